Background: an optimization exercise with open tools, aiming at small area and a short achievable clock period. Do not read the settings as production practice. RTL that was checked went through simulation tests only; none was proved equivalent to the original. Order is by start time. A run may have started before the one above it ended, and the first run may already hold edits. The series may have gaps, and a smaller design here may also do less where the tests do not look. For runs 2 and 7, only the layout was checked, not whether the RTL still works. Power is estimated from default activity; no workload was simulated.

File: run.sh
#!/bin/bash
# synth_recipe.tcl (not shown) runs the flow's synth.tcl, then flattens the netlist and writes it again
# the make line also repeats each setting of config.mk as NAME=value (left out here)
make -C /OpenROAD-flow-scripts/flow DESIGN_CONFIG=/design/flow/config.mk WORK_HOME=/design/flow/orfs CLKGATE_MAP_FILE= SYNTH_SCRIPT=/design/flow/synth_recipe.tcl finish
File: config.mk
export PLATFORM = sky130hd
export DESIGN_NAME = bnn_neuron_top
export DESIGN_NICKNAME = bnn_neuron_top
export VERILOG_FILES = /design/flow/design.v
export SDC_FILE = /design/flow/constraint.sdc
export NUM_CORES = 4
export LEC_CHECK = 0
export CAP_MARGIN = 20
export CORE_MARGIN = 2
export CORE_UTILIZATION = 40
export SLEW_MARGIN = 20
File: constraint.sdc
create_clock -name core_clock -period 8.0 [get_ports {clk}]
set_input_delay 1.6000 -clock core_clock [delete_from_list [all_inputs] [get_ports {clk}]]
set_output_delay 1.6000 -clock core_clock [all_outputs]
set_load 0.01 [all_outputs]
File: design.v
`default_nettype none
package bnn_pkg;
	localparam int WORD_WIDTH = 32;
	localparam int VEC_WORDS = 128 / WORD_WIDTH;
	localparam int COUNT_WIDTH = $clog2(128) + 1;
	localparam int ADDR_WIDTH = $clog2(8);
	typedef logic [VEC_WORDS-1:0][WORD_WIDTH-1:0] vec_t;
	typedef logic [COUNT_WIDTH-1:0] count_t;
	typedef logic [16-1:0] acc_t;
	typedef logic [ADDR_WIDTH-1:0] entry_addr_t;
	typedef enum logic [1:0] {
		SEL_ACT = 2'd0,
		SEL_WGT = 2'd1,
		SEL_THR = 2'd2
	} store_sel_t;
endpackage
`default_nettype wire
`default_nettype none
module neuron_param_store (
	input  wire                      clk,
	input  wire                      rstn,
	input  wire                      wr_en,
	input  bnn_pkg::store_sel_t      wr_sel,
	input  bnn_pkg::entry_addr_t     wr_addr,
	input  bnn_pkg::vec_t            wr_data,
	input  wire                      sample,
	input  bnn_pkg::entry_addr_t     addr,
	output bnn_pkg::vec_t            act_q,
	output bnn_pkg::vec_t            wgt_q,
	output bnn_pkg::acc_t            thr_q,
	output logic                     fetch_valid
);
	bnn_pkg::vec_t act_mem [8];
	bnn_pkg::vec_t wgt_mem [8];
	bnn_pkg::acc_t thr_mem [8];
	bnn_pkg::acc_t wr_thr;
	assign wr_thr = wr_data[0][16-1:0];
	always_ff @(posedge clk) begin
		if (wr_en) begin
			case (wr_sel)
				bnn_pkg::SEL_ACT: begin
					act_mem[wr_addr] <= wr_data;
				end
				bnn_pkg::SEL_WGT: begin
					wgt_mem[wr_addr] <= wr_data;
				end
				bnn_pkg::SEL_THR: begin
					thr_mem[wr_addr] <= wr_thr;
				end
				default: begin
				end
			endcase
		end
	end
	always_ff @(posedge clk) begin
		if (rstn) begin
			act_q <= '0;
			wgt_q <= '0;
			thr_q <= '0;
		end else if (sample) begin
			act_q <= act_mem[addr];
			wgt_q <= wgt_mem[addr];
			thr_q <= thr_mem[addr];
		end
	end
	always_ff @(posedge clk) begin
		if (rstn) begin
			fetch_valid <= 1'b0;
		end else begin
			fetch_valid <= sample;
		end
	end
endmodule
`default_nettype wire
`default_nettype none
module xnor_popcount_tree #(
	parameter int N = 128
) (
	input  wire                      clk,
	input  wire                      rstn,
	input  wire [N-1:0]              act,
	input  wire [N-1:0]              wgt,
	input  wire                      in_valid,
	output logic [$clog2(N):0]       count_q,
	output logic                     count_valid
);
	localparam int LEVELS = $clog2(N);
	if ((1 << LEVELS) != N) begin : g_width_check
		$error("xnor_popcount_tree needs N to be a power of two");
	end
	logic [N-1:0] match;
	assign match = act ~^ wgt;
	for (genvar lv = 0; lv <= LEVELS; lv++) begin : g_level
		logic [(N >> lv)*(lv+1)-1:0] part;
		if (lv == 0) begin : g_leaf
			assign part = match;
		end else begin : g_add
			for (genvar i = 0; i < (N >> lv); i++) begin : g_node
				assign part[i*(lv+1) +: lv+1] =
					(lv+1)'(g_level[lv-1].part[(2*i)*lv +: lv]) +
					(lv+1)'(g_level[lv-1].part[(2*i+1)*lv +: lv]);
			end
		end
	end
	logic [LEVELS:0] count_d;
	assign count_d = g_level[LEVELS].part;
	always_ff @(posedge clk) begin
		if (rstn) begin
			count_q <= '0;
		end else if (in_valid) begin
			count_q <= count_d;
		end
	end
	always_ff @(posedge clk) begin
		if (rstn) begin
			count_valid <= 1'b0;
		end else begin
			count_valid <= in_valid;
		end
	end
endmodule
`default_nettype wire
`default_nettype none
module threshold_accumulator (
	input  wire                      clk,
	input  wire                      rstn,
	input  bnn_pkg::count_t          count,
	input  wire                      count_valid,
	input  bnn_pkg::acc_t            thr,
	input  wire                      acc_clear,
	output bnn_pkg::acc_t            pre_activation,
	output logic                     fire
);
	bnn_pkg::acc_t thr_d;
	bnn_pkg::acc_t thr_cap;
	bnn_pkg::acc_t acc_next;
	assign acc_next = pre_activation + bnn_pkg::acc_t'(count);
	always_ff @(posedge clk) begin
		if (rstn) begin
			thr_d <= '0;
		end else begin
			thr_d <= thr;
		end
	end
	always_ff @(posedge clk) begin
		if (rstn) begin
			pre_activation <= '0;
			thr_cap <= '0;
		end else if (acc_clear) begin
			pre_activation <= '0;
			thr_cap <= '0;
		end else if (count_valid) begin
			pre_activation <= acc_next;
			thr_cap <= thr_d;
		end
	end
	assign fire = pre_activation > thr_cap;
endmodule
`default_nettype wire
`default_nettype none
module bnn_neuron_top (
	input  wire                      clk,
	input  wire                      rstn,
	input  wire                      wr_en,
	input  bnn_pkg::store_sel_t      wr_sel,
	input  bnn_pkg::entry_addr_t     wr_addr,
	input  bnn_pkg::vec_t            wr_data,
	input  wire                      sample,
	input  bnn_pkg::entry_addr_t     addr,
	input  wire                      acc_clear,
	output bnn_pkg::acc_t            pre_activation,
	output logic                     fire
);
	bnn_pkg::vec_t  act_q;
	bnn_pkg::vec_t  wgt_q;
	bnn_pkg::acc_t  thr_q;
	logic           fetch_valid;
	bnn_pkg::count_t count_q;
	logic           count_valid;
	neuron_param_store i_param_store (
		.clk         (clk),
		.rstn        (rstn),
		.wr_en       (wr_en),
		.wr_sel      (wr_sel),
		.wr_addr     (wr_addr),
		.wr_data     (wr_data),
		.sample      (sample),
		.addr        (addr),
		.act_q       (act_q),
		.wgt_q       (wgt_q),
		.thr_q       (thr_q),
		.fetch_valid (fetch_valid)
	);
	xnor_popcount_tree #(
		.N (128)
	) i_popcount_tree (
		.clk         (clk),
		.rstn        (rstn),
		.act         (act_q),
		.wgt         (wgt_q),
		.in_valid    (fetch_valid),
		.count_q     (count_q),
		.count_valid (count_valid)
	);
	threshold_accumulator i_accumulator (
		.clk            (clk),
		.rstn           (rstn),
		.count          (count_q),
		.count_valid    (count_valid),
		.thr            (thr_q),
		.acc_clear      (acc_clear),
		.pre_activation (pre_activation),
		.fire           (fire)
	);
endmodule
`default_nettype wire
==> results.ini, run 1 <==
[synthesis]
syn-cell-area_sq_um = 97320
avgSynthCellArea_sq_um = 20.39
ys_ff_latch = 2506
syn-instance-count = 4772
synth-edff-count = 2176
ys_async_sr_fraction = 0
ys_seq_area_frac = 0.7393
synth_warnings = 3
ys.flop_type = edfxtp_1
synth_cell_types = 56
syn-num-nets = 5078

[timing]
tightest_slew_ps = 1130
whs_ps = 464.7
hold_viol = 0
worst_clock_skew_ps = 66.32
max_slew_margin = 0.2450
setup-tns-final_ps = 0
drv_slew = 0
fin_crit_ps = 7435
rsz0062_at_grt = false
setup_viol = 0
fmax_mhz = 134.5
min_period_over_period = 0.9294

[global_routing]
grt_pass1_wl_microns = 324300
grt_usage = 0.1775
antenna_found_initial = 42
grt_max_degree = 171
grt_pass1_vias = 47080
overflow = 0

[floorplanning]
row_count = 181
die_area_sq_um = 247300
start_util = 0.4013
core_area_sq_um = 242500
io_pins = 158
die_w_microns = 497.3
die_h_microns = 497.3

[layout]
multi_input_area_sq_um = 23620
area_growth_pct = 14.19
design_area_sq_um = 111100
register_area_sq_um = 71950
drive_gt1_frac = 0.1960
fin_nets = 5335
nFillCells = 20170
final_cell_count_no_fill = 8440

[power_and_ir_drop]
ir_worst_vdd_mv = 2.060
power.static_leakage_uw = 0.03613
powerDensity_nw_per_um2 = 396.3

[min_path]
hold_path.class = flip-flop to flip-flop

[critical_path]
max_stage_delay_ps = 620
start_kind = flip-flop
cp.required_ps = 8750
cpMaxStageDelayCell = fa_1
crit_path_frequent_cell = fa_1
critPathArrivalTime_ps = 8190
crit_type = flip-flop to flip-flop
worst-path-buf-inv = 6
cp_top_family = adder cells
end_kind = flip-flop
cp_max_fo = 3
crit_chain = xor2_1 -> fa_1 -> inv_1 -> fa_1 -> fa_1 -> inv_1 -> fa_1 -> inv_1 -> fa_1 -> fa_1 -> fa_1 -> fa_1 -> inv_1 -> fa_1 -> inv_1 -> fa_1 -> ha_1 -> inv_1 -> fa_1 -> nor2b_1 -> o21ai_0 -> nand2b_1 -> xnor2_1 -> o22ai_1

[clocking]
htree_levels = 5
cts_buffers = 277
cts_hold_buffers = 0
clk_pin_slew_worst_paths_ps = 60
clk_path_buf_depth = 4
clock_latency_ps = 910
cts_setup_buffers = 0
cts_resized = 0
cts_sinks = 2506
cts_tree = done
cts_root_buffer = clkbuf_16

[placed_design]
portBuffers = 157
routabilityCongestion = 0.7684
dpl.hpwl_microns = 118300
place_area_sq_um = 102700
place_inst = 7952

[route]
wl_per_cell_microns = 26.15
drt-met1-wl_microns = 95940
routed_wl_microns = 220700
viasPerCell = 5.394
wl_met3_microns = 10710
top_layer_used = met5
met2WireLength_microns = 109500
initialDrtViolationCount = 3474
drt_pass1_iterations = 5
vias = 45520
drtAntennaViolNets = 0
drc = 0

[run]
cap_violations = 0

[status]
status = finished clean

==> synthesized netlist by cell type, drive strengths merged, types with 2 or more instances <==
library cell  instances  area (sq um)
nand3b                5         37.54
nor3                  4         20.02
xor2                 65         569.3
clkbuf              137         571.8
nand4                 4         25.02
o21bai                2         15.01
o21ai                14         70.06
nor2                336          1261
buf                 119         848.3
nor2b                21         131.4
and3                  2         12.51
or3                   5         31.28
nand3                 7         35.03
mux4                544         12250
edfxtp             2176         65340
ha                   49         613.1
xnor2                70         613.1
mux2i               295          2953
o211ai                7         52.55
a21oi                16         80.08
o21a                  2         15.01
nand2                15         56.30
or3b                  3         26.28
a31oi                 4         25.02
inv                 120         450.4
nand2b                4         25.02
a21o                  4         30.03
dfxtp               330          6606
fa                  116          2322
nor3b                 2         15.01
a211oi              277          2079
==> stage by stage <==
stage	worst slack, ps	util	total power [uW]
global placement	517.6	0.4233	32830
floorplan	-175.6	-	29580
detailed placement	517.4	0.4233	32800
finish	565.1	0.4582	44040
CTS	541.2	0.4581	44750
global route	246.0	0.4581	46360
==> final cells by class <==
| class | instances | share of cell area |
|---|---|---|
| clock inverter | 103 | 0.007172 |
| multi-input combinational | 1889 | 0.2125 |
| clock buffer | 377 | 0.06868 |
| sequential | 2506 | 0.6474 |
| tap | 3202 | 0.03605 |
| inverter | 121 | 0.004087 |
| antenna | 8 | 0.0001801 |
| timing repair buffer | 234 | 0.02385 |
==> cells in the final DEF (no fill, tap or decap), types with 3 or more instances in the layout <==
cell type / n
edfxtp_1: 2176
mux4_2: 544
dfxtp_1: 330
nor2_1: 320
mux2i_1: 295
clkbuf_16: 281
a211oi_1: 277
clkdlybuf4s50_1: 152
inv_1: 120
fa_1: 116
clkbuf_1: 72
xnor2_1: 70
xor2_1: 65
ha_1: 49
clkinv_2: 43
buf_4: 39
buf_12: 38
clkinv_1: 30
clkbuf_8: 24
nor2b_1: 21
nor2_4: 16
a21oi_1: 16
nand2_1: 15
o21ai_0: 13
inv_6: 12
bufinv_16: 9
diode_2: 8
nand3_1: 7
o211ai_1: 7
clkinvlp_4: 6
nand3b_1: 5
or3_1: 5
buf_8: 5
a21o_1: 4
nand4_1: 4
a31oi_1: 4
nor3_1: 4
nand2b_1: 4
or3b_2: 3
==> routing by layer <==
metal  GRT usage  up-vias
met5           0        -
met1      0.2444    24410
met2      0.2956     1033
li1            -    19720
met4     0.04294       28
met3     0.02933      331
==> state kept, by name, indices dropped and copies added (netlist names) <==
| name | flops |
|---|---|
| i_popcount_tree.count_valid | 1 |
| i_param_store.wgt_mem | 1024 |
| i_accumulator.pre_activation | 16 |
| i_param_store.thr_q | 16 |
| i_param_store.thr_mem | 128 |
| i_accumulator.thr_cap | 16 |
| i_param_store.wgt_q | 128 |
| i_param_store.act_mem | 1024 |
| i_param_store.act_q | 128 |
| i_popcount_tree.count_q | 8 |
| i_param_store.fetch_valid | 1 |
| i_accumulator.thr_d | 16 |
==> cell families after synthesis <==
kind of cell | Yosys count | share of synthesized area
AO/OA/AOI/OAI | 334 | 0.02503
XOR/XNOR | 135 | 0.01215
adder cells (fa/ha/maj) | 165 | 0.03016
buffers and inverters | 377 | 0.01926
flip-flops | 2506 | 0.7393
multiplexers | 839 | 0.1562
AND/OR/NAND/NOR | 416 | 0.01790
==> power by group <==
part,internal [uW],switching [uW]
Sequential,14500,122
Clock,6970,4930
Combinational,8040,9500
Total,29500,14600
==> final timing paths <==
check / cells after the start / to / slack (ps) / from
worst min register to register: 1 / i_accumulator.thr_d[6] / 460 / i_param_store.thr_q[6]
worst min-delay path: 1 / i_accumulator.thr_d[6] / 460 / i_param_store.thr_q[6]
worst max-delay path: 24 / i_popcount_tree.count_q[4] / 570 / i_param_store.wgt_q[69]
worst max register to register: 24 / i_popcount_tree.count_q[4] / 570 / i_param_store.wgt_q[69]
==> inputs of run 2 (changes only) <==
==> design.v (replaced) <==
`default_nettype none
package bnn_pkg;
	localparam int WORD_WIDTH = 32;
	localparam int VEC_WORDS = 128 / WORD_WIDTH;
	localparam int COUNT_WIDTH = $clog2(128) + 1;
	localparam int ADDR_WIDTH = $clog2(8);
	typedef logic [VEC_WORDS-1:0][WORD_WIDTH-1:0] vec_t;
	typedef logic [COUNT_WIDTH-1:0] count_t;
	typedef logic [16-1:0] acc_t;
	typedef logic [ADDR_WIDTH-1:0] entry_addr_t;
	typedef enum logic [1:0] {
		SEL_ACT = 2'd0,
		SEL_WGT = 2'd1,
		SEL_THR = 2'd2
	} store_sel_t;
endpackage
`default_nettype wire
`default_nettype none
module neuron_param_store (
	input  wire                      clk,
	input  wire                      wr_en,
	input  bnn_pkg::store_sel_t      wr_sel,
	input  bnn_pkg::entry_addr_t     wr_addr,
	input  bnn_pkg::vec_t            wr_data,
	input  bnn_pkg::entry_addr_t     addr,
	output bnn_pkg::acc_t            thr_q,
	output logic [8-1:0]  vec_wr_q,
	output logic [128-1:0] rd_act,
	output logic [128-1:0] rd_wgt
);
	localparam int E = 8;
	localparam int W = 128;
	bnn_pkg::acc_t thr_mem [E];
	logic [W-1:0] act_sel [E];
	logic [W-1:0] wgt_sel [E];
	for (genvar e = 0; e < E; e++) begin : g_entry
		logic [W-1:0]  act;
		logic [W-1:0]  wgt;
		logic          we_act;
		logic          we_wgt;
		logic          we_thr;
		assign we_act = wr_en && wr_addr == e && wr_sel == bnn_pkg::SEL_ACT;
		assign we_wgt = wr_en && wr_addr == e && wr_sel == bnn_pkg::SEL_WGT;
		assign we_thr = wr_en && wr_addr == e && wr_sel == bnn_pkg::SEL_THR;
		always_ff @(posedge clk) begin
			if (we_act) begin
				act <= wr_data;
			end
			if (we_wgt) begin
				wgt <= wr_data;
			end
			if (we_thr) begin
				thr_mem[e] <= wr_data[0][16-1:0];
			end
		end
		assign act_sel[e] = vec_wr_q[e] ? act : '0;
		assign wgt_sel[e] = vec_wr_q[e] ? wgt : '0;
	end
	always_comb begin
		rd_act = '0;
		rd_wgt = '0;
		for (int e = 0; e < E; e++) begin
			rd_act = rd_act | act_sel[e];
			rd_wgt = rd_wgt | wgt_sel[e];
		end
	end
	always_ff @(posedge clk) begin
		vec_wr_q <= '0;
		if (wr_en && !wr_sel[1]) begin
			vec_wr_q[wr_addr] <= 1'b1;
		end
		thr_q <= thr_mem[addr];
	end
endmodule
`default_nettype wire
`default_nettype none
module xnor_popcount_tree (
	input  wire                      clk,
	input  wire [127:0]            act,
	input  wire [127:0]            wgt,
	output logic [7:0]        row0,
	output logic [7:0]        row1,
	output logic [7:0]        row2
);
	logic [127:0] x;
	assign x = act ~^ wgt;
	logic [57:0] p1_d, p1_q;
	logic [10:0] p2_d, p2_q;
	logic s1, c2, s3, c4, s5, c6, s7, c8, s9, c10, s11, c12, s13, c14, s15, c16, s17, c18, s19, c20, s21, c22, s23, c24, s25, c26, s27, c28, s29, c30, s31, c32, s33, c34, s35, c36, s37, c38, s39, c40, s41, c42, s43, c44, s45, c46, s47, c48, s49, c50, s51, c52, s53, c54, s55, c56, s57, c58, s59, c60, s61, c62, s63, c64, s65, c66, s67, c68, s69, c70, s71, c72, s73, c74, s75, c76, s77, c78, s79, c80, s81, c82, s83, c84, s85, c86, s87, c88, s89, c90, s91, c92, s93, c94, s95, c96, s97, c98, s99, c100, s101, c102, s103, c104, s105, c106, s107, c108, s109, c110, s111, c112, s113, c114, s115, c116, s117, c118, s119, c120, s121, c122, s123, c124, s125, c126, s127, c128, s129, c130, s131, c132, s133, c134, s135, c136, s137, c138, s139, c140, s141, c142, s143, c144, s145, c146, s147, c148, s149, c150, s151, c152, s153, c154, s155, c156, s157, c158, s159, c160, s161, c162, s163, c164, s165, c166, s167, c168, s169, c170, s171, c172, s173, c174, s175, c176, s177, c178, s179, c180, s181, c182, s183, c184, s185, c186, s187, c188, s189, c190, s191, c192, s193, c194, s195, c196, s197, c198, s199, c200, s201, c202, s203, c204, s205, c206, s207, c208, s209, c210, s211, c212, s213, c214, s215, c216, s217, c218, s219, c220, s221, c222, s223, c224, s225, c226, s227, c228, s229, c230, s231, c232, s233, c234;
	assign s1 = x[0] ^ x[1] ^ x[2];
	assign c2 = (x[0] & x[1]) | (x[0] & x[2]) | (x[1] & x[2]);
	assign s3 = x[3] ^ x[4] ^ x[5];
	assign c4 = (x[3] & x[4]) | (x[3] & x[5]) | (x[4] & x[5]);
	assign s5 = x[6] ^ x[7] ^ x[8];
	assign c6 = (x[6] & x[7]) | (x[6] & x[8]) | (x[7] & x[8]);
	assign s7 = x[9] ^ x[10] ^ x[11];
	assign c8 = (x[9] & x[10]) | (x[9] & x[11]) | (x[10] & x[11]);
	assign s9 = x[12] ^ x[13] ^ x[14];
	assign c10 = (x[12] & x[13]) | (x[12] & x[14]) | (x[13] & x[14]);
	assign s11 = x[15] ^ x[16] ^ x[17];
	assign c12 = (x[15] & x[16]) | (x[15] & x[17]) | (x[16] & x[17]);
	assign s13 = x[18] ^ x[19] ^ x[20];
	assign c14 = (x[18] & x[19]) | (x[18] & x[20]) | (x[19] & x[20]);
	assign s15 = x[21] ^ x[22] ^ x[23];
	assign c16 = (x[21] & x[22]) | (x[21] & x[23]) | (x[22] & x[23]);
	assign s17 = x[24] ^ x[25] ^ x[26];
	assign c18 = (x[24] & x[25]) | (x[24] & x[26]) | (x[25] & x[26]);
	assign s19 = x[27] ^ x[28] ^ x[29];
	assign c20 = (x[27] & x[28]) | (x[27] & x[29]) | (x[28] & x[29]);
	assign s21 = x[30] ^ x[31] ^ x[32];
	assign c22 = (x[30] & x[31]) | (x[30] & x[32]) | (x[31] & x[32]);
	assign s23 = x[33] ^ x[34] ^ x[35];
	assign c24 = (x[33] & x[34]) | (x[33] & x[35]) | (x[34] & x[35]);
	assign s25 = x[36] ^ x[37] ^ x[38];
	assign c26 = (x[36] & x[37]) | (x[36] & x[38]) | (x[37] & x[38]);
	assign s27 = x[39] ^ x[40] ^ x[41];
	assign c28 = (x[39] & x[40]) | (x[39] & x[41]) | (x[40] & x[41]);
	assign s29 = x[42] ^ x[43] ^ x[44];
	assign c30 = (x[42] & x[43]) | (x[42] & x[44]) | (x[43] & x[44]);
	assign s31 = x[45] ^ x[46] ^ x[47];
	assign c32 = (x[45] & x[46]) | (x[45] & x[47]) | (x[46] & x[47]);
	assign s33 = x[48] ^ x[49] ^ x[50];
	assign c34 = (x[48] & x[49]) | (x[48] & x[50]) | (x[49] & x[50]);
	assign s35 = x[51] ^ x[52] ^ x[53];
	assign c36 = (x[51] & x[52]) | (x[51] & x[53]) | (x[52] & x[53]);
	assign s37 = x[54] ^ x[55] ^ x[56];
	assign c38 = (x[54] & x[55]) | (x[54] & x[56]) | (x[55] & x[56]);
	assign s39 = x[57] ^ x[58] ^ x[59];
	assign c40 = (x[57] & x[58]) | (x[57] & x[59]) | (x[58] & x[59]);
	assign s41 = x[60] ^ x[61] ^ x[62];
	assign c42 = (x[60] & x[61]) | (x[60] & x[62]) | (x[61] & x[62]);
	assign s43 = x[63] ^ x[64] ^ x[65];
	assign c44 = (x[63] & x[64]) | (x[63] & x[65]) | (x[64] & x[65]);
	assign s45 = x[66] ^ x[67] ^ x[68];
	assign c46 = (x[66] & x[67]) | (x[66] & x[68]) | (x[67] & x[68]);
	assign s47 = x[69] ^ x[70] ^ x[71];
	assign c48 = (x[69] & x[70]) | (x[69] & x[71]) | (x[70] & x[71]);
	assign s49 = x[72] ^ x[73] ^ x[74];
	assign c50 = (x[72] & x[73]) | (x[72] & x[74]) | (x[73] & x[74]);
	assign s51 = x[75] ^ x[76] ^ x[77];
	assign c52 = (x[75] & x[76]) | (x[75] & x[77]) | (x[76] & x[77]);
	assign s53 = x[78] ^ x[79] ^ x[80];
	assign c54 = (x[78] & x[79]) | (x[78] & x[80]) | (x[79] & x[80]);
	assign s55 = x[81] ^ x[82] ^ x[83];
	assign c56 = (x[81] & x[82]) | (x[81] & x[83]) | (x[82] & x[83]);
	assign s57 = x[84] ^ x[85] ^ x[86];
	assign c58 = (x[84] & x[85]) | (x[84] & x[86]) | (x[85] & x[86]);
	assign s59 = x[87] ^ x[88] ^ x[89];
	assign c60 = (x[87] & x[88]) | (x[87] & x[89]) | (x[88] & x[89]);
	assign s61 = x[90] ^ x[91] ^ x[92];
	assign c62 = (x[90] & x[91]) | (x[90] & x[92]) | (x[91] & x[92]);
	assign s63 = x[93] ^ x[94] ^ x[95];
	assign c64 = (x[93] & x[94]) | (x[93] & x[95]) | (x[94] & x[95]);
	assign s65 = x[96] ^ x[97] ^ x[98];
	assign c66 = (x[96] & x[97]) | (x[96] & x[98]) | (x[97] & x[98]);
	assign s67 = x[99] ^ x[100] ^ x[101];
	assign c68 = (x[99] & x[100]) | (x[99] & x[101]) | (x[100] & x[101]);
	assign s69 = x[102] ^ x[103] ^ x[104];
	assign c70 = (x[102] & x[103]) | (x[102] & x[104]) | (x[103] & x[104]);
	assign s71 = x[105] ^ x[106] ^ x[107];
	assign c72 = (x[105] & x[106]) | (x[105] & x[107]) | (x[106] & x[107]);
	assign s73 = x[108] ^ x[109] ^ x[110];
	assign c74 = (x[108] & x[109]) | (x[108] & x[110]) | (x[109] & x[110]);
	assign s75 = x[111] ^ x[112] ^ x[113];
	assign c76 = (x[111] & x[112]) | (x[111] & x[113]) | (x[112] & x[113]);
	assign s77 = x[114] ^ x[115] ^ x[116];
	assign c78 = (x[114] & x[115]) | (x[114] & x[116]) | (x[115] & x[116]);
	assign s79 = x[117] ^ x[118] ^ x[119];
	assign c80 = (x[117] & x[118]) | (x[117] & x[119]) | (x[118] & x[119]);
	assign s81 = x[120] ^ x[121] ^ x[122];
	assign c82 = (x[120] & x[121]) | (x[120] & x[122]) | (x[121] & x[122]);
	assign s83 = x[123] ^ x[124] ^ x[125];
	assign c84 = (x[123] & x[124]) | (x[123] & x[125]) | (x[124] & x[125]);
	assign s85 = s1 ^ s3 ^ s5;
	assign c86 = (s1 & s3) | (s1 & s5) | (s3 & s5);
	assign s87 = s7 ^ s9 ^ s11;
	assign c88 = (s7 & s9) | (s7 & s11) | (s9 & s11);
	assign s89 = s13 ^ s15 ^ s17;
	assign c90 = (s13 & s15) | (s13 & s17) | (s15 & s17);
	assign s91 = s19 ^ s21 ^ s23;
	assign c92 = (s19 & s21) | (s19 & s23) | (s21 & s23);
	assign s93 = s25 ^ s27 ^ s29;
	assign c94 = (s25 & s27) | (s25 & s29) | (s27 & s29);
	assign s95 = s31 ^ s33 ^ s35;
	assign c96 = (s31 & s33) | (s31 & s35) | (s33 & s35);
	assign s97 = s37 ^ s39 ^ s41;
	assign c98 = (s37 & s39) | (s37 & s41) | (s39 & s41);
	assign s99 = s43 ^ s45 ^ s47;
	assign c100 = (s43 & s45) | (s43 & s47) | (s45 & s47);
	assign s101 = s49 ^ s51 ^ s53;
	assign c102 = (s49 & s51) | (s49 & s53) | (s51 & s53);
	assign s103 = s55 ^ s57 ^ s59;
	assign c104 = (s55 & s57) | (s55 & s59) | (s57 & s59);
	assign s105 = s61 ^ s63 ^ s65;
	assign c106 = (s61 & s63) | (s61 & s65) | (s63 & s65);
	assign s107 = s67 ^ s69 ^ s71;
	assign c108 = (s67 & s69) | (s67 & s71) | (s69 & s71);
	assign s109 = s73 ^ s75 ^ s77;
	assign c110 = (s73 & s75) | (s73 & s77) | (s75 & s77);
	assign s111 = s79 ^ s81 ^ s83;
	assign c112 = (s79 & s81) | (s79 & s83) | (s81 & s83);
	assign s113 = c2 ^ c4 ^ c6;
	assign c114 = (c2 & c4) | (c2 & c6) | (c4 & c6);
	assign s115 = c8 ^ c10 ^ c12;
	assign c116 = (c8 & c10) | (c8 & c12) | (c10 & c12);
	assign s117 = c14 ^ c16 ^ c18;
	assign c118 = (c14 & c16) | (c14 & c18) | (c16 & c18);
	assign s119 = c20 ^ c22 ^ c24;
	assign c120 = (c20 & c22) | (c20 & c24) | (c22 & c24);
	assign s121 = c26 ^ c28 ^ c30;
	assign c122 = (c26 & c28) | (c26 & c30) | (c28 & c30);
	assign s123 = c32 ^ c34 ^ c36;
	assign c124 = (c32 & c34) | (c32 & c36) | (c34 & c36);
	assign s125 = c38 ^ c40 ^ c42;
	assign c126 = (c38 & c40) | (c38 & c42) | (c40 & c42);
	assign s127 = c44 ^ c46 ^ c48;
	assign c128 = (c44 & c46) | (c44 & c48) | (c46 & c48);
	assign s129 = c50 ^ c52 ^ c54;
	assign c130 = (c50 & c52) | (c50 & c54) | (c52 & c54);
	assign s131 = c56 ^ c58 ^ c60;
	assign c132 = (c56 & c58) | (c56 & c60) | (c58 & c60);
	assign s133 = c62 ^ c64 ^ c66;
	assign c134 = (c62 & c64) | (c62 & c66) | (c64 & c66);
	assign s135 = c68 ^ c70 ^ c72;
	assign c136 = (c68 & c70) | (c68 & c72) | (c70 & c72);
	assign s137 = c74 ^ c76 ^ c78;
	assign c138 = (c74 & c76) | (c74 & c78) | (c76 & c78);
	assign s139 = c80 ^ c82 ^ c84;
	assign c140 = (c80 & c82) | (c80 & c84) | (c82 & c84);
	assign s141 = p1_q[0] ^ p1_q[1] ^ p1_q[2];
	assign c142 = (p1_q[0] & p1_q[1]) | (p1_q[0] & p1_q[2]) | (p1_q[1] & p1_q[2]);
	assign s143 = p1_q[3] ^ p1_q[4] ^ p1_q[5];
	assign c144 = (p1_q[3] & p1_q[4]) | (p1_q[3] & p1_q[5]) | (p1_q[4] & p1_q[5]);
	assign s145 = p1_q[6] ^ p1_q[7] ^ p1_q[8];
	assign c146 = (p1_q[6] & p1_q[7]) | (p1_q[6] & p1_q[8]) | (p1_q[7] & p1_q[8]);
	assign s147 = p1_q[9] ^ p1_q[10] ^ p1_q[11];
	assign c148 = (p1_q[9] & p1_q[10]) | (p1_q[9] & p1_q[11]) | (p1_q[10] & p1_q[11]);
	assign s149 = p1_q[12] ^ p1_q[13] ^ p1_q[14];
	assign c150 = (p1_q[12] & p1_q[13]) | (p1_q[12] & p1_q[14]) | (p1_q[13] & p1_q[14]);
	assign s151 = p1_q[16] ^ p1_q[17] ^ p1_q[18];
	assign c152 = (p1_q[16] & p1_q[17]) | (p1_q[16] & p1_q[18]) | (p1_q[17] & p1_q[18]);
	assign s153 = p1_q[19] ^ p1_q[20] ^ p1_q[21];
	assign c154 = (p1_q[19] & p1_q[20]) | (p1_q[19] & p1_q[21]) | (p1_q[20] & p1_q[21]);
	assign s155 = p1_q[22] ^ p1_q[23] ^ p1_q[24];
	assign c156 = (p1_q[22] & p1_q[23]) | (p1_q[22] & p1_q[24]) | (p1_q[23] & p1_q[24]);
	assign s157 = p1_q[25] ^ p1_q[26] ^ p1_q[27];
	assign c158 = (p1_q[25] & p1_q[26]) | (p1_q[25] & p1_q[27]) | (p1_q[26] & p1_q[27]);
	assign s159 = p1_q[28] ^ p1_q[29] ^ p1_q[30];
	assign c160 = (p1_q[28] & p1_q[29]) | (p1_q[28] & p1_q[30]) | (p1_q[29] & p1_q[30]);
	assign s161 = p1_q[31] ^ p1_q[32] ^ p1_q[33];
	assign c162 = (p1_q[31] & p1_q[32]) | (p1_q[31] & p1_q[33]) | (p1_q[32] & p1_q[33]);
	assign s163 = p1_q[34] ^ p1_q[35] ^ p1_q[36];
	assign c164 = (p1_q[34] & p1_q[35]) | (p1_q[34] & p1_q[36]) | (p1_q[35] & p1_q[36]);
	assign s165 = p1_q[37] ^ p1_q[38] ^ p1_q[39];
	assign c166 = (p1_q[37] & p1_q[38]) | (p1_q[37] & p1_q[39]) | (p1_q[38] & p1_q[39]);
	assign s167 = p1_q[40] ^ p1_q[41] ^ p1_q[42];
	assign c168 = (p1_q[40] & p1_q[41]) | (p1_q[40] & p1_q[42]) | (p1_q[41] & p1_q[42]);
	assign s169 = p1_q[44] ^ p1_q[45] ^ p1_q[46];
	assign c170 = (p1_q[44] & p1_q[45]) | (p1_q[44] & p1_q[46]) | (p1_q[45] & p1_q[46]);
	assign s171 = p1_q[47] ^ p1_q[48] ^ p1_q[49];
	assign c172 = (p1_q[47] & p1_q[48]) | (p1_q[47] & p1_q[49]) | (p1_q[48] & p1_q[49]);
	assign s173 = p1_q[50] ^ p1_q[51] ^ p1_q[52];
	assign c174 = (p1_q[50] & p1_q[51]) | (p1_q[50] & p1_q[52]) | (p1_q[51] & p1_q[52]);
	assign s175 = p1_q[53] ^ p1_q[54] ^ p1_q[55];
	assign c176 = (p1_q[53] & p1_q[54]) | (p1_q[53] & p1_q[55]) | (p1_q[54] & p1_q[55]);
	assign s177 = s141 ^ s143 ^ s145;
	assign c178 = (s141 & s143) | (s141 & s145) | (s143 & s145);
	assign s179 = s147 ^ s149 ^ p1_q[15];
	assign c180 = (s147 & s149) | (s147 & p1_q[15]) | (s149 & p1_q[15]);
	assign s181 = c142 ^ c144 ^ c146;
	assign c182 = (c142 & c144) | (c142 & c146) | (c144 & c146);
	assign s183 = c148 ^ c150 ^ s151;
	assign c184 = (c148 & c150) | (c148 & s151) | (c150 & s151);
	assign s185 = s153 ^ s155 ^ s157;
	assign c186 = (s153 & s155) | (s153 & s157) | (s155 & s157);
	assign s187 = s159 ^ s161 ^ s163;
	assign c188 = (s159 & s161) | (s159 & s163) | (s161 & s163);
	assign s189 = s165 ^ s167 ^ p1_q[43];
	assign c190 = (s165 & s167) | (s165 & p1_q[43]) | (s167 & p1_q[43]);
	assign s191 = c152 ^ c154 ^ c156;
	assign c192 = (c152 & c154) | (c152 & c156) | (c154 & c156);
	assign s193 = c158 ^ c160 ^ c162;
	assign c194 = (c158 & c160) | (c158 & c162) | (c160 & c162);
	assign s195 = c164 ^ c166 ^ c168;
	assign c196 = (c164 & c166) | (c164 & c168) | (c166 & c168);
	assign s197 = s169 ^ s171 ^ s173;
	assign c198 = (s169 & s171) | (s169 & s173) | (s171 & s173);
	assign s199 = s175 ^ p1_q[56] ^ p1_q[57];
	assign c200 = (s175 & p1_q[56]) | (s175 & p1_q[57]) | (p1_q[56] & p1_q[57]);
	assign s201 = c170 ^ c172 ^ c174;
	assign c202 = (c170 & c172) | (c170 & c174) | (c172 & c174);
	assign s203 = c178 ^ c180 ^ s181;
	assign c204 = (c178 & c180) | (c178 & s181) | (c180 & s181);
	assign s205 = s183 ^ s185 ^ s187;
	assign c206 = (s183 & s185) | (s183 & s187) | (s185 & s187);
	assign s207 = c182 ^ c184 ^ c186;
	assign c208 = (c182 & c184) | (c182 & c186) | (c184 & c186);
	assign s209 = c188 ^ c190 ^ s191;
	assign c210 = (c188 & c190) | (c188 & s191) | (c190 & s191);
	assign s211 = s193 ^ s195 ^ s197;
	assign c212 = (s193 & s195) | (s193 & s197) | (s195 & s197);
	assign s213 = c192 ^ c194 ^ c196;
	assign c214 = (c192 & c194) | (c192 & c196) | (c194 & c196);
	assign s215 = c198 ^ c200 ^ s201;
	assign c216 = (c198 & c200) | (c198 & s201) | (c200 & s201);
	assign s217 = s203 ^ s205 ^ s189;
	assign c218 = (s203 & s205) | (s203 & s189) | (s205 & s189);
	assign s219 = c204 ^ c206 ^ s207;
	assign c220 = (c204 & c206) | (c204 & s207) | (c206 & s207);
	assign s221 = s209 ^ s211 ^ s199;
	assign c222 = (s209 & s211) | (s209 & s199) | (s211 & s199);
	assign s223 = c208 ^ c210 ^ c212;
	assign c224 = (c208 & c210) | (c208 & c212) | (c210 & c212);
	assign s225 = s213 ^ s215 ^ c176;
	assign c226 = (s213 & s215) | (s213 & c176) | (s215 & c176);
	assign s227 = c214 ^ c216 ^ c202;
	assign c228 = (c214 & c216) | (c214 & c202) | (c216 & c202);
	assign s229 = c218 ^ s219 ^ s221;
	assign c230 = (c218 & s219) | (c218 & s221) | (s219 & s221);
	assign s231 = c220 ^ c222 ^ s223;
	assign c232 = (c220 & c222) | (c220 & s223) | (c222 & s223);
	assign s233 = c224 ^ c226 ^ s227;
	assign c234 = (c224 & c226) | (c224 & s227) | (c226 & s227);
	assign p1_d[0] = s85;
	assign p1_d[1] = s87;
	assign p1_d[2] = s89;
	assign p1_d[3] = s91;
	assign p1_d[4] = s93;
	assign p1_d[5] = s95;
	assign p1_d[6] = s97;
	assign p1_d[7] = s99;
	assign p1_d[8] = s101;
	assign p1_d[9] = s103;
	assign p1_d[10] = s105;
	assign p1_d[11] = s107;
	assign p1_d[12] = s109;
	assign p1_d[13] = s111;
	assign p1_d[14] = x[126];
	assign p1_d[15] = x[127];
	assign p1_d[16] = c86;
	assign p1_d[17] = c88;
	assign p1_d[18] = c90;
	assign p1_d[19] = c92;
	assign p1_d[20] = c94;
	assign p1_d[21] = c96;
	assign p1_d[22] = c98;
	assign p1_d[23] = c100;
	assign p1_d[24] = c102;
	assign p1_d[25] = c104;
	assign p1_d[26] = c106;
	assign p1_d[27] = c108;
	assign p1_d[28] = c110;
	assign p1_d[29] = c112;
	assign p1_d[30] = s113;
	assign p1_d[31] = s115;
	assign p1_d[32] = s117;
	assign p1_d[33] = s119;
	assign p1_d[34] = s121;
	assign p1_d[35] = s123;
	assign p1_d[36] = s125;
	assign p1_d[37] = s127;
	assign p1_d[38] = s129;
	assign p1_d[39] = s131;
	assign p1_d[40] = s133;
	assign p1_d[41] = s135;
	assign p1_d[42] = s137;
	assign p1_d[43] = s139;
	assign p1_d[44] = c114;
	assign p1_d[45] = c116;
	assign p1_d[46] = c118;
	assign p1_d[47] = c120;
	assign p1_d[48] = c122;
	assign p1_d[49] = c124;
	assign p1_d[50] = c126;
	assign p1_d[51] = c128;
	assign p1_d[52] = c130;
	assign p1_d[53] = c132;
	assign p1_d[54] = c134;
	assign p1_d[55] = c136;
	assign p1_d[56] = c138;
	assign p1_d[57] = c140;
	assign p2_d[0] = s177;
	assign p2_d[1] = s179;
	assign p2_d[2] = s217;
	assign p2_d[3] = s229;
	assign p2_d[4] = c230;
	assign p2_d[5] = s231;
	assign p2_d[6] = s225;
	assign p2_d[7] = c232;
	assign p2_d[8] = s233;
	assign p2_d[9] = c234;
	assign p2_d[10] = c228;
	always_ff @(posedge clk) begin
		p1_q <= p1_d;
		p2_q <= p2_d;
	end
	assign row0 = {1'b0, 1'b0, p2_q[9], p2_q[7], p2_q[4], p2_q[3], p2_q[2], p2_q[0]};
	assign row1 = {1'b0, 1'b0, p2_q[10], p2_q[8], p2_q[5], 1'b0, 1'b0, p2_q[1]};
	assign row2 = {1'b0, 1'b0, 1'b0, 1'b0, p2_q[6], 1'b0, 1'b0, 1'b0};
endmodule
`default_nettype wire
`default_nettype none
module threshold_accumulator (
	input  wire                      clk,
	input  wire                      rstn,
	input  wire [7:0]                row0,
	input  wire [7:0]                row1,
	input  wire [7:0]                row2,
	input  wire [8-1:0]   wr_oh2,
	input  wire [8-1:0]   wr_oh1,
	input  wire                      sample,
	input  bnn_pkg::entry_addr_t     addr,
	input  bnn_pkg::acc_t            thr,
	input  wire                      acc_clear,
	output bnn_pkg::acc_t            pre_activation,
	output logic                     fire
);
	localparam int E = 8;
	logic [7:0] cnt_mem [E];
	logic [7:0] cnt_sum;
	logic [7:0] cnt_last;
	assign cnt_sum = row0 + row1 + row2;
	always_ff @(posedge clk) begin
		for (int e = 0; e < E; e++) begin
			if (wr_oh2[e]) begin
				cnt_mem[e] <= cnt_sum;
			end
		end
		cnt_last <= cnt_sum;
	end
	logic                  smp_v0;
	bnn_pkg::entry_addr_t  smp_addr0;
	logic                  smp_v1;
	logic [7:0]            cnt_rd;
	logic                  hit_row;
	logic                  hit_last;
	bnn_pkg::acc_t         thr1;
	always_ff @(posedge clk) begin
		smp_v0    <= sample && !rstn;
		smp_addr0 <= addr;
		smp_v1    <= smp_v0 && !rstn;
		cnt_rd    <= cnt_mem[smp_addr0];
		hit_row   <= wr_oh1[smp_addr0];
		hit_last  <= wr_oh2[smp_addr0];
		thr1      <= thr;
	end
	logic [7:0] cnt_add;
	bnn_pkg::acc_t acc_next;
	assign cnt_add = hit_row ? cnt_sum : (hit_last ? cnt_last : cnt_rd);
	assign acc_next = pre_activation + bnn_pkg::acc_t'(cnt_add);
	logic [7:0] pre_lo;
	logic [7:0] pre_hi;
	logic [7:0] pre_hi_inc;
	logic [7:0] thr_lo;
	logic [7:0] thr_hi;
	logic [9:0] lo_bound0;
	logic [9:0] lo_bound1;
	logic [9:0] cnt_ext;
	logic       carry_lo;
	logic       lo_gt0;
	logic       lo_gt1;
	logic       fire_next;
	assign pre_lo     = pre_activation[7:0];
	assign pre_hi     = pre_activation[15:8];
	assign pre_hi_inc = pre_hi + 8'd1;
	assign thr_lo     = thr1[7:0];
	assign thr_hi     = thr1[15:8];
	assign lo_bound0  = 10'd256 + {2'b00, thr_lo} - {2'b00, pre_lo};
	assign lo_bound1  = lo_bound0 + 10'd256;
	assign cnt_ext    = 10'd256 + {2'b00, cnt_add};
	assign carry_lo   = cnt_add > ~pre_lo;
	assign lo_gt0     = cnt_ext > lo_bound0;
	assign lo_gt1     = cnt_ext > lo_bound1;
	assign fire_next = carry_lo ?
		(pre_hi_inc > thr_hi || (pre_hi_inc == thr_hi && lo_gt1)) :
		(pre_hi > thr_hi || (pre_hi == thr_hi && lo_gt0));
	always_ff @(posedge clk) begin
		if (rstn || acc_clear) begin
			pre_activation <= '0;
			fire <= 1'b0;
		end else if (smp_v1) begin
			pre_activation <= acc_next;
			fire <= fire_next;
		end
	end
endmodule
`default_nettype wire
`default_nettype none
module bnn_neuron_top (
	input  wire                      clk,
	input  wire                      rstn,
	input  wire                      wr_en,
	input  bnn_pkg::store_sel_t      wr_sel,
	input  bnn_pkg::entry_addr_t     wr_addr,
	input  bnn_pkg::vec_t            wr_data,
	input  wire                      sample,
	input  bnn_pkg::entry_addr_t     addr,
	input  wire                      acc_clear,
	output bnn_pkg::acc_t            pre_activation,
	output logic                     fire
);
	logic [8-1:0]   wr_oh0;
	logic [8-1:0]   wr_oh1;
	logic [8-1:0]   wr_oh2;
	logic [128-1:0] rd_act;
	logic [128-1:0] rd_wgt;
	bnn_pkg::acc_t             thr_q;
	logic [7:0]                row0;
	logic [7:0]                row1;
	logic [7:0]                row2;
	neuron_param_store i_param_store (
		.clk      (clk),
		.wr_en    (wr_en),
		.wr_sel   (wr_sel),
		.wr_addr  (wr_addr),
		.wr_data  (wr_data),
		.addr     (addr),
		.thr_q    (thr_q),
		.vec_wr_q (wr_oh0),
		.rd_act   (rd_act),
		.rd_wgt   (rd_wgt)
	);
	xnor_popcount_tree i_popcount_tree (
		.clk  (clk),
		.act  (rd_act),
		.wgt  (rd_wgt),
		.row0 (row0),
		.row1 (row1),
		.row2 (row2)
	);
	always_ff @(posedge clk) begin
		wr_oh1 <= wr_oh0;
		wr_oh2 <= wr_oh1;
	end
	threshold_accumulator i_accumulator (
		.clk            (clk),
		.rstn           (rstn),
		.row0           (row0),
		.row1           (row1),
		.row2           (row2),
		.wr_oh2         (wr_oh2),
		.wr_oh1         (wr_oh1),
		.sample         (sample),
		.addr           (addr),
		.thr            (thr_q),
		.acc_clear      (acc_clear),
		.pre_activation (pre_activation),
		.fire           (fire)
	);
endmodule
`default_nettype wire
--- a/config.mk
+++ b/config.mk
@@ -5,7 +5,10 @@
 export SDC_FILE = /design/flow/constraint.sdc
 export NUM_CORES = 4
 export LEC_CHECK = 0
+export ABC_CLOCK_PERIOD_IN_PS = 3000
 export CAP_MARGIN = 20
 export CORE_MARGIN = 2
 export CORE_UTILIZATION = 40
+export SETUP_SLACK_MARGIN = 5.0
 export SLEW_MARGIN = 20
+export TNS_END_PERCENT = 100
==> results.ini, run 2 <==
[status]
status = finished clean

[route]
wl_per_cell_microns = 29.74  ; +14%
initialDrtViolationCount = 6016  ; +73%
drt_pass1_iterations = 6  ; +1
viasPerCell = 5.821  ; +7.9%
routed_wl_microns = 247700  ; +12%
drtAntennaViolNets = 0  ; unchanged
vias = 48490  ; +6.5%
drc = 0  ; unchanged

[critical_path]
crit_type = flip-flop to flip-flop
cp_max_fo = 5  ; +2
critPathArrivalTime_ps = 4080  ; -4110 ps
cp.required_ps = 8760  ; about the same
start_kind = flip-flop
end_kind = flip-flop

[clocking]
clk_pin_slew_worst_paths_ps = 60  ; about the same
clk_path_buf_depth = 3  ; -1
htree_levels = 4  ; -1
cts_hold_buffers = 0  ; unchanged
cts_sinks = 2405  ; -4.0%
cts_tree = done
cts_root_buffer = clkbuf_16
cts_buffers = 225  ; -19%
clock_latency_ps = 870  ; -40 ps

[min_path]
hold_path.class = flip-flop to flip-flop

[synthesis]
synth_top_cell_by_area = edfxtp_1
ys_seq_area_frac = 0.7964  ; +0.05708
ys_ff_latch = 2405  ; -4.0%
syn-cell-area_sq_um = 88610  ; -9.0%
ys.flop_type = edfxtp_1
synth-edff-count = 2240  ; +2.9%
syn-instance-count = 4816  ; +0.92%
synth.most_common_cell = edfxtp_1
synthTopCellsByArea = edfxtp_1, a22oi_1, dfxtp_1, fa_1, nand4_1
ys_async_sr_fraction = 0  ; unchanged
synth_warnings = 8  ; +5
avgSynthCellArea_sq_um = 18.40  ; -9.8%
synth_cell_types = 63  ; +13%
syn-num-nets = 5132  ; +1.1%
ys_top_cells_by_count = edfxtp_1, a22oi_1, nand4_1
synth_top_area_share = 0.7591  ; +0.08769

[floorplanning]
die_area_sq_um = 225300  ; -8.9%
start_util = 0.4029  ; +0.001636
die_h_microns = 474.7  ; -4.5%
row_count = 172  ; -5.0%
io_pins = 158  ; unchanged
die_w_microns = 474.7  ; -4.5%
core_area_sq_um = 219900  ; -9.3%

[timing]
fmax_mhz = 301.7  ; +120%
max_slew_margin = 0.2508  ; +0.005818
fin_crit_ps = 3314  ; -4120 ps
worst_clock_skew_ps = 68.69  ; +2.377 ps
hold_viol = 0  ; unchanged
rsz0062_at_grt = true
setup-tns-final_ps = 0  ; unchanged
drv_slew = 0  ; unchanged
setup_viol = 0  ; unchanged
tightest_slew_ps = 1120  ; -9.556 ps
min_period_over_period = 0.4143  ; -0.5151

[power_and_ir_drop]
ir_worst_vdd_mv = 1.415  ; -31%
p_total_uw = 29140  ; -34%
powerDensity_nw_per_um2 = 278.1  ; -30%
intPower_uw = 21840  ; -26%
power.static_leakage_uw = 0.03279  ; -9.3%
power_switching_uw = 7303  ; -50%
p_clk_frac = 0.364  ; +0.094
swShare = 0.2506  ; -0.07979
seqPwrFrac = 0.495  ; +0.163
comb_power_share = 0.142  ; -0.256

[layout]
register_area_sq_um = 70670  ; -1.8%
final_common_cell = edfxtp_1
multi_input_area_sq_um = 17550  ; -26%
final_cell_mix = edfxtp_1, a22oi_1, nand4_1
drive_gt1_frac = 0.1477  ; -0.04826
fin_nets = 5489  ; +2.9%
area_growth_pct = 18.28
postLayoutCoreUtil = 0.4765  ; +0.01835
nFillCells = 18280  ; -9.4%
top_regs = i_param_store.g_entry.act x1024, i_param_store.g_entry.wgt x1024, i_param_store.thr_mem x128

[global_routing]
overflow = 0  ; unchanged
grt_usage = 0.2134  ; +0.03589
grt_max_degree = 90  ; -47%
grt_pass1_wl_microns = 347400  ; +7.1%
antenna_found_initial = 39  ; -7.1%
grt_pass1_vias = 47630  ; +1.2%

[placed_design]
dpl.hpwl_microns = 117600  ; -0.65%
portBuffers = 157  ; unchanged
routabilityCongestion = 0.7981  ; +3.9%

[run]
cap_violations = 0  ; unchanged

run 2: logic make-up after synthesis:
logic type	Yosys count	share of synthesized area
flops	2405	0.7964
compound gates	1194	0.09904
simple gates	441	0.02787
buf+inv	386	0.01651
fa+ha+maj	175	0.03479
xor+xnor	153	0.01512
mux	62	0.01031
run 2: what timing repair did:
item	4_1_cts	5_1_grt
pin swaps	63	38
setup endpoints to repair	1987	1103
cloned	19	10
setup buffers	106	20
gates resized for setup	288	73
run 2: final timing paths:
| kind | start | to | slack, ps | cells after the start |
|---|---|---|---|---|
| worst min-delay path | i_param_store.thr_q[12] | i_accumulator.thr1[12] | 330 | 0 |
| worst min register to register | i_param_store.thr_q[12] | i_accumulator.thr1[12] | 330 | 0 |
| worst max-delay path | i_popcount_tree.p2_q[5] | i_accumulator.pre_activation[13] | 4690 | 16 |
| worst max register to register | i_popcount_tree.p2_q[5] | i_accumulator.pre_activation[13] | 4690 | 16 |
run 2: per-layer routing:
| metal | track usage | wire (microns) | vias up | share of wire |
|---|---|---|---|---|
| met3 | 0.03990 | 21130 | 371 | 0.085 |
| met1 | 0.3003 | 102900 | 25570 | 0.42 |
| met2 | 0.3414 | 117300 | 2085 | 0.47 |
| met4 | 0.05628 | 6220 | 42 | 0.025 |
| li1 | - | - | 20420 | - |
| met5 | 0 | 240 | - | 0.00097 |
run 2: final cells by class:
class	instances	area share
Antenna cell	4	0.00009551
Timing Repair inverter	3	0.0001433
Clock inverter	118	0.01239
Multi-Input combinational cell	2025	0.1674
Clock buffer	304	0.05771
Tap cell	2958	0.03531
Sequential cell	2405	0.6743
Inverter	129	0.004787
Timing Repair Buffer	384	0.04780
run 2: metrics by stage:
stage               area, sq um  worst slack (ps)  std cells  hold WS [ps]
floorplan                 88870              3652       4816         309.6
global placement          94140              3221       7748         313.5
detailed placement        94150              3243       7749         312.1
CTS                      104100              4812       8296         326.0
global route             104800              4550       8327         329.3
finish                   104800              4686       8330         326.7
run 2: worst max-delay path, stage by stage (launching register included):
cell and delay [ps]:
dfxtp_2 330, ha_4 250, buf_12 120, a31oi_4 210, nor2b_1 70, o21ai_1 170
nand2b_1 170, xnor2_4 200, a21o_4 230, ha_4 280, buf_6 100, inv_4 30
nor2_4 90, o32a_1 210, a41oi_2 190, or3_4 450, a21oi_2 130
run 2: power groups by stage:
stage	registers, uW	clock network [uW]	logic, uW
finish	14400	10600	4130
global route	14400	11200	4440
CTS	14400	10700	3940
detailed placement	14700	0	3420
global placement	14700	0	3350
floorplan	14600	0	1670
==> inputs of run 3 (changes only) <==
--- a/design.v
+++ b/design.v
@@ -444,43 +444,22 @@
 		hit_last  <= wr_oh2[smp_addr0];
 		thr1      <= thr;
 	end
-	logic [7:0] cnt_add;
+	logic [7:0] op0;
+	logic [7:0] op1;
+	logic [7:0] op2;
 	bnn_pkg::acc_t acc_next;
-	assign cnt_add = hit_row ? cnt_sum : (hit_last ? cnt_last : cnt_rd);
-	assign acc_next = pre_activation + bnn_pkg::acc_t'(cnt_add);
-	logic [7:0] pre_lo;
-	logic [7:0] pre_hi;
-	logic [7:0] pre_hi_inc;
-	logic [7:0] thr_lo;
-	logic [7:0] thr_hi;
-	logic [9:0] lo_bound0;
-	logic [9:0] lo_bound1;
-	logic [9:0] cnt_ext;
-	logic       carry_lo;
-	logic       lo_gt0;
-	logic       lo_gt1;
-	logic       fire_next;
-	assign pre_lo     = pre_activation[7:0];
-	assign pre_hi     = pre_activation[15:8];
-	assign pre_hi_inc = pre_hi + 8'd1;
-	assign thr_lo     = thr1[7:0];
-	assign thr_hi     = thr1[15:8];
-	assign lo_bound0  = 10'd256 + {2'b00, thr_lo} - {2'b00, pre_lo};
-	assign lo_bound1  = lo_bound0 + 10'd256;
-	assign cnt_ext    = 10'd256 + {2'b00, cnt_add};
-	assign carry_lo   = cnt_add > ~pre_lo;
-	assign lo_gt0     = cnt_ext > lo_bound0;
-	assign lo_gt1     = cnt_ext > lo_bound1;
-	assign fire_next = carry_lo ?
-		(pre_hi_inc > thr_hi || (pre_hi_inc == thr_hi && lo_gt1)) :
-		(pre_hi > thr_hi || (pre_hi == thr_hi && lo_gt0));
+	assign op0 = hit_row ? row0 : (hit_last ? cnt_last : cnt_rd);
+	assign op1 = hit_row ? row1 : '0;
+	assign op2 = hit_row ? row2 : '0;
+	assign acc_next = pre_activation + bnn_pkg::acc_t'(op0) + bnn_pkg::acc_t'(op1) +
+		bnn_pkg::acc_t'(op2);
 	always_ff @(posedge clk) begin
 		if (rstn || acc_clear) begin
 			pre_activation <= '0;
 			fire <= 1'b0;
 		end else if (smp_v1) begin
 			pre_activation <= acc_next;
-			fire <= fire_next;
+			fire <= acc_next > thr1;
 		end
 	end
 endmodule
==> config.mk (replaced) <==
export PLATFORM = sky130hd
export DESIGN_NAME = bnn_neuron_top
export DESIGN_NICKNAME = bnn_neuron_top
export VERILOG_FILES = /design/flow/design.v
export SDC_FILE = /design/flow/constraint.sdc
export NUM_CORES = 4
export LEC_CHECK = 0
export CAP_MARGIN = 20
export CORE_MARGIN = 2
export CORE_UTILIZATION = 40
export SLEW_MARGIN = 20
==> results.ini, run 3 <==
[global_routing]
grt_pass1_vias = 47220  ; -0.86%
antenna_found_initial = 35  ; -10%
grt_max_degree = 129  ; +43%
overflow = 0  ; unchanged
grt_usage = 0.1989  ; -0.01454
grt_pass1_wl_microns = 328300  ; -5.5%

[clocking]
clk_path_buf_depth = 3  ; unchanged
clk_pin_slew_worst_paths_ps = 60  ; about the same
cts_root_buffer = clkbuf_16
cts_setup_buffers = 0  ; -100%
cts_tree = done
cts_sinks = 2405  ; unchanged
cts_resized = 0  ; -100%
clock_latency_ps = 910  ; +40 ps
cts_hold_buffers = 0  ; unchanged
cts_buffers = 231  ; +2.7%
htree_levels = 4  ; unchanged

[critical_path]
cp_max_fo = 9  ; +4
critPathArrivalTime_ps = 5250  ; +1170 ps
start_kind = flip-flop
crit_type = flip-flop to flip-flop
rr_worst_depth = 18  ; +2
cp.required_ps = 8730  ; -30 ps
r2r-start = i_accumulator.hit_last
end_kind = flip-flop
regToRegSetupSlack_ps = 3480  ; -1210 ps
r2r-end = i_accumulator.fire

[layout]
drive_gt1_frac = 0.08855  ; -0.05917
design_area_sq_um = 101500  ; -3.2%
area_growth_pct = 14.47
register_area_sq_um = 70600  ; -0.11%
final_common_cell = edfxtp_1
top_regs = i_param_store.g_entry.act x1024, i_param_store.g_entry.wgt x1024, i_param_store.thr_mem x128
multi_input_area_sq_um = 16530  ; -5.8%
fin_nets = 5365  ; -2.3%
final_cell_count_no_fill = 8220  ; -1.3%
final_cell_mix = edfxtp_1, a22oi_1, nand4_1
nFillCells = 18560  ; +1.5%

[power_and_ir_drop]
power.static_leakage_uw = 0.03205  ; -2.2%
power_switching_uw = 7487  ; +2.5%
swShare = 0.2572  ; +0.006580
ir_worst_vdd_mv = 1.308  ; -7.6%
comb_power_share = 0.132  ; -0.010
intPower_uw = 21630  ; -0.98%
powerDensity_nw_per_um2 = 286.9  ; +3.2%
p_clk_frac = 0.372  ; +0.008
seqPwrFrac = 0.496  ; about the same

[synthesis]
ys.flop_type = edfxtp_1
ys_top_cells_by_count = edfxtp_1, a22oi_1, nand4_1
ys_async_sr_fraction = 0  ; unchanged
synth_cell_types = 61  ; -3.2%
syn-instance-count = 4860  ; +0.91%
ys_seq_area_frac = 0.7960  ; about the same
synth-edff-count = 2240  ; unchanged
synth_warnings = 8  ; unchanged
synthTopCellsByArea = edfxtp_1, a22oi_1, dfxtp_1, fa_1, nand4_1
syn-num-nets = 5173  ; +0.80%
synth_top_cell_by_area = edfxtp_1
synth.most_common_cell = edfxtp_1
avgSynthCellArea_sq_um = 18.24  ; -0.86%
ys_ff_latch = 2405  ; unchanged
syn-cell-area_sq_um = 88650  ; about the same
synth_top_area_share = 0.7588  ; about the same

[route]
drc = 0  ; unchanged
drtAntennaViolNets = 0  ; unchanged
vias = 46850  ; -3.4%
wl_per_cell_microns = 27.52  ; -7.4%
initialDrtViolationCount = 4637  ; -23%
viasPerCell = 5.700  ; -2.1%
drt_pass1_iterations = 6  ; unchanged
routed_wl_microns = 226300  ; -8.7%

[floorplanning]
core_area_sq_um = 219900  ; unchanged
die_h_microns = 474.8  ; about the same
start_util = 0.4031  ; about the same
row_count = 172  ; unchanged
io_pins = 158  ; unchanged
die_area_sq_um = 225400  ; about the same
die_w_microns = 474.8  ; about the same

[timing]
min_period_over_period = 0.5654  ; +0.1511
hold_viol = 0  ; unchanged
drv_slew = 0  ; unchanged
fmax_mhz = 221.1  ; -27%
fin_crit_ps = 4523  ; +1208 ps
worst_clock_skew_ps = 100.9  ; +32.16 ps
setup_viol = 0  ; unchanged
max_slew_margin = 0.1537  ; -0.09714
final.setup.worst_slack_ps = 3477  ; -1208 ps
rsz0062_at_grt = false
tightest_slew_ps = 1270  ; +149.2 ps

[min_path]
holdCritStartpoint = i_param_store.thr_q[13]
min_to = i_accumulator.thr1[13]
hold_path.class = flip-flop to flip-flop
hold-path-cell-count = 0  ; unchanged

[placed_design]
place_inst = 7777  ; +0.36%
dpl.hpwl_microns = 113300  ; -3.6%
place_area_sq_um = 93820  ; -0.36%
routabilityCongestion = 0.7843  ; -1.7%
portBuffers = 157  ; unchanged
dpl_worst_slack_ps = 3188  ; -54.78 ps

[status]
status = finished clean

[run]
cap_violations = 0  ; unchanged

[run 3: changes by cell type after synthesis, moves of 8 or more]
cell	before	now
mux4_2	22	11
clkbuf_1	219	169
xor2_1	53	92
o21ai_0	50	30
nor2_1	67	86
a21oi_1	35	46
nand3_1	8	16
mux2i_1	26	36
inv_1	129	164
xnor2_1	100	54
buf_2	11	60
[run 3: cell families after synthesis]
kind of cell | after synthesis | synth area share
AOI/OAI and AO/OA | 1181 | 0.09832
xor gates and xnor gates | 146 | 0.01442
adders and majority gates | 172 | 0.03469
buffers and inverters | 427 | 0.01901
DFF | 2405 | 0.7960
muxes | 59 | 0.008384
and+or+nand+nor | 470 | 0.02913
[run 3: worst max-delay path: stages (launching register included)]
cell      delay, ps
dfxtp_1         580
mux2i_1         240
nor2_1           50
a21oi_1         200
fa_1            420
inv_1            80
fa_1            440
ha_1            320
a211oi_2         90
o211ai_1        330
a21o_1          340
nand3_1         140
xnor2_1         170
ha_1            300
nand4_1         120
nor3_1          280
nand4_1         130
o211ai_1        140
a21oi_1          60
[run 3: power by group through the flow]
stage	logic, uW	clock network [uW]	registers (uW)
detailed placement	3840	0	14700
floorplan	1680	0	14600
finish	3840	10800	14400
CTS	3850	11000	14400
global placement	3790	0	14700
global route	4240	11500	14500
[run 3: final cells by class]
| class | count | area share |
|---|---|---|
| Clock buffer | 297 | 0.06021 |
| Antenna cell | 11 | 0.0002713 |
| Tap cell | 2958 | 0.03647 |
| Multi-Input combinational cell | 2028 | 0.1629 |
| Inverter | 165 | 0.006103 |
| Clock inverter | 135 | 0.01524 |
| Timing Repair Buffer | 221 | 0.02311 |
| Sequential cell | 2405 | 0.6957 |
[run 3: routing by layer]
layer / vias up / wire [microns] / track usage
li1: 20110 / - / -
met1: 24650 / 96030 / 0.2752
met4: 22 / 6288 / 0.06170
met2: 1719 / 107000 / 0.3158
met3: 355 / 16810 / 0.04162
met5: - / 127 / 0
[run 3: worst max path at each step]
stage                                      start                               end  slack [ps]  cells after the start
after global routing      i_accumulator.hit_last                i_accumulator.fire        3130                     18
after detailed placement              wr_addr[1]  i_param_store.g_entry[0].act[46]        3190                      8
after CTS                 i_accumulator.hit_last                i_accumulator.fire        3480                     18
after floorplan                        wr_sel[1]   i_param_store.g_entry[5].act[0]         -20                      3
final                     i_accumulator.hit_last                i_accumulator.fire        3480                     18
after global placement                 wr_sel[1]  i_param_store.g_entry[3].wgt[49]        3220                      4
[run 3: stage by stage]
step                      TNS (ps)  total power, uW  hold slack, ps  utilization
after CTS                        0            29310           323.4       0.4614
final                            0            29120           323.6       0.4614
after global placement           0            18490           310.3       0.4265
after detailed placement         0            18550           313.2       0.4266
after global routing             0            30210           326.2       0.4613
after floorplan             -20600            16320           309.6            -
==> inputs of run 4 (changes only) <==
--- a/design.v
+++ b/design.v
@@ -444,22 +444,72 @@
 		hit_last  <= wr_oh2[smp_addr0];
 		thr1      <= thr;
 	end
-	logic [7:0] op0;
-	logic [7:0] op1;
-	logic [7:0] op2;
+	logic [7:0] cnt_old;
+	assign cnt_old = hit_last ? cnt_last : cnt_rd;
+	bnn_pkg::acc_t sum_q;
+	function automatic logic [16-1:0] add_count(input logic [16-1:0] sum,
+			input logic use_rows, input logic [7:0] r0, input logic [7:0] r1,
+			input logic [7:0] r2, input logic [7:0] c_old);
+		logic [16-1:0] s_old;
+		logic [16-1:0] s_row;
+		s_old = sum + bnn_pkg::acc_t'(c_old);
+		s_row = sum + bnn_pkg::acc_t'(r0) + bnn_pkg::acc_t'(r1) + bnn_pkg::acc_t'(r2);
+		add_count = use_rows ? s_row : s_old;
+	endfunction
 	bnn_pkg::acc_t acc_next;
-	assign op0 = hit_row ? row0 : (hit_last ? cnt_last : cnt_rd);
-	assign op1 = hit_row ? row1 : '0;
-	assign op2 = hit_row ? row2 : '0;
-	assign acc_next = pre_activation + bnn_pkg::acc_t'(op0) + bnn_pkg::acc_t'(op1) +
-		bnn_pkg::acc_t'(op2);
+	bnn_pkg::acc_t pre_next;
+	assign acc_next = add_count(sum_q, hit_row, row0, row1, row2, cnt_old);
+	assign pre_next = add_count(pre_activation, hit_row, row0, row1, row2, cnt_old);
+	logic [7:0] pre_lo;
+	logic [7:0] pre_hi;
+	logic [7:0] pre_hi_inc;
+	logic [7:0] thr_lo;
+	logic [7:0] thr_hi;
+	logic [9:0] lo_bound0;
+	logic [9:0] lo_bound1;
+	logic       gt_hi0;
+	logic       gt_hi1;
+	logic       eq_hi0;
+	logic       eq_hi1;
+	assign pre_lo     = sum_q[7:0];
+	assign pre_hi     = sum_q[15:8];
+	assign pre_hi_inc = pre_hi + 8'd1;
+	assign thr_lo     = thr1[7:0];
+	assign thr_hi     = thr1[15:8];
+	assign lo_bound0  = 10'd256 + {2'b00, thr_lo} - {2'b00, pre_lo};
+	assign lo_bound1  = lo_bound0 + 10'd256;
+	assign gt_hi0     = pre_hi > thr_hi;
+	assign gt_hi1     = pre_hi_inc > thr_hi;
+	assign eq_hi0     = pre_hi == thr_hi;
+	assign eq_hi1     = pre_hi_inc == thr_hi;
+	function automatic logic fire_for(input logic [7:0] c, input logic [7:0] p_lo,
+			input logic [9:0] b0, input logic [9:0] b1, input logic g0, input logic g1,
+			input logic e0, input logic e1);
+		logic [9:0] c_ext;
+		c_ext = 10'd256 + {2'b00, c};
+		if (c > ~p_lo) begin
+			fire_for = g1 || (e1 && c_ext > b1);
+		end else begin
+			fire_for = g0 || (e0 && c_ext > b0);
+		end
+	endfunction
+	logic fire_old;
+	logic fire_row;
+	logic fire_next;
+	assign fire_old  = fire_for(cnt_old, pre_lo, lo_bound0, lo_bound1, gt_hi0, gt_hi1,
+		eq_hi0, eq_hi1);
+	assign fire_row  = fire_for(cnt_sum, pre_lo, lo_bound0, lo_bound1, gt_hi0, gt_hi1,
+		eq_hi0, eq_hi1);
+	assign fire_next = hit_row ? fire_row : fire_old;
 	always_ff @(posedge clk) begin
 		if (rstn || acc_clear) begin
+			sum_q <= '0;
 			pre_activation <= '0;
 			fire <= 1'b0;
 		end else if (smp_v1) begin
-			pre_activation <= acc_next;
-			fire <= acc_next > thr1;
+			sum_q <= acc_next;
+			pre_activation <= pre_next;
+			fire <= fire_next;
 		end
 	end
 endmodule
--- a/config.mk
+++ b/config.mk
@@ -5,7 +5,12 @@
 export SDC_FILE = /design/flow/constraint.sdc
 export NUM_CORES = 4
 export LEC_CHECK = 0
+export ABC_CLOCK_PERIOD_IN_PS = 3000
 export CAP_MARGIN = 20
 export CORE_MARGIN = 2
 export CORE_UTILIZATION = 40
+export CTS_CLUSTER_DIAMETER = 150
+export CTS_CLUSTER_SIZE = 30
+export SETUP_SLACK_MARGIN = 5.0
 export SLEW_MARGIN = 20
+export TNS_END_PERCENT = 100
==> results.ini, run 4 <==
[status]
status = finished clean

[synthesis]
ys_ff_latch = 2421  ; +0.67%
synthTopCellsByArea = edfxtp_1, a22oi_1, dfxtp_1, fa_1, nand4_1
ys_async_sr_fraction = 0  ; unchanged
synth-edff-count = 2240  ; unchanged
syn-num-nets = 5468  ; +5.7%
synth_top_area_share = 0.7401  ; -0.01869
syn-instance-count = 5090  ; +4.7%
synth.most_common_cell = edfxtp_1
ys.flop_type = edfxtp_1
ys_top_cells_by_count = edfxtp_1, a22oi_1, nand4_1
syn-cell-area_sq_um = 90890  ; +2.5%
avgSynthCellArea_sq_um = 17.86  ; -2.1%
synth_top_cell_by_area = edfxtp_1
synth_cell_types = 69  ; +13%
ys_seq_area_frac = 0.7800  ; -0.01608
synth_warnings = 8  ; unchanged

[critical_path]
crit_chain = fa_2 -> inv_2 -> fa_2 -> fa_2 -> fa_2 -> inv_2 -> fa_2
crit_path_frequent_cell = fa_2
start_kind = flip-flop
cpMaxStageDelayCell = fa_2
crit_type = flip-flop to flip-flop
regToRegSetupSlack_ps = 4760  ; +1290 ps
cp.required_ps = 8680  ; -50 ps
r2r-start = i_popcount_tree.p1_q[47]
max_stage_delay_ps = 590  ; about the same
r2r-end = i_popcount_tree.p2_q[3]
critPathArrivalTime_ps = 3920  ; -1330 ps
end_kind = flip-flop
cp_max_fo = 1  ; -8
rr_worst_depth = 7  ; -11

[floorplanning]
core_area_sq_um = 225300  ; +2.4%
row_count = 174  ; +1.2%
start_util = 0.4034  ; about the same
io_pins = 158  ; unchanged
die_w_microns = 480.7  ; +1.2%
die_area_sq_um = 231000  ; +2.5%
die_h_microns = 480.7  ; +1.2%

[power_and_ir_drop]
powerDensity_nw_per_um2 = 252.4  ; -12%
ir_worst_vdd_mv = 0.8615  ; -34%
p_total_uw = 25800  ; -11%
power.static_leakage_uw = 0.03154  ; -1.6%

[clocking]
clk_pin_slew_worst_paths_ps = 120  ; +60 ps
cts_tree = done
cts_buffers = 90  ; -61%
cts_root_buffer = clkbuf_16
htree_levels = 3  ; -1
clk_path_buf_depth = 3  ; unchanged
cts_sinks = 2421  ; +0.67%
clock_latency_ps = 790  ; -120 ps

[placed_design]
dpl_worst_slack_ps = 3226  ; +37.63 ps
routabilityCongestion = 0.8139  ; +3.8%
dpl.hpwl_microns = 124500  ; +9.9%
portBuffers = 157  ; unchanged

[global_routing]
grt_max_degree = 97  ; -25%
grt_pass1_vias = 48210  ; +2.1%
overflow = 0  ; unchanged
grt_pass1_wl_microns = 356300  ; +8.5%
antenna_found_initial = 35  ; unchanged
grt_usage = 0.2118  ; +0.01297

[route]
initialDrtViolationCount = 6041  ; +30%
viasPerCell = 5.891  ; +3.4%
vias = 49250  ; +5.1%
drc = 0  ; unchanged
wl_per_cell_microns = 29.89  ; +8.6%
drt_pass1_iterations = 5  ; -1
drtAntennaViolNets = 0  ; unchanged
routed_wl_microns = 249800  ; +10%

[layout]
drive_gt1_frac = 0.1136  ; +0.02501
area_growth_pct = 12.45
fin_nets = 5654  ; +5.4%
final_common_cell = edfxtp_1
final_cell_mix = edfxtp_1, a22oi_1, nand4_1
top_regs = i_param_store.g_entry.act x1024, i_param_store.g_entry.wgt x1024, i_param_store.thr_mem x128

[timing]
hold_viol = 0  ; unchanged
drv_slew = 0  ; unchanged
final.setup.worst_slack_ps = 4764  ; +1287 ps
tightest_slew_ps = 1138  ; -132.0 ps
min_period_over_period = 0.4045  ; -0.1609
fmax_mhz = 309.0  ; +40%
setup-tns-final_ps = 0  ; unchanged
rsz0062_at_grt = true
whs_ps = 339.7  ; +16.13 ps
fin_crit_ps = 3236  ; -1287 ps
max_slew_margin = 0.2393  ; +0.08561
setup_viol = 0  ; unchanged
worst_clock_skew_ps = 45.73  ; -55.12 ps

[min_path]
hold_path.class = flip-flop to flip-flop
holdCritStartpoint = i_param_store.thr_q[10]
hold-path-cell-count = 0  ; unchanged
min_to = i_accumulator.thr1[10]

[run]
cap_violations = 0  ; unchanged

## run 4: cell types whose count changed after synthesis, moves of 9 or more
cell,previous run,this run
clkbuf_1,169,229
ha_1,49,106
xnor2_1,54,109
buf_2,60,6
xor2_1,92,58
a21oi_1,46,68
dfxtp_1,165,181
mux2i_1,36,21
nor2_1,86,98
o21ai_0,30,41
a211oi_1,4,14
nor2b_1,14,23
## run 4: repair_timing
| item | in CTS | in global routing |
|---|---|---|
| hold buffers | 0 | 0 |
| setup buffers | 89 | 12 |
| gates cloned | 22 | 1 |
| endpoints found under the setup margin | 2028 | 248 |
| resized for setup | 306 | 88 |
| pin swaps | 74 | 47 |
## run 4: worst max-delay path, delay by kind of cell, from the launching register on
kind                       cells  cell delay [ps]
DFF                            1              340
adders and majority gates      5             2710
buffers and inverters          2               80
## run 4: cells by family after synthesis
logic type | share of synthesized area
AND/OR/NAND/NOR | 0.03191
buffers and inverters | 0.01763
adder cells (fa/ha/maj) | 0.04345
AO/OA/AOI/OAI | 0.1025
flip-flops | 0.7800
XOR/XNOR | 0.01609
multiplexers | 0.008508
## run 4: cell type report
type                            instances  area, sq um
Sequential cell                      2421        71000
Clock inverter                          5        66.31
Clock buffer                          165         2608
Inverter                              159        608.1
Antenna cell                           13        32.53
Tap cell                             2992         3744
Multi-Input combinational cell       2246        19490
Timing Repair Buffer                  358         4652
Fill cell                           19030       123100
## run 4: where the power goes
group / total (uW) / internal, uW / switching (uW) / leakage, uW
Combinational: 5300 / 2060 / 3240 / 0.00857
Sequential: 14500 / 14300 / 191 / 0.0217
Clock: 5960 / 2260 / 3700 / 0.00127
Total: 25800 / 18700 / 7130 / 0.0315
## run 4: routing by layer
metal  up-vias  global-route usage  share of wire
li1      20870                   -              -
met1     26070              0.3048           0.42
met2      2018              0.3437           0.48
met3       262             0.03281          0.078
met4        28             0.03972          0.018
met5         -                   0        0.00068
## run 4: worst max path at each step
stage	start	end	slack (ps)	cells after the start
3_3_place_gp	wr_addr[2]	i_param_store.g_entry[1].wgt[2]	3230	6
5_1_grt	i_popcount_tree.p1_q[36]	i_popcount_tree.p2_q[3]	4710	9
6_report	i_popcount_tree.p1_q[47]	i_popcount_tree.p2_q[3]	4760	7
4_1_cts	i_accumulator.sum_q[1]	i_accumulator.fire	4770	15
2_1_floorplan	wr_addr[1]	i_param_store.g_entry[0].act[0]	3640	5
3_5_place_dp	wr_addr[2]	i_param_store.g_entry[1].wgt[22]	3230	6
## run 4: stage by stage
stage                     instance area [sq um]  std cells    util
after floorplan                           91160       5090       -
after global placement                    96380       8051  0.4277
after detailed placement                  96390       8052  0.4278
after CTS                                101700       8333  0.4514
after global routing                     102200       8348  0.4534
final                                    102200       8359  0.4536
==> inputs of run 5 (changes only) <==
--- a/config.mk
+++ b/config.mk
@@ -9,7 +9,7 @@
 export CAP_MARGIN = 20
 export CORE_MARGIN = 2
 export CORE_UTILIZATION = 40
-export CTS_CLUSTER_DIAMETER = 150
+export CTS_CLUSTER_DIAMETER = 100
 export CTS_CLUSTER_SIZE = 30
 export SETUP_SLACK_MARGIN = 5.0
 export SLEW_MARGIN = 20
==> results.ini, run 5 <==
[critical_path]
crit_type = flip-flop to flip-flop
end_kind = flip-flop
critPathArrivalTime_ps = 3960  ; +40 ps
r2r-start = i_popcount_tree.p1_q[52]
cp_max_fo = 1  ; unchanged
rr_worst_depth = 7  ; unchanged
cp.required_ps = 8690  ; about the same
regToRegSetupSlack_ps = 4740  ; -30 ps
start_kind = flip-flop
r2r-end = i_popcount_tree.p2_q[3]

[layout]
postLayoutCoreUtil = 0.4550  ; +0.001399
final_cell_count_no_fill = 8353  ; -0.072%
fin_nets = 5654  ; unchanged
final_common_cell = edfxtp_1
area_growth_pct = 12.79
final_cell_mix = edfxtp_1, a22oi_1, nand4_1
nFillCells = 18970  ; -0.27%
drive_gt1_frac = 0.1170  ; +0.003449
multi_input_area_sq_um = 19520  ; +0.16%
register_area_sq_um = 71000  ; unchanged
top_regs = i_param_store.g_entry.act x1024, i_param_store.g_entry.wgt x1024, i_param_store.thr_mem x128

[synthesis]
syn-instance-count = 5090  ; unchanged
ys.flop_type = edfxtp_1
ys_ff_latch = 2421  ; unchanged
syn-cell-area_sq_um = 90890  ; unchanged
avgSynthCellArea_sq_um = 17.86  ; unchanged
synth-edff-count = 2240  ; unchanged
ys_top_cells_by_count = edfxtp_1, a22oi_1, nand4_1
ys_async_sr_fraction = 0  ; unchanged
syn-num-nets = 5468  ; unchanged
ys_seq_area_frac = 0.7800  ; unchanged
synth_top_area_share = 0.7401  ; unchanged
synth_top_cell_by_area = edfxtp_1
synthTopCellsByArea = edfxtp_1, a22oi_1, dfxtp_1, fa_1, nand4_1
synth_cell_types = 69  ; unchanged
synth_warnings = 8  ; unchanged
synth.most_common_cell = edfxtp_1

[floorplanning]
core_area_sq_um = 225300  ; unchanged
row_count = 174  ; unchanged
die_h_microns = 480.7  ; unchanged
die_area_sq_um = 231000  ; unchanged
start_util = 0.4034  ; unchanged
io_pins = 158  ; unchanged
die_w_microns = 480.7  ; unchanged

[min_path]
hold_path.class = flip-flop to flip-flop
holdCritStartpoint = i_param_store.thr_q[11]
hold-path-cell-count = 0  ; unchanged
min_to = i_accumulator.thr1[11]

[clocking]
cts_sinks = 2421  ; unchanged
clock_latency_ps = 810  ; +20 ps
htree_levels = 3  ; unchanged
cts_hold_buffers = 0  ; unchanged
clk_pin_slew_worst_paths_ps = 110  ; about the same
clk_path_buf_depth = 3  ; unchanged
cts_tree = done
cts_buffers = 96  ; +6.7%
cts_root_buffer = clkbuf_16

[global_routing]
antenna_found_initial = 41  ; +17%
use_met2 = 0.3461  ; +0.002472
overflow = 0  ; unchanged
grt_pass1_vias = 48400  ; +0.40%
grt_usage = 0.2159  ; +0.004088
use_met3 = 0.03970  ; +0.006886
grt_max_degree = 89  ; -8.2%
grt.busiest_layer = met2
grt_pass1_wl_microns = 360000  ; +1.0%
grtUsageMet1 = 0.3065  ; +0.001675

[timing]
rsz0062_at_grt = true
fmax_mhz = 306.4  ; -0.85%
max_slew_margin = 0.2498  ; +0.01055
setup_viol = 0  ; unchanged
tightest_slew_ps = 1122  ; -15.77 ps
min_period_over_period = 0.4079  ; +0.003466
whs_ps = 336.9  ; -2.796 ps
hold_viol = 0  ; unchanged
drv_slew = 0  ; unchanged
setup-tns-final_ps = 0  ; unchanged
final.setup.worst_slack_ps = 4736  ; -27.73 ps
worst_clock_skew_ps = 56.27  ; +10.54 ps
fin_crit_ps = 3264  ; +27.73 ps

[placed_design]
portBuffers = 157  ; unchanged
routabilityCongestion = 0.8139  ; unchanged
dpl_worst_slack_ps = 3226  ; unchanged
place_inst = 8052  ; unchanged
dpl.hpwl_microns = 124500  ; unchanged

[route]
vias = 49550  ; +0.63%
initialDrtViolationCount = 6082  ; +0.68%
viasPerCell = 5.932  ; +0.70%
routed_wl_microns = 254900  ; +2.0%
wl_per_cell_microns = 30.52  ; +2.1%
drc = 0  ; unchanged
drtAntennaViolNets = 0  ; unchanged
drt_pass1_iterations = 5  ; unchanged

[power_and_ir_drop]
powerDensity_nw_per_um2 = 254.4  ; +0.77%
power.static_leakage_uw = 0.03166  ; +0.40%
ir_worst_vdd_mv = 0.8788  ; +2.0%

[run]
cap_violations = 0  ; unchanged

[status]
status = finished clean

==> run 5: cell counts after synthesis <==
No cell type changed its count.
==> run 5: final cells by class <==
cell class | count | share of cell area
Antenna cell | 11 | 0.0002685
Clock buffer | 149 | 0.02537
Clock inverter | 23 | 0.003234
Inverter | 159 | 0.005919
Multi-Input combinational cell | 2246 | 0.1904
Sequential cell | 2421 | 0.6926
Tap cell | 2992 | 0.03652
Timing Repair Buffer | 352 | 0.04568
==> run 5: kinds of logic after synthesis <==
logic type,after synthesis,share of synthesized area
simple gates,522,0.03191
mux,55,0.008508
buf+inv,424,0.01763
fa+ha+maj,237,0.04345
xor+xnor,167,0.01609
flops,2421,0.7800
compound gates,1264,0.1025
==> run 5: per-stage QoR <==
stage                     area, sq um  power [uW]
after floorplan                 91160       16890
after global placement          96380       19160
after detailed placement        96390       19240
after CTS                      102000       25850
after global routing           102500       26920
final                          102500       26080
==> run 5: how the worst max path moves through the flow <==
stage | to | depth (start not counted) | start | slack (ps)
floorplan | i_param_store.g_entry[0].act[0] | 5 | wr_addr[1] | 3640
global placement | i_param_store.g_entry[1].wgt[2] | 6 | wr_addr[2] | 3230
detailed placement | i_param_store.g_entry[1].wgt[22] | 6 | wr_addr[2] | 3230
CTS | i_accumulator.fire | 13 | i_popcount_tree.p2_q[5] | 4780
global route | i_accumulator.fire | 15 | i_accumulator.sum_q[1] | 4680
finish | i_popcount_tree.p2_q[3] | 7 | i_popcount_tree.p1_q[52] | 4740
==> run 5: critical path, cell delays in order (launching register included) <==
cell	delay [ps]
dfxtp_2	340
fa_2	560
inv_2	40
fa_2	560
fa_2	440
fa_2	570
inv_2	40
fa_2	590
==> run 5: power breakdown <==
part | leakage [uW] | total (uW) | switching (uW) | internal (uW)
combinational | 0.00857 | 5350 | 3280 | 2070
sequential | 0.0217 | 14500 | 188 | 14300
clock | 0.00139 | 6200 | 3850 | 2350
==> run 5: what timing repair did <==
item | CTS | global route
setup buffers | 80 | 12
gates cloned | 25 | 1
resized for setup | 303 | 103
endpoints found under the setup margin | 2008 | 148
pin swaps | 68 | 54
endpoints found under the hold margin | 0 | 0
==> run 5: routing by layer <==
metal  vias up  share of wire
met2      2168           0.47
met1     26190           0.42
met5         -        0.00082
met4        34          0.023
met3       292          0.086
li1      20870              -
==> inputs of run 6 (changes only) <==
==> flow/run.sh (new file) <==
#!/bin/bash
# Standard layout, with one synthesis change: no full/half adder cells.
# The flow's extract_fa step maps the carry-save popcount tree and the
# adders onto sky130 fa/ha cells, whose sum output is slow; left as plain
# gates, ABC maps them to faster xor/and-or logic. Registers are unchanged.
set -u
cfg="${FLOW_CONFIG:-config.mk}"
cp standard.sh standard.sh.txt
printf '\n# no adder cells\nexport ADDER_MAP_FILE =\n' >> "$cfg"
bash standard.sh > standard.log 2>&1
status=$?
echo "standard.sh exit $status"
exit $status
==> standard.sh (new file) <==
#!/bin/bash
# synth_recipe.tcl (not shown) runs the flow's synth.tcl, then flattens the netlist and writes it again
# the make line also repeats each setting of config.mk as NAME=value (left out here)
make -C /OpenROAD-flow-scripts/flow DESIGN_CONFIG=/design/flow/config.mk WORK_HOME=/design/flow/orfs CLKGATE_MAP_FILE= SYNTH_SCRIPT=/design/flow/synth_recipe.tcl "${@:-finish}"
--- a/config.mk
+++ b/config.mk
@@ -14,3 +14,6 @@
 export SETUP_SLACK_MARGIN = 5.0
 export SLEW_MARGIN = 20
 export TNS_END_PERCENT = 100
+
+# no adder cells
+export ADDER_MAP_FILE =
removed: run.sh
==> results.ini, run 6 <==
[power_and_ir_drop]
p_total_uw = 26130  ; +0.21%
seqPwrFrac = 0.557  ; about the same
power_switching_uw = 7360  ; +0.66%
comb_power_share = 0.199  ; -0.006
ir_worst_vdd_mv = 0.7524  ; -14%
power.static_leakage_uw = 0.03203  ; +1.2%
p_clk_frac = 0.244  ; +0.006
swShare = 0.2817  ; +0.001262
intPower_uw = 18770  ; about the same
powerDensity_nw_per_um2 = 252.1  ; -0.89%

[timing]
setup-tns-final_ps = 0  ; unchanged
fin_crit_ps = 3039  ; -224.4 ps
tightest_slew_ps = 1127  ; +5.227 ps
hold_viol = 0  ; unchanged
fmax_mhz = 329.0  ; +7.4%
rsz0062_at_grt = true
max_slew_margin = 0.2463  ; -0.003495
drv_slew = 0  ; unchanged
setup_viol = 0  ; unchanged
worst_clock_skew_ps = 65.87  ; +9.602 ps
min_period_over_period = 0.3799  ; -0.02805

[clocking]
htree_levels = 3  ; unchanged
clock_latency_ps = 820  ; about the same
cts_tree = done
clk_pin_slew_worst_paths_ps = 110  ; about the same
cts_buffers = 97  ; +1.0%
cts_root_buffer = clkbuf_16
cts_sinks = 2421  ; unchanged
clk_path_buf_depth = 3  ; unchanged

[synthesis]
ys.flop_type = edfxtp_1
ys_top_cells_by_count = edfxtp_1, a22oi_1, nand4_1
synth_top_cell_by_area = edfxtp_1
syn-instance-count = 5374  ; +5.6%
synth-edff-count = 2240  ; unchanged
synthTopCellsByArea = edfxtp_1, a22oi_1, dfxtp_1, xnor2_1, xor2_1
ys_async_sr_fraction = 0  ; unchanged
synth_warnings = 8  ; unchanged
ys_ff_latch = 2421  ; unchanged
synth_top_area_share = 0.7369  ; -0.003185
synth.most_common_cell = edfxtp_1
synth_cell_types = 84  ; +22%
ys_seq_area_frac = 0.7766  ; -0.003357
syn-cell-area_sq_um = 91280  ; +0.43%
syn-num-nets = 5515  ; +0.86%
avgSynthCellArea_sq_um = 16.99  ; -4.9%

[layout]
final_cell_mix = edfxtp_1, a22oi_1, nand4_1
design_area_sq_um = 103600  ; +1.1%
final_common_cell = edfxtp_1
drive_gt1_frac = 0.1140  ; -0.002996
fin_nets = 5739  ; +1.5%
final_cell_count_no_fill = 8687  ; +4.0%
postLayoutCoreUtil = 0.4565  ; +0.001515
area_growth_pct = 13.55
top_regs = i_param_store.g_entry.act x1024, i_param_store.g_entry.wgt x1024, i_param_store.thr_mem x128

[critical_path]
critPathArrivalTime_ps = 3500  ; -460 ps
cp.required_ps = 8460  ; -230 ps
end_kind = flip-flop
start_kind = input port
max_stage_delay_ps = 390  ; -200 ps
crit_type = input port to flip-flop
cp_max_fo = 27  ; +26
cpMaxStageDelayCell = nand2b_2
crit_chain = clkdlybuf4s15_2 -> nand2b_2 -> nor2_2 -> and2_4 -> buf_12 -> buf_16

[floorplanning]
row_count = 175  ; +0.57%
die_area_sq_um = 232000  ; +0.43%
core_area_sq_um = 227100  ; +0.77%
io_pins = 158  ; unchanged
die_w_microns = 481.7  ; +0.21%
start_util = 0.4020  ; -0.001348
die_h_microns = 481.7  ; +0.21%

[run]
cap_violations = 0  ; unchanged

[global_routing]
antenna_found_initial = 42  ; +2.4%
grt_usage = 0.2209  ; +0.005007
grt_pass1_vias = 49620  ; +2.5%
grt_pass1_wl_microns = 370000  ; +2.8%
grt_max_degree = 94  ; +5.6%
overflow = 0  ; unchanged

[placed_design]
routabilityCongestion = 0.7878  ; -3.2%
place_area_sq_um = 96610  ; +0.22%
portBuffers = 157  ; unchanged
place_inst = 8334  ; +3.5%
dpl.hpwl_microns = 129600  ; +4.1%

[route]
vias = 51970  ; +4.9%
drtAntennaViolNets = 0  ; unchanged
wl_per_cell_microns = 30.43  ; -0.28%
viasPerCell = 5.983  ; +0.85%
drc = 0  ; unchanged
routed_wl_microns = 264400  ; +3.7%
drt_pass1_iterations = 5  ; unchanged
initialDrtViolationCount = 6054  ; -0.46%

[status]
status = finished clean

[min_path]
hold_path.class = flip-flop to flip-flop

-- run 6: cell count changes after synthesis, sizes merged, moves of 89 or more --
cell / change
fa: -131
ha: -106
inv: -111
maj3: +89
xnor2: +109
xor2: +153
-- run 6: cells by family after synthesis --
group / Yosys count / share of synthesized area
XOR/XNOR: 432 / 0.04197
buffers and inverters: 342 / 0.01431
multiplexers: 58 / 0.008512
AO/OA/AOI/OAI: 1389 / 0.1114
AND/OR/NAND/NOR: 643 / 0.03734
flip-flops: 2421 / 0.7766
adder cells (fa/ha/maj): 89 / 0.009842
-- run 6: worst paths after layout --
kind | start | to | slack [ps] | cells after the start
max | wr_addr[1] | i_param_store.g_entry[5].wgt[78] | 4960 | 6
min | i_param_store.thr_q[2] | i_accumulator.thr1[2] | 330 | 0
max reg2reg | i_popcount_tree.p2_q[5] | i_accumulator.sum_q[12] | 5020 | 11
min reg2reg | i_param_store.thr_q[2] | i_accumulator.thr1[2] | 330 | 0
-- run 6: repair_timing --
item	4_1_cts	5_1_grt
hold buffers	0	0
cloned	50	8
pin swaps	18	27
setup endpoints to repair	2077	1227
resized for setup	327	97
setup buffers	87	29
-- run 6: final cells by class --
class | instances | area, sq um
Tap cell | 3009 | 3765
Antenna cell | 12 | 30.03
Sequential cell | 2421 | 71000
Clock inverter | 22 | 376.6
Clock buffer | 145 | 2704
Inverter | 48 | 183.9
Multi-Input combinational cell | 2626 | 20110
Fill cell | 19280 | 123400
Timing Repair Buffer | 404 | 5478
-- run 6: power by group through the flow --
stage	clock (uW)	combinational (uW)	sequential (uW)
finish	6370	5200	14600
global route	6850	5490	14600
CTS	6470	5040	14500
detailed placement	0	4850	14800
global placement	0	4790	14800
floorplan	0	3170	14700
-- run 6: stage by stage --
stage	worst slack, ps	hold WS [ps]
floorplan	1302	309.6
detailed placement	2931	314.7
finish	4961	326.5
global placement	2926	314.6
global route	4876	340.0
CTS	4880	331.6
-- run 6: layer usage --
metal | vias to the layer above | global-route usage | routed length, microns
met5 | - | 0 | 162
met4 | 26 | 0.05011 | 6084
met3 | 320 | 0.03386 | 22000
met2 | 2193 | 0.3615 | 127200
met1 | 27320 | 0.3115 | 108900
li1 | 22120 | - | -
-- run 6: worst max-delay path, delay by kind of cell --
family | cells | cell delay [ps]
simple gates | 3 | 1040
buf+inv | 3 | 730
==> inputs of run 7 (changes only) <==
--- a/design.v
+++ b/design.v
@@ -31,6 +31,8 @@
 	localparam int E = 8;
 	localparam int W = 128;
 	bnn_pkg::acc_t thr_mem [E];
+	logic [E-1:0] rd_sel_act_q [2];
+	logic [E-1:0] rd_sel_wgt_q [2];
 	logic [W-1:0] act_sel [E];
 	logic [W-1:0] wgt_sel [E];
 	for (genvar e = 0; e < E; e++) begin : g_entry
@@ -53,8 +55,10 @@
 				thr_mem[e] <= wr_data[0][16-1:0];
 			end
 		end
-		assign act_sel[e] = vec_wr_q[e] ? act : '0;
-		assign wgt_sel[e] = vec_wr_q[e] ? wgt : '0;
+		for (genvar h = 0; h < 2; h++) begin : g_half
+			assign act_sel[e][h*W/2 +: W/2] = rd_sel_act_q[h][e] ? act[h*W/2 +: W/2] : '0;
+			assign wgt_sel[e][h*W/2 +: W/2] = rd_sel_wgt_q[h][e] ? wgt[h*W/2 +: W/2] : '0;
+		end
 	end
 	always_comb begin
 		rd_act = '0;
@@ -69,6 +73,14 @@
 		if (wr_en && !wr_sel[1]) begin
 			vec_wr_q[wr_addr] <= 1'b1;
 		end
+		for (int e = 0; e < E; e++) begin
+			rd_sel_act_q[0][e] <= wr_en && wr_addr == e && (wr_sel == bnn_pkg::SEL_ACT ||
+				wr_sel == bnn_pkg::SEL_WGT);
+			rd_sel_act_q[1][e] <= wr_en && wr_addr == e && wr_sel < 2'd2;
+			rd_sel_wgt_q[0][e] <= wr_en && wr_addr == e && wr_sel != bnn_pkg::SEL_THR &&
+				wr_sel != 2'd3;
+			rd_sel_wgt_q[1][e] <= wr_en && wr_addr == e && !(wr_sel[1] || (wr_sel[0] && wr_sel[1]));
+		end
 		thr_q <= thr_mem[addr];
 	end
 endmodule
==> flow/run.sh (replaced) <==
#!/bin/bash
set -u
cfg="${FLOW_CONFIG:-config.mk}"
cp standard.sh standard.sh.txt
printf '\n# no adder cells\nexport ADDER_MAP_FILE =\n' >> "$cfg"
printf '# repair target\nexport SETUP_SLACK_MARGIN = 5.4\n' >> "$cfg"
printf '# plain port buffers\nexport BUFFER_PORTS_ARGS = -buffer_cell sky130_fd_sc_hd__buf_2\n' >> "$cfg"
bash standard.sh > standard.log 2>&1
status=$?
echo "standard.sh exit $status"
exit $status
--- a/config.mk
+++ b/config.mk
@@ -11,9 +11,12 @@
 export CORE_UTILIZATION = 40
 export CTS_CLUSTER_DIAMETER = 100
 export CTS_CLUSTER_SIZE = 30
-export SETUP_SLACK_MARGIN = 5.0
 export SLEW_MARGIN = 20
 export TNS_END_PERCENT = 100
 
 # no adder cells
 export ADDER_MAP_FILE =
+# repair target
+export SETUP_SLACK_MARGIN = 5.4
+# plain port buffers
+export BUFFER_PORTS_ARGS = -buffer_cell sky130_fd_sc_hd__buf_2
==> results.ini, run 7 <==
[status]
status = finished clean

[synthesis]
synth-edff-count = 2240  ; unchanged
ys_seq_area_frac = 0.7730  ; -0.003641
ys.flop_type = edfxtp_1
ys_async_sr_fraction = 0  ; unchanged
synth_warnings = 10  ; +2
synth.most_common_cell = edfxtp_1
synth_cell_types = 94  ; +12%
synth_top_area_share = 0.7269  ; -0.01002
ys_ff_latch = 2453  ; +1.3%
syn-num-nets = 5641  ; +2.3%
avgSynthCellArea_sq_um = 16.83  ; -0.94%
synthTopCellsByArea = edfxtp_1, a22oi_1, dfxtp_1, xnor2_1, xor2_1
syn-cell-area_sq_um = 92540  ; +1.4%
ys_top_cells_by_count = edfxtp_1, a22oi_1, nand4_1
synth_top_cell_by_area = edfxtp_1
syn-instance-count = 5500  ; +2.3%

[clocking]
cts_buffers = 95  ; -2.1%
clk_path_buf_depth = 3  ; unchanged
htree_levels = 3  ; unchanged
cts_hold_buffers = 0  ; unchanged
clock_latency_ps = 820  ; about the same
clk_pin_slew_worst_paths_ps = 120  ; about the same
cts_sinks = 2453  ; +1.3%
cts_root_buffer = clkbuf_16
cts_tree = done

[floorplanning]
die_h_microns = 485.0  ; +0.68%
core_area_sq_um = 229900  ; +1.2%
die_area_sq_um = 235200  ; +1.4%
die_w_microns = 485.0  ; +0.68%
start_util = 0.4025  ; +0.0005108
io_pins = 158  ; unchanged
row_count = 176  ; +0.57%

[critical_path]
crit_chain = buf_6
r2r-end = i_accumulator.pre_activation[15]
cp_max_fo = 2  ; -93%
cpMaxStageDelayCell = dfxtp_4
worst-path-buf-inv = 1  ; -2
rr_worst_depth = 12  ; +1
cp_top_family = flip-flops
end_kind = output port
cp.required_ps = 6400  ; -2060 ps
regToRegSetupSlack_ps = 5120  ; +100 ps
start_kind = flip-flop
critPathArrivalTime_ps = 1330  ; -2170 ps
r2r-start = i_accumulator.pre_activation[0]
max_stage_delay_ps = 390  ; about the same
crit_type = flip-flop to output port

[route]
wl_per_cell_microns = 32.34  ; +6.3%
drt_pass1_iterations = 7  ; +2
routed_wl_microns = 292700  ; +11%
drtAntennaViolNets = 0  ; unchanged
viasPerCell = 6.069  ; +1.4%
drc = 0  ; unchanged
vias = 54940  ; +5.7%
initialDrtViolationCount = 7695  ; +27%

[layout]
area_growth_pct = 17.86
fin_nets = 6088  ; +6.1%
nFillCells = 19100  ; -0.93%
register_area_sq_um = 71760  ; +1.1%
multi_input_area_sq_um = 21470  ; +6.8%
final_cell_mix = edfxtp_1, a22oi_1, nand4_1
drive_gt1_frac = 0.1938  ; +0.07984
top_regs = i_param_store.g_entry.act x1024, i_param_store.g_entry.wgt x1024, i_param_store.thr_mem x128
design_area_sq_um = 109100  ; +5.2%
final_common_cell = edfxtp_1

[power_and_ir_drop]
intPower_uw = 19830  ; +5.6%
swShare = 0.2845  ; +0.002846
comb_power_share = 0.242  ; +0.043
p_clk_frac = 0.226  ; -0.018
powerDensity_nw_per_um2 = 254.1  ; +0.78%
ir_worst_vdd_mv = 0.7537  ; +0.18%
seqPwrFrac = 0.532  ; -0.025
power_switching_uw = 7885  ; +7.1%
power.static_leakage_uw = 0.03459  ; +8.0%

[run]
cap_violations = 0  ; unchanged

[placed_design]
routabilityCongestion = 0.7916  ; +0.48%
place_area_sq_um = 96950  ; +0.36%
dpl.hpwl_microns = 132400  ; +2.1%
portBuffers = 157  ; unchanged

[min_path]
holdCritStartpoint = i_param_store.vec_wr_q[2]
hold-path-cell-count = 0  ; unchanged
hold_path.class = flip-flop to flip-flop
min_to = wr_oh1[2]

[global_routing]
grt_max_degree = 53  ; -44%
antenna_found_initial = 53  ; +26%
grt_pass1_wl_microns = 392900  ; +6.2%
grt_pass1_vias = 51400  ; +3.6%
grt_usage = 0.2322  ; +0.01123
overflow = 0  ; unchanged

[timing]
drv_slew = 0  ; unchanged
worst_clock_skew_ps = 52.52  ; -13.36 ps
setup-tns-final_ps = 0  ; unchanged
rsz0062_at_grt = true
min_period_over_period = 0.3663  ; -0.01362
max_slew_margin = 0.4395  ; +0.1932
fmax_mhz = 341.3  ; +3.7%
setup_viol = 0  ; unchanged
tightest_slew_ps = 840.8  ; -286.2 ps
fin_crit_ps = 2930  ; -109.0 ps
hold_viol = 0  ; unchanged

run 7: changes by cell type in the layout (fill, tap and decap cells not counted), moves of 21 or more:
cell / change
clkdlybuf4s50_1: -128
buf_2: +113
buf_4: +79
buf_12: +59
buf_16: +47
xor2_1: -43
buf_6: +37
clkbuf_16: +33
dfxtp_4: +30
xor2_2: +28
maj3_2: +22
nor2_1: +22
xnor2_2: +21
run 7: cell families after synthesis:
logic type / count (synthesis) / synth area share
buffers and inverters: 363 / 0.01514
multiplexers: 68 / 0.009181
AND/OR/NAND/NOR: 698 / 0.03989
flip-flops: 2453 / 0.7730
AO/OA/AOI/OAI: 1384 / 0.1097
XOR/XNOR: 443 / 0.04320
adder cells (fa/ha/maj): 91 / 0.009897
run 7: worst max-delay path by stage:
| stage | start | endpoint | slack, ps | cells past startpoint |
|---|---|---|---|---|
| after global routing | i_accumulator.pre_activation[0] | i_accumulator.pre_activation[15] | 4990 | 12 |
| final | i_accumulator.pre_activation[0] | pre_activation[0] | 5070 | 1 |
| after CTS | i_accumulator.pre_activation[1] | pre_activation[1] | 5020 | 1 |
| after global placement | wr_addr[1] | i_param_store.g_entry[7].wgt[50] | 3570 | 5 |
| after detailed placement | wr_addr[1] | i_param_store.g_entry[7].act[2] | 3510 | 5 |
| after floorplan | wr_addr[0] | i_param_store.g_entry[0].act[0] | 1170 | 4 |
run 7: cell type report:
class,instances,area share
Clock inverter,18,0.002030
Inverter,58,0.002111
Antenna cell,12,0.0002753
Multi-Input combinational cell,2697,0.1968
Sequential cell,2453,0.6579
Clock buffer,147,0.02437
Timing Repair Buffer,642,0.08175
Tap cell,3026,0.03471
run 7: stage by stage:
step,power (uW),setup slack (ps),cells,utilization,hold slack (ps)
3_3_place_gp,19900,3567,8458,0.4217,310.5
2_1_floorplan,18360,1167,5500,-,309.6
4_1_cts,26820,5020,8909,0.4615,336.1
5_1_grt,28490,4994,9048,0.4744,346.8
6_report,27710,5070,9053,0.4744,339.8
3_5_place_dp,19970,3509,8458,0.4217,312.1
run 7: power groups by stage:
| stage | combinational, uW | clock (uW) | sequential (uW) |
|---|---|---|---|
| after floorplan | 3470 | 0 | 14900 |
| after global placement | 4870 | 0 | 15000 |
| after detailed placement | 4930 | 0 | 15000 |
| after CTS | 5770 | 6320 | 14700 |
| after global routing | 6980 | 6730 | 14800 |
| final | 6720 | 6250 | 14700 |
run 7: what timing repair did:
| item | 4_1_cts | 5_1_grt |
|---|---|---|
| gates cloned | 71 | 46 |
| pin swaps | 75 | 73 |
| gates resized for setup | 524 | 209 |
| setup buffers | 215 | 86 |
| setup endpoints to repair | 2104 | 1398 |
run 7: routing by layer:
metal / global-route usage / vias up / wire, microns / share of wire
met5: 0 / - / 215 / 0.00073
met4: 0.06458 / 36 / 9956 / 0.034
met3: 0.04366 / 431 / 31720 / 0.11
met2: 0.3688 / 2936 / 134900 / 0.46
met1: 0.3270 / 28600 / 116000 / 0.40
li1: - / 22940 / - / -
==> inputs of run 8 (changes only) <==
--- a/design.v
+++ b/design.v
@@ -31,8 +31,6 @@
 	localparam int E = 8;
 	localparam int W = 128;
 	bnn_pkg::acc_t thr_mem [E];
-	logic [E-1:0] rd_sel_act_q [2];
-	logic [E-1:0] rd_sel_wgt_q [2];
 	logic [W-1:0] act_sel [E];
 	logic [W-1:0] wgt_sel [E];
 	for (genvar e = 0; e < E; e++) begin : g_entry
@@ -55,10 +53,8 @@
 				thr_mem[e] <= wr_data[0][16-1:0];
 			end
 		end
-		for (genvar h = 0; h < 2; h++) begin : g_half
-			assign act_sel[e][h*W/2 +: W/2] = rd_sel_act_q[h][e] ? act[h*W/2 +: W/2] : '0;
-			assign wgt_sel[e][h*W/2 +: W/2] = rd_sel_wgt_q[h][e] ? wgt[h*W/2 +: W/2] : '0;
-		end
+		assign act_sel[e] = vec_wr_q[e] ? act : '0;
+		assign wgt_sel[e] = vec_wr_q[e] ? wgt : '0;
 	end
 	always_comb begin
 		rd_act = '0;
@@ -73,14 +69,6 @@
 		if (wr_en && !wr_sel[1]) begin
 			vec_wr_q[wr_addr] <= 1'b1;
 		end
-		for (int e = 0; e < E; e++) begin
-			rd_sel_act_q[0][e] <= wr_en && wr_addr == e && (wr_sel == bnn_pkg::SEL_ACT ||
-				wr_sel == bnn_pkg::SEL_WGT);
-			rd_sel_act_q[1][e] <= wr_en && wr_addr == e && wr_sel < 2'd2;
-			rd_sel_wgt_q[0][e] <= wr_en && wr_addr == e && wr_sel != bnn_pkg::SEL_THR &&
-				wr_sel != 2'd3;
-			rd_sel_wgt_q[1][e] <= wr_en && wr_addr == e && !(wr_sel[1] || (wr_sel[0] && wr_sel[1]));
-		end
 		thr_q <= thr_mem[addr];
 	end
 endmodule
--- a/config.mk
+++ b/config.mk
@@ -12,7 +12,7 @@
 export CTS_CLUSTER_DIAMETER = 100
 export CTS_CLUSTER_SIZE = 30
 export SLEW_MARGIN = 20
-export TNS_END_PERCENT = 100
+export TNS_END_PERCENT = 5
 
 # no adder cells
 export ADDER_MAP_FILE =
==> results.ini, run 8 <==
[synthesis]
synth_cell_types = 84  ; -11%
synth_xor_area_frac = 0.04197  ; -0.001227
synth_warnings = 8  ; -2
syn-instance-count = 5374  ; -2.3%
ys_async_sr_fraction = 0  ; unchanged
synth_comb_area_leader = compound AO/OA/AOI/OAI gates
synth.most_common_cell = edfxtp_1
synth-edff-count = 2240  ; unchanged
avgSynthCellArea_sq_um = 16.99  ; +0.95%
synth_fa_ha_area_frac = 0.009842  ; -0.00005542
ys_seq_area_frac = 0.7766  ; +0.003641
ys_ff_latch = 2421  ; -1.3%
synth_top_cell_by_area = edfxtp_1
synth_top_area_share = 0.7369  ; +0.01002
syn-cell-area_sq_um = 91280  ; -1.4%
synthTopCellsByArea = edfxtp_1, a22oi_1, dfxtp_1, xnor2_1, xor2_1
ys.flop_type = edfxtp_1
syn-num-nets = 5515  ; -2.2%
synth_compound_area_frac = 0.1114  ; +0.001691
synthMuxAreaShare = 0.008512  ; -0.0006684
ys_top_cells_by_count = edfxtp_1, a22oi_1, nand4_1
synth_simple_gate_area_frac = 0.03734  ; -0.002548

[placed_design]
routabilityCongestion = 0.8116  ; +2.5%
dpl_worst_slack_ps = 3421  ; -88.40 ps
portBuffers = 157  ; unchanged
place_inst = 8321  ; -1.6%
dpl.hpwl_microns = 128700  ; -2.8%
place_area_sq_um = 95820  ; -1.2%

[layout]
drive_gt1_frac = 0.1273  ; -0.06658
design_area_sq_um = 102200  ; -6.3%
fin_nets = 5704  ; -6.3%
final_cell_mix = edfxtp_1, a22oi_1, nand4_1
final_common_cell = edfxtp_1
postLayoutCoreUtil = 0.4502  ; -0.02422
nFillCells = 19310  ; +1.1%
area_growth_pct = 11.99
top_regs = i_param_store.g_entry.act x1024, i_param_store.g_entry.wgt x1024, i_param_store.thr_mem x128
final_cell_count_no_fill = 8635  ; -4.6%

[clocking]
cts_root_buffer = clkbuf_16
clock_latency_ps = 820  ; about the same
htree_levels = 3  ; unchanged
cts_tree = done
clk_path_buf_depth = 3  ; unchanged
cts_sinks = 2421  ; -1.3%
clk_pin_slew_worst_paths_ps = 110  ; about the same
cts_buffers = 94  ; -1.1%

[floorplanning]
die_h_microns = 481.7  ; -0.68%
start_util = 0.4020  ; -0.0005108
core_area_sq_um = 227100  ; -1.2%
io_pins = 158  ; unchanged
die_area_sq_um = 232000  ; -1.3%
row_count = 175  ; -0.57%
die_w_microns = 481.7  ; -0.68%

[power_and_ir_drop]
powerDensity_nw_per_um2 = 251.8  ; -0.91%
power.static_leakage_uw = 0.03168  ; -8.4%
ir_worst_vdd_mv = 0.7946  ; +5.4%

[timing]
setup-tns-final_ps = 0  ; unchanged
fin_crit_ps = 3081  ; +150.9 ps
tightest_slew_ps = 1157  ; +316.5 ps
max_slew_margin = 0.2285  ; -0.2110
drv_slew = 0  ; unchanged
min_period_over_period = 0.3851  ; +0.01886
fmax_mhz = 324.6  ; -4.9%
setup_viol = 0  ; unchanged
hold_viol = 0  ; unchanged
final.setup.worst_slack_ps = 4919  ; -150.9 ps
rsz0062_at_grt = true
worst_clock_skew_ps = 56.09  ; +3.573 ps

[min_path]
holdCritStartpoint = i_param_store.thr_q[9]
min_to = i_accumulator.thr1[9]
hold_path.class = flip-flop to flip-flop
hold-path-cell-count = 0  ; unchanged

[status]
status = finished clean

[route]
vias = 52120  ; -5.1%
viasPerCell = 6.036  ; -0.54%
drc = 0  ; unchanged
drtAntennaViolNets = 0  ; unchanged
drt_pass1_iterations = 6  ; -1
wl_per_cell_microns = 31.11  ; -3.8%
initialDrtViolationCount = 6689  ; -13%
routed_wl_microns = 268600  ; -8.2%

[global_routing]
overflow = 0  ; unchanged
grt_pass1_vias = 49570  ; -3.5%
grt_pass1_wl_microns = 374200  ; -4.8%
antenna_found_initial = 57  ; +7.5%
grt_max_degree = 129  ; +140%
grt_usage = 0.2239  ; -0.008224

[critical_path]
cp_max_fo = 21  ; +19
cp.required_ps = 8420  ; +2020 ps
rr_worst_depth = 10  ; -2
regToRegSetupSlack_ps = 5020  ; -100 ps
end_kind = flip-flop
r2r-end = i_accumulator.sum_q[13]
start_kind = input port
crit_type = input port to flip-flop
critPathArrivalTime_ps = 3500  ; +2170 ps
r2r-start = i_popcount_tree.p2_q[5]

[run]
cap_violations = 0  ; unchanged

[run 8: cell types whose count changed in the layout (fill, tap and decap cells not counted), sizes merged, moves of 10 or more]
cell	previous run	this run
nand2	104	89
inv	68	55
a221oi	30	19
buf	592	352
mux2i	35	21
clkbuf	189	141
xnor2	228	218
nor2	172	148
dfxtp	213	181
[run 8: routing by layer]
layer / global-route usage / part of all wire
met5: 0 / 0.0011
met4: 0.05265 / 0.029
met2: 0.3630 / 0.47
met1: 0.3154 / 0.41
met3: 0.03834 / 0.086
[run 8: metrics by stage]
| stage | hold WS, ps | power (uW) |
|---|---|---|
| floorplan | 309.6 | 17900 |
| global placement | 310.3 | 19400 |
| detailed placement | 312.1 | 19470 |
| CTS | 339.0 | 25670 |
| global route | 345.8 | 26580 |
| finish | 335.1 | 25740 |
[run 8: report_power, final]
group | leakage, uW | internal [uW] | switching, uW
clock network | 0.00136 | 2350 | 3800
logic | 0.00862 | 1990 | 3040
registers | 0.0217 | 14300 | 245
[run 8: worst max-delay path by stage]
stage | depth (start not counted) | to | start
after floorplan | 3 | i_param_store.g_entry[0].act[0] | wr_addr[2]
after global placement | 5 | i_param_store.g_entry[5].wgt[101] | wr_sel[1]
after detailed placement | 5 | i_param_store.g_entry[5].wgt[101] | wr_sel[1]
after CTS | 1 | pre_activation[0] | i_accumulator.pre_activation[0]
after global routing | 11 | i_accumulator.sum_q[8] | i_popcount_tree.p2_q[5]
final | 4 | i_param_store.g_entry[2].wgt[96] | wr_sel[1]
[run 8: kinds of logic (layout without fill, tap and decap cells)]
logic type / Yosys count / in the layout
AND/OR/NAND/NOR: 643 / 653
XOR/XNOR: 432 / 432
adder cells (fa/ha/maj): 89 / 89
other: 0 / 8
multiplexers: 58 / 59
flip-flops: 2421 / 2421
buffers and inverters: 342 / 575
AO/OA/AOI/OAI: 1389 / 1389
[run 8: final cells by class]
type                    count  area [sq um]  area share
clock buffers             134          2566     0.02510
well taps                3009          3765     0.03683
diodes                      8         20.02   0.0001958
repair buffers            376          4348     0.04253
clock inverters            17         267.8    0.002619
inverters                  48         180.2    0.001763
multi-input cells        2622         20070      0.1963
flip-flops and latches   2421         71000      0.6946
[run 8: worst max-delay path, cell delays in order]
cell    delay, ps
buf_2         120
or3b_4        540
nor2_4        360
and2_2        840
[run 8: what timing repair did]
| item | in CTS | in global routing |
|---|---|---|
| cloned | 37 | 11 |
| setup buffers | 88 | 19 |
| gates resized for setup | 229 | 58 |
| endpoints found under the setup margin | 2079 | 1777 |
| hold buffers | 0 | 0 |
| pin swaps | 27 | 13 |
==> inputs of run 9 (changes only) <==
==> flow/run.sh (replaced) <==
#!/bin/bash
# Standard layout, with two changes:
# - synthesis uses no full/half adder cells. The flow's extract_fa step maps
#   the carry-save popcount tree and the adders onto sky130 fa/ha cells,
#   whose sum output is slow; left as plain gates, ABC maps them to faster
#   xor/and-or logic. Registers are unchanged.
# - every port still gets its own buffer, but a plain buf_2 in place of the
#   delay buffer that buffer_ports picks by default (resizing may upsize it).
set -u
cfg="${FLOW_CONFIG:-config.mk}"
cp standard.sh standard.sh.txt
printf '\n# no adder cells\nexport ADDER_MAP_FILE =\n' >> "$cfg"
printf '# plain port buffers\nexport BUFFER_PORTS_ARGS = -buffer_cell sky130_fd_sc_hd__buf_2\n' >> "$cfg"
bash standard.sh > standard.log 2>&1
status=$?
echo "standard.sh exit $status"
exit $status
--- a/config.mk
+++ b/config.mk
@@ -11,12 +11,11 @@
 export CORE_UTILIZATION = 40
 export CTS_CLUSTER_DIAMETER = 100
 export CTS_CLUSTER_SIZE = 30
+export SETUP_SLACK_MARGIN = 5.0
 export SLEW_MARGIN = 20
-export TNS_END_PERCENT = 5
+export TNS_END_PERCENT = 100
 
 # no adder cells
 export ADDER_MAP_FILE =
-# repair target
-export SETUP_SLACK_MARGIN = 5.4
 # plain port buffers
 export BUFFER_PORTS_ARGS = -buffer_cell sky130_fd_sc_hd__buf_2
==> results.ini, run 9 <==
[synthesis]
synth_warnings = 8  ; unchanged
synth_simple_gate_area_frac = 0.03734  ; unchanged
synth.most_common_cell = edfxtp_1
ys_async_sr_fraction = 0  ; unchanged
syn-instance-count = 5374  ; unchanged
syn-num-nets = 5515  ; unchanged
ys_seq_area_frac = 0.7766  ; unchanged
synth_fa_ha_area_frac = 0.009842  ; unchanged
synth_top_cell_by_area = edfxtp_1
avgSynthCellArea_sq_um = 16.99  ; unchanged
ys_top_cells_by_count = edfxtp_1, a22oi_1, nand4_1
synth_compound_area_frac = 0.1114  ; unchanged
synthTopCellsByArea = edfxtp_1, a22oi_1, dfxtp_1, xnor2_1, xor2_1
synth_top_area_share = 0.7369  ; unchanged
syn-cell-area_sq_um = 91280  ; unchanged
synth-edff-count = 2240  ; unchanged
synth_comb_area_leader = compound AO/OA/AOI/OAI gates
ys_ff_latch = 2421  ; unchanged
ys.flop_type = edfxtp_1
synth_cell_types = 84  ; unchanged
synthMuxAreaShare = 0.008512  ; unchanged
synth_xor_area_frac = 0.04197  ; unchanged

[critical_path]
cp_top_family = simple AND/OR/NAND/NOR gates
end_kind = flip-flop
crit_type = input port to flip-flop
crit_path_frequent_cell = buf_12
max_stage_delay_ps = 510  ; -330 ps
crit_chain = buf_2 -> nand3b_1 -> buf_12 -> nor3_4 -> and2_4 -> buf_12
worst-path-buf-inv = 3  ; +2
cp.required_ps = 8470  ; +50 ps
start_kind = input port
cp_max_fo = 57  ; +170%
cpMaxStageDelayCell = and2_4
critPathArrivalTime_ps = 3550  ; +50 ps

[route]
viasPerCell = 5.940  ; -1.6%
vias = 51280  ; -1.6%
drt_pass1_iterations = 6  ; unchanged
routed_wl_microns = 258600  ; -3.7%
initialDrtViolationCount = 6159  ; -7.9%
drc = 0  ; unchanged
wl_per_cell_microns = 29.96  ; -3.7%
drtAntennaViolNets = 0  ; unchanged

[clocking]
clk_pin_slew_worst_paths_ps = 110  ; about the same
htree_levels = 3  ; unchanged
clock_latency_ps = 830  ; about the same
cts_buffers = 96  ; +2.1%
clk_path_buf_depth = 3  ; unchanged
cts_hold_buffers = 0  ; unchanged
cts_tree = done
cts_root_buffer = clkbuf_16
cts_sinks = 2421  ; unchanged

[global_routing]
grt_pass1_vias = 49260  ; -0.63%
grt_max_degree = 110  ; -15%
grt.busiest_layer = met2
grt_pass1_wl_microns = 362800  ; -3.0%
use_met2 = 0.3552  ; -0.007807
grtUsageMet1 = 0.3022  ; -0.01314
grt_usage = 0.2154  ; -0.008507
overflow = 0  ; unchanged
use_met3 = 0.03425  ; -0.004090
antenna_found_initial = 57  ; unchanged

[timing]
worst_clock_skew_ps = 71.22  ; +15.13 ps
final.setup.worst_slack_ps = 4914  ; -4.540 ps
hold_viol = 0  ; unchanged
min_period_over_period = 0.3857  ; +0.0005675
drv_slew = 0  ; unchanged
fin_crit_ps = 3086  ; +4.540 ps
fmax_mhz = 324.1  ; -0.15%
max_slew_margin = 0.2719  ; +0.04341
tightest_slew_ps = 1092  ; -65.11 ps
setup_viol = 0  ; unchanged
rsz0062_at_grt = true
setup-tns-final_ps = 0  ; unchanged

[floorplanning]
row_count = 175  ; unchanged
die_area_sq_um = 232000  ; unchanged
die_h_microns = 481.7  ; unchanged
io_pins = 158  ; unchanged
start_util = 0.4020  ; unchanged
core_area_sq_um = 227100  ; unchanged
die_w_microns = 481.7  ; unchanged

[power_and_ir_drop]
ir_worst_vdd_mv = 0.8296  ; +4.4%
power.static_leakage_uw = 0.03148  ; -0.63%
powerDensity_nw_per_um2 = 253.7  ; +0.78%

[min_path]
hold_path.class = flip-flop to flip-flop

[placed_design]
routabilityCongestion = 0.7934  ; -2.2%
dpl.hpwl_microns = 129700  ; +0.83%
dpl_worst_slack_ps = 3220  ; -201.0 ps
portBuffers = 157  ; unchanged

[status]
status = finished clean

[layout]
nFillCells = 19450  ; +0.71%
area_growth_pct = 11.48
final_cell_mix = edfxtp_1, a22oi_1, nand4_1
fin_nets = 5686  ; -0.32%
final_common_cell = edfxtp_1
drive_gt1_frac = 0.1307  ; +0.003421
top_regs = i_param_store.g_entry.act x1024, i_param_store.g_entry.wgt x1024, i_param_store.thr_mem x128

[run]
cap_violations = 0  ; unchanged

==> run 9: cell counts after synthesis <==
No cell type changed its count.
==> run 9: worst paths after layout <==
kind                                  start                          endpoint  slack (ps)  cells after the start
setup reg to reg  i_param_store.vec_wr_q[2]          i_popcount_tree.p1_q[20]        5030                      8
hold / removal      i_param_store.thr_q[13]            i_accumulator.thr1[13]         340                      0
hold reg to reg     i_param_store.thr_q[13]            i_accumulator.thr1[13]         340                      0
setup / recovery                  wr_sel[1]  i_param_store.g_entry[4].wgt[78]        4910                      6
==> run 9: layout make-up <==
cell class              count  area (sq um)  area share
diodes                     24         60.06   0.0005902
clock buffers             127          2550     0.02506
repair buffers            354          3555     0.03493
inverters                  48         182.7    0.001795
flip-flops and latches   2421         70990      0.6976
multi-input cells        2624         20280      0.1993
well taps                3009          3765     0.03700
clock inverters            27         380.4    0.003738
==> run 9: cell families after synthesis <==
group / Yosys count
muxes: 58
adders and majority gates: 89
and+or+nand+nor: 643
AOI/OAI and AO/OA: 1389
xor gates and xnor gates: 432
DFF: 2421
buffers and inverters: 342
==> run 9: repair_timing <==
| action | in CTS | in global routing |
|---|---|---|
| setup buffers | 47 | 40 |
| pin swaps | 9 | 28 |
| resized for setup | 187 | 90 |
| endpoints found under the setup margin | 1435 | 603 |
| cloned | 25 | 8 |
==> run 9: report_power, final <==
group	leakage (uW)	internal, uW	switching (uW)	total [uW]
combinational	0.00837	2020	3040	5060
sequential	0.0217	14300	255	14600
clock	0.00141	2370	3820	6200
==> run 9: metrics by stage <==
stage                     total power, uW  hold WS (ps)  utilization  cell area [sq um]  std cells
after floorplan                     17900         309.6            -              91390       5374
after global placement              19430         316.3       0.4222              95870       8336
after detailed placement            19470         318.4       0.4222              95870       8336
after CTS                           25690         342.9       0.4438             100800       8562
after global routing                26660         346.8       0.4479             101700       8614
final                               25820         341.3       0.4482             101800       8634
==> run 9: per-layer routing <==
metal	up-vias	routed length, microns
met1	26960	109200
met4	30	5883
met3	324	19010
met5	-	191
met2	1989	124400
li1	21990	-
==> inputs of run 10 (changes only) <==
--- a/design.v
+++ b/design.v
@@ -446,7 +446,6 @@
 	end
 	logic [7:0] cnt_old;
 	assign cnt_old = hit_last ? cnt_last : cnt_rd;
-	bnn_pkg::acc_t sum_q;
 	function automatic logic [16-1:0] add_count(input logic [16-1:0] sum,
 			input logic use_rows, input logic [7:0] r0, input logic [7:0] r1,
 			input logic [7:0] r2, input logic [7:0] c_old);
@@ -457,9 +456,7 @@
 		add_count = use_rows ? s_row : s_old;
 	endfunction
 	bnn_pkg::acc_t acc_next;
-	bnn_pkg::acc_t pre_next;
-	assign acc_next = add_count(sum_q, hit_row, row0, row1, row2, cnt_old);
-	assign pre_next = add_count(pre_activation, hit_row, row0, row1, row2, cnt_old);
+	assign acc_next = add_count(pre_activation, hit_row, row0, row1, row2, cnt_old);
 	logic [7:0] pre_lo;
 	logic [7:0] pre_hi;
 	logic [7:0] pre_hi_inc;
@@ -471,8 +468,8 @@
 	logic       gt_hi1;
 	logic       eq_hi0;
 	logic       eq_hi1;
-	assign pre_lo     = sum_q[7:0];
-	assign pre_hi     = sum_q[15:8];
+	assign pre_lo     = pre_activation[7:0];
+	assign pre_hi     = pre_activation[15:8];
 	assign pre_hi_inc = pre_hi + 8'd1;
 	assign thr_lo     = thr1[7:0];
 	assign thr_hi     = thr1[15:8];
@@ -503,12 +500,10 @@
 	assign fire_next = hit_row ? fire_row : fire_old;
 	always_ff @(posedge clk) begin
 		if (rstn || acc_clear) begin
-			sum_q <= '0;
 			pre_activation <= '0;
 			fire <= 1'b0;
 		end else if (smp_v1) begin
-			sum_q <= acc_next;
-			pre_activation <= pre_next;
+			pre_activation <= acc_next;
 			fire <= fire_next;
 		end
 	end
==> results.ini, run 10 <==
[timing]
tightest_slew_ps = 992.6  ; -99.53 ps
worst_clock_skew_ps = 59.01  ; -12.21 ps
setup-tns-final_ps = 0  ; unchanged
max_slew_margin = 0.3312  ; +0.05936
fmax_mhz = 320.2  ; -1.2%
fin_crit_ps = 3123  ; +37.52 ps
drv_slew = 0  ; unchanged
hold_viol = 0  ; unchanged
min_period_over_period = 0.3904  ; +0.004690
rsz0062_at_grt = true
setup_viol = 0  ; unchanged

[route]
drtAntennaViolNets = 0  ; unchanged
initialDrtViolationCount = 6352  ; +3.1%
viasPerCell = 6.005  ; +1.1%
drt_pass1_iterations = 6  ; unchanged
vias = 51110  ; -0.34%
routed_wl_microns = 260600  ; +0.76%
drc = 0  ; unchanged
wl_per_cell_microns = 30.62  ; +2.2%

[synthesis]
synth.most_common_cell = edfxtp_1
syn-instance-count = 5274  ; -1.9%
avgSynthCellArea_sq_um = 17.16  ; +1.0%
ys.flop_type = edfxtp_1
ys_async_sr_fraction = 0  ; unchanged
synth_top_area_share = 0.7432  ; +0.006275
ys_top_cells_by_count = edfxtp_1, a22oi_1, nand4_1
ys_ff_latch = 2405  ; -0.66%
synth_top_cell_by_area = edfxtp_1
syn-cell-area_sq_um = 90510  ; -0.84%
syn-num-nets = 5415  ; -1.8%
synth_cell_types = 95  ; +13%
synth-edff-count = 2240  ; unchanged
ys_seq_area_frac = 0.7797  ; +0.003074
synth_warnings = 8  ; unchanged
synthTopCellsByArea = edfxtp_1, a22oi_1, dfxtp_1, xnor2_1, xor2_1

[layout]
multi_input_area_sq_um = 19280  ; -4.9%
area_growth_pct = 11.22
postLayoutCoreUtil = 0.4476  ; -0.0005470
drive_gt1_frac = 0.1173  ; -0.01341
register_area_sq_um = 70660  ; -0.46%
final_cell_count_no_fill = 8512  ; -1.4%
final_cell_mix = edfxtp_1, a22oi_1, nand4_1
top_regs = i_param_store.g_entry.act x1024, i_param_store.g_entry.wgt x1024, i_param_store.thr_mem x128
final_common_cell = edfxtp_1
nFillCells = 19200  ; -1.3%
fin_nets = 5574  ; -2.0%

[floorplanning]
row_count = 174  ; -0.57%
core_area_sq_um = 224900  ; -0.96%
die_w_microns = 479.7  ; -0.42%
io_pins = 158  ; unchanged
start_util = 0.4025  ; +0.0004488
die_h_microns = 479.7  ; -0.42%
die_area_sq_um = 230100  ; -0.84%

[clocking]
cts_buffers = 96  ; unchanged
cts_sinks = 2405  ; -0.66%
cts_tree = done
clock_latency_ps = 810  ; -20 ps
cts_root_buffer = clkbuf_16
htree_levels = 3  ; unchanged
clk_path_buf_depth = 3  ; unchanged
clk_pin_slew_worst_paths_ps = 110  ; about the same

[global_routing]
grt_pass1_wl_microns = 367400  ; +1.3%
overflow = 0  ; unchanged
grt_pass1_vias = 49210  ; -0.11%
antenna_found_initial = 56  ; -1.8%
grt_usage = 0.2202  ; +0.004795
grt_max_degree = 90  ; -18%

[power_and_ir_drop]
ir_worst_vdd_mv = 0.7021  ; -15%
p_total_uw = 25340  ; -1.9%
powerDensity_nw_per_um2 = 251.7  ; -0.79%
power.static_leakage_uw = 0.03114  ; -1.1%

[critical_path]
crit_type = input port to flip-flop
end_kind = flip-flop
cp.required_ps = 8430  ; -40 ps
regToRegSetupSlack_ps = 4980  ; -50 ps
start_kind = input port
cp_max_fo = 52  ; -8.8%
critPathArrivalTime_ps = 3550  ; about the same

[status]
status = finished clean

[placed_design]
dpl.hpwl_microns = 125600  ; -3.2%
routabilityCongestion = 0.8149  ; +2.7%
portBuffers = 157  ; unchanged
place_inst = 8210  ; -1.5%

[run]
cap_violations = 0  ; unchanged

[min_path]
hold_path.class = flip-flop to flip-flop

==> run 10: cell types whose count changed after synthesis, moves of 7 or more <==
cell,change
clkbuf_1,-10
nor2_1,-18
a211oi_1,-7
dfxtp_1,-16
o22ai_1,-7
nand2_1,-7
nor2b_1,+7
a21oi_1,+9
nor3_1,-10
mux2_2,-9
xor2_1,-18
==> run 10: what timing repair did <==
item	4_1_cts	5_1_grt
hold buffers	0	0
endpoints found under the setup margin	1484	776
pin swaps	3	12
resized for setup	138	50
setup buffers	60	20
gates cloned	34	3
==> run 10: layer usage <==
metal / vias up / global-route usage / routed length [microns]
li1: 21620 / - / -
met1: 26770 / 0.3112 / 107600
met2: 2342 / 0.3575 / 122800
met3: 352 / 0.03424 / 22780
met4: 30 / 0.05405 / 7244
met5: - / 0 / 195
==> run 10: worst max-delay path, stage by stage <==
cell and delay, ps:
buf_2 120, or3b_4 540, nor3_4 340, and2_4 420
buf_16 410
==> run 10: kinds of logic (layout without fill, tap and decap cells) <==
group / Yosys count / count (layout) / share of synthesized area
mux: 56 / 56 / 0.008350
other cells: 0 / 12 / 0
flops: 2405 / 2405 / 0.7797
buf+inv: 337 / 562 / 0.01434
compound gates: 1363 / 1363 / 0.1110
xor+xnor: 410 / 410 / 0.04044
fa+ha+maj: 85 / 85 / 0.009414
simple gates: 618 / 627 / 0.03683
==> run 10: path summary, 6_finish.rpt <==
check | startpoint | to | depth (start not counted)
worst max-delay path | wr_addr[0] | i_param_store.g_entry[0].wgt[6] | 5
worst min-delay path | i_param_store.thr_q[2] | i_accumulator.thr1[2] | 0
worst max register to register | i_accumulator.pre_activation[9] | i_accumulator.fire | 10
worst min register to register | i_param_store.thr_q[2] | i_accumulator.thr1[2] | 0
==> run 10: power by group <==
part | total [uW] | switching, uW | internal [uW]
clock network | 6300 | 3850 | 2450
logic | 4570 | 2730 | 1840
registers | 14500 | 246 | 14200
==> run 10: layout make-up <==
class,count,share of cell area
sequential,2405,0.7020
clock buffer,152,0.02669
antenna,12,0.0002983
multi-input combinational,2541,0.1915
clock inverter,21,0.003256
tap,2992,0.03719
timing repair buffer,333,0.03695
inverter,56,0.002125
==> run 10: stage by stage <==
stage,hold slack (ps),cell area [sq um],setup WS (ps)
global placement,313.3,95000,3272
detailed placement,312.1,95000,3291
CTS,330.4,100200,4951
global route,340.7,100600,4716
finish,329.9,100700,4877
floorplan,309.6,90620,1302
==> inputs of run 11 (changes only) <==
--- a/config.mk
+++ b/config.mk
@@ -11,7 +11,7 @@
 export CORE_UTILIZATION = 40
 export CTS_CLUSTER_DIAMETER = 100
 export CTS_CLUSTER_SIZE = 30
-export SETUP_SLACK_MARGIN = 5.0
+export SETUP_SLACK_MARGIN = 4.85
 export SLEW_MARGIN = 20
 export TNS_END_PERCENT = 100
 
==> results.ini, run 11 <==
[synthesis]
synth_top_cell_by_area = edfxtp_1
synth_cell_types = 95  ; unchanged
synth_top_area_share = 0.7432  ; unchanged
synth-edff-count = 2240  ; unchanged
ys.flop_type = edfxtp_1
ys_top_cells_by_count = edfxtp_1, a22oi_1, nand4_1
avgSynthCellArea_sq_um = 17.16  ; unchanged
synthTopCellsByArea = edfxtp_1, a22oi_1, dfxtp_1, xnor2_1, xor2_1
ys_ff_latch = 2405  ; unchanged
syn-instance-count = 5274  ; unchanged
ys_seq_area_frac = 0.7797  ; unchanged
syn-num-nets = 5415  ; unchanged
syn-cell-area_sq_um = 90510  ; unchanged
synth.most_common_cell = edfxtp_1
ys_async_sr_fraction = 0  ; unchanged
synth_warnings = 8  ; unchanged

[global_routing]
grt_pass1_wl_microns = 357100  ; -2.8%
grt_max_degree = 107  ; +19%
overflow = 0  ; unchanged
antenna_found_initial = 51  ; -8.9%
grt_pass1_vias = 48550  ; -1.3%
grt_usage = 0.2123  ; -0.007900

[timing]
rsz0062_at_grt = true
min_period_over_period = 0.3982  ; +0.007785
hold_viol = 0  ; unchanged
drv_slew = 0  ; unchanged
max_slew_margin = 0.2624  ; -0.06882
worst_clock_skew_ps = 53.97  ; -5.043 ps
setup-tns-final_ps = 0  ; unchanged
tightest_slew_ps = 1098  ; +105.8 ps
setup_viol = 0  ; unchanged
fmax_mhz = 313.9  ; -2.0%
fin_crit_ps = 3185  ; +62.28 ps

[clocking]
cts_root_buffer = clkbuf_16
cts_tree = done
cts_sinks = 2405  ; unchanged
clock_latency_ps = 790  ; -20 ps
clk_pin_slew_worst_paths_ps = 100  ; about the same
cts_buffers = 96  ; unchanged
cts_hold_buffers = 0  ; unchanged
htree_levels = 3  ; unchanged
clk_path_buf_depth = 3  ; unchanged

[layout]
drive_gt1_frac = 0.1024  ; -0.01487
top_regs = i_param_store.g_entry.act x1024, i_param_store.g_entry.wgt x1024, i_param_store.thr_mem x128
final_cell_mix = edfxtp_1, a22oi_1, nand4_1
final_common_cell = edfxtp_1
fin_nets = 5524  ; -0.90%
area_growth_pct = 10.12
postLayoutCoreUtil = 0.4432  ; -0.004429
final_cell_count_no_fill = 8465  ; -0.55%
design_area_sq_um = 99670  ; -0.99%

[placed_design]
portBuffers = 157  ; unchanged
routabilityCongestion = 0.8149  ; unchanged
place_inst = 8210  ; unchanged
place_area_sq_um = 95000  ; unchanged
dpl.hpwl_microns = 125600  ; unchanged

[route]
initialDrtViolationCount = 6141  ; -3.3%
drtAntennaViolNets = 0  ; unchanged
drt-met1-wl_microns = 107900  ; +0.35%
wl_per_cell_microns = 30.13  ; -1.6%
viasPerCell = 5.978  ; -0.44%
top_layer_used = met5
routed_wl_microns = 255100  ; -2.1%
drt_pass1_iterations = 6  ; unchanged
wl_met3_microns = 19990  ; -12%
vias = 50610  ; -0.99%
met2WireLength_microns = 121500  ; -1.1%
drc = 0  ; unchanged

[power_and_ir_drop]
p_clk_frac = 0.250  ; about the same
ir_worst_vdd_mv = 0.6842  ; -2.6%
swShare = 0.2677  ; -0.001623
p_total_uw = 25250  ; -0.36%
power.static_leakage_uw = 0.03072  ; -1.3%
powerDensity_nw_per_um2 = 253.3  ; +0.63%
comb_power_share = 0.177  ; -0.003
seqPwrFrac = 0.573  ; +0.002
power_switching_uw = 6760  ; -0.96%
intPower_uw = 18490  ; -0.14%

[floorplanning]
io_pins = 158  ; unchanged
core_area_sq_um = 224900  ; unchanged
die_area_sq_um = 230100  ; unchanged
die_w_microns = 479.7  ; unchanged
die_h_microns = 479.7  ; unchanged
row_count = 174  ; unchanged
start_util = 0.4025  ; unchanged

[critical_path]
crit_type = input port to flip-flop
start_kind = input port
rr_worst_depth = 8  ; -2
end_kind = flip-flop
cp_top_family = simple AND/OR/NAND/NOR gates
worst-path-buf-inv = 2  ; unchanged
cp.required_ps = 8440  ; about the same
critPathArrivalTime_ps = 3620  ; +70 ps
crit_chain = buf_2 -> nand2b_1 -> nor2_4 -> and2_4 -> buf_16
cpMaxStageDelayCell = and2_4
max_stage_delay_ps = 520  ; -20 ps
cp_max_fo = 57  ; +9.6%
cp.depth = 5  ; unchanged

[min_path]
hold_path.class = flip-flop to flip-flop
hold-path-cell-count = 0  ; unchanged

[run]
cap_violations = 0  ; unchanged

[status]
status = finished clean

[run 11: path summary, 6_finish.rpt]
| kind | startpoint | end | slack, ps |
|---|---|---|---|
| max | wr_addr[1] | i_param_store.g_entry[3].wgt[24] | 4810 |
| min | i_param_store.thr_q[2] | i_accumulator.thr1[2] | 330 |
| max reg2reg | i_param_store.vec_wr_q[5] | i_popcount_tree.p1_q[5] | 4840 |
| min reg2reg | i_param_store.thr_q[2] | i_accumulator.thr1[2] | 330 |
[run 11: worst reg2reg max path, stage by stage, from the launching register on]
cell,delay [ps]
dfxtp_4,770
buf_6,430
a22oi_1,210
nand4_1,330
xor2_2,400
xor2_1,150
xnor2_1,460
xnor2_1,160
xnor2_1,140
[run 11: kinds of logic after synthesis]
group                    after synthesis  share of synthesized area
AND/OR/NAND/NOR                      618                    0.03683
buffers and inverters                337                    0.01434
XOR/XNOR                             410                    0.04044
flip-flops                          2405                     0.7797
AO/OA/AOI/OAI                       1363                     0.1110
multiplexers                          56                   0.008350
adder cells (fa/ha/maj)               85                   0.009414
[run 11: power groups by stage]
stage	logic (uW)	registers, uW	clock network, uW
global placement	4360	14700	0
global route	4810	14500	6770
CTS	4460	14500	6390
detailed placement	4390	14800	0
floorplan	3100	14600	0
finish	4480	14500	6300
[run 11: routing by layer]
layer	GRT usage	up-vias
met5	0	-
met4	0.04235	24
met1	0.3019	26690
met2	0.3471	2071
li1	-	21520
met3	0.03296	310
[run 11: area by class of cell]
type / count / area (sq um)
well taps: 2992 / 3744
diodes: 15 / 37.54
inverters: 56 / 210.2
fillers: 19310 / 125200
flip-flops and latches: 2405 / 70620
clock inverters: 21 / 327.8
repair buffers: 284 / 2967
clock buffers: 152 / 2686
multi-input cells: 2540 / 19070
[run 11: what timing repair did]
| action | 4_1_cts | 5_1_grt |
|---|---|---|
| gates cloned | 23 | 6 |
| pin swaps | 1 | 3 |
| gates resized for setup | 77 | 36 |
| setup buffers | 19 | 19 |
| setup endpoints to repair | 1355 | 497 |
[run 11: stage by stage]
stage                     hold WS, ps  setup slack (ps)
after global routing            340.7              4668
after detailed placement        312.1              3291
after floorplan                 309.6              1302
final                           331.6              4815
after global placement          313.3              3272
after CTS                       330.3              4784
==> inputs of run 12 (changes only) <==
==> flow/run.sh (replaced) <==
#!/bin/bash
set -u
cfg="${FLOW_CONFIG:-config.mk}"
cp standard.sh standard.sh.txt
printf '\n# no adder cells\nexport ADDER_MAP_FILE =\n' >> "$cfg"
printf '# repair target\nexport SETUP_SLACK_MARGIN = 5.15\n' >> "$cfg"
printf '# plain port buffers\nexport BUFFER_PORTS_ARGS = -buffer_cell sky130_fd_sc_hd__buf_2\n' >> "$cfg"
bash standard.sh > standard.log 2>&1
status=$?
echo "standard.sh exit $status"
exit $status
--- a/config.mk
+++ b/config.mk
@@ -11,11 +11,12 @@
 export CORE_UTILIZATION = 40
 export CTS_CLUSTER_DIAMETER = 100
 export CTS_CLUSTER_SIZE = 30
-export SETUP_SLACK_MARGIN = 4.85
 export SLEW_MARGIN = 20
 export TNS_END_PERCENT = 100
 
 # no adder cells
 export ADDER_MAP_FILE =
+# repair target
+export SETUP_SLACK_MARGIN = 5.15
 # plain port buffers
 export BUFFER_PORTS_ARGS = -buffer_cell sky130_fd_sc_hd__buf_2
==> results.ini, run 12 <==
[status]
status = finished clean

[power_and_ir_drop]
swShare = 0.2702  ; +0.002505
powerDensity_nw_per_um2 = 249.3  ; -1.6%
power_switching_uw = 6876  ; +1.7%
power.static_leakage_uw = 0.03168  ; +3.1%
ir_worst_vdd_mv = 0.7110  ; +3.9%
seqPwrFrac = 0.569  ; -0.004
comb_power_share = 0.183  ; +0.006
p_total_uw = 25450  ; +0.78%
p_clk_frac = 0.248  ; -0.002
intPower_uw = 18570  ; +0.43%

[timing]
tightest_slew_ps = 1026  ; -72.27 ps
worst_clock_skew_ps = 60.03  ; +6.069 ps
min_period_over_period = 0.3841  ; -0.01413
hold_viol = 0  ; unchanged
drv_slew = 0  ; unchanged
final.setup.worst_slack_ps = 4928  ; +113.0 ps
max_slew_margin = 0.3086  ; +0.04621
fin_crit_ps = 3072  ; -113.0 ps
whs_ps = 330.0  ; -1.608 ps
setup_viol = 0  ; unchanged
setup-tns-final_ps = 0  ; unchanged
fmax_mhz = 325.5  ; +3.7%
rsz0062_at_grt = true

[placed_design]
dpl.hpwl_microns = 125600  ; unchanged
routabilityCongestion = 0.8149  ; unchanged
dpl_worst_slack_ps = 3291  ; unchanged
portBuffers = 157  ; unchanged

[critical_path]
cp.required_ps = 8680  ; +240 ps
start_kind = flip-flop
end_kind = flip-flop
crit_type = flip-flop to flip-flop
cp_max_fo = 5  ; -91%
critPathArrivalTime_ps = 3750  ; +130 ps
r2r-end = i_accumulator.fire
regToRegSetupSlack_ps = 4930  ; +90 ps
r2r-start = i_accumulator.pre_activation[9]
rr_worst_depth = 10  ; +2

[run]
cap_violations = 0  ; unchanged

[synthesis]
ys_top_cells_by_count = edfxtp_1, a22oi_1, nand4_1
synth.most_common_cell = edfxtp_1
synth-edff-count = 2240  ; unchanged
syn-instance-count = 5274  ; unchanged
ys_async_sr_fraction = 0  ; unchanged
ys_seq_area_frac = 0.7797  ; unchanged
ys_ff_latch = 2405  ; unchanged
synth_cell_types = 95  ; unchanged
ys.flop_type = edfxtp_1
synthTopCellsByArea = edfxtp_1, a22oi_1, dfxtp_1, xnor2_1, xor2_1
avgSynthCellArea_sq_um = 17.16  ; unchanged
synth_top_cell_by_area = edfxtp_1
syn-cell-area_sq_um = 90510  ; unchanged
synth_warnings = 8  ; unchanged
syn-num-nets = 5415  ; unchanged
synth_top_area_share = 0.7432  ; unchanged

[layout]
final_common_cell = edfxtp_1
postLayoutCoreUtil = 0.4540  ; +0.01078
drive_gt1_frac = 0.1352  ; +0.03282
fin_nets = 5634  ; +2.0%
final_cell_mix = edfxtp_1, a22oi_1, nand4_1
area_growth_pct = 12.80
top_regs = i_param_store.g_entry.act x1024, i_param_store.g_entry.wgt x1024, i_param_store.thr_mem x128

[route]
drtAntennaViolNets = 0  ; unchanged
viasPerCell = 6.000  ; +0.37%
drt_pass1_iterations = 8  ; +2
drc = 0  ; unchanged
vias = 51480  ; +1.7%
wl_per_cell_microns = 31.07  ; +3.1%
routed_wl_microns = 266600  ; +4.5%
initialDrtViolationCount = 6451  ; +5.0%

[min_path]
hold-path-cell-count = 0  ; unchanged
min_to = i_accumulator.thr1[2]
hold_path.class = flip-flop to flip-flop
holdCritStartpoint = i_param_store.thr_q[2]

[clocking]
cts_buffers = 96  ; unchanged
htree_levels = 3  ; unchanged
cts_hold_buffers = 0  ; unchanged
cts_sinks = 2405  ; unchanged
clock_latency_ps = 800  ; about the same
cts_root_buffer = clkbuf_16
clk_path_buf_depth = 3  ; unchanged
cts_tree = done
clk_pin_slew_worst_paths_ps = 100  ; about the same

[global_routing]
grt_pass1_vias = 49300  ; +1.5%
grt_max_degree = 90  ; -16%
grt_pass1_wl_microns = 372600  ; +4.3%
overflow = 0  ; unchanged
antenna_found_initial = 54  ; +5.9%
grt_usage = 0.2244  ; +0.01204

[floorplanning]
die_area_sq_um = 230100  ; unchanged
die_w_microns = 479.7  ; unchanged
row_count = 174  ; unchanged
core_area_sq_um = 224900  ; unchanged
io_pins = 158  ; unchanged
die_h_microns = 479.7  ; unchanged
start_util = 0.4025  ; unchanged

## run 12: cell types whose count changed in the layout (fill, tap and decap cells not counted), moves of 19 or more
cell / previous run / this run
xor2_1: 177 / 144
buf_6: 10 / 34
buf_16: 29 / 48
dfxtp_4: 10 / 29
xor2_2: 15 / 43
buf_4: 51 / 107
## run 12: metal layers
layer / wire, microns / track usage / part of all wire / vias up
met5: 184 / 0 / 0.00069 / -
met4: 5985 / 0.05038 / 0.022 / 28
met3: 21520 / 0.03793 / 0.081 / 336
met2: 128500 / 0.3693 / 0.48 / 2219
met1: 110400 / 0.3125 / 0.41 / 27150
li1: - / - / - / 21740
## run 12: critical path, stage by stage (launching register included)
cell and delay, ps:
dfxtp_4 380, buf_4 140, and4_4 180, a2111oi_0 530, o21ai_0 240, a311oi_2 380, nor3b_4 300, mux2i_1 260
mux2i_1 110, o41a_1 310, o22ai_1 160
## run 12: through the flow
| stage | cell area, sq um | std cells |
|---|---|---|
| floorplan | 90620 | 5274 |
| global placement | 95000 | 8210 |
| detailed placement | 95000 | 8210 |
| CTS | 101100 | 8521 |
| global route | 102100 | 8563 |
| finish | 102100 | 8579 |
## run 12: cell type report
| class | count | area (sq um) |
|---|---|---|
| multi-input cells | 2542 | 19690 |
| fillers | 19060 | 122800 |
| flip-flops and latches | 2405 | 70680 |
| inverters | 56 | 210.2 |
| diodes | 19 | 47.55 |
| repair buffers | 392 | 4706 |
| clock buffers | 152 | 2686 |
| clock inverters | 21 | 327.8 |
| well taps | 2992 | 3744 |
## run 12: power by group through the flow
| stage | registers [uW] | clock network [uW] | logic [uW] |
|---|---|---|---|
| after floorplan | 14600 | 0 | 3100 |
| after global placement | 14700 | 0 | 4360 |
| after detailed placement | 14800 | 0 | 4390 |
| after CTS | 14500 | 6390 | 4550 |
| after global routing | 14500 | 6780 | 4960 |
| final | 14500 | 6310 | 4670 |
## run 12: repair_timing
item / CTS / global route
pin swaps: 9 / 33
setup buffers: 94 / 31
resized for setup: 217 / 94
setup endpoints to repair: 1721 / 723
endpoints found under the hold margin: 0 / 0
gates cloned: 44 / 8
## run 12: worst max path at each step
stage | startpoint | to | slack, ps | depth (start not counted)
finish | i_accumulator.pre_activation[9] | i_accumulator.fire | 4930 | 10
global route | i_accumulator.pre_activation[15] | i_accumulator.fire | 4680 | 10
CTS | wr_addr[0] | i_param_store.g_entry[0].act[76] | 5020 | 5
detailed placement | wr_sel[1] | i_param_store.g_entry[1].act[49] | 3290 | 5
global placement | wr_sel[1] | i_param_store.g_entry[1].act[49] | 3270 | 5
floorplan | wr_addr[0] | i_param_store.g_entry[0].act[0] | 1300 | 3
## run 12: kinds of logic after synthesis
logic type	after synthesis	synth area share
flops	2405	0.7797
compound gates	1363	0.1110
simple gates	618	0.03683
xor+xnor	410	0.04044
buf+inv	337	0.01434
fa+ha+maj	85	0.009414
mux	56	0.008350
==> inputs of run 13 (changes only) <==
==> flow/run.sh (replaced) <==
#!/bin/bash
set -u
cfg="${FLOW_CONFIG:-config.mk}"
cp standard.sh standard.sh.txt
printf '\n# no adder cells\nexport ADDER_MAP_FILE =\n' >> "$cfg"
printf '# repair target\nexport SETUP_SLACK_MARGIN = 5.3\n' >> "$cfg"
printf '# plain port buffers\nexport BUFFER_PORTS_ARGS = -buffer_cell sky130_fd_sc_hd__buf_2\n' >> "$cfg"
bash standard.sh > standard.log 2>&1
status=$?
echo "standard.sh exit $status"
exit $status
--- a/config.mk
+++ b/config.mk
@@ -17,6 +17,6 @@
 # no adder cells
 export ADDER_MAP_FILE =
 # repair target
-export SETUP_SLACK_MARGIN = 5.15
+export SETUP_SLACK_MARGIN = 5.3
 # plain port buffers
 export BUFFER_PORTS_ARGS = -buffer_cell sky130_fd_sc_hd__buf_2
==> results.ini, run 13 <==
[status]
status = finished clean

[critical_path]
cp_top_family = compound AO/OA/AOI/OAI gates
cpMaxStageDelayCell = dfxtp_4
crit_type = flip-flop to flip-flop
start_kind = flip-flop
max_stage_delay_ps = 350  ; -180 ps
crit_chain = buf_4 -> clkinvlp_4 -> buf_4 -> nor3_2 -> or2_2 -> maj3_1 -> o221a_2 -> a22oi_1 -> mux2i_1 -> or3_1 -> a41oi_2 -> o22ai_1
critPathArrivalTime_ps = 3580  ; -170 ps
end_kind = flip-flop
worst-path-buf-inv = 3  ; +2
crit_path_frequent_cell = buf_4
cp_max_fo = 7  ; +2
cp.required_ps = 8640  ; -40 ps

[route]
drc = 0  ; unchanged
initialDrtViolationCount = 7677  ; +19%
viasPerCell = 6.096  ; +1.6%
drt_pass1_iterations = 6  ; -2
routed_wl_microns = 286500  ; +7.5%
wl_per_cell_microns = 32.88  ; +5.8%
vias = 53120  ; +3.2%
drtAntennaViolNets = 0  ; unchanged

[global_routing]
grt_pass1_wl_microns = 385100  ; +3.4%
grt_pass1_vias = 49900  ; +1.2%
grt_max_degree = 90  ; unchanged
grt_usage = 0.2336  ; +0.009212
antenna_found_initial = 58  ; +7.4%
overflow = 0  ; unchanged

[placed_design]
routabilityCongestion = 0.8149  ; unchanged
place_area_sq_um = 95000  ; unchanged
dpl.hpwl_microns = 125600  ; unchanged
portBuffers = 157  ; unchanged

[power_and_ir_drop]
ir_worst_vdd_mv = 0.7379  ; +3.8%
powerDensity_nw_per_um2 = 243.6  ; -2.3%
power.static_leakage_uw = 0.03299  ; +4.1%
p_total_uw = 25710  ; +1.0%

[floorplanning]
row_count = 174  ; unchanged
die_area_sq_um = 230100  ; unchanged
start_util = 0.4025  ; unchanged
io_pins = 158  ; unchanged
core_area_sq_um = 224900  ; unchanged
die_h_microns = 479.7  ; unchanged
die_w_microns = 479.7  ; unchanged

[timing]
drv_slew = 0  ; unchanged
setup-tns-final_ps = 0  ; unchanged
min_period_over_period = 0.3680  ; -0.01607
worst_clock_skew_ps = 62.93  ; +2.895 ps
rsz0062_at_grt = true
setup_viol = 0  ; unchanged
fin_crit_ps = 2944  ; -128.6 ps
fmax_mhz = 339.7  ; +4.4%
hold_viol = 0  ; unchanged
max_slew_margin = 0.3725  ; +0.06382
tightest_slew_ps = 940.0  ; -86.17 ps
whs_ps = 327.1  ; -2.899 ps

[synthesis]
syn-num-nets = 5415  ; unchanged
ys_async_sr_fraction = 0  ; unchanged
ys_seq_area_frac = 0.7797  ; unchanged
synth_cell_types = 95  ; unchanged
syn-instance-count = 5274  ; unchanged
synth_top_cell_by_area = edfxtp_1
ys.flop_type = edfxtp_1
synthTopCellsByArea = edfxtp_1, a22oi_1, dfxtp_1, xnor2_1, xor2_1
synth-edff-count = 2240  ; unchanged
avgSynthCellArea_sq_um = 17.16  ; unchanged
ys_top_cells_by_count = edfxtp_1, a22oi_1, nand4_1
syn-cell-area_sq_um = 90510  ; unchanged
synth_top_area_share = 0.7432  ; unchanged
synth_warnings = 8  ; unchanged
ys_ff_latch = 2405  ; unchanged
synth.most_common_cell = edfxtp_1

[layout]
final_common_cell = edfxtp_1
nFillCells = 18660  ; -2.1%
design_area_sq_um = 105500  ; +3.3%
final_cell_mix = edfxtp_1, a22oi_1, nand4_1
drive_gt1_frac = 0.1752  ; +0.03993
postLayoutCoreUtil = 0.4692  ; +0.01520
fin_nets = 5769  ; +2.4%
top_regs = i_param_store.g_entry.act x1024, i_param_store.g_entry.wgt x1024, i_param_store.thr_mem x128
area_growth_pct = 16.57

[clocking]
cts_hold_buffers = 0  ; unchanged
clock_latency_ps = 790  ; about the same
cts_root_buffer = clkbuf_16
cts_buffers = 96  ; unchanged
cts_sinks = 2405  ; unchanged
clk_pin_slew_worst_paths_ps = 100  ; about the same
htree_levels = 3  ; unchanged
cts_tree = done
clk_path_buf_depth = 3  ; unchanged

[min_path]
hold_path.class = flip-flop to flip-flop

[run]
cap_violations = 0  ; unchanged

==> run 13: worst paths after layout <==
check | from | end | slack (ps) | cells after the start
min reg2reg | i_param_store.thr_q[2] | i_accumulator.thr1[2] | 330 | 0
min | i_param_store.thr_q[2] | i_accumulator.thr1[2] | 330 | 0
max reg2reg | i_accumulator.pre_activation[12] | i_accumulator.fire | 5060 | 12
max | i_accumulator.pre_activation[12] | i_accumulator.fire | 5060 | 12
==> run 13: worst register-to-register path: cells and delay by family (launching register included) <==
family,cells,cell delay (ps)
simple gates,3,720
fa+ha+maj,1,350
compound gates,4,840
flops,1,350
mux,1,150
buf+inv,3,410
==> run 13: layout make-up <==
| class | count | area (sq um) | share of cell area |
|---|---|---|---|
| diodes | 19 | 47.55 | 0.0004506 |
| clock buffers | 152 | 2686 | 0.02546 |
| clock inverters | 21 | 327.8 | 0.003107 |
| inverters | 56 | 217.7 | 0.002063 |
| multi-input cells | 2541 | 20580 | 0.1951 |
| flip-flops and latches | 2405 | 70690 | 0.6699 |
| well taps | 2992 | 3744 | 0.03548 |
| repair buffers | 528 | 7222 | 0.06845 |
==> run 13: power breakdown <==
| part | switching, uW | internal, uW | total (uW) | leakage (uW) |
|---|---|---|---|---|
| Clock | 3880 | 2450 | 6340 | 0.00144 |
| Sequential | 250 | 14200 | 14500 | 0.0216 |
| Combinational | 2880 | 2020 | 4900 | 0.00998 |
| Total | 7010 | 18700 | 25700 | 0.0330 |
==> run 13: what timing repair did <==
item,in CTS,in global routing
setup endpoints to repair,1918,1274
endpoints found under the hold margin,0,0
pin swaps,46,92
setup buffers,144,65
gates cloned,73,30
resized for setup,365,173
==> run 13: per-layer routing <==
layer	GRT usage	wire length (microns)	share of wire	up-vias
met3	0.04148	28660	0.10	416
met4	0.05887	9230	0.032	28
met1	0.3237	114200	0.40	27940
li1	-	-	-	21990
met5	0	179	0.00062	-
met2	0.3818	134200	0.47	2749
==> run 13: kinds of logic after synthesis <==
group / Yosys count / share of synthesized area
AO/OA/AOI/OAI: 1363 / 0.1110
XOR/XNOR: 410 / 0.04044
adder cells (fa/ha/maj): 85 / 0.009414
buffers and inverters: 337 / 0.01434
flip-flops: 2405 / 0.7797
multiplexers: 56 / 0.008350
AND/OR/NAND/NOR: 618 / 0.03683
==> run 13: through the flow <==
step,setup WS (ps),std cells
6_report,5056,8714
5_1_grt,4925,8698
4_1_cts,5078,8600
3_5_place_dp,3291,8210
3_3_place_gp,3272,8210
2_1_floorplan,1302,5274

-- afterwards: timing with drivers on the ports --
No port has a modelled driver above. Below, the same layouts with a new extraction and two added sets of constraints. Step 1 assumes that a clkbuf_16 drives the clock port and a buf_2 every other input. Step 2 also shifts input and output timing later by t, the mid clock arrival at the registers, as if the neighbouring blocks saw the same clock. Slacks: ideal ports / drivers / drivers and shift; pairs: ideal ports / drivers.
run | shift t [ns] | slack for setup (ns) | worst data-port slew with drivers (ns)
run 1 | 0.975 | 0.565 / 0.565 / 0.565 | 0.19
run 2 | 0.946 | 4.686 / 4.686 / 4.046 | 0.20
run 3 | 0.941 | 3.477 / 3.477 / 3.161 | 0.22
run 4 | 0.855 | 4.764 / 4.764 / 4.128 | 0.22
run 5 | 0.869 | 4.736 / 4.736 / 4.087 | 0.25
run 6 | 0.881 | 4.961 / 4.932 / 4.056 | 0.24
run 7 | 0.887 | 5.070 / 4.980 / 4.221 | 0.25
run 8 | 0.887 | 4.919 / 4.929 / 4.042 | 0.23
run 9 | 0.883 | 4.914 / 4.914 / 4.093 | 0.27
run 10 | 0.869 | 4.877 / 4.942 / 4.073 | 0.28
run 11 | 0.868 | 4.815 / 4.809 / 3.941 | 0.26
run 12 | 0.872 | 4.928 / 4.928 / 4.195 | 0.26
run 13 | 0.866 | 5.056 / 4.967 / 4.364 | 0.27
After both steps every run listed still meets setup and hold. For run 6, which loses most, drivers alone change the setup slack by -0.029 ns; drivers and shift together by -0.905 ns.
